From an optimization exercise on the open Yosys and OpenROAD flow, aimed at small area, a short achievable clock period and few clock cycles per item; shortcuts taken in it are not production practice. Where RTL was checked, it was by simulation tests only, not by an equivalence proof against the original. Runs are listed by start time; runs that overlapped did not see each other's results, and the first one shown may already differ from the original design. Some runs may be left out. An edit can pass the tests and still lose a function that they never use. Only the layout flow was run in runs 2, 4 to 6, 8, 10 and 12; the RTL was not checked for function there. Power and IR drop assume default switching activity.

===== constraint.sdc =====
create_clock -name core_clock -period 10.0 [get_ports {i_clk}]
set_input_delay 2.0000 -clock core_clock [delete_from_list [all_inputs] [get_ports {i_clk}]]
set_output_delay 2.0000 -clock core_clock [all_outputs]
set_load 0.01 [all_outputs]

===== design.v =====
package cpid_pkg;
    localparam int SAMPLE_W   = 16;
    localparam int GAIN_W     = 20;
    localparam int LIMIT_W    = 15;
    localparam int DRIVE_W    = 16;
    localparam int CFG_IDX_W  = 3;
    localparam int CFG_DATA_W = 20;
    localparam int ERR_W   = SAMPLE_W + 1;
    localparam int DERR_W  = SAMPLE_W + 2;
    localparam int PROD_W  = GAIN_W + 1 + ERR_W;
    localparam int DPROD_W = GAIN_W + 1 + DERR_W;
    localparam int PD_W    = DPROD_W + 1;
    localparam logic [CFG_IDX_W-1:0] CFG_PROP_GAIN   = 3'd0;
    localparam logic [CFG_IDX_W-1:0] CFG_INTEG_GAIN  = 3'd1;
    localparam logic [CFG_IDX_W-1:0] CFG_DERIV_GAIN  = 3'd2;
    localparam logic [CFG_IDX_W-1:0] CFG_INTEG_LIMIT = 3'd3;
    localparam logic [CFG_IDX_W-1:0] CFG_OUT_LIMIT   = 3'd4;
    localparam logic [LIMIT_W-1:0] INTEG_LIMIT_RST = 15'd300;
    localparam logic [LIMIT_W-1:0] OUT_LIMIT_RST   = 15'd800;
    typedef struct packed {
        logic signed [SAMPLE_W-1:0] setpoint;
        logic signed [SAMPLE_W-1:0] measured;
        logic                       clear_integ;
    } t_in;
    typedef struct packed {
        logic signed [DRIVE_W-1:0] drive;
        logic                      out_clamped;
    } t_out;
    typedef struct packed {
        logic [GAIN_W-1:0]  prop_gain;
        logic [GAIN_W-1:0]  integ_gain;
        logic [GAIN_W-1:0]  deriv_gain;
        logic [LIMIT_W-1:0] integ_limit;
        logic [LIMIT_W-1:0] out_limit;
    } t_cfg;
    typedef struct packed {
        logic signed [PROD_W-1:0]  p_term;
        logic signed [PROD_W-1:0]  i_step;
        logic signed [DPROD_W-1:0] d_term;
        logic                      clear_integ;
    } t_prod;
endpackage
module cpid_cfg (
    input  logic                                i_clk,
    input  logic                                i_rst_n,
    input  logic                                i_cfg_we,
    input  logic [cpid_pkg::CFG_IDX_W-1:0]      i_cfg_idx,
    input  logic [cpid_pkg::CFG_DATA_W-1:0]     i_cfg_data,
    output cpid_pkg::t_cfg                      o_cfg
);
    cpid_pkg::t_cfg r_cfg;
    always_ff @(posedge i_clk) begin
        if (!i_rst_n) begin
            r_cfg.prop_gain   <= '0;
            r_cfg.integ_gain  <= '0;
            r_cfg.deriv_gain  <= '0;
            r_cfg.integ_limit <= cpid_pkg::INTEG_LIMIT_RST;
            r_cfg.out_limit   <= cpid_pkg::OUT_LIMIT_RST;
        end else if (i_cfg_we) begin
            unique case (i_cfg_idx)
                cpid_pkg::CFG_PROP_GAIN: begin
                    r_cfg.prop_gain <= i_cfg_data[cpid_pkg::GAIN_W-1:0];
                end
                cpid_pkg::CFG_INTEG_GAIN: begin
                    r_cfg.integ_gain <= i_cfg_data[cpid_pkg::GAIN_W-1:0];
                end
                cpid_pkg::CFG_DERIV_GAIN: begin
                    r_cfg.deriv_gain <= i_cfg_data[cpid_pkg::GAIN_W-1:0];
                end
                cpid_pkg::CFG_INTEG_LIMIT: begin
                    r_cfg.integ_limit <= i_cfg_data[cpid_pkg::LIMIT_W-1:0];
                end
                cpid_pkg::CFG_OUT_LIMIT: begin
                    r_cfg.out_limit <= i_cfg_data[cpid_pkg::LIMIT_W-1:0];
                end
                default: begin
                end
            endcase
        end
    end
    assign o_cfg = r_cfg;
endmodule
module cpid_front (
    input  logic              i_clk,
    input  logic              i_rst_n,
    input  cpid_pkg::t_cfg    i_cfg,
    input  logic              i_valid,
    output logic              o_stall,
    input  cpid_pkg::t_in     i_data,
    output logic              o_valid,
    input  logic              i_stall,
    output cpid_pkg::t_prod   o_prod
);
    logic                                   r_in_valid;
    cpid_pkg::t_in                          r_in;
    logic                                   r_prod_valid;
    cpid_pkg::t_prod                        r_prod;
    logic signed [cpid_pkg::ERR_W-1:0]      r_prev_err;
    logic                                   w_prod_stall;
    logic                                   w_in_stall;
    logic signed [cpid_pkg::ERR_W-1:0]      w_err;
    logic signed [cpid_pkg::DERR_W-1:0]     w_derr;
    logic signed [cpid_pkg::GAIN_W:0]       w_kp;
    logic signed [cpid_pkg::GAIN_W:0]       w_ki;
    logic signed [cpid_pkg::GAIN_W:0]       w_kd;
    cpid_pkg::t_prod                        n_prod;
    assign w_prod_stall = r_prod_valid && i_stall;
    assign w_in_stall   = r_in_valid && w_prod_stall;
    assign w_err  = $signed({r_in.setpoint[cpid_pkg::SAMPLE_W-1], r_in.setpoint})
                  - $signed({r_in.measured[cpid_pkg::SAMPLE_W-1], r_in.measured});
    assign w_derr = $signed({w_err[cpid_pkg::ERR_W-1], w_err})
                  - $signed({r_prev_err[cpid_pkg::ERR_W-1], r_prev_err});
    assign w_kp = $signed({1'b0, i_cfg.prop_gain});
    assign w_ki = $signed({1'b0, i_cfg.integ_gain});
    assign w_kd = $signed({1'b0, i_cfg.deriv_gain});
    always_comb begin
        n_prod.p_term      = w_kp * w_err;
        n_prod.i_step      = w_ki * w_err;
        n_prod.d_term      = w_kd * w_derr;
        n_prod.clear_integ = r_in.clear_integ;
    end
    always_ff @(posedge i_clk) begin
        if (!i_rst_n) begin
            r_in_valid   <= 1'b0;
            r_prod_valid <= 1'b0;
            r_prev_err   <= '0;
        end else begin
            if (!w_in_stall) begin
                r_in_valid <= i_valid;
            end
            if (!w_prod_stall) begin
                r_prod_valid <= r_in_valid;
            end
            if (r_in_valid && !w_prod_stall) begin
                r_prev_err <= w_err;
            end
        end
    end
    always_ff @(posedge i_clk) begin
        if (i_valid && !w_in_stall) begin
            r_in <= i_data;
        end
        if (r_in_valid && !w_prod_stall) begin
            r_prod <= n_prod;
        end
    end
    assign o_stall = w_in_stall;
    assign o_valid = r_prod_valid;
    assign o_prod  = r_prod;
endmodule
module cpid_integ #(
    parameter int GAIN_FRAC_BITS = 16
) (
    input  logic                                                   i_clk,
    input  logic                                                   i_rst_n,
    input  cpid_pkg::t_cfg                                         i_cfg,
    input  logic                                                   i_valid,
    output logic                                                   o_stall,
    input  cpid_pkg::t_prod                                        i_prod,
    output logic                                                   o_valid,
    input  logic                                                   i_stall,
    output logic signed [cpid_pkg::PD_W-1:0]                       o_pd,
    output logic signed [cpid_pkg::LIMIT_W+GAIN_FRAC_BITS:0]       o_integ
);
    localparam int IW  = cpid_pkg::LIMIT_W + GAIN_FRAC_BITS + 1;
    localparam int ISW = ((IW > cpid_pkg::PROD_W) ? IW : cpid_pkg::PROD_W) + 1;
    logic                                   r_valid;
    logic signed [IW-1:0]                   r_integ;
    logic signed [cpid_pkg::PD_W-1:0]       r_pd;
    logic                                   w_stall;
    logic                                   w_load;
    logic signed [IW-1:0]                   w_base;
    logic signed [ISW-1:0]                  w_isum;
    logic signed [ISW-1:0]                  w_ilim;
    logic signed [ISW-1:0]                  w_nlim;
    logic signed [IW-1:0]                   n_integ;
    logic signed [cpid_pkg::PD_W-1:0]       n_pd;
    assign w_stall = r_valid && i_stall;
    assign w_load  = i_valid && !w_stall;
    assign w_base = i_prod.clear_integ ? '0 : r_integ;
    assign w_isum = ISW'(w_base) + ISW'(i_prod.i_step);
    assign w_ilim = $signed(ISW'({i_cfg.integ_limit, {GAIN_FRAC_BITS{1'b0}}}));
    assign w_nlim = -w_ilim;
    always_comb begin
        if (w_isum > w_ilim) begin
            n_integ = IW'(w_ilim);
        end else if (w_isum < w_nlim) begin
            n_integ = IW'(w_nlim);
        end else begin
            n_integ = IW'(w_isum);
        end
    end
    assign n_pd = cpid_pkg::PD_W'(i_prod.p_term) + cpid_pkg::PD_W'(i_prod.d_term);
    always_ff @(posedge i_clk) begin
        if (!i_rst_n) begin
            r_valid <= 1'b0;
            r_integ <= '0;
        end else begin
            if (!w_stall) begin
                r_valid <= i_valid;
            end
            if (w_load) begin
                r_integ <= n_integ;
            end
        end
    end
    always_ff @(posedge i_clk) begin
        if (w_load) begin
            r_pd <= n_pd;
        end
    end
    assign o_stall = w_stall;
    assign o_valid = r_valid;
    assign o_pd    = r_pd;
    assign o_integ = r_integ;
endmodule
module cpid_out #(
    parameter int GAIN_FRAC_BITS = 16
) (
    input  logic                                                   i_clk,
    input  logic                                                   i_rst_n,
    input  cpid_pkg::t_cfg                                         i_cfg,
    input  logic                                                   i_valid,
    output logic                                                   o_stall,
    input  logic signed [cpid_pkg::PD_W-1:0]                       i_pd,
    input  logic signed [cpid_pkg::LIMIT_W+GAIN_FRAC_BITS:0]       i_integ,
    output logic                                                   o_valid,
    input  logic                                                   i_stall,
    output cpid_pkg::t_out                                         o_data
);
    localparam int IW = cpid_pkg::LIMIT_W + GAIN_FRAC_BITS + 1;
    localparam int TW = ((cpid_pkg::PD_W > IW) ? cpid_pkg::PD_W : IW) + 1;
    logic                           r_valid;
    cpid_pkg::t_out                 r_data;
    logic                           w_stall;
    logic signed [TW-1:0]           w_sum;
    logic signed [TW-1:0]           w_olim;
    logic signed [TW-1:0]           w_nlim;
    logic signed [TW-1:0]           w_clip;
    logic                           w_clamped;
    logic signed [TW-1:0]           w_floor;
    logic                           w_round_up;
    logic [TW-1:0]                  w_whole;
    cpid_pkg::t_out                 n_data;
    assign w_stall = r_valid && i_stall;
    assign w_sum  = TW'(i_pd) + TW'(i_integ);
    assign w_olim = $signed(TW'({i_cfg.out_limit, {GAIN_FRAC_BITS{1'b0}}}));
    assign w_nlim = -w_olim;
    always_comb begin
        if (w_sum > w_olim) begin
            w_clip    = w_olim;
            w_clamped = 1'b1;
        end else if (w_sum < w_nlim) begin
            w_clip    = w_nlim;
            w_clamped = 1'b1;
        end else begin
            w_clip    = w_sum;
            w_clamped = 1'b0;
        end
    end
    assign w_floor    = w_clip >>> GAIN_FRAC_BITS;
    assign w_round_up = w_clip[TW-1] && (w_clip[GAIN_FRAC_BITS-1:0] != '0);
    assign w_whole    = w_floor + TW'(w_round_up);
    always_comb begin
        n_data.drive       = w_whole[cpid_pkg::DRIVE_W-1:0];
        n_data.out_clamped = w_clamped;
    end
    always_ff @(posedge i_clk) begin
        if (!i_rst_n) begin
            r_valid <= 1'b0;
        end else if (!w_stall) begin
            r_valid <= i_valid;
        end
    end
    always_ff @(posedge i_clk) begin
        if (i_valid && !w_stall) begin
            r_data <= n_data;
        end
    end
    assign o_stall = w_stall;
    assign o_valid = r_valid;
    assign o_data  = r_data;
endmodule
module clamped_pid_controller #(
    parameter int GAIN_FRAC_BITS = 16
) (
    input  logic                                i_clk,
    input  logic                                i_rst_n,
    input  logic                                i_cfg_we,
    input  logic [cpid_pkg::CFG_IDX_W-1:0]      i_cfg_idx,
    input  logic [cpid_pkg::CFG_DATA_W-1:0]     i_cfg_data,
    input  logic                                i_valid,
    output logic                                o_stall,
    input  logic signed [cpid_pkg::SAMPLE_W-1:0] i_setpoint,
    input  logic signed [cpid_pkg::SAMPLE_W-1:0] i_measured,
    input  logic                                i_clear_integ,
    output logic                                o_valid,
    input  logic                                i_stall,
    output logic signed [cpid_pkg::DRIVE_W-1:0] o_drive,
    output logic                                o_clamped
);
    localparam int IW = cpid_pkg::LIMIT_W + GAIN_FRAC_BITS + 1;
    cpid_pkg::t_cfg                         w_cfg;
    logic                                   w_prod_valid;
    logic                                   w_prod_stall;
    cpid_pkg::t_prod                        w_prod;
    logic                                   w_sum_valid;
    logic                                   w_sum_stall;
    logic signed [cpid_pkg::PD_W-1:0]       w_pd;
    logic signed [IW-1:0]                   w_integ;
    cpid_pkg::t_in                          w_in;
    cpid_pkg::t_out                         w_out;
    always_comb begin
        w_in.setpoint    = i_setpoint;
        w_in.measured    = i_measured;
        w_in.clear_integ = i_clear_integ;
    end
    assign o_drive   = w_out.drive;
    assign o_clamped = w_out.out_clamped;
    cpid_cfg u_cfg (
        .i_clk      (i_clk),
        .i_rst_n    (i_rst_n),
        .i_cfg_we   (i_cfg_we),
        .i_cfg_idx  (i_cfg_idx),
        .i_cfg_data (i_cfg_data),
        .o_cfg      (w_cfg)
    );
    cpid_front u_front (
        .i_clk   (i_clk),
        .i_rst_n (i_rst_n),
        .i_cfg   (w_cfg),
        .i_valid (i_valid),
        .o_stall (o_stall),
        .i_data  (w_in),
        .o_valid (w_prod_valid),
        .i_stall (w_prod_stall),
        .o_prod  (w_prod)
    );
    cpid_integ #(
        .GAIN_FRAC_BITS (GAIN_FRAC_BITS)
    ) u_integ (
        .i_clk   (i_clk),
        .i_rst_n (i_rst_n),
        .i_cfg   (w_cfg),
        .i_valid (w_prod_valid),
        .o_stall (w_prod_stall),
        .i_prod  (w_prod),
        .o_valid (w_sum_valid),
        .i_stall (w_sum_stall),
        .o_pd    (w_pd),
        .o_integ (w_integ)
    );
    cpid_out #(
        .GAIN_FRAC_BITS (GAIN_FRAC_BITS)
    ) u_out (
        .i_clk   (i_clk),
        .i_rst_n (i_rst_n),
        .i_cfg   (w_cfg),
        .i_valid (w_sum_valid),
        .o_stall (w_sum_stall),
        .i_pd    (w_pd),
        .i_integ (w_integ),
        .o_valid (o_valid),
        .i_stall (i_stall),
        .o_data  (w_out)
    );
endmodule

===== run.sh =====
#!/bin/bash
# synth_recipe.tcl (not shown) runs the flow's synth.tcl, then flattens the netlist and writes it again
# the make line also repeats each setting of config.mk as NAME=value (left out here)
make -C /OpenROAD-flow-scripts/flow DESIGN_CONFIG=/design/flow/config.mk WORK_HOME=/design/flow/orfs CLKGATE_MAP_FILE= SYNTH_SCRIPT=/design/flow/synth_recipe.tcl finish

===== config.mk =====
export PLATFORM = sky130hd
export DESIGN_NAME = clamped_pid_controller
export DESIGN_NICKNAME = clamped_pid_controller
export VERILOG_FILES = /design/flow/design.v
export SDC_FILE = /design/flow/constraint.sdc
export NUM_CORES = 4
export LEC_CHECK = 0
export CAP_MARGIN = 20
export CORE_MARGIN = 2
export CORE_UTILIZATION = 40
export SLEW_MARGIN = 20

==> results of run 1 <==
[stage by stage]
step / util / instances
finish: 0.436 / 8556
global placement: 0.423 / 8456
global route: 0.436 / 8555
detailed placement: 0.423 / 8456
CTS: 0.434 / 8542
floorplan: - / 6649
[cell usage after synthesis, types with 13 or more instances]
cell and instances:
inv_1 1103, nand2_1 956, fa_1 831, ha_1 637, clkbuf_1 301, and2_1 293, nor2_1 244, a21oi_1 231
edfxtp_1 206, nor2b_1 169, o21ai_0 167, xnor2_1 165, dfxtp_1 143, nand2b_1 128, a21boi_0 125, a21o_1 95
nand3_1 92, nor3_1 77, nand4_1 66, o21a_1 53, xor2_1 51, a31oi_1 44, and3_1 39, o211ai_1 35
a211oi_1 32, o21bai_1 28, o22ai_1 28, nor3b_1 18, nand3b_1 16, nor4_1 15, mux2i_1 14, o311a_1 14
o311ai_0 14, a21boi_1 13
[logic make-up (layout without fill, tap and decap cells)]
family                   Yosys count  after routing  share of synthesized area
AO/OA/AOI/OAI                   1007           1007                      0.115
adder cells (fa/ha/maj)         1468           1468                      0.422
other                              0              1                          0
multiplexers                      17             17                    0.00298
AND/OR/NAND/NOR                 2174           2174                      0.181
XOR/XNOR                         216            216                     0.0324
buffers and inverters           1418           1407                     0.0918
flip-flops                       349            349                      0.155
[final cells by class]
| cell class | instances | area [um^2] |
|---|---|---|
| fillers | 14178 | 82000 |
| multi-input cells | 4882 | 44300 |
| flip-flops and latches | 349 | 9050 |
| inverters | 1104 | 4150 |
| well taps | 1917 | 2400 |
| repair buffers | 217 | 1870 |
| clock buffers | 58 | 1230 |
| clock inverters | 28 | 312 |
| diodes | 1 | 2.50 |
[routing by layer]
layer,global-route usage,up-vias
li1,-,21320
met1,0.302,22787
met2,0.398,1211
met3,0.0321,270
met4,0.0783,0
met5,0,-
[state kept, by name, indices dropped and copies added, names as in the netlist, 17 cells and up]
name                cells
u_cfg.r_cfg            90
u_front.r_in           33
u_front.r_prev_err     17
u_front.r_prod        116
u_integ.r_integ        32
u_integ.r_pd           40
u_out.r_data           17
[critical path: cells and delay by family (launching register included)]
family | cells | cell delay, ns
buffers and inverters | 6 | 0.77
adders and majority gates | 10 | 4.33
AOI/OAI and AO/OA | 16 | 3.09
and+or+nand+nor | 3 | 0.55
DFF | 1 | 0.37
xor gates and xnor gates | 1 | 0.13
[power groups by stage]
stage,registers [uW],clock network (uW),logic [uW]
5_1_grt,1890,1830,5460
2_1_floorplan,1840,0,3260
6_report,1880,1740,4900
3_3_place_gp,1910,0,4700
3_5_place_dp,1910,0,4760
4_1_cts,1880,1780,4800
[path summary, 6_finish.rpt]
check                                     endpoint  slack (ns)  depth (start not counted)
worst min-delay path             u_front.r_prod[0]        0.45                          0
worst max-delay path            u_front.r_prod[36]        0.52                         36
worst min register to register   u_front.r_prod[0]        0.45                          0
worst max register to register  u_front.r_prod[36]        0.52                         36
[repair_timing]
item	CTS	global route
hold buffers	0	0
setup buffers	0	11
gates cloned	0	2
endpoints found under the setup margin	5	37
resized for setup	4	61
pin swaps	0	12
==> summary.txt, run 1 <==
Place
  • HPWL after DPL: 134000 um
  • Placed instance area: 0.0615 mm^2
  • PortBufs: 79
  • Pre-CTS WS: -0.00996 ns
  • Placer Congestion: 0.933

Critical path
  • Arrival @ worst endpoint: 9.88 ns
  • Worst path max stage delay: 0.57 ns
  • Critical Path RT: 10.40 ns
  • Worst setup SP type: flop
  • CP Class: reg2reg
  • Crit-path max FO: 10
  • Critical Path Start: u_front.r_in[1]
  • Crit path max-delay cell type: fa_1
  • Crit-path most repeated cell: fa_1
  • RR Startpoint: u_front.r_in[1]
  • Critical Path Sink Type: flop

Clock tree
  • CTS max path bufs: 3
  • H-tree depth: 2
  • Clock Sink Count: 349
  • CTS Buf Count: 46
  • CTS tree: built
  • Clk latency of the worst-skew pair: 0.64 ns
  • Reg clk slew, reported paths: 0.07 ns
  • Clk Tree Root Cell: clkbuf_16

Timing
  • Final setup viols: 0
  • Final worst setup slack: 0.522 ns
  • Period utilization: 0.948
  • Slew Limit Headroom: 0.260
  • Setup_tns: 0 ns
  • Highest clock rate: 106 MHz
  • Fin Hold WS: 0.452 ns
  • Fin. Hold Viols: 0
  • Max Slew Vio Count: 0
  • Setup Skew: 0.0253 ns
  • Worst Max-Slew Pin Slew: 1.11 ns
  • Min Clock Period, post-route: 9.48 ns

Power and ir drop
  • Leak: 0.0298 uW
  • Clock power frac: 0.204
  • Int Power: 4550 uW
  • Switch share: 0.467
  • Psw: 3980 uW
  • Seq pwr share: 0.220
  • Design Power: 8520 uW
  • Worst vdd ir: 0.000183 V
  • Combinational share of power: 0.575
  • Power Density: 135 mW/mm^2

Run
  • Number of max-cap violations: 0

Yosys
  • Cell variety after synth: 89
  • Post-synth EDFFs: 206
  • Syn nets: 8178
  • Post-synth top area cell: fa_1
  • Yosys top cell area share: 0.285
  • Ys Warns: 5
  • Post-synth ARST share: 0
  • Ys flop type: edfxtp_1
  • Top post-synthesis cells by area: fa_1, ha_1, edfxtp_1
  • Cells after Synth: 6649
  • Synthesized flop and latch total: 349
  • Seq/Total Area, Yosys: 0.155
  • Mapped cell area: 0.0583 mm^2
  • Avg Inst Size Synth: 8.77 um^2

Layout
  • Final #Nets: 8129
  • Most frequent cells in the layout: inv_1, nand2_1, fa_1, ha_1, and2_1
  • Commonest non-fill, non-tap cell in the layout: inv_1
  • Final Instance Area: 0.0633 mm^2
  • Syn-to-layout area delta: 8.45%
  • Layout cell share with drive strength beyond 1: 0.0476

Min path
  • Hold Path Class: reg2reg
  • Hold_sp: u_front.r_in[0]

Drt
  • Final wirelength: 170000 um
  • DRT Pass-1 Iters: 6
  • Top layer in use: met4
  • Met3 wire length: 9360 um
  • DR WL/cell: 19.9 um
  • DRC violations left: 0
  • Wl on met1: 73200 um
  • Vias: 45588
  • DR iter-0 viols: 3098
  • Routed Antenna Nets: 0
  • Via density: 5.33
  • Routed wl met2: 81000 um

Global route
  • Vias in the first global route: 47440
  • Pin count of the biggest net entering global routing: 93
  • Antenna violations before repair: 3
  • Aggregate global routing overflow: 0
  • First-pass GRT wire length: 271000 um
  • GRT Resource Usage Total: 0.233

Floorplanning
  • Die H: 386 um
  • Core area: 0.145 mm^2
  • Starting Density: 0.402
  • Die width: 386 um
  • Ports: 80
  • Die area: 0.149 mm^2
  • Rows: 140

Status
  • Outcome: no timing/DRC/antenna violations
Testbench counts, summed over its fixed seeds: cycles 12,032, items 12,000.
## Run 2: large edit since run 1, in outline
design.v: 367 -> 3752 lines; modules unchanged: 1
  cpid_trees: new, 3484 lines, shown in part
  clamped_pid_controller: edited, 84 -> 186 lines
  removed: cpid_front, cpid_integ, cpid_out
==> module cpid_trees as of run 2, first 94 of 3484 lines <==
module cpid_trees (
    input  logic [19:0] i_kp,
    input  logic [19:0] i_ki,
    input  logic [19:0] i_kd,
    input  logic [16:0] i_err,
    input  logic [17:0] i_derr,
    output logic [37:0] o_is0,
    output logic [37:0] o_is1,
    output logic [39:0] o_pd0,
    output logic [39:0] o_pd1
);
    logic t_io0;
    logic t_it1;
    logic t_ip2;
    logic t_ip3;
    logic t_ip4;
    logic t_ip5;
    logic t_ip6;
    logic t_ip7;
    logic t_ip8;
    logic t_ip9;
    logic t_ip10;
    logic t_ip11;
    logic t_ip12;
    logic t_ip13;
    logic t_ip14;
    logic t_ip15;
    logic t_ip16;
    logic t_ip17;
    logic t_ip18;
    logic t_ip19;
    logic t_ip20;
    logic t_ip21;
    logic t_ip22;
    logic t_is23;
    logic t_io24;
    logic t_it25;
    logic t_ip26;
    logic t_ip27;
    logic t_ip28;
    logic t_ip29;
    logic t_ip30;
    logic t_ip31;
    logic t_ip32;
    logic t_ip33;
    logic t_ip34;
    logic t_ip35;
    logic t_ip36;
    logic t_ip37;
    logic t_ip38;
    logic t_ip39;
    logic t_ip40;
    logic t_ip41;
    logic t_ip42;
    logic t_ip43;
    logic t_ip44;
    logic t_ip45;
    logic t_ip46;
    logic t_is47;
    logic t_io48;
    logic t_it49;
    logic t_ip50;
    logic t_ip51;
    logic t_ip52;
    logic t_ip53;
    logic t_ip54;
    logic t_ip55;
    logic t_ip56;
    logic t_ip57;
    logic t_ip58;
    logic t_ip59;
    logic t_ip60;
    logic t_ip61;
    logic t_ip62;
    logic t_ip63;
    logic t_ip64;
    logic t_ip65;
    logic t_ip66;
    logic t_ip67;
    logic t_ip68;
    logic t_ip69;
    logic t_ip70;
    logic t_is71;
    logic t_io72;
    logic t_it73;
    logic t_ip74;
    logic t_ip75;
    logic t_ip76;
    logic t_ip77;
    logic t_ip78;
    logic t_ip79;
    logic t_ip80;
    logic t_ip81;
    logic t_ip82;
==> module clamped_pid_controller as of run 2 <==
module clamped_pid_controller #(
    parameter int GAIN_FRAC_BITS = 16
) (
    input  logic                                i_clk,
    input  logic                                i_rst_n,
    input  logic                                i_cfg_we,
    input  logic [cpid_pkg::CFG_IDX_W-1:0]      i_cfg_idx,
    input  logic [cpid_pkg::CFG_DATA_W-1:0]     i_cfg_data,
    input  logic                                i_valid,
    output logic                                o_stall,
    input  logic signed [cpid_pkg::SAMPLE_W-1:0] i_setpoint,
    input  logic signed [cpid_pkg::SAMPLE_W-1:0] i_measured,
    input  logic                                i_clear_integ,
    output logic                                o_valid,
    input  logic                                i_stall,
    output logic signed [cpid_pkg::DRIVE_W-1:0] o_drive,
    output logic                                o_clamped
);
    localparam int QN = 5;               
    localparam int WI = 38;              
    localparam int WP = 40;              
    cpid_pkg::t_cfg w_cfg;
    cpid_cfg u_cfg (
        .i_clk      (i_clk),
        .i_rst_n    (i_rst_n),
        .i_cfg_we   (i_cfg_we),
        .i_cfg_idx  (i_cfg_idx),
        .i_cfg_data (i_cfg_data),
        .o_cfg      (w_cfg)
    );
    logic       r_stall;
    logic [2:0] r_cnt;
    logic       w_acc;
    logic       w_take;
    logic [2:0] w_cnt;
    assign w_acc  = i_valid && !r_stall;
    assign w_take = o_valid && !i_stall;
    assign w_cnt  = r_cnt + 3'(w_acc) - 3'(w_take);
    always_ff @(posedge i_clk) begin
        if (!i_rst_n) begin
            r_cnt   <= '0;
            r_stall <= 1'b0;
        end else begin
            r_cnt   <= w_cnt;
            r_stall <= (w_cnt >= 3'(QN));
        end
    end
    assign o_stall = r_stall;
    logic               r_v1;
    logic signed [16:0] r_err;       
    logic signed [17:0] r_derr;
    logic               r_clr1;
    logic signed [16:0] w_err;
    logic signed [17:0] w_derr;
    assign w_err  = 17'(i_setpoint) - 17'(i_measured);
    assign w_derr = 18'(w_err) - 18'(r_err);
    always_ff @(posedge i_clk) begin
        if (!i_rst_n) begin
            r_v1  <= 1'b0;
            r_err <= '0;
        end else begin
            r_v1 <= w_acc;
            if (w_acc) r_err <= w_err;
        end
    end
    always_ff @(posedge i_clk) begin
        r_derr <= w_derr;
        r_clr1 <= i_clear_integ;
    end
    logic            r_v2;
    logic            r_clr2;
    logic [WI-1:0]   r_is0, r_is1;
    logic [WP-1:0]   r_pd0, r_pd1;
    logic [WI-1:0]   w_is0, w_is1;
    logic [WP-1:0]   w_pd0, w_pd1;
    cpid_trees u_trees (
        .i_kp   (w_cfg.prop_gain),
        .i_ki   (w_cfg.integ_gain),
        .i_kd   (w_cfg.deriv_gain),
        .i_err  (r_err),
        .i_derr (r_derr),
        .o_is0  (w_is0),
        .o_is1  (w_is1),
        .o_pd0  (w_pd0),
        .o_pd1  (w_pd1)
    );
    always_ff @(posedge i_clk) begin
        if (!i_rst_n) r_v2 <= 1'b0;
        else          r_v2 <= r_v1;
    end
    always_ff @(posedge i_clk) begin
        r_clr2 <= r_clr1;
        r_is0  <= w_is0;
        r_is1  <= w_is1;
        r_pd0  <= w_pd0;
        r_pd1  <= w_pd1;
    end
    logic               r_v3;
    logic signed [31:0] r_integ;
    logic [WP-1:0]      r_pd;
    logic [WI-1:0]      w_base;
    logic [WI-1:0]      w_ilim;
    logic [WI-1:0]      w_isum;
    logic [WI-1:0]      w_ihi;       
    logic [WI-1:0]      w_ilo;       
    logic signed [31:0] w_integ;
    assign w_base = r_clr2 ? '0 : WI'(r_integ);
    assign w_ilim = WI'({w_cfg.integ_limit, 16'd0});
    assign w_isum = w_base + r_is0 + r_is1;
    assign w_ihi  = w_base + r_is0 + r_is1 + ~w_ilim;
    assign w_ilo  = w_base + r_is0 + r_is1 + w_ilim;
    always_comb begin
        if (!w_ihi[WI-1])     w_integ = 32'(w_ilim);
        else if (w_ilo[WI-1]) w_integ = -(32'(w_ilim));
        else                  w_integ = w_isum[31:0];
    end
    always_ff @(posedge i_clk) begin
        if (!i_rst_n) begin
            r_v3    <= 1'b0;
            r_integ <= '0;
        end else begin
            r_v3 <= r_v2;
            if (r_v2) r_integ <= w_integ;
        end
    end
    always_ff @(posedge i_clk) begin
        r_pd <= r_pd0 + r_pd1;
    end
    logic [WP-1:0]  w_olim;
    logic [WP-1:0]  w_sum;
    logic [WP-1:0]  w_ohi;           
    logic [WP-1:0]  w_olo;           
    logic [23:0]    w_whole;
    logic [15:0]    w_drive;
    logic           w_clamped;
    assign w_olim = WP'({w_cfg.out_limit, 16'd0});
    assign w_sum  = r_pd + WP'(r_integ);
    assign w_ohi  = r_pd + WP'(r_integ) + ~w_olim;
    assign w_olo  = r_pd + WP'(r_integ) + w_olim;
    assign w_whole = w_sum[39:16] + 24'(w_sum[WP-1] && (w_sum[15:0] != '0));
    always_comb begin
        if (!w_ohi[WP-1]) begin
            w_drive   = 16'(w_cfg.out_limit);
            w_clamped = 1'b1;
        end else if (w_olo[WP-1]) begin
            w_drive   = -(16'(w_cfg.out_limit));
            w_clamped = 1'b1;
        end else begin
            w_drive   = w_whole[15:0];
            w_clamped = 1'b0;
        end
    end
    logic           r_hv;
    logic [16:0]    r_hd;
    logic [16:0]    r_q [QN-1];
    logic [1:0]     r_rp, r_wp;
    logic [2:0]     r_qn;
    logic           w_hfree;
    logic           w_qrd;
    logic           w_qwr;
    logic [16:0]    w_new;
    assign w_new   = {w_drive, w_clamped};
    assign w_hfree = !r_hv || !i_stall;
    assign w_qrd   = w_hfree && (r_qn != '0);
    assign w_qwr   = r_v3 && !(w_hfree && (r_qn == '0));
    always_ff @(posedge i_clk) begin
        if (!i_rst_n) begin
            r_hv <= 1'b0;
            r_rp <= '0;
            r_wp <= '0;
            r_qn <= '0;
        end else begin
            if (w_hfree) r_hv <= r_v3 || (r_qn != '0);
            if (w_qrd) r_rp <= r_rp + 2'd1;
            if (w_qwr) r_wp <= r_wp + 2'd1;
            r_qn <= r_qn + 3'(w_qwr) - 3'(w_qrd);
        end
    end
    always_ff @(posedge i_clk) begin
        if (w_hfree) r_hd <= w_qrd ? r_q[r_rp] : w_new;
        if (w_qwr) r_q[r_wp] <= w_new;
    end
    assign o_valid   = r_hv;
    assign o_drive   = r_hd[16:1];
    assign o_clamped = r_hd[0];
endmodule
--- a/config.mk
+++ b/config.mk
@@ -7,2 +7,3 @@
 export LEC_CHECK = 0
+export ABC_AREA = 1
 export CAP_MARGIN = 20
==> run 2 against run 1 <==
Still clean; synthesized cell count shrank 14%; setup slack gained 3.3 ns; highest routed layer is now met5; clock skew rose by 0.016 ns.
==> summary.txt, run 2 <==
Yosys
  • Synth top cells by count: nand2_1, inv_1, xor2_1 (was inv_1, nand2_1, fa_1)
  • Post-synth top area cell: fa_1 (unchanged)
  • Post-synth ARST share: 0 (unchanged)
  • Syn nets: 6603 (was 8178)
  • Cells after Synth: 5747 (was 6649)
  • Cell variety after synth: 57 (was 89)
  • Ys flop type: dfxtp_1 (was edfxtp_1)
  • Synthesized flop and latch total: 452 (was 349)
  • Most numerous cell in the Yosys netlist: nand2_1 (was inv_1)
  • Yosys top cell area share: 0.215 (was 0.285)
  • Avg Inst Size Synth: 8.13 um^2 (was 8.77 um^2)
  • Top post-synthesis cells by area: fa_1, dfxtp_1, xor2_1 (was fa_1, ha_1, edfxtp_1)
  • Ys Warns: 2 (was 5)
  • Mapped cell area: 0.0467 mm^2 (was 0.0583 mm^2)
  • Post-synth EDFFs: 85 (was 206)
  • Seq/Total Area, Yosys: 0.212 (was 0.155)

Layout
  • Layout cell share with drive strength beyond 1: 0.0412 (was 0.0476)
  • Syn-to-layout area delta: 8.29% (was 8.45%)
  • Max FFs per register: 90 (was 116)
  • Commonest non-fill, non-tap cell in the layout: nand2_1 (was inv_1)
  • Final #Nets: 6515 (was 8129)
  • Largest registers: u_cfg.r_cfg: 90 flops, r_q: 68 flops, r_pd: 40 flops (was u_front.r_prod: 116 flops, u_cfg.r_cfg: 90 flops, u_integ.r_pd: 40 flops)
  • Most frequent cells in the layout: nand2_1, inv_1, xor2_1, fa_1, o22ai_1 (was inv_1, nand2_1, fa_1, ha_1, and2_1)
  • Top reg by flops: u_cfg.r_cfg (was u_front.r_prod)
  • Filler-free cell count of the finished design: 7231 (was 8556)

Floorplanning
  • Die width: 346 um (was 386 um)
  • Die H: 346 um (was 386 um)
  • Core area: 0.116 mm^2 (was 0.145 mm^2)
  • Rows: 125 (was 140)
  • Ports: 80 (unchanged)
  • Starting Density: 0.403 (was 0.402)
  • Die area: 0.120 mm^2 (was 0.149 mm^2)

Clock tree
  • Post-CTS resize count: 0 (was 4)
  • Reg clk slew, reported paths: 0.07 ns (about the same)
  • CTS Buf Count: 51 (was 46)
  • Post-CTS Setup Inserts: 0 (unchanged)
  • Hold-fix buffers, CTS: 0 (unchanged)
  • H-tree depth: 2 (unchanged)
  • Clk latency of the worst-skew pair: 0.69 ns (was 0.64 ns)
  • Clk Tree Root Cell: clkbuf_16 (unchanged)
  • CTS tree: built (unchanged)
  • Clock Sink Count: 452 (was 349)
  • CTS max path bufs: 3 (unchanged)

Global route
  • Vias in the first global route: 40118 (was 47440)
  • Pin count of the biggest net entering global routing: 72 (was 93)
  • GRT Resource Usage Total: 0.275 (was 0.233)
  • Busiest grt layer: met2 (unchanged)
  • First-pass GRT wire length: 252000 um (was 271000 um)
  • Met3 Resource Use GR: 0.0725 (was 0.0321)
  • GR Util met2: 0.421 (was 0.398)
  • Met1 GRT Util: 0.360 (was 0.302)
  • Antenna violations before repair: 14 (was 3)
  • Aggregate global routing overflow: 0 (unchanged)

Timing
  • Worst Max-Slew Pin Slew: 1.24 ns (was 1.11 ns)
  • Highest clock rate: 161 MHz (was 106 MHz)
  • Fin. Hold Viols: 0 (unchanged)
  • Period utilization: 0.621 (was 0.948)
  • Setup Skew: 0.0412 ns (was 0.0253 ns)
  • Max Slew Vio Count: 0 (unchanged)
  • Slew Limit Headroom: 0.168 (was 0.260)
  • Final setup viols: 0 (unchanged)
  • Min Clock Period, post-route: 6.21 ns (was 9.48 ns)
  • Setup_tns: 0 ns (unchanged)
  • RSZ-0062 raised after global routing: no

Drt
  • Via density: 5.61 (was 5.33)
  • DRC violations left: 0 (unchanged)
  • DR WL/cell: 23.2 um (was 19.9 um)
  • Vias: 40590 (was 45588)
  • DR iter-0 viols: 4394 (was 3098)
  • DRT Pass-1 Iters: 7 (was 6)
  • Routed Antenna Nets: 0 (unchanged)
  • Final wirelength: 167000 um (was 170000 um)

Critical path
  • Arrival @ worst endpoint: 6.77 ns (was 9.88 ns)
  • Critical Path RT: 10.56 ns (was 10.40 ns)
  • CP Class: reg2reg (unchanged)
  • Worst path max stage delay: 0.52 ns (was 0.57 ns)
  • Critical Path Sink Type: flop (unchanged)
  • Crit-path max FO: 36 (was 10)
  • Reg2Reg Depth: 32 (was 36)
  • Crit-path most repeated cell: nand2_1 (was fa_1)
  • Worst setup SP type: flop (unchanged)
  • Crit path max-delay cell type: nand2_2 (was fa_1)

Place
  • HPWL after DPL: 125000 um (was 134000 um)
  • PortBufs: 79 (unchanged)
  • Placed insts: 7129 (was 8456)
  • Placer Congestion: 0.978 (was 0.933)

Min path
  • Hold Crit Depth: 0 (unchanged)
  • Hold Path Class: reg2reg (unchanged)

Run
  • Number of max-cap violations: 0 (unchanged)

Status
  • Outcome: no timing/DRC/antenna violations (unchanged)
==> run 2: cell type report <==
class                           count  area, um^2
Antenna cell                        6        15.0
Clock buffer                       62        1370
Clock inverter                     33         400
Fill cell                       11677       65400
Inverter                          875        3290
Multi-Input combinational cell   4138       32500
Sequential cell                   452        9900
Tap cell                         1524        1910
Timing Repair Buffer              141        1250
==> run 2: cell families (layout without fill, tap and decap cells) <==
family	after synthesis	count (layout)	share of synthesized area
DFF	452	452	0.212
muxes	2	2	0.000455
adders and majority gates	795	795	0.294
and+or+nand+nor	1471	1471	0.131
AOI/OAI and AO/OA	1222	1222	0.148
xor gates and xnor gates	648	648	0.122
buffers and inverters	1157	1111	0.0941
other	0	6	0
==> run 2: per-layer routing <==
metal	wire, um	up-vias	share of wire
met4	8910	6	0.053
met1	68600	19508	0.41
met5	212	-	0.0013
li1	-	18536	-
met2	72600	2124	0.43
met3	17100	416	0.10
==> run 2: final timing paths <==
check         start          end  slack, ns
max          r_clr2  r_integ[28]       3.79
min          r_clr1       r_clr2       0.40
max reg2reg  r_clr2  r_integ[28]       3.79
min reg2reg  r_clr1       r_clr2       0.40
==> run 2: per-stage QoR <==
stage | cell area [um^2] | worst slack (ns) | hold slack (ns) | util
after floorplan | 46700 | 4.80 | 0.310 | -
after CTS | 50600 | 3.84 | 0.395 | 0.436
after global placement | 48800 | 3.90 | 0.394 | 0.421
final | 50600 | 3.79 | 0.404 | 0.436
after global routing | 50600 | 3.28 | 0.407 | 0.436
after detailed placement | 48800 | 3.91 | 0.381 | 0.421
==> run 2: critical path, delay by kind of cell, from the launching register on <==
kind	cells	cell delay, ns
compound gates	3	0.62
xor+xnor	1	0.43
fa+ha+maj	3	1.15
buf+inv	5	0.91
flops	1	0.33
simple gates	20	2.62
Power of run 2 is not shown: default switching activity piles up to over one toggle a cycle in this logic, so the estimate is an artifact.
==> run 3: changes to the inputs <==
--- a/design.v
+++ b/design.v
@@ -51,31 +51,21 @@
     cpid_pkg::t_cfg r_cfg;
-    always_ff @(posedge i_clk) begin
-        if (!i_rst_n) begin
-            r_cfg.prop_gain   <= '0;
-            r_cfg.integ_gain  <= '0;
-            r_cfg.deriv_gain  <= '0;
-            r_cfg.integ_limit <= cpid_pkg::INTEG_LIMIT_RST;
-            r_cfg.out_limit   <= cpid_pkg::OUT_LIMIT_RST;
-        end else if (i_cfg_we) begin
-            unique case (i_cfg_idx)
-                cpid_pkg::CFG_PROP_GAIN: begin
-                    r_cfg.prop_gain <= i_cfg_data[cpid_pkg::GAIN_W-1:0];
-                end
-                cpid_pkg::CFG_INTEG_GAIN: begin
-                    r_cfg.integ_gain <= i_cfg_data[cpid_pkg::GAIN_W-1:0];
-                end
-                cpid_pkg::CFG_DERIV_GAIN: begin
-                    r_cfg.deriv_gain <= i_cfg_data[cpid_pkg::GAIN_W-1:0];
-                end
-                cpid_pkg::CFG_INTEG_LIMIT: begin
-                    r_cfg.integ_limit <= i_cfg_data[cpid_pkg::LIMIT_W-1:0];
-                end
-                cpid_pkg::CFG_OUT_LIMIT: begin
-                    r_cfg.out_limit <= i_cfg_data[cpid_pkg::LIMIT_W-1:0];
-                end
-                default: begin
-                end
-            endcase
+    logic [cpid_pkg::GAIN_W-1:0]  w_gain;
+    logic [cpid_pkg::LIMIT_W-1:0] w_ilim;
+    logic [cpid_pkg::LIMIT_W-1:0] w_olim;
+    logic [4:0]                   w_load;
+    assign w_gain = i_rst_n ? i_cfg_data[cpid_pkg::GAIN_W-1:0] : '0;
+    assign w_ilim = i_rst_n ? i_cfg_data[cpid_pkg::LIMIT_W-1:0] : cpid_pkg::INTEG_LIMIT_RST;
+    assign w_olim = i_rst_n ? i_cfg_data[cpid_pkg::LIMIT_W-1:0] : cpid_pkg::OUT_LIMIT_RST;
+    always_comb begin
+        for (int k = 0; k < 5; k++) begin
+            w_load[k] = !i_rst_n || (i_cfg_we && (i_cfg_idx == 3'(k)));
         end
     end
+    always_ff @(posedge i_clk) begin
+        if (w_load[0]) r_cfg.prop_gain   <= w_gain;
+        if (w_load[1]) r_cfg.integ_gain  <= w_gain;
+        if (w_load[2]) r_cfg.deriv_gain  <= w_gain;
+        if (w_load[3]) r_cfg.integ_limit <= w_ilim;
+        if (w_load[4]) r_cfg.out_limit   <= w_olim;
+    end
     assign o_cfg = r_cfg;
@@ -3566,2 +3556,701 @@
 endmodule
+module cpid_add17 (input logic [16:0] a, input logic [16:0] b, input logic ci, output logic [16:0] s);
+    logic [16:0] p, g;
+    logic gg0;
+    logic gg1;
+    logic pp1;
+    logic gg2;
+    logic pp2;
+    logic gg3;
+    logic pp3;
+    logic gg4;
+    logic pp4;
+    logic gg5;
+    logic pp5;
+    logic gg6;
+    logic pp6;
+    logic gg7;
+    logic pp7;
+    logic gg8;
+    logic gg9;
+    logic pp9;
+    logic gg10;
+    logic pp10;
+    logic gg11;
+    logic pp11;
+    logic gg12;
+    logic gg13;
+    logic pp13;
+    logic gg14;
+    logic gg15;
+    logic gg16;
+    logic gg17;
+    logic gg18;
+    logic gg19;
+    logic gg20;
+    logic gg21;
+    logic gg22;
+    logic gg23;
+    logic gg24;
+    logic gg25;
+    logic gg26;
+    assign p = a ^ b;
+    assign g = a & b;
+    logic g0c;
+    assign g0c = g[0] | (p[0] & ci);
+    assign gg0 = g[1] | (p[1] & g0c);
+    assign gg1 = g[3] | (p[3] & g[2]);
+    assign pp1 = p[3] & p[2];
+    assign gg2 = g[5] | (p[5] & g[4]);
+    assign pp2 = p[5] & p[4];
+    assign gg3 = g[7] | (p[7] & g[6]);
+    assign pp3 = p[7] & p[6];
+    assign gg4 = g[9] | (p[9] & g[8]);
+    assign pp4 = p[9] & p[8];
+    assign gg5 = g[11] | (p[11] & g[10]);
+    assign pp5 = p[11] & p[10];
+    assign gg6 = g[13] | (p[13] & g[12]);
+    assign pp6 = p[13] & p[12];
+    assign gg7 = g[15] | (p[15] & g[14]);
+    assign pp7 = p[15] & p[14];
+    assign gg8 = gg1 | (pp1 & gg0);
+    assign gg9 = gg3 | (pp3 & gg2);
+    assign pp9 = pp3 & pp2;
+    assign gg10 = gg5 | (pp5 & gg4);
+    assign pp10 = pp5 & pp4;
+    assign gg11 = gg7 | (pp7 & gg6);
+    assign pp11 = pp7 & pp6;
+    assign gg12 = gg9 | (pp9 & gg8);
+    assign gg13 = gg11 | (pp11 & gg10);
+    assign pp13 = pp11 & pp10;
+    assign gg14 = gg13 | (pp13 & gg12);
+    assign gg15 = gg10 | (pp10 & gg12);
+    assign gg16 = gg2 | (pp2 & gg8);
+    assign gg17 = gg4 | (pp4 & gg12);
+    assign gg18 = gg6 | (pp6 & gg15);
+    assign gg19 = g[2] | (p[2] & gg0);
+    assign gg20 = g[4] | (p[4] & gg8);
+    assign gg21 = g[6] | (p[6] & gg16);
+    assign gg22 = g[8] | (p[8] & gg12);
+    assign gg23 = g[10] | (p[10] & gg17);
+    assign gg24 = g[12] | (p[12] & gg15);
+    assign gg25 = g[14] | (p[14] & gg18);
+    assign gg26 = g[16] | (p[16] & gg14);
+    assign s[0] = p[0] ^ ci;
+    assign s[1] = p[1] ^ g0c;
+    assign s[2] = p[2] ^ gg0;
+    assign s[3] = p[3] ^ gg19;
+    assign s[4] = p[4] ^ gg8;
+    assign s[5] = p[5] ^ gg20;
+    assign s[6] = p[6] ^ gg16;
+    assign s[7] = p[7] ^ gg21;
+    assign s[8] = p[8] ^ gg12;
+    assign s[9] = p[9] ^ gg22;
+    assign s[10] = p[10] ^ gg17;
+    assign s[11] = p[11] ^ gg23;
+    assign s[12] = p[12] ^ gg15;
+    assign s[13] = p[13] ^ gg24;
+    assign s[14] = p[14] ^ gg18;
+    assign s[15] = p[15] ^ gg25;
+    assign s[16] = p[16] ^ gg14;
+endmodule
+module cpid_add18 (input logic [17:0] a, input logic [17:0] b, input logic ci, output logic [17:0] s);
+    logic [17:0] p, g;
+    logic gg0;
+    logic gg1;
+    logic pp1;
+    logic gg2;
+    logic pp2;
+    logic gg3;
+    logic pp3;
+    logic gg4;
+    logic pp4;
+    logic gg5;
+    logic pp5;
+    logic gg6;
+    logic pp6;
+    logic gg7;
+    logic pp7;
+    logic gg8;
+    logic pp8;
+    logic gg9;
+    logic gg10;
+    logic pp10;
+    logic gg11;
+    logic pp11;
+    logic gg12;
+    logic pp12;
+    logic gg13;
+    logic gg14;
+    logic pp14;
+    logic gg15;
+    logic gg16;
+    logic gg17;
+    logic gg18;
+    logic gg19;
+    logic gg20;
+    logic gg21;
+    logic gg22;
+    logic gg23;
+    logic gg24;
+    logic gg25;
+    logic gg26;
+    logic gg27;
+    logic gg28;
+    assign p = a ^ b;
+    assign g = a & b;
+    logic g0c;
+    assign g0c = g[0] | (p[0] & ci);
+    assign gg0 = g[1] | (p[1] & g0c);
+    assign gg1 = g[3] | (p[3] & g[2]);
+    assign pp1 = p[3] & p[2];
+    assign gg2 = g[5] | (p[5] & g[4]);
+    assign pp2 = p[5] & p[4];
+    assign gg3 = g[7] | (p[7] & g[6]);
+    assign pp3 = p[7] & p[6];
+    assign gg4 = g[9] | (p[9] & g[8]);
+    assign pp4 = p[9] & p[8];
+    assign gg5 = g[11] | (p[11] & g[10]);
+    assign pp5 = p[11] & p[10];
+    assign gg6 = g[13] | (p[13] & g[12]);
+    assign pp6 = p[13] & p[12];
+    assign gg7 = g[15] | (p[15] & g[14]);
+    assign pp7 = p[15] & p[14];
+    assign gg8 = g[17] | (p[17] & g[16]);
+    assign pp8 = p[17] & p[16];
+    assign gg9 = gg1 | (pp1 & gg0);
+    assign gg10 = gg3 | (pp3 & gg2);
+    assign pp10 = pp3 & pp2;
+    assign gg11 = gg5 | (pp5 & gg4);
+    assign pp11 = pp5 & pp4;
+    assign gg12 = gg7 | (pp7 & gg6);
+    assign pp12 = pp7 & pp6;
+    assign gg13 = gg10 | (pp10 & gg9);
+    assign gg14 = gg12 | (pp12 & gg11);
+    assign pp14 = pp12 & pp11;
+    assign gg15 = gg14 | (pp14 & gg13);
+    assign gg16 = gg11 | (pp11 & gg13);
+    assign gg17 = gg2 | (pp2 & gg9);
+    assign gg18 = gg4 | (pp4 & gg13);
+    assign gg19 = gg6 | (pp6 & gg16);
+    assign gg20 = gg8 | (pp8 & gg15);
+    assign gg21 = g[2] | (p[2] & gg0);
+    assign gg22 = g[4] | (p[4] & gg9);
+    assign gg23 = g[6] | (p[6] & gg17);
+    assign gg24 = g[8] | (p[8] & gg13);
+    assign gg25 = g[10] | (p[10] & gg18);
+    assign gg26 = g[12] | (p[12] & gg16);
+    assign gg27 = g[14] | (p[14] & gg19);
+    assign gg28 = g[16] | (p[16] & gg15);
+    assign s[0] = p[0] ^ ci;
+    assign s[1] = p[1] ^ g0c;
+    assign s[2] = p[2] ^ gg0;
+    assign s[3] = p[3] ^ gg21;
+    assign s[4] = p[4] ^ gg9;
+    assign s[5] = p[5] ^ gg22;
+    assign s[6] = p[6] ^ gg17;
+    assign s[7] = p[7] ^ gg23;
+    assign s[8] = p[8] ^ gg13;
+    assign s[9] = p[9] ^ gg24;
+    assign s[10] = p[10] ^ gg18;
+    assign s[11] = p[11] ^ gg25;
+    assign s[12] = p[12] ^ gg16;
+    assign s[13] = p[13] ^ gg26;
+    assign s[14] = p[14] ^ gg19;
+    assign s[15] = p[15] ^ gg27;
+    assign s[16] = p[16] ^ gg15;
+    assign s[17] = p[17] ^ gg28;
+endmodule
+module cpid_add38 (input logic [37:0] a, input logic [37:0] b, output logic [37:0] s);
+    logic [37:0] p, g;
+    logic gg0;
+    logic gg1;
+    logic pp1;
+    logic gg2;
+    logic pp2;
+    logic gg3;
+    logic pp3;
+    logic gg4;
+    logic pp4;
+    logic gg5;
+    logic pp5;
+    logic gg6;
+    logic pp6;
+    logic gg7;
+    logic pp7;
+    logic gg8;
+    logic pp8;
+    logic gg9;
+    logic pp9;
+    logic gg10;
+    logic pp10;
+    logic gg11;
+    logic pp11;
+    logic gg12;
+    logic pp12;
+    logic gg13;
+    logic pp13;
+    logic gg14;
+    logic pp14;
+    logic gg15;
+    logic pp15;
+    logic gg16;
+    logic pp16;
+    logic gg17;
+    logic pp17;
+    logic gg18;
+    logic pp18;
+    logic gg19;
+    logic gg20;
+    logic pp20;
+    logic gg21;
+    logic pp21;
+    logic gg22;
+    logic pp22;
+    logic gg23;
+    logic pp23;
+    logic gg24;
+    logic pp24;
+    logic gg25;
+    logic pp25;
+    logic gg26;
+    logic pp26;
+    logic gg27;
+    logic pp27;
+    logic gg28;
+    logic gg29;
+    logic pp29;
+    logic gg30;
+    logic pp30;
+    logic gg31;
+    logic pp31;
+    logic gg32;
+    logic gg33;
+    logic pp33;
+    logic gg34;
+    logic gg35;
+    logic gg36;
+    logic gg37;
+    logic gg38;
+    logic gg39;
+    logic gg40;
+    logic gg41;
+    logic gg42;
+    logic gg43;
+    logic gg44;
+    logic gg45;
+    logic gg46;
+    logic gg47;
+    logic gg48;
+    logic gg49;
+    logic gg50;
+    logic gg51;
+    logic gg52;
+    logic gg53;
+    logic gg54;
+    logic gg55;
+    logic gg56;
+    logic gg57;
+    logic gg58;
+    logic gg59;
+    logic gg60;
+    logic gg61;
+    logic gg62;
+    logic gg63;
+    logic gg64;
+    logic gg65;
+    logic gg66;
+    assign p = a ^ b;
+    assign g = a & b;
+    assign gg0 = g[1] | (p[1] & g[0]);
+    assign gg1 = g[3] | (p[3] & g[2]);
+    assign pp1 = p[3] & p[2];
+    assign gg2 = g[5] | (p[5] & g[4]);
+    assign pp2 = p[5] & p[4];
+    assign gg3 = g[7] | (p[7] & g[6]);
+    assign pp3 = p[7] & p[6];
+    assign gg4 = g[9] | (p[9] & g[8]);
+    assign pp4 = p[9] & p[8];
+    assign gg5 = g[11] | (p[11] & g[10]);
+    assign pp5 = p[11] & p[10];
+    assign gg6 = g[13] | (p[13] & g[12]);
+    assign pp6 = p[13] & p[12];
+    assign gg7 = g[15] | (p[15] & g[14]);
+    assign pp7 = p[15] & p[14];
+    assign gg8 = g[17] | (p[17] & g[16]);
+    assign pp8 = p[17] & p[16];
+    assign gg9 = g[19] | (p[19] & g[18]);
+    assign pp9 = p[19] & p[18];
+    assign gg10 = g[21] | (p[21] & g[20]);
+    assign pp10 = p[21] & p[20];
+    assign gg11 = g[23] | (p[23] & g[22]);
+    assign pp11 = p[23] & p[22];
+    assign gg12 = g[25] | (p[25] & g[24]);
+    assign pp12 = p[25] & p[24];
+    assign gg13 = g[27] | (p[27] & g[26]);
+    assign pp13 = p[27] & p[26];
+    assign gg14 = g[29] | (p[29] & g[28]);
+    assign pp14 = p[29] & p[28];
+    assign gg15 = g[31] | (p[31] & g[30]);
+    assign pp15 = p[31] & p[30];
+    assign gg16 = g[33] | (p[33] & g[32]);
+    assign pp16 = p[33] & p[32];
+    assign gg17 = g[35] | (p[35] & g[34]);
+    assign pp17 = p[35] & p[34];
+    assign gg18 = g[37] | (p[37] & g[36]);
+    assign pp18 = p[37] & p[36];
+    assign gg19 = gg1 | (pp1 & gg0);
+    assign gg20 = gg3 | (pp3 & gg2);
+    assign pp20 = pp3 & pp2;
+    assign gg21 = gg5 | (pp5 & gg4);
+    assign pp21 = pp5 & pp4;
+    assign gg22 = gg7 | (pp7 & gg6);
+    assign pp22 = pp7 & pp6;
+    assign gg23 = gg9 | (pp9 & gg8);
+    assign pp23 = pp9 & pp8;
+    assign gg24 = gg11 | (pp11 & gg10);
+    assign pp24 = pp11 & pp10;
+    assign gg25 = gg13 | (pp13 & gg12);
+    assign pp25 = pp13 & pp12;
+    assign gg26 = gg15 | (pp15 & gg14);
+    assign pp26 = pp15 & pp14;
+    assign gg27 = gg17 | (pp17 & gg16);
+    assign pp27 = pp17 & pp16;
+    assign gg28 = gg20 | (pp20 & gg19);
+    assign gg29 = gg22 | (pp22 & gg21);
+    assign pp29 = pp22 & pp21;
+    assign gg30 = gg24 | (pp24 & gg23);
+    assign pp30 = pp24 & pp23;
+    assign gg31 = gg26 | (pp26 & gg25);
+    assign pp31 = pp26 & pp25;
+    assign gg32 = gg29 | (pp29 & gg28);
+    assign gg33 = gg31 | (pp31 & gg30);
+    assign pp33 = pp31 & pp30;
+    assign gg34 = gg33 | (pp33 & gg32);
+    assign gg35 = gg30 | (pp30 & gg32);
+    assign gg36 = gg21 | (pp21 & gg28);
+    assign gg37 = gg23 | (pp23 & gg32);
+    assign gg38 = gg25 | (pp25 & gg35);
+    assign gg39 = gg27 | (pp27 & gg34);
+    assign gg40 = gg2 | (pp2 & gg19);
+    assign gg41 = gg4 | (pp4 & gg28);
+    assign gg42 = gg6 | (pp6 & gg36);
+    assign gg43 = gg8 | (pp8 & gg32);
+    assign gg44 = gg10 | (pp10 & gg37);
+    assign gg45 = gg12 | (pp12 & gg35);
+    assign gg46 = gg14 | (pp14 & gg38);
+    assign gg47 = gg16 | (pp16 & gg34);
+    assign gg48 = gg18 | (pp18 & gg39);
+    assign gg49 = g[2] | (p[2] & gg0);
+    assign gg50 = g[4] | (p[4] & gg19);
+    assign gg51 = g[6] | (p[6] & gg40);
+    assign gg52 = g[8] | (p[8] & gg28);
+    assign gg53 = g[10] | (p[10] & gg41);
+    assign gg54 = g[12] | (p[12] & gg36);
+    assign gg55 = g[14] | (p[14] & gg42);
+    assign gg56 = g[16] | (p[16] & gg32);
+    assign gg57 = g[18] | (p[18] & gg43);
+    assign gg58 = g[20] | (p[20] & gg37);
+    assign gg59 = g[22] | (p[22] & gg44);
+    assign gg60 = g[24] | (p[24] & gg35);
+    assign gg61 = g[26] | (p[26] & gg45);
+    assign gg62 = g[28] | (p[28] & gg38);
+    assign gg63 = g[30] | (p[30] & gg46);
+    assign gg64 = g[32] | (p[32] & gg34);
+    assign gg65 = g[34] | (p[34] & gg47);
+    assign gg66 = g[36] | (p[36] & gg39);
+    assign s[0] = p[0];
+    assign s[1] = p[1] ^ g[0];
+    assign s[2] = p[2] ^ gg0;
+    assign s[3] = p[3] ^ gg49;
+    assign s[4] = p[4] ^ gg19;
+    assign s[5] = p[5] ^ gg50;
+    assign s[6] = p[6] ^ gg40;
+    assign s[7] = p[7] ^ gg51;
+    assign s[8] = p[8] ^ gg28;
+    assign s[9] = p[9] ^ gg52;
+    assign s[10] = p[10] ^ gg41;
+    assign s[11] = p[11] ^ gg53;
+    assign s[12] = p[12] ^ gg36;
+    assign s[13] = p[13] ^ gg54;
+    assign s[14] = p[14] ^ gg42;
+    assign s[15] = p[15] ^ gg55;
+    assign s[16] = p[16] ^ gg32;
+    assign s[17] = p[17] ^ gg56;
+    assign s[18] = p[18] ^ gg43;
+    assign s[19] = p[19] ^ gg57;
+    assign s[20] = p[20] ^ gg37;
+    assign s[21] = p[21] ^ gg58;
+    assign s[22] = p[22] ^ gg44;
+    assign s[23] = p[23] ^ gg59;
+    assign s[24] = p[24] ^ gg35;
+    assign s[25] = p[25] ^ gg60;
+    assign s[26] = p[26] ^ gg45;
+    assign s[27] = p[27] ^ gg61;
+    assign s[28] = p[28] ^ gg38;
+    assign s[29] = p[29] ^ gg62;
+    assign s[30] = p[30] ^ gg46;
+    assign s[31] = p[31] ^ gg63;
+    assign s[32] = p[32] ^ gg34;
+    assign s[33] = p[33] ^ gg64;
+    assign s[34] = p[34] ^ gg47;
+    assign s[35] = p[35] ^ gg65;
+    assign s[36] = p[36] ^ gg39;
+    assign s[37] = p[37] ^ gg66;
+endmodule
+module cpid_add40 (input logic [39:0] a, input logic [39:0] b, output logic [39:0] s);
+    logic [39:0] p, g;
+    logic gg0;
+    logic gg1;
+    logic pp1;
+    logic gg2;
+    logic pp2;
+    logic gg3;
+    logic pp3;
+    logic gg4;
+    logic pp4;
+    logic gg5;
+    logic pp5;
+    logic gg6;
+    logic pp6;
+    logic gg7;
+    logic pp7;
+    logic gg8;
+    logic pp8;
+    logic gg9;
+    logic pp9;
+    logic gg10;
+    logic pp10;
+    logic gg11;
+    logic pp11;
+    logic gg12;
+    logic pp12;
+    logic gg13;
+    logic pp13;
+    logic gg14;
+    logic pp14;
+    logic gg15;
+    logic pp15;
+    logic gg16;
+    logic pp16;
+    logic gg17;
+    logic pp17;
+    logic gg18;
+    logic pp18;
+    logic gg19;
+    logic pp19;
+    logic gg20;
+    logic gg21;
+    logic pp21;
+    logic gg22;
+    logic pp22;
+    logic gg23;
+    logic pp23;
+    logic gg24;
+    logic pp24;
+    logic gg25;
+    logic pp25;
+    logic gg26;
+    logic pp26;
+    logic gg27;
+    logic pp27;
+    logic gg28;
+    logic pp28;
+    logic gg29;
+    logic pp29;
+    logic gg30;
+    logic gg31;
+    logic pp31;
+    logic gg32;
+    logic pp32;
+    logic gg33;
+    logic pp33;
+    logic gg34;
+    logic pp34;
+    logic gg35;
+    logic gg36;
+    logic pp36;
+    logic gg37;
+    logic gg38;
+    logic gg39;
+    logic gg40;
+    logic gg41;
+    logic gg42;
+    logic gg43;
+    logic gg44;
+    logic gg45;
+    logic gg46;
+    logic gg47;
+    logic gg48;
+    logic gg49;
+    logic gg50;
+    logic gg51;
+    logic gg52;
+    logic gg53;
+    logic gg54;
+    logic gg55;
+    logic gg56;
+    logic gg57;
+    logic gg58;
+    logic gg59;
+    logic gg60;
+    logic gg61;
+    logic gg62;
+    logic gg63;
+    logic gg64;
+    logic gg65;
+    logic gg66;
+    logic gg67;
+    logic gg68;
+    logic gg69;
+    logic gg70;
+    logic gg71;
+    assign p = a ^ b;
+    assign g = a & b;
+    assign gg0 = g[1] | (p[1] & g[0]);
+    assign gg1 = g[3] | (p[3] & g[2]);
+    assign pp1 = p[3] & p[2];
+    assign gg2 = g[5] | (p[5] & g[4]);
+    assign pp2 = p[5] & p[4];
+    assign gg3 = g[7] | (p[7] & g[6]);
+    assign pp3 = p[7] & p[6];
+    assign gg4 = g[9] | (p[9] & g[8]);
+    assign pp4 = p[9] & p[8];
+    assign gg5 = g[11] | (p[11] & g[10]);
+    assign pp5 = p[11] & p[10];
+    assign gg6 = g[13] | (p[13] & g[12]);
+    assign pp6 = p[13] & p[12];
+    assign gg7 = g[15] | (p[15] & g[14]);
+    assign pp7 = p[15] & p[14];
+    assign gg8 = g[17] | (p[17] & g[16]);
+    assign pp8 = p[17] & p[16];
+    assign gg9 = g[19] | (p[19] & g[18]);
+    assign pp9 = p[19] & p[18];
+    assign gg10 = g[21] | (p[21] & g[20]);
+    assign pp10 = p[21] & p[20];
+    assign gg11 = g[23] | (p[23] & g[22]);
+    assign pp11 = p[23] & p[22];
+    assign gg12 = g[25] | (p[25] & g[24]);
+    assign pp12 = p[25] & p[24];
+    assign gg13 = g[27] | (p[27] & g[26]);
+    assign pp13 = p[27] & p[26];
+    assign gg14 = g[29] | (p[29] & g[28]);
+    assign pp14 = p[29] & p[28];
+    assign gg15 = g[31] | (p[31] & g[30]);
+    assign pp15 = p[31] & p[30];
+    assign gg16 = g[33] | (p[33] & g[32]);
+    assign pp16 = p[33] & p[32];
+    assign gg17 = g[35] | (p[35] & g[34]);
+    assign pp17 = p[35] & p[34];
+    assign gg18 = g[37] | (p[37] & g[36]);
+    assign pp18 = p[37] & p[36];
+    assign gg19 = g[39] | (p[39] & g[38]);
+    assign pp19 = p[39] & p[38];
+    assign gg20 = gg1 | (pp1 & gg0);
+    assign gg21 = gg3 | (pp3 & gg2);
+    assign pp21 = pp3 & pp2;
+    assign gg22 = gg5 | (pp5 & gg4);
+    assign pp22 = pp5 & pp4;
+    assign gg23 = gg7 | (pp7 & gg6);
+    assign pp23 = pp7 & pp6;
+    assign gg24 = gg9 | (pp9 & gg8);
+    assign pp24 = pp9 & pp8;
+    assign gg25 = gg11 | (pp11 & gg10);
+    assign pp25 = pp11 & pp10;
+    assign gg26 = gg13 | (pp13 & gg12);
+    assign pp26 = pp13 & pp12;
+    assign gg27 = gg15 | (pp15 & gg14);
+    assign pp27 = pp15 & pp14;
+    assign gg28 = gg17 | (pp17 & gg16);
+    assign pp28 = pp17 & pp16;
+    assign gg29 = gg19 | (pp19 & gg18);
+    assign pp29 = pp19 & pp18;
+    assign gg30 = gg21 | (pp21 & gg20);
+    assign gg31 = gg23 | (pp23 & gg22);
+    assign pp31 = pp23 & pp22;
+    assign gg32 = gg25 | (pp25 & gg24);
+    assign pp32 = pp25 & pp24;
+    assign gg33 = gg27 | (pp27 & gg26);
+    assign pp33 = pp27 & pp26;
+    assign gg34 = gg29 | (pp29 & gg28);
+    assign pp34 = pp29 & pp28;
+    assign gg35 = gg31 | (pp31 & gg30);
+    assign gg36 = gg33 | (pp33 & gg32);
+    assign pp36 = pp33 & pp32;
+    assign gg37 = gg36 | (pp36 & gg35);
+    assign gg38 = gg32 | (pp32 & gg35);
+    assign gg39 = gg34 | (pp34 & gg37);
+    assign gg40 = gg22 | (pp22 & gg30);
+    assign gg41 = gg24 | (pp24 & gg35);
+    assign gg42 = gg26 | (pp26 & gg38);
+    assign gg43 = gg28 | (pp28 & gg37);
+    assign gg44 = gg2 | (pp2 & gg20);
+    assign gg45 = gg4 | (pp4 & gg30);
+    assign gg46 = gg6 | (pp6 & gg40);
+    assign gg47 = gg8 | (pp8 & gg35);
+    assign gg48 = gg10 | (pp10 & gg41);
+    assign gg49 = gg12 | (pp12 & gg38);
+    assign gg50 = gg14 | (pp14 & gg42);
+    assign gg51 = gg16 | (pp16 & gg37);
+    assign gg52 = gg18 | (pp18 & gg43);
+    assign gg53 = g[2] | (p[2] & gg0);
+    assign gg54 = g[4] | (p[4] & gg20);
+    assign gg55 = g[6] | (p[6] & gg44);
+    assign gg56 = g[8] | (p[8] & gg30);
+    assign gg57 = g[10] | (p[10] & gg45);
+    assign gg58 = g[12] | (p[12] & gg40);
+    assign gg59 = g[14] | (p[14] & gg46);
+    assign gg60 = g[16] | (p[16] & gg35);
+    assign gg61 = g[18] | (p[18] & gg47);
+    assign gg62 = g[20] | (p[20] & gg41);
+    assign gg63 = g[22] | (p[22] & gg48);
+    assign gg64 = g[24] | (p[24] & gg38);
+    assign gg65 = g[26] | (p[26] & gg49);
+    assign gg66 = g[28] | (p[28] & gg42);
+    assign gg67 = g[30] | (p[30] & gg50);
+    assign gg68 = g[32] | (p[32] & gg37);
+    assign gg69 = g[34] | (p[34] & gg51);
+    assign gg70 = g[36] | (p[36] & gg43);
+    assign gg71 = g[38] | (p[38] & gg52);
+    assign s[0] = p[0];
+    assign s[1] = p[1] ^ g[0];
+    assign s[2] = p[2] ^ gg0;
+    assign s[3] = p[3] ^ gg53;
+    assign s[4] = p[4] ^ gg20;
+    assign s[5] = p[5] ^ gg54;
+    assign s[6] = p[6] ^ gg44;
+    assign s[7] = p[7] ^ gg55;
+    assign s[8] = p[8] ^ gg30;
+    assign s[9] = p[9] ^ gg56;
+    assign s[10] = p[10] ^ gg45;
+    assign s[11] = p[11] ^ gg57;
+    assign s[12] = p[12] ^ gg40;
+    assign s[13] = p[13] ^ gg58;
+    assign s[14] = p[14] ^ gg46;
+    assign s[15] = p[15] ^ gg59;
+    assign s[16] = p[16] ^ gg35;
+    assign s[17] = p[17] ^ gg60;
+    assign s[18] = p[18] ^ gg47;
+    assign s[19] = p[19] ^ gg61;
+    assign s[20] = p[20] ^ gg41;
+    assign s[21] = p[21] ^ gg62;
+    assign s[22] = p[22] ^ gg48;
+    assign s[23] = p[23] ^ gg63;
+    assign s[24] = p[24] ^ gg38;
+    assign s[25] = p[25] ^ gg64;
+    assign s[26] = p[26] ^ gg49;
+    assign s[27] = p[27] ^ gg65;
+    assign s[28] = p[28] ^ gg42;
+    assign s[29] = p[29] ^ gg66;
+    assign s[30] = p[30] ^ gg50;
+    assign s[31] = p[31] ^ gg67;
+    assign s[32] = p[32] ^ gg37;
+    assign s[33] = p[33] ^ gg68;
+    assign s[34] = p[34] ^ gg51;
+    assign s[35] = p[35] ^ gg69;
+    assign s[36] = p[36] ^ gg43;
+    assign s[37] = p[37] ^ gg70;
+    assign s[38] = p[38] ^ gg52;
+    assign s[39] = p[39] ^ gg71;
+endmodule
 module clamped_pid_controller #(
@@ -3620,4 +4309,20 @@
     logic signed [17:0] w_derr;
-    assign w_err  = 17'(i_setpoint) - 17'(i_measured);
-    assign w_derr = 18'(w_err) - 18'(r_err);
+    logic [17:0] w_sp, w_nms, w_npv, w_ds, w_dc;
+    assign w_sp  = {{2{i_setpoint[15]}}, i_setpoint};
+    assign w_nms = ~{{2{i_measured[15]}}, i_measured};
+    assign w_npv = ~{r_err[16], r_err};
+    assign w_ds  = w_sp ^ w_nms ^ w_npv;
+    assign w_dc  = (w_sp & w_nms) | (w_sp & w_npv) | (w_nms & w_npv);
+    cpid_add17 u_err (
+        .a  (w_sp[16:0]),
+        .b  (w_nms[16:0]),
+        .ci (1'b1),
+        .s  (w_err)
+    );
+    cpid_add18 u_derr (
+        .a  (w_ds),
+        .b  ({w_dc[16:0], 1'b1}),
+        .ci (1'b1),
+        .s  (w_derr)
+    );
     always_ff @(posedge i_clk) begin
@@ -3667,16 +4372,28 @@
     logic [WI-1:0]      w_base;
-    logic [WI-1:0]      w_ilim;
     logic [WI-1:0]      w_isum;
-    logic [WI-1:0]      w_ihi;       
-    logic [WI-1:0]      w_ilo;       
+    logic signed [WI-17:0] w_ihi;
+    logic               w_ifnz;
+    logic               w_igt;
+    logic               w_ilt;
+    logic signed [31:0] w_ilim;
     logic signed [31:0] w_integ;
     assign w_base = r_clr2 ? '0 : WI'(r_integ);
-    assign w_ilim = WI'({w_cfg.integ_limit, 16'd0});
-    assign w_isum = w_base + r_is0 + r_is1;
-    assign w_ihi  = w_base + r_is0 + r_is1 + ~w_ilim;
-    assign w_ilo  = w_base + r_is0 + r_is1 + w_ilim;
+    logic [WI-1:0]      w_cs0, w_cs1;
+    assign w_cs0  = w_base ^ r_is0 ^ r_is1;
+    assign w_cs1  = (w_base & r_is0) | (w_base & r_is1) | (r_is0 & r_is1);
+    cpid_add38 u_isum (
+        .a (w_cs0),
+        .b ({w_cs1[WI-2:0], 1'b0}),
+        .s (w_isum)
+    );
+    assign w_ihi  = w_isum[WI-1:16];
+    assign w_ifnz = (w_isum[15:0] != '0);
+    assign w_igt  = (w_ihi > $signed({1'b0, w_cfg.integ_limit}))
+                 || ((w_ihi == $signed({1'b0, w_cfg.integ_limit})) && w_ifnz);
+    assign w_ilt  = (w_ihi < -$signed({1'b0, w_cfg.integ_limit}));
+    assign w_ilim = {1'b0, w_cfg.integ_limit, 16'd0};
     always_comb begin
-        if (!w_ihi[WI-1])     w_integ = 32'(w_ilim);
-        else if (w_ilo[WI-1]) w_integ = -(32'(w_ilim));
-        else                  w_integ = w_isum[31:0];
+        if (w_igt)      w_integ = w_ilim;
+        else if (w_ilt) w_integ = -w_ilim;
+        else            w_integ = w_isum[31:0];
     end
@@ -3691,22 +4408,33 @@
     end
+    logic [WP-1:0] w_pd;
+    cpid_add40 u_pd (
+        .a (r_pd0),
+        .b (r_pd1),
+        .s (w_pd)
+    );
     always_ff @(posedge i_clk) begin
-        r_pd <= r_pd0 + r_pd1;
+        r_pd <= w_pd;
     end
-    logic [WP-1:0]  w_olim;
-    logic [WP-1:0]  w_sum;
-    logic [WP-1:0]  w_ohi;           
-    logic [WP-1:0]  w_olo;           
-    logic [23:0]    w_whole;
-    logic [15:0]    w_drive;
-    logic           w_clamped;
-    assign w_olim = WP'({w_cfg.out_limit, 16'd0});
-    assign w_sum  = r_pd + WP'(r_integ);
-    assign w_ohi  = r_pd + WP'(r_integ) + ~w_olim;
-    assign w_olo  = r_pd + WP'(r_integ) + w_olim;
-    assign w_whole = w_sum[39:16] + 24'(w_sum[WP-1] && (w_sum[15:0] != '0));
+    logic [WP-1:0]         w_sum;
+    logic signed [WP-17:0] w_ohi;
+    logic                  w_ofnz;
+    logic                  w_ogt;
+    logic                  w_olt;
+    logic [15:0]           w_drive;
+    logic                  w_clamped;
+    cpid_add40 u_sum (
+        .a (r_pd),
+        .b (WP'(r_integ)),
+        .s (w_sum)
+    );
+    assign w_ohi  = w_sum[WP-1:16];
+    assign w_ofnz = (w_sum[15:0] != '0);
+    assign w_ogt  = (w_ohi > $signed({1'b0, w_cfg.out_limit}))
+                 || ((w_ohi == $signed({1'b0, w_cfg.out_limit})) && w_ofnz);
+    assign w_olt  = (w_ohi < -$signed({1'b0, w_cfg.out_limit}));
     always_comb begin
-        if (!w_ohi[WP-1]) begin
+        if (w_ogt) begin
             w_drive   = 16'(w_cfg.out_limit);
             w_clamped = 1'b1;
-        end else if (w_olo[WP-1]) begin
+        end else if (w_olt) begin
             w_drive   = -(16'(w_cfg.out_limit));
@@ -3714,3 +4442,3 @@
         end else begin
-            w_drive   = w_whole[15:0];
+            w_drive   = w_ohi[15:0] + 16'(w_sum[WP-1] && w_ofnz);
             w_clamped = 1'b0;
--- a/config.mk
+++ b/config.mk
@@ -10,3 +10,3 @@
 export CORE_MARGIN = 2
-export CORE_UTILIZATION = 40
+export CORE_UTILIZATION = 50
 export SLEW_MARGIN = 20
==> run 3 against run 2 <==
Non-clock buffer count is 3 higher; fmax is 3.1% lower; global-route usage is 4.1 points higher; hold slack worse by 0.038 ns; register-to-register slack worse by 0.20 ns; largest cell class unchanged; highest routed layer unchanged.
==> summary.txt, run 3 <==
Place
  • HPWL after DPL: 109000 um (was 125000 um)
  • Placer Congestion: 0.980 (was 0.978)
  • Pre-CTS WS: 3.59 ns (was 3.91 ns)
  • PortBufs: 79 (unchanged)

Drt
  • Via density: 5.77 (was 5.61)
  • Final wirelength: 147000 um (was 167000 um)
  • DRT Pass-1 Iters: 6 (was 7)
  • DR iter-0 viols: 3711 (was 4394)
  • DR WL/cell: 24.1 um (was 23.2 um)
  • DRC violations left: 0 (unchanged)
  • Vias: 35030 (was 40590)
  • Routed Antenna Nets: 0 (unchanged)

Critical path
  • Largest delay contributor family on the critical path: simple AND/OR/NAND/NOR gates (unchanged)
  • Arrival @ worst endpoint: 6.94 ns (was 6.77 ns)
  • Worst path max stage delay: 0.49 ns (was 0.52 ns)
  • Buf+Inv Stages, Crit Path: 5 (unchanged)
  • FF-to-FF setup slack: 3.59 ns (was 3.79 ns)
  • CP Class: reg2reg (unchanged)
  • Critical Path Sink Type: flop (unchanged)
  • Critical Path RT: 10.53 ns (was 10.56 ns)
  • Critical path depth in cells: 35 (was 32)
  • Crit-path max FO: 23 (was 36)
  • Worst setup SP type: flop (unchanged)
  • Crit path max-delay cell type: fa_1 (was nand2_2)
  • Worst reg2reg endpoint: r_integ[31] (was r_integ[28])
  • Reg2Reg Depth: 35 (was 32)
  • RR Startpoint: r_clr2 (unchanged)
  • Crit-path most repeated cell: nand2_1 (unchanged)

Yosys
  • Mapped cell area: 0.0452 mm^2 (was 0.0467 mm^2)
  • Avg Inst Size Synth: 9.20 um^2 (was 8.13 um^2)
  • Synth top cells by count: inv_1, fa_1, xor2_1 (was nand2_1, inv_1, xor2_1)
  • Post-synth top area cell: fa_1 (unchanged)
  • Synthesized flop and latch total: 452 (unchanged)
  • Seq/Total Area, Yosys: 0.239 (was 0.212)
  • Syn nets: 5844 (was 6603)
  • Cell variety after synth: 60 (was 57)
  • Ys flop type: dfxtp_1 (unchanged)
  • Post-synth EDFFs: 175 (was 85)
  • Post-synth ARST share: 0 (unchanged)
  • Cells after Synth: 4910 (was 5747)
  • Top post-synthesis cells by area: fa_1, dfxtp_1, edfxtp_1 (was fa_1, dfxtp_1, xor2_1)
  • Yosys top cell area share: 0.261 (was 0.215)
  • Most numerous cell in the Yosys netlist: inv_1 (was nand2_1)
  • Ys Warns: 2 (unchanged)

Clock tree
  • Clock Sink Count: 452 (unchanged)
  • CTS max path bufs: 3 (unchanged)
  • CTS tree: built (unchanged)
  • H-tree depth: 2 (unchanged)
  • Hold-fix buffers, CTS: 0 (unchanged)
  • Post-CTS Setup Inserts: 0 (unchanged)
  • Post-CTS resize count: 0 (unchanged)
  • Clk latency of the worst-skew pair: 0.68 ns (was 0.69 ns)
  • CTS Buf Count: 54 (was 51)
  • Reg clk slew, reported paths: 0.06 ns (was 0.07 ns)
  • Clk Tree Root Cell: clkbuf_16 (unchanged)

Floorplanning
  • Ports: 80 (unchanged)
  • Starting Density: 0.504 (was 0.403)
  • Rows: 110 (was 125)
  • Die H: 305 um (was 346 um)
  • Core area: 0.0897 mm^2 (was 0.116 mm^2)
  • Die area: 0.0928 mm^2 (was 0.120 mm^2)
  • Die width: 305 um (was 346 um)

Timing
  • Final setup viols: 0 (unchanged)
  • Fin. Hold Viols: 0 (unchanged)
  • Setup Skew: 0.0379 ns (was 0.0412 ns)
  • Min Clock Period, post-route: 6.41 ns (was 6.21 ns)
  • Max Slew Vio Count: 0 (unchanged)
  • Slew Limit Headroom: 0.265 (was 0.168)
  • RSZ-0062 raised after global routing: no (unchanged)
  • Period utilization: 0.641 (was 0.621)
  • Final worst setup slack: 3.59 ns (was 3.79 ns)
  • Worst Max-Slew Pin Slew: 1.10 ns (was 1.24 ns)
  • Setup_tns: 0 ns (unchanged)
  • Highest clock rate: 156 MHz (was 161 MHz)

Global route
  • Vias in the first global route: 35440 (was 40118)
  • Antenna violations before repair: 2 (was 14)
  • First-pass GRT wire length: 222000 um (was 252000 um)
  • Aggregate global routing overflow: 0 (unchanged)
  • GRT Resource Usage Total: 0.317 (was 0.275)
  • Pin count of the biggest net entering global routing: 64 (was 72)

Run
  • Number of max-cap violations: 0 (unchanged)

Layout
  • Most frequent cells in the layout: inv_1, fa_1, xor2_1, nand2_1, o22ai_1 (was nand2_1, inv_1, xor2_1, fa_1, o22ai_1)
  • Syn-to-layout area delta: 8.18% (was 8.29%)
  • Layout cell share with drive strength beyond 1: 0.0519 (was 0.0412)
  • Largest registers: u_cfg.r_cfg: 90 flops, r_q: 68 flops, r_pd: 40 flops (unchanged)
  • Top reg by flops: u_cfg.r_cfg (unchanged)
  • Max FFs per register: 90 (unchanged)
  • Final #Nets: 5783 (was 6515)
  • Commonest non-fill, non-tap cell in the layout: inv_1 (was nand2_1)

Min path
  • Hold Path Class: reg2reg (unchanged)
  • Hold Crit Depth: 0 (unchanged)
  • Hold endpoint: r_clr2 (unchanged)
  • Hold_sp: r_clr1 (unchanged)

Status
  • Outcome: no timing/DRC/antenna violations (unchanged)
## run 3: cell count changes after synthesis, sizes merged, moves of 34 or more
cell | before | now
a21oi | 368 | 202
inv | 812 | 848
dfxtp | 367 | 277
nor2 | 343 | 222
nand2 | 865 | 506
o21ai | 293 | 152
edfxtp | 85 | 175
xor2 | 600 | 566
fa | 503 | 589
clkbuf | 227 | 192
## run 3: worst max-delay path by stage
stage	start	endpoint	slack (ns)
after floorplan	r_clr2	r_integ[13]	4.64
after global placement	r_clr2	r_integ[31]	3.74
after detailed placement	r_clr2	r_integ[31]	3.59
after CTS	r_clr2	r_integ[31]	3.59
after global routing	r_clr2	r_integ[31]	2.98
final	r_clr2	r_integ[31]	3.59
## run 3: per-stage QoR
step,std cells,utilization,cell area [um^2],hold WS [ns]
2_1_floorplan,4910,-,45200,0.310
3_3_place_gp,5969,0.524,47000,0.359
3_5_place_dp,5969,0.524,47000,0.342
4_1_cts,6070,0.545,48900,0.368
5_1_grt,6070,0.545,48900,0.369
6_report,6072,0.545,48900,0.366
## run 3: cell families (layout without fill, tap and decap cells)
group / Yosys count / after routing / share of synthesized area
other: 0 / 2 / 0
multiplexers: 2 / 2 / 0.000471
AO/OA/AOI/OAI: 909 / 909 / 0.119
flip-flops: 452 / 452 / 0.239
AND/OR/NAND/NOR: 934 / 934 / 0.0897
XOR/XNOR: 601 / 601 / 0.117
buffers and inverters: 1139 / 1123 / 0.0960
adder cells (fa/ha/maj): 873 / 873 / 0.340
## run 3: final cells by class
class / instances / area, um^2
sequential: 452 / 10800
inverter: 878 / 3300
fill: 8210 / 40800
tap: 1176 / 1470
multi-input combinational: 3319 / 30100
clock buffer: 77 / 1600
timing repair buffer: 144 / 1270
antenna: 2 / 5.00
clock inverter: 24 / 300
## run 3: worst register-to-register path, delay by kind of cell, from the launching register on
| family | cells | cell delay (ns) |
|---|---|---|
| AND/OR/NAND/NOR | 20 | 2.57 |
| adder cells (fa/ha/maj) | 4 | 1.59 |
| AO/OA/AOI/OAI | 5 | 0.74 |
| buffers and inverters | 5 | 0.73 |
| flip-flops | 1 | 0.46 |
| XOR/XNOR | 1 | 0.19 |
## run 3: per-layer routing
| metal | vias up | track usage | routed length [um] |
|---|---|---|---|
| li1 | 15745 | - | - |
| met1 | 17153 | 0.433 | 61400 |
| met2 | 1756 | 0.479 | 63100 |
| met3 | 374 | 0.0749 | 14800 |
| met4 | 2 | 0.142 | 7290 |
| met5 | - | 0 | 8 |
Testbench counts for the RTL of run 3, summed over its fixed seeds: cycles 12,032, items 12,000.
Power of run 3 is left out for the same reason.
## Run 4: large edit since run 3, in outline
design.v: 4480 -> 4531 lines; modules unchanged: 5
  cpid_trees: edited, 3484 -> 3380 lines, shown in part
  cpid_add16: new, 97 lines
  clamped_pid_controller: edited, 225 -> 283 lines
==> module cpid_trees, changes in run 4, first 88 of 4528 lines <==
@@ -4,4 +4,8 @@
     input  logic [19:0] i_kd,
-    input  logic [16:0] i_err,
-    input  logic [17:0] i_derr,
+    input  logic [8:0]  i_e1,
+    input  logic [8:0]  i_e2,
+    input  logic [8:0]  i_en,
+    input  logic [8:0]  i_d1,
+    input  logic [8:0]  i_d2,
+    input  logic [8:0]  i_dn,
     output logic [37:0] o_is0,
@@ -11,4 +15,4 @@
 );
-    logic t_io0;
-    logic t_it1;
+    logic t_ip0;
+    logic t_ip1;
     logic t_ip2;
@@ -32,7 +36,7 @@
     logic t_ip20;
-    logic t_ip21;
+    logic t_is21;
     logic t_ip22;
-    logic t_is23;
-    logic t_io24;
-    logic t_it25;
+    logic t_ip23;
+    logic t_ip24;
+    logic t_ip25;
     logic t_ip26;
@@ -54,3 +58,3 @@
     logic t_ip42;
-    logic t_ip43;
+    logic t_is43;
     logic t_ip44;
@@ -58,5 +62,5 @@
     logic t_ip46;
-    logic t_is47;
-    logic t_io48;
-    logic t_it49;
+    logic t_ip47;
+    logic t_ip48;
+    logic t_ip49;
     logic t_ip50;
@@ -76,3 +80,3 @@
     logic t_ip64;
-    logic t_ip65;
+    logic t_is65;
     logic t_ip66;
@@ -82,5 +86,5 @@
     logic t_ip70;
-    logic t_is71;
-    logic t_io72;
-    logic t_it73;
+    logic t_ip71;
+    logic t_ip72;
+    logic t_ip73;
     logic t_ip74;
@@ -98,3 +102,3 @@
     logic t_ip86;
-    logic t_ip87;
+    logic t_is87;
     logic t_ip88;
@@ -106,5 +110,5 @@
     logic t_ip94;
-    logic t_is95;
-    logic t_io96;
-    logic t_it97;
+    logic t_ip95;
+    logic t_ip96;
+    logic t_ip97;
     logic t_ip98;
@@ -120,3 +124,3 @@
     logic t_ip108;
-    logic t_ip109;
+    logic t_is109;
     logic t_ip110;
@@ -130,5 +134,5 @@
     logic t_ip118;
-    logic t_is119;
-    logic t_io120;
-    logic t_it121;
+    logic t_ip119;
+    logic t_ip120;
+    logic t_ip121;
     logic t_ip122;
@@ -142,3 +146,3 @@
     logic t_ip130;
==> module cpid_add16 as of run 4 <==
module cpid_add16 (input logic [15:0] a, input logic [15:0] b, input logic ci, output logic [15:0] s);
    logic [15:0] p, g;
    logic gg0;
    logic gg1;
    logic pp1;
    logic gg2;
    logic pp2;
    logic gg3;
    logic pp3;
    logic gg4;
    logic pp4;
    logic gg5;
    logic pp5;
    logic gg6;
    logic pp6;
    logic gg7;
    logic pp7;
    logic gg8;
    logic gg9;
    logic pp9;
    logic gg10;
    logic pp10;
    logic gg11;
    logic pp11;
    logic gg12;
    logic gg13;
    logic pp13;
    logic gg14;
    logic gg15;
    logic gg16;
    logic gg17;
    logic gg18;
    logic gg19;
    logic gg20;
    logic gg21;
    logic gg22;
    logic gg23;
    logic gg24;
    logic gg25;
    assign p = a ^ b;
    assign g = a & b;
    logic g0c;
    assign g0c = g[0] | (p[0] & ci);
    assign gg0 = g[1] | (p[1] & g0c);
    assign gg1 = g[3] | (p[3] & g[2]);
    assign pp1 = p[3] & p[2];
    assign gg2 = g[5] | (p[5] & g[4]);
    assign pp2 = p[5] & p[4];
    assign gg3 = g[7] | (p[7] & g[6]);
    assign pp3 = p[7] & p[6];
    assign gg4 = g[9] | (p[9] & g[8]);
    assign pp4 = p[9] & p[8];
    assign gg5 = g[11] | (p[11] & g[10]);
    assign pp5 = p[11] & p[10];
    assign gg6 = g[13] | (p[13] & g[12]);
    assign pp6 = p[13] & p[12];
    assign gg7 = g[15] | (p[15] & g[14]);
    assign pp7 = p[15] & p[14];
    assign gg8 = gg1 | (pp1 & gg0);
    assign gg9 = gg3 | (pp3 & gg2);
    assign pp9 = pp3 & pp2;
    assign gg10 = gg5 | (pp5 & gg4);
    assign pp10 = pp5 & pp4;
    assign gg11 = gg7 | (pp7 & gg6);
    assign pp11 = pp7 & pp6;
    assign gg12 = gg9 | (pp9 & gg8);
    assign gg13 = gg11 | (pp11 & gg10);
    assign pp13 = pp11 & pp10;
    assign gg14 = gg13 | (pp13 & gg12);
    assign gg15 = gg10 | (pp10 & gg12);
    assign gg16 = gg2 | (pp2 & gg8);
    assign gg17 = gg4 | (pp4 & gg12);
    assign gg18 = gg6 | (pp6 & gg15);
    assign gg19 = g[2] | (p[2] & gg0);
    assign gg20 = g[4] | (p[4] & gg8);
    assign gg21 = g[6] | (p[6] & gg16);
    assign gg22 = g[8] | (p[8] & gg12);
    assign gg23 = g[10] | (p[10] & gg17);
    assign gg24 = g[12] | (p[12] & gg15);
    assign gg25 = g[14] | (p[14] & gg18);
    assign s[0] = p[0] ^ ci;
    assign s[1] = p[1] ^ g0c;
    assign s[2] = p[2] ^ gg0;
    assign s[3] = p[3] ^ gg19;
    assign s[4] = p[4] ^ gg8;
    assign s[5] = p[5] ^ gg20;
    assign s[6] = p[6] ^ gg16;
    assign s[7] = p[7] ^ gg21;
    assign s[8] = p[8] ^ gg12;
    assign s[9] = p[9] ^ gg22;
    assign s[10] = p[10] ^ gg17;
    assign s[11] = p[11] ^ gg23;
    assign s[12] = p[12] ^ gg15;
    assign s[13] = p[13] ^ gg24;
    assign s[14] = p[14] ^ gg18;
    assign s[15] = p[15] ^ gg25;
endmodule
==> module clamped_pid_controller, changes in run 4 <==
@@ -50,3 +50,6 @@
     logic signed [16:0] r_err;       
-    logic signed [17:0] r_derr;
+    logic [8:0]         r_e1, r_e2, r_en;    
+    logic [8:0]         r_d1, r_d2, r_dn;    
+    logic [8:0]         w_e1, w_e2, w_en;
+    logic [8:0]         w_d1, w_d2, w_dn;
     logic               r_clr1;
@@ -81,4 +84,22 @@
     end
-    always_ff @(posedge i_clk) begin
-        r_derr <= w_derr;
+    always_comb begin
+        logic [18:0] e, d;
+        e = {w_err[16], w_err[16], w_err, 1'b0};
+        d = {w_derr[17], w_derr, 1'b0};
+        for (int j = 0; j < 9; j++) begin
+            w_e1[j] = e[2*j+1] ^ e[2*j];
+            w_e2[j] = (e[2*j+2] && !e[2*j+1] && !e[2*j]) || (!e[2*j+2] && e[2*j+1] && e[2*j]);
+            w_en[j] = e[2*j+2];
+            w_d1[j] = d[2*j+1] ^ d[2*j];
+            w_d2[j] = (d[2*j+2] && !d[2*j+1] && !d[2*j]) || (!d[2*j+2] && d[2*j+1] && d[2*j]);
+            w_dn[j] = d[2*j+2];
+        end
+    end
+    always_ff @(posedge i_clk) begin
+        r_e1   <= w_e1;
+        r_e2   <= w_e2;
+        r_en   <= w_en;
+        r_d1   <= w_d1;
+        r_d2   <= w_d2;
+        r_dn   <= w_dn;
         r_clr1 <= i_clear_integ;
@@ -86,3 +107,2 @@
     logic            r_v2;
-    logic            r_clr2;
     logic [WI-1:0]   r_is0, r_is1;
@@ -95,4 +115,8 @@
         .i_kd   (w_cfg.deriv_gain),
-        .i_err  (r_err),
-        .i_derr (r_derr),
+        .i_e1   (r_e1),
+        .i_e2   (r_e2),
+        .i_en   (r_en),
+        .i_d1   (r_d1),
+        .i_d2   (r_d2),
+        .i_dn   (r_dn),
         .o_is0  (w_is0),
@@ -107,3 +131,2 @@
     always_ff @(posedge i_clk) begin
-        r_clr2 <= r_clr1;
         r_is0  <= w_is0;
@@ -114,3 +137,4 @@
     logic               r_v3;
-    logic signed [31:0] r_integ;
+    logic signed [31:0] r_integ;     
+    logic signed [31:0] r_iout;      
     logic [WP-1:0]      r_pd;
@@ -124,3 +148,3 @@
     logic signed [31:0] w_integ;
-    assign w_base = r_clr2 ? '0 : WI'(r_integ);
+    assign w_base = WI'(r_integ);
     logic [WI-1:0]      w_cs0, w_cs1;
@@ -135,5 +159,17 @@
     assign w_ifnz = (w_isum[15:0] != '0);
-    assign w_igt  = (w_ihi > $signed({1'b0, w_cfg.integ_limit}))
-                 || ((w_ihi == $signed({1'b0, w_cfg.integ_limit})) && w_ifnz);
-    assign w_ilt  = (w_ihi < -$signed({1'b0, w_cfg.integ_limit}));
+    logic [15:0] w_igt_s, w_ilt_s;
+    cpid_add16 u_igt (
+        .a  ({1'b0, w_ihi[14:0]}),
+        .b  ({1'b0, ~w_cfg.integ_limit}),
+        .ci (w_ifnz),
+        .s  (w_igt_s)
+    );
+    cpid_add16 u_ilt (
+        .a  ({1'b0, w_ihi[14:0]}),
+        .b  ({1'b0, w_cfg.integ_limit}),
+        .ci (1'b0),
+        .s  (w_ilt_s)
+    );
+    assign w_igt = !w_ihi[WI-17] && ((w_ihi[WI-18:15] != '0) || w_igt_s[15]);
+    assign w_ilt =  w_ihi[WI-17] && ((w_ihi[WI-18:15] != '1) || !w_ilt_s[15]);
     assign w_ilim = {1'b0, w_cfg.integ_limit, 16'd0};
@@ -150,4 +186,8 @@
             r_v3 <= r_v2;
-            if (r_v2) r_integ <= w_integ;
-        end
+            if (r_v1 && r_clr1) r_integ <= '0;
+            else if (r_v2)      r_integ <= w_integ;
+        end
+    end
+    always_ff @(posedge i_clk) begin
+        r_iout <= w_integ;
     end
@@ -171,3 +211,3 @@
         .a (r_pd),
-        .b (WP'(r_integ)),
+        .b (WP'(r_iout)),
         .s (w_sum)
@@ -176,5 +216,23 @@
     assign w_ofnz = (w_sum[15:0] != '0);
-    assign w_ogt  = (w_ohi > $signed({1'b0, w_cfg.out_limit}))
-                 || ((w_ohi == $signed({1'b0, w_cfg.out_limit})) && w_ofnz);
-    assign w_olt  = (w_ohi < -$signed({1'b0, w_cfg.out_limit}));
+    logic [15:0] w_ogt_s, w_olt_s, w_otz;
+    cpid_add16 u_ogt (
+        .a  ({1'b0, w_ohi[14:0]}),
+        .b  ({1'b0, ~w_cfg.out_limit}),
+        .ci (w_ofnz),
+        .s  (w_ogt_s)
+    );
+    cpid_add16 u_olt (
+        .a  ({1'b0, w_ohi[14:0]}),
+        .b  ({1'b0, w_cfg.out_limit}),
+        .ci (1'b0),
+        .s  (w_olt_s)
+    );
+    cpid_add16 u_otz (
+        .a  (w_ohi[15:0]),
+        .b  (16'd0),
+        .ci (w_sum[WP-1] && w_ofnz),
+        .s  (w_otz)
+    );
+    assign w_ogt = !w_ohi[WP-17] && ((w_ohi[WP-18:15] != '0) || w_ogt_s[15]);
+    assign w_olt =  w_ohi[WP-17] && ((w_ohi[WP-18:15] != '1) || !w_olt_s[15]);
     always_comb begin
@@ -187,3 +245,3 @@
         end else begin
-            w_drive   = w_ohi[15:0] + 16'(w_sum[WP-1] && w_ofnz);
+            w_drive   = w_otz;
             w_clamped = 1'b0;
--- a/config.mk
+++ b/config.mk
@@ -11,2 +11,3 @@
 export CORE_UTILIZATION = 50
+export SETUP_SLACK_MARGIN = 5
 export SLEW_MARGIN = 20
==> run 4 against run 3 <==
Non-clock buffer count increased by 73; area after synthesis up 2.0%; setup slack gained 1.1 ns; hold slack gained 0.062 ns; sequential cell count up 66; final area up 7.6%; global-route usage decreased by 1.3 points; final cell count up 0.53%; wire length shrank 2.6%; critical endpoint is now r_q[0][6]; highest routed layer is now met4.
==> summary.txt, run 4 <==
Clock tree
  • Clock Sink Count: 518 (was 452)
  • Hold-fix buffers, CTS: 0 (unchanged)
  • CTS Buf Count: 58 (was 54)
  • Reg clk slew, reported paths: 0.06 ns (about the same)
  • H-tree depth: 2 (unchanged)
  • Clk latency of the worst-skew pair: 0.67 ns (was 0.68 ns)
  • Clk Tree Root Cell: clkbuf_16 (unchanged)
  • CTS max path bufs: 3 (unchanged)
  • CTS tree: built (unchanged)

Critical path
  • Crit path max-delay cell type: fa_2 (was fa_1)
  • Worst setup path endpoint: r_q[0][6] (was r_integ[31])
  • Critical Path Sink Type: flop (unchanged)
  • Critical Path RT: 10.42 ns (was 10.53 ns)
  • Worst reg2reg endpoint: r_q[0][6] (was r_integ[31])
  • Reg2Reg Depth: 38 (was 35)
  • CP Class: reg2reg (unchanged)
  • RR Startpoint: r_pd[0] (was r_clr2)
  • Worst path max stage delay: 0.41 ns (was 0.49 ns)
  • Arrival @ worst endpoint: 5.70 ns (was 6.94 ns)
  • Worst setup SP type: flop (unchanged)
  • Crit-path most repeated cell: buf_4 (was nand2_1)
  • Critical Path Start: r_pd[0] (was r_clr2)
  • FF-to-FF setup slack: 4.72 ns (was 3.59 ns)
  • Crit-path max FO: 4 (was 23)

Timing
  • Setup_tns: 0 ns (unchanged)
  • Setup Skew: 0.0325 ns (was 0.0379 ns)
  • Slew Limit Headroom: 0.298 (was 0.265)
  • RSZ-0062 raised after global routing: yes (was no)
  • Final setup viols: 0 (unchanged)
  • Period utilization: 0.528 (was 0.641)
  • Highest clock rate: 189 MHz (was 156 MHz)
  • Min Clock Period, post-route: 5.28 ns (was 6.41 ns)
  • Worst Max-Slew Pin Slew: 1.05 ns (was 1.10 ns)
  • Fin. Hold Viols: 0 (unchanged)
  • Max Slew Vio Count: 0 (unchanged)

Yosys
  • Post-synth top area cell: fa_1 (unchanged)
  • Cell variety after synth: 55 (was 60)
  • Synthesized flop and latch total: 518 (was 452)
  • Post-synth EDFFs: 175 (unchanged)
  • Avg Inst Size Synth: 9.53 um^2 (was 9.20 um^2)
  • Ys flop type: dfxtp_1 (unchanged)
  • Post-synth ARST share: 0 (unchanged)
  • Syn nets: 5764 (was 5844)
  • Cells after Synth: 4835 (was 4910)
  • Top post-synthesis cells by area: fa_1, dfxtp_1, xor2_1 (was fa_1, dfxtp_1, edfxtp_1)
  • Most numerous cell in the Yosys netlist: inv_1 (unchanged)
  • Mapped cell area: 0.0461 mm^2 (was 0.0452 mm^2)
  • Synth top cells by count: inv_1, xor2_1, fa_1 (was inv_1, fa_1, xor2_1)
  • Ys Warns: 2 (unchanged)
  • Seq/Total Area, Yosys: 0.263 (was 0.239)
  • Yosys top cell area share: 0.256 (was 0.261)

Layout
  • Largest registers: u_cfg.r_cfg: 90 flops, r_q: 68 flops, r_pd: 40 flops (unchanged)
  • Top reg by flops: u_cfg.r_cfg (unchanged)
  • Filler instances: 7862 (was 8210)
  • Most frequent cells in the layout: inv_1, xor2_1, fa_1, o22ai_1, nand2_1 (was inv_1, fa_1, xor2_1, nand2_1, o22ai_1)
  • N_diodes: 0 (was 2)
  • Layout cell share with drive strength beyond 1: 0.124 (was 0.0519)
  • Max FFs per register: 90 (unchanged)
  • Syn-to-layout area delta: 14.2% (was 8.18%)
  • Final #Nets: 5799 (was 5783)
  • Commonest non-fill, non-tap cell in the layout: inv_1 (unchanged)

Place
  • HPWL after DPL: 99700 um (was 109000 um)
  • Placer Congestion: 0.936 (was 0.980)
  • PortBufs: 79 (unchanged)

Floorplanning
  • Core area: 0.0915 mm^2 (was 0.0897 mm^2)
  • Die H: 308 um (was 305 um)
  • Die width: 308 um (was 305 um)
  • Ports: 80 (unchanged)
  • Die area: 0.0946 mm^2 (was 0.0928 mm^2)
  • Starting Density: 0.504 (about the same)
  • Rows: 111 (was 110)

Drt
  • DRC violations left: 0 (unchanged)
  • Final wirelength: 143000 um (was 147000 um)
  • Routed Antenna Nets: 0 (unchanged)
  • DR WL/cell: 23.4 um (was 24.1 um)
  • DR iter-0 viols: 3370 (was 3711)
  • Vias: 34829 (was 35030)
  • DRT Pass-1 Iters: 8 (was 6)
  • Via density: 5.71 (was 5.77)

Min path
  • Hold Path Class: reg2reg (unchanged)
  • Hold Crit Depth: 2 (was 0)
  • Hold_sp: r_v2 (was r_clr1)

Global route
  • Aggregate global routing overflow: 0 (unchanged)
  • First-pass GRT wire length: 217000 um (was 222000 um)
  • Vias in the first global route: 35748 (was 35440)
  • GRT Resource Usage Total: 0.303 (was 0.317)
  • Pin count of the biggest net entering global routing: 65 (was 64)
  • Antenna violations before repair: 2 (unchanged)

Run
  • Number of max-cap violations: 0 (unchanged)

Status
  • Outcome: no timing/DRC/antenna violations (unchanged)
[run 4: changes by cell type in the layout (fill, tap and decap cells not counted), sizes merged, moves of 20 or more]
cell   before  now
a21oi     202  114
buf        66  139
dfxtp     277  343
xor2      566  632
nor2      222  169
o21ai     152  122
nand3     126  104
inv       851  831
[run 4: kinds of logic (layout without fill, tap and decap cells)]
| logic type | after synthesis | after routing | synth area share |
|---|---|---|---|
| AOI/OAI and AO/OA | 806 | 806 | 0.106 |
| muxes | 12 | 12 | 0.00274 |
| xor gates and xnor gates | 669 | 669 | 0.127 |
| adders and majority gates | 868 | 868 | 0.332 |
| and+or+nand+nor | 843 | 849 | 0.0764 |
| DFF | 518 | 518 | 0.263 |
| buffers and inverters | 1119 | 1196 | 0.0928 |
[run 4: layer usage]
metal	track usage	vias up	wire length (um)
met5	0	-	0
met4	0.147	0	7860
met3	0.0690	397	12900
met2	0.470	1738	63400
met1	0.402	17126	58700
li1	-	15568	-
[run 4: critical path, delay by kind of cell (launching register included)]
kind	cells	cell delay, ns
buf+inv	18	2.09
flops	1	0.33
compound gates	5	0.66
simple gates	11	0.87
xor+xnor	1	0.12
fa+ha+maj	3	0.96
[run 4: layout make-up]
type	count	area [um^2]	area share
clock buffer	75	1640	0.0312
clock inverter	33	503	0.00956
inverter	870	3420	0.0650
multi-input combinational	3204	31300	0.594
sequential	518	12100	0.231
tap	1186	1480	0.0282
timing repair buffer	217	2120	0.0403
timing repair inverter	1	30.0	0.000571
[run 4: worst min-delay path by stage]
stage                          end  slack, ns
after floorplan           r_is0[2]       0.35
after global placement        r_v3       0.41
after detailed placement      r_v3       0.41
after CTS                     r_v3       0.43
after global routing          r_v3       0.44
final                         r_v3       0.43
[run 4: metrics by stage]
| stage | setup WS (ns) | cell area, um^2 | std cells | util | hold WS [ns] |
|---|---|---|---|---|---|
| after floorplan | 4.92 | 46200 | 4835 | - | 0.353 |
| after global placement | 4.15 | 47800 | 5897 | 0.522 | 0.413 |
| after detailed placement | 4.05 | 47800 | 5897 | 0.522 | 0.411 |
| after CTS | 4.77 | 51800 | 6078 | 0.566 | 0.426 |
| after global routing | 4.48 | 52600 | 6104 | 0.575 | 0.440 |
| final | 4.72 | 52600 | 6104 | 0.575 | 0.428 |
[run 4: what timing repair did]
action | in CTS | in global routing
resized for setup | 257 | 183
setup buffers | 59 | 26
pin swaps | 98 | 101
setup endpoints to repair | 190 | 194
gates cloned | 14 | 0
Power of run 4 is left out for the same reason.
==> run 5: changes to the inputs <==
==> flow/run.sh (new file) <==
#!/bin/bash
set -euo pipefail
bash standard.sh SETUP_SLACK_MARGIN=6.5 finish > standard_flow.log 2>&1
==> standard.sh (new file) <==
#!/bin/bash
# synth_recipe.tcl (not shown) runs the flow's synth.tcl, then flattens the netlist and writes it again
# the make line also repeats each setting of config.mk as NAME=value (left out here)
make -C /OpenROAD-flow-scripts/flow DESIGN_CONFIG=/design/flow/config.mk WORK_HOME=/design/flow/orfs CLKGATE_MAP_FILE= SYNTH_SCRIPT=/design/flow/synth_recipe.tcl "${@:-finish}"
--- a/config.mk
+++ b/config.mk
@@ -11,3 +11,2 @@
 export CORE_UTILIZATION = 50
-export SETUP_SLACK_MARGIN = 5
 export SLEW_MARGIN = 20
removed: run.sh
==> run 5 against run 4 <==
Area after synthesis unchanged; core utilization is 7.1 points higher; still clean on timing, DRC and antenna; highest routed layer is now met5; final area rose by 12%; fmax fell by 1.2%; hold slack gained 0.010 ns; die area unchanged; first-iteration DRC count rose by 2.2%; wire length up 12%; synthesized cell count stayed put.
==> summary.txt, run 5 <==
Timing
  • Worst Max-Slew Pin Slew: 1.03 ns (was 1.05 ns)
  • Fin. Hold Viols: 0 (unchanged)
  • Period utilization: 0.534 (was 0.528)
  • Max Slew Vio Count: 0 (unchanged)
  • RSZ-0062 raised after global routing: yes (unchanged)
  • Final worst setup slack: 4.66 ns (was 4.72 ns)
  • Slew Limit Headroom: 0.315 (was 0.298)
  • Setup_tns: 0 ns (unchanged)
  • Min Clock Period, post-route: 5.34 ns (was 5.28 ns)
  • Final setup viols: 0 (unchanged)
  • Setup Skew: 0.0486 ns (was 0.0325 ns)
  • Highest clock rate: 187 MHz (was 189 MHz)

Clock tree
  • CTS max path bufs: 3 (unchanged)
  • Reg clk slew, reported paths: 0.06 ns (about the same)
  • Clock Sink Count: 518 (unchanged)
  • CTS tree: built (unchanged)
  • Hold-fix buffers, CTS: 0 (unchanged)
  • CTS Buf Count: 59 (was 58)
  • Clk latency of the worst-skew pair: 0.69 ns (was 0.67 ns)
  • H-tree depth: 2 (unchanged)
  • Clk Tree Root Cell: clkbuf_16 (unchanged)

Critical path
  • Buf+Inv Stages, Crit Path: 7 (was 18)
  • CP Class: reg2reg (unchanged)
  • Critical Path Sink Type: flop (unchanged)
  • Arrival @ worst endpoint: 5.91 ns (was 5.70 ns)
  • Crit-path max FO: 5 (was 4)
  • Critical Path RT: 10.56 ns (was 10.42 ns)
  • Worst setup SP type: flop (unchanged)
  • Worst path max stage delay: 0.40 ns (was 0.41 ns)
  • Largest delay contributor family on the critical path: simple AND/OR/NAND/NOR gates (was buffers and inverters)
  • Crit path max-delay cell type: fa_2 (unchanged)

Yosys
  • Yosys top cell area share: 0.256 (unchanged)
  • Post-synth top area cell: fa_1 (unchanged)
  • Synthesized flop and latch total: 518 (unchanged)
  • Syn nets: 5764 (unchanged)
  • Cells after Synth: 4835 (unchanged)
  • Avg Inst Size Synth: 9.53 um^2 (unchanged)
  • Ys flop type: dfxtp_1 (unchanged)
  • Most numerous cell in the Yosys netlist: inv_1 (unchanged)
  • Ys Warns: 2 (unchanged)
  • Cell variety after synth: 55 (unchanged)
  • Top post-synthesis cells by area: fa_1, dfxtp_1, xor2_1 (unchanged)
  • Synth top cells by count: inv_1, xor2_1, fa_1 (unchanged)
  • Post-synth ARST share: 0 (unchanged)
  • Seq/Total Area, Yosys: 0.263 (unchanged)
  • Post-synth EDFFs: 175 (unchanged)
  • Mapped cell area: 0.0461 mm^2 (unchanged)

Status
  • Outcome: no timing/DRC/antenna violations (unchanged)

Place
  • PortBufs: 79 (unchanged)
  • Pre-CTS WS: 3.94 ns (was 4.05 ns)
  • Placer Congestion: 0.939 (was 0.936)
  • HPWL after DPL: 104000 um (was 99700 um)

Layout
  • Syn-to-layout area delta: 28.3% (was 14.2%)
  • Final #Nets: 6126 (was 5799)
  • Most frequent cells in the layout: inv_1, xor2_1, fa_1, nand2_1, o22ai_1 (was inv_1, xor2_1, fa_1, o22ai_1, nand2_1)
  • Largest registers: u_cfg.r_cfg: 90 flops, r_q: 68 flops, r_pd: 40 flops (unchanged)
  • Footprint of the multi-input gates: 0.0337 mm^2 (was 0.0313 mm^2)
  • Layout cell share with drive strength beyond 1: 0.283 (was 0.124)
  • Top reg by flops: u_cfg.r_cfg (unchanged)
  • Max FFs per register: 90 (unchanged)
  • Commonest non-fill, non-tap cell in the layout: inv_1 (unchanged)
  • Filler instances: 7114 (was 7862)
  • FF/Latch Area: 0.0122 mm^2 (was 0.0121 mm^2)

Drt
  • Via density: 5.74 (was 5.71)
  • DRC violations left: 0 (unchanged)
  • Routed Antenna Nets: 0 (unchanged)
  • DR iter-0 viols: 3445 (was 3370)
  • Vias: 36923 (was 34829)
  • DR WL/cell: 24.7 um (was 23.4 um)
  • DRT Pass-1 Iters: 6 (was 8)
  • Final wirelength: 159000 um (was 143000 um)

Run
  • Number of max-cap violations: 0 (unchanged)

Global route
  • First-pass GRT wire length: 230000 um (was 217000 um)
  • Aggregate global routing overflow: 0 (unchanged)
  • Antenna violations before repair: 7 (was 2)
  • GRT Resource Usage Total: 0.325 (was 0.303)
  • Pin count of the biggest net entering global routing: 65 (unchanged)
  • Vias in the first global route: 37276 (was 35748)

Floorplanning
  • Die H: 308 um (unchanged)
  • Die area: 0.0946 mm^2 (unchanged)
  • Core area: 0.0915 mm^2 (unchanged)
  • Rows: 111 (unchanged)
  • Die width: 308 um (unchanged)
  • Starting Density: 0.504 (unchanged)
  • Ports: 80 (unchanged)

Min path
  • Hold Path Class: reg2reg (unchanged)
[run 5: cell counts after synthesis]
No cell type changed its count.
[run 5: what timing repair did]
action / 4_1_cts / 5_1_grt
resized for setup: 717 / 424
cloned: 30 / 8
setup endpoints to repair: 411 / 298
pin swaps: 295 / 250
setup buffers: 263 / 130
[run 5: cells by family (layout without fill, tap and decap cells)]
family	after synthesis	in the layout	share of synthesized area
AO/OA/AOI/OAI	806	806	0.106
XOR/XNOR	669	669	0.127
adder cells (fa/ha/maj)	868	868	0.332
buffers and inverters	1119	1520	0.0928
flip-flops	518	518	0.263
multiplexers	12	12	0.00274
other	0	1	0
AND/OR/NAND/NOR	843	853	0.0764
[run 5: layer usage]
| layer | track usage | vias up | routed length, um |
|---|---|---|---|
| li1 | - | 16256 | - |
| met1 | 0.422 | 18155 | 61200 |
| met2 | 0.509 | 1950 | 71400 |
| met3 | 0.0755 | 558 | 16000 |
| met4 | 0.170 | 4 | 10600 |
| met5 | 0 | - | 25 |
[run 5: final timing paths]
kind              slack (ns)  endpoint  startpoint  cells past startpoint
setup / recovery        4.66   r_hd[2]   r_iout[0]                     39
hold / removal          0.44      r_v3        r_v2                      2
setup reg to reg        4.66   r_hd[2]   r_iout[0]                     39
hold reg to reg         0.44      r_v3        r_v2                      2
[run 5: final cells by class]
type,instances,area share
tap,1186,0.0251
timing repair inverter,9,0.00182
clock inverter,31,0.00694
inverter,870,0.0670
multi-input combinational,3208,0.570
timing repair buffer,531,0.0943
sequential,518,0.207
antenna,1,0.0000423
clock buffer,79,0.0280
[run 5: stage by stage]
| stage | hold slack, ns | area, um^2 | std cells | utilization |
|---|---|---|---|---|
| after global routing | 0.465 | 59100 | 6433 | 0.646 |
| after floorplan | 0.354 | 48700 | 4835 | - |
| after global placement | 0.411 | 49100 | 5889 | 0.536 |
| after detailed placement | 0.423 | 49100 | 5890 | 0.536 |
| final | 0.438 | 59100 | 6433 | 0.646 |
| after CTS | 0.440 | 56300 | 6293 | 0.615 |
[run 5: tightest hold or removal path, stage by stage (launching register included)]
cell,delay [ns]
dfxtp_2,0.32
nand2_1,0.05
inv_1,0.03
Power of run 5 is left out for the same reason.
## Run 6: large edit since run 5, in outline
design.v: 4531 -> 4483 lines; modules unchanged: 5
  cpid_trees: edited, 3380 -> 3484 lines, shown in part
  clamped_pid_controller: edited, 283 -> 228 lines
  removed: cpid_add16
==> module cpid_trees, changes in run 6, first 88 of 4528 lines <==
@@ -4,8 +4,4 @@
     input  logic [19:0] i_kd,
-    input  logic [8:0]  i_e1,
-    input  logic [8:0]  i_e2,
-    input  logic [8:0]  i_en,
-    input  logic [8:0]  i_d1,
-    input  logic [8:0]  i_d2,
-    input  logic [8:0]  i_dn,
+    input  logic [16:0] i_err,
+    input  logic [17:0] i_derr,
     output logic [37:0] o_is0,
@@ -15,4 +11,4 @@
 );
-    logic t_ip0;
-    logic t_ip1;
+    logic t_io0;
+    logic t_it1;
     logic t_ip2;
@@ -36,7 +32,7 @@
     logic t_ip20;
-    logic t_is21;
+    logic t_ip21;
     logic t_ip22;
-    logic t_ip23;
-    logic t_ip24;
-    logic t_ip25;
+    logic t_is23;
+    logic t_io24;
+    logic t_it25;
     logic t_ip26;
@@ -58,3 +54,3 @@
     logic t_ip42;
-    logic t_is43;
+    logic t_ip43;
     logic t_ip44;
@@ -62,5 +58,5 @@
     logic t_ip46;
-    logic t_ip47;
-    logic t_ip48;
-    logic t_ip49;
+    logic t_is47;
+    logic t_io48;
+    logic t_it49;
     logic t_ip50;
@@ -80,3 +76,3 @@
     logic t_ip64;
-    logic t_is65;
+    logic t_ip65;
     logic t_ip66;
@@ -86,5 +82,5 @@
     logic t_ip70;
-    logic t_ip71;
-    logic t_ip72;
-    logic t_ip73;
+    logic t_is71;
+    logic t_io72;
+    logic t_it73;
     logic t_ip74;
@@ -102,3 +98,3 @@
     logic t_ip86;
-    logic t_is87;
+    logic t_ip87;
     logic t_ip88;
@@ -110,5 +106,5 @@
     logic t_ip94;
-    logic t_ip95;
-    logic t_ip96;
-    logic t_ip97;
+    logic t_is95;
+    logic t_io96;
+    logic t_it97;
     logic t_ip98;
@@ -124,3 +120,3 @@
     logic t_ip108;
-    logic t_is109;
+    logic t_ip109;
     logic t_ip110;
@@ -134,5 +130,5 @@
     logic t_ip118;
-    logic t_ip119;
-    logic t_ip120;
-    logic t_ip121;
+    logic t_is119;
+    logic t_io120;
+    logic t_it121;
     logic t_ip122;
@@ -146,3 +142,3 @@
     logic t_ip130;
==> module clamped_pid_controller, changes in run 6 <==
@@ -50,6 +50,3 @@
     logic signed [16:0] r_err;       
-    logic [8:0]         r_e1, r_e2, r_en;    
-    logic [8:0]         r_d1, r_d2, r_dn;    
-    logic [8:0]         w_e1, w_e2, w_en;
-    logic [8:0]         w_d1, w_d2, w_dn;
+    logic signed [17:0] r_derr;
     logic               r_clr1;
@@ -84,22 +81,4 @@
     end
-    always_comb begin
-        logic [18:0] e, d;
-        e = {w_err[16], w_err[16], w_err, 1'b0};
-        d = {w_derr[17], w_derr, 1'b0};
-        for (int j = 0; j < 9; j++) begin
-            w_e1[j] = e[2*j+1] ^ e[2*j];
-            w_e2[j] = (e[2*j+2] && !e[2*j+1] && !e[2*j]) || (!e[2*j+2] && e[2*j+1] && e[2*j]);
-            w_en[j] = e[2*j+2];
-            w_d1[j] = d[2*j+1] ^ d[2*j];
-            w_d2[j] = (d[2*j+2] && !d[2*j+1] && !d[2*j]) || (!d[2*j+2] && d[2*j+1] && d[2*j]);
-            w_dn[j] = d[2*j+2];
-        end
-    end
-    always_ff @(posedge i_clk) begin
-        r_e1   <= w_e1;
-        r_e2   <= w_e2;
-        r_en   <= w_en;
-        r_d1   <= w_d1;
-        r_d2   <= w_d2;
-        r_dn   <= w_dn;
+    always_ff @(posedge i_clk) begin
+        r_derr <= w_derr;
         r_clr1 <= i_clear_integ;
@@ -115,8 +94,4 @@
         .i_kd   (w_cfg.deriv_gain),
-        .i_e1   (r_e1),
-        .i_e2   (r_e2),
-        .i_en   (r_en),
-        .i_d1   (r_d1),
-        .i_d2   (r_d2),
-        .i_dn   (r_dn),
+        .i_err  (r_err),
+        .i_derr (r_derr),
         .o_is0  (w_is0),
@@ -159,17 +134,5 @@
     assign w_ifnz = (w_isum[15:0] != '0);
-    logic [15:0] w_igt_s, w_ilt_s;
-    cpid_add16 u_igt (
-        .a  ({1'b0, w_ihi[14:0]}),
-        .b  ({1'b0, ~w_cfg.integ_limit}),
-        .ci (w_ifnz),
-        .s  (w_igt_s)
-    );
-    cpid_add16 u_ilt (
-        .a  ({1'b0, w_ihi[14:0]}),
-        .b  ({1'b0, w_cfg.integ_limit}),
-        .ci (1'b0),
-        .s  (w_ilt_s)
-    );
-    assign w_igt = !w_ihi[WI-17] && ((w_ihi[WI-18:15] != '0) || w_igt_s[15]);
-    assign w_ilt =  w_ihi[WI-17] && ((w_ihi[WI-18:15] != '1) || !w_ilt_s[15]);
+    assign w_igt  = (w_ihi > $signed({1'b0, w_cfg.integ_limit}))
+                 || ((w_ihi == $signed({1'b0, w_cfg.integ_limit})) && w_ifnz);
+    assign w_ilt  = (w_ihi < -$signed({1'b0, w_cfg.integ_limit}));
     assign w_ilim = {1'b0, w_cfg.integ_limit, 16'd0};
@@ -216,23 +179,5 @@
     assign w_ofnz = (w_sum[15:0] != '0);
-    logic [15:0] w_ogt_s, w_olt_s, w_otz;
-    cpid_add16 u_ogt (
-        .a  ({1'b0, w_ohi[14:0]}),
-        .b  ({1'b0, ~w_cfg.out_limit}),
-        .ci (w_ofnz),
-        .s  (w_ogt_s)
-    );
-    cpid_add16 u_olt (
-        .a  ({1'b0, w_ohi[14:0]}),
-        .b  ({1'b0, w_cfg.out_limit}),
-        .ci (1'b0),
-        .s  (w_olt_s)
-    );
-    cpid_add16 u_otz (
-        .a  (w_ohi[15:0]),
-        .b  (16'd0),
-        .ci (w_sum[WP-1] && w_ofnz),
-        .s  (w_otz)
-    );
-    assign w_ogt = !w_ohi[WP-17] && ((w_ohi[WP-18:15] != '0) || w_ogt_s[15]);
-    assign w_olt =  w_ohi[WP-17] && ((w_ohi[WP-18:15] != '1) || !w_olt_s[15]);
+    assign w_ogt  = (w_ohi > $signed({1'b0, w_cfg.out_limit}))
+                 || ((w_ohi == $signed({1'b0, w_cfg.out_limit})) && w_ofnz);
+    assign w_olt  = (w_ohi < -$signed({1'b0, w_cfg.out_limit}));
     always_comb begin
@@ -245,3 +190,3 @@
         end else begin
-            w_drive   = w_otz;
+            w_drive   = w_ohi[15:0] + 16'(w_sum[WP-1] && w_ofnz);
             w_clamped = 1'b0;
removed: flow/run.sh
removed: standard.sh
==> run.sh (new file) <==
#!/bin/bash
# synth_recipe.tcl (not shown) runs the flow's synth.tcl, then flattens the netlist and writes it again
# the make line also repeats each setting of config.mk as NAME=value (left out here)
make -C /OpenROAD-flow-scripts/flow DESIGN_CONFIG=/design/flow/config.mk WORK_HOME=/design/flow/orfs CLKGATE_MAP_FILE= SYNTH_SCRIPT=/design/flow/synth_recipe.tcl finish
--- a/config.mk
+++ b/config.mk
@@ -11,2 +11,3 @@
 export CORE_UTILIZATION = 50
+export SETUP_SLACK_MARGIN = 5
 export SLEW_MARGIN = 20
==> run 6 against run 5 <==
Critical path depth down 29; die area down 0.98%; first-iteration DRC count up 11%; critical path type unchanged; count of clock-buffer cells in the layout down 4; synthesized cell count up 1.9%; still clean on timing, DRC and antenna; critical endpoint is now r_pd0[30]; final cell count down 3.8%.
==> summary.txt, run 6 <==
Critical path
  • Crit-path max FO: 40 (was 5)
  • Crit path max-delay cell type: a21oi_1 (was fa_2)
  • Critical path depth in cells: 10 (was 39)
  • Worst setup SP type: flop (unchanged)
  • Critical Path Sink Type: flop (unchanged)
  • Critical Path RT: 10.53 ns (was 10.56 ns)
  • Largest delay contributor family on the critical path: adder cells (was simple AND/OR/NAND/NOR gates)
  • Worst path max stage delay: 0.75 ns (was 0.40 ns)
  • Crit-path most repeated cell: fa_1
  • Buf+Inv Stages, Crit Path: 3 (was 7)
  • Critical path, cell by cell: clkinv_2 -> buf_4 -> a21oi_1 -> a21oi_1 -> fa_1 -> fa_1 -> fa_1 -> fa_1 -> inv_1 -> fa_1
  • CP Class: reg2reg (unchanged)
  • Arrival @ worst endpoint: 5.48 ns (was 5.91 ns)
  • Reg2Reg Depth: 10 (was 39)

Drt
  • Routed Antenna Nets: 0 (unchanged)
  • DRT Pass-1 Iters: 6 (unchanged)
  • Final wirelength: 152000 um (was 159000 um)
  • DR WL/cell: 24.5 um (was 24.7 um)
  • Via density: 5.83 (was 5.74)
  • DRC violations left: 0 (unchanged)
  • Vias: 36069 (was 36923)
  • DR iter-0 viols: 3809 (was 3445)

Clock tree
  • CTS tree: built (unchanged)
  • H-tree depth: 2 (unchanged)
  • CTS max path bufs: 3 (unchanged)
  • Clock Sink Count: 483 (was 518)
  • Reg clk slew, reported paths: 0.06 ns (about the same)
  • Clk latency of the worst-skew pair: 0.69 ns (about the same)
  • Hold-fix buffers, CTS: 0 (unchanged)
  • Clk Tree Root Cell: clkbuf_16 (unchanged)
  • CTS Buf Count: 58 (was 59)

Floorplanning
  • Rows: 110 (was 111)
  • Ports: 80 (unchanged)
  • Die width: 306 um (was 308 um)
  • Die area: 0.0937 mm^2 (was 0.0946 mm^2)
  • Core area: 0.0903 mm^2 (was 0.0915 mm^2)
  • Starting Density: 0.505 (was 0.504)
  • Die H: 306 um (was 308 um)

Status
  • Outcome: no timing/DRC/antenna violations (unchanged)

Timing
  • Fin. Hold Viols: 0 (unchanged)
  • Final setup viols: 0 (unchanged)
  • Setup Skew: 0.0349 ns (was 0.0486 ns)
  • Setup_tns: 0 ns (unchanged)
  • RSZ-0062 raised after global routing: yes (unchanged)
  • Period utilization: 0.495 (was 0.534)
  • Slew Limit Headroom: 0.320 (was 0.315)
  • Highest clock rate: 202 MHz (was 187 MHz)
  • Min Clock Period, post-route: 4.95 ns (was 5.34 ns)
  • Worst Max-Slew Pin Slew: 1.02 ns (was 1.03 ns)
  • Max Slew Vio Count: 0 (unchanged)

Global route
  • First-pass GRT wire length: 225000 um (was 230000 um)
  • Pin count of the biggest net entering global routing: 62 (was 65)
  • Vias in the first global route: 36031 (was 37276)
  • Antenna violations before repair: 3 (was 7)
  • GRT Resource Usage Total: 0.320 (was 0.325)
  • Aggregate global routing overflow: 0 (unchanged)

Yosys
  • Mapped cell area: 0.0456 mm^2 (was 0.0461 mm^2)
  • Syn nets: 5862 (was 5764)
  • Synth top cells by count: inv_1, fa_1, xor2_1 (was inv_1, xor2_1, fa_1)
  • Post-synth EDFFs: 175 (unchanged)
  • Yosys top cell area share: 0.258 (was 0.256)
  • Cells after Synth: 4928 (was 4835)
  • Cell variety after synth: 50 (was 55)
  • Post-synth top area cell: fa_1 (unchanged)
  • Most numerous cell in the Yosys netlist: inv_1 (unchanged)
  • Top post-synthesis cells by area: fa_1, dfxtp_1, edfxtp_1 (was fa_1, dfxtp_1, xor2_1)
  • Synthesized flop and latch total: 483 (was 518)
  • Ys flop type: dfxtp_1 (unchanged)
  • Seq/Total Area, Yosys: 0.250 (was 0.263)
  • Post-synth ARST share: 0 (unchanged)
  • Avg Inst Size Synth: 9.26 um^2 (was 9.53 um^2)
  • Ys Warns: 2 (unchanged)

Layout
  • Syn-to-layout area delta: 12.8% (was 28.3%)
  • Final Util: 0.570 (was 0.646)
  • Most frequent cells in the layout: inv_1, fa_1, xor2_1, o22ai_1, nand2_1 (was inv_1, xor2_1, fa_1, nand2_1, o22ai_1)
  • N_diodes: 0 (was 1)
  • Top reg by flops: u_cfg.r_cfg (unchanged)
  • Largest registers: u_cfg.r_cfg: 90 flops, r_q: 68 flops, r_pd: 40 flops (unchanged)
  • Layout cell share with drive strength beyond 1: 0.105 (was 0.283)
  • Final #Nets: 5898 (was 6126)
  • Max FFs per register: 90 (unchanged)
  • Commonest non-fill, non-tap cell in the layout: inv_1 (unchanged)

Run
  • Number of max-cap violations: 0 (unchanged)

Place
  • Placer Congestion: 0.992 (was 0.939)
  • HPWL after DPL: 110000 um (was 104000 um)
  • PortBufs: 79 (unchanged)

Min path
  • Hold Crit Depth: 2 (unchanged)
  • Hold Path Class: reg2reg (unchanged)
[run 6: layout make-up]
class                           count  area [um^2]
Clock inverter                     32          349
Timing Repair inverter             12         80.1
Inverter                          841         3350
Tap cell                         1176         1470
Multi-Input combinational cell   3354        31100
Sequential cell                   483        11500
Timing Repair Buffer              214         2030
Fill cell                        8086        38800
Clock buffer                       75         1610
[run 6: kinds of logic after synthesis]
group / count (synthesis) / synth area share
mux: 1 / 0.000219
buf+inv: 1099 / 0.0917
xor+xnor: 602 / 0.116
fa+ha+maj: 873 / 0.336
flops: 483 / 0.250
simple gates: 967 / 0.0890
compound gates: 903 / 0.117
[run 6: per-layer routing]
layer / track usage / up-vias / share of wire
met5: 0 / - / 0.000086
met4: 0.127 / 2 / 0.047
met3: 0.0914 / 414 / 0.11
met2: 0.491 / 1999 / 0.44
met1: 0.429 / 17607 / 0.40
li1: - / 16047 / -
[run 6: metrics by stage]
step,area (um^2),hold slack (ns),setup WS (ns),std cells
after floorplan,45600,0.354,5.02,4928
after CTS,50300,0.430,4.96,6132
after detailed placement,47400,0.420,3.98,5977
final,51400,0.425,5.05,6187
after global placement,47400,0.415,4.04,5977
after global routing,51400,0.460,4.91,6187
[run 6: timing repair]
action / CTS / global route
pin swaps: 26 / 70
endpoints found under the setup margin: 200 / 182
setup buffers: 34 / 46
cloned: 14 / 8
gates resized for setup: 144 / 186
[run 6: worst paths after layout]
kind                   from         to  slack (ns)
setup / recovery  r_err[11]  r_pd0[30]        5.05
setup reg to reg  r_err[11]  r_pd0[30]        5.05
hold reg to reg        r_v1       r_v2        0.43
hold / removal         r_v1       r_v2        0.43
[run 6: worst min-delay path, cell delays in order (launching register included)]
cell and delay, ns:
dfxtp_1 0.31, nand2_1 0.05, inv_1 0.03
Power of run 6 is left out for the same reason.
==> run 7: changes to the inputs <==
--- a/design.v
+++ b/design.v
@@ -4341,2 +4341,3 @@
     logic            r_v2;
+    logic            r_clr2;
     logic [WI-1:0]   r_is0, r_is1;
@@ -4361,2 +4362,3 @@
     always_ff @(posedge i_clk) begin
+        r_clr2 <= r_clr1;
         r_is0  <= w_is0;
@@ -4367,4 +4369,3 @@
     logic               r_v3;
-    logic signed [31:0] r_integ;     
-    logic signed [31:0] r_iout;      
+    logic signed [31:0] r_integ;
     logic [WP-1:0]      r_pd;
@@ -4378,3 +4379,3 @@
     logic signed [31:0] w_integ;
-    assign w_base = WI'(r_integ);
+    assign w_base = r_clr2 ? '0 : WI'(r_integ);
     logic [WI-1:0]      w_cs0, w_cs1;
@@ -4404,9 +4405,5 @@
             r_v3 <= r_v2;
-            if (r_v1 && r_clr1) r_integ <= '0;
-            else if (r_v2)      r_integ <= w_integ;
+            if (r_v2) r_integ <= w_integ;
         end
     end
-    always_ff @(posedge i_clk) begin
-        r_iout <= w_integ;
-    end
     logic [WP-1:0] w_pd;
@@ -4429,3 +4426,3 @@
         .a (r_pd),
-        .b (WP'(r_iout)),
+        .b (WP'(r_integ)),
         .s (w_sum)
==> run 7 against run 6 <==
Critical path depth increased by 19; largest cell class unchanged; wire length up 1.0%; area after synthesis down 0.95%; still clean on timing, DRC and antenna; via count is 0.56% higher; synthesized cell count down 0.37%; highest routed layer unchanged; non-clock buffer count increased by 35; critical endpoint is now r_integ[31]; die area shrank 0.94%; global-route usage increased by 0.48 points; sequential cell count decreased by 31; first-iteration DRC count up 0.63%; final cell count is essentially flat.
==> summary.txt, run 7 <==
Status
  • Outcome: no timing/DRC/antenna violations (unchanged)

Yosys
  • Ys Warns: 2 (unchanged)
  • Syn nets: 5844 (was 5862)
  • Post-synth top area cell: fa_1 (unchanged)
  • Ys flop type: dfxtp_1 (unchanged)
  • Synth top cells by count: inv_1, fa_1, xor2_1 (unchanged)
  • Cell variety after synth: 60 (was 50)
  • Synthesized flop and latch total: 452 (was 483)
  • Cells after Synth: 4910 (was 4928)
  • Yosys top cell area share: 0.261 (was 0.258)
  • Mapped cell area: 0.0452 mm^2 (was 0.0456 mm^2)
  • Avg Inst Size Synth: 9.20 um^2 (was 9.26 um^2)
  • Most numerous cell in the Yosys netlist: inv_1 (unchanged)
  • Seq/Total Area, Yosys: 0.239 (was 0.250)
  • Top post-synthesis cells by area: fa_1, dfxtp_1, edfxtp_1 (unchanged)
  • Post-synth EDFFs: 175 (unchanged)
  • Post-synth ARST share: 0 (unchanged)

Clock tree
  • Clk Tree Root Cell: clkbuf_16 (unchanged)
  • H-tree depth: 2 (unchanged)
  • CTS Buf Count: 53 (was 58)
  • Reg clk slew, reported paths: 0.07 ns (was 0.06 ns)
  • Clk latency of the worst-skew pair: 0.64 ns (was 0.69 ns)
  • CTS tree: built (unchanged)
  • Clock Sink Count: 452 (was 483)
  • CTS max path bufs: 3 (unchanged)

Timing
  • Highest clock rate: 200 MHz (was 202 MHz)
  • RSZ-0062 raised after global routing: yes (unchanged)
  • Min Clock Period, post-route: 5.01 ns (was 4.95 ns)
  • Fin. Hold Viols: 0 (unchanged)
  • Setup Skew: 0.0351 ns (was 0.0349 ns)
  • Setup_tns: 0 ns (unchanged)
  • Worst Max-Slew Pin Slew: 1.06 ns (was 1.02 ns)
  • Max Slew Vio Count: 0 (unchanged)
  • Final setup viols: 0 (unchanged)
  • Period utilization: 0.501 (was 0.495)
  • Fin Hold WS: 0.364 ns (was 0.425 ns)
  • Slew Limit Headroom: 0.286 (was 0.320)

Place
  • PortBufs: 79 (unchanged)
  • Placer Congestion: 0.969 (was 0.992)
  • HPWL after DPL: 109000 um (was 110000 um)
  • Placed instance area: 0.0470 mm^2 (was 0.0474 mm^2)

Layout
  • Layout cell share with drive strength beyond 1: 0.113 (was 0.105)
  • Most frequent cells in the layout: inv_1, fa_1, xor2_1, o22ai_1, nand2_1 (unchanged)
  • N_diodes: 0 (unchanged)
  • Largest registers: u_cfg.r_cfg: 90 flops, r_q: 68 flops, r_pd: 40 flops (unchanged)
  • Final #Nets: 5900 (was 5898)
  • Commonest non-fill, non-tap cell in the layout: inv_1 (unchanged)
  • Filler instances: 8028 (was 8086)
  • Top reg by flops: u_cfg.r_cfg (unchanged)
  • Final Instance Area: 0.0512 mm^2 (was 0.0514 mm^2)
  • Max FFs per register: 90 (unchanged)
  • Syn-to-layout area delta: 13.3% (was 12.8%)

Drt
  • Vias: 36270 (was 36069)
  • DR WL/cell: 24.7 um (was 24.5 um)
  • DRC violations left: 0 (unchanged)
  • DR iter-0 viols: 3833 (was 3809)
  • Final wirelength: 153000 um (was 152000 um)
  • Routed Antenna Nets: 0 (unchanged)
  • Via density: 5.86 (was 5.83)
  • DRT Pass-1 Iters: 7 (was 6)

Critical path
  • Buf+Inv Stages, Crit Path: 3 (unchanged)
  • CP Class: reg2reg (unchanged)
  • Worst path max stage delay: 0.52 ns (was 0.75 ns)
  • Critical Path RT: 10.53 ns (about the same)
  • Reg2Reg Depth: 29 (was 10)
  • FF-to-FF setup slack: 4.99 ns (was 5.05 ns)
  • Crit-path max FO: 6 (was 40)
  • Largest delay contributor family on the critical path: simple AND/OR/NAND/NOR gates (was adder cells)
  • Worst reg2reg endpoint: r_integ[31] (was r_pd0[30])
  • Worst setup SP type: flop (unchanged)
  • Crit-path most repeated cell: nand2_2 (was fa_1)
  • Worst setup path endpoint: r_integ[31] (was r_pd0[30])
  • Crit path max-delay cell type: fa_1 (was a21oi_1)
  • Arrival @ worst endpoint: 5.54 ns (was 5.48 ns)
  • RR Startpoint: r_clr2 (was r_err[11])
  • Critical path depth in cells: 29 (was 10)
  • Critical Path Sink Type: flop (unchanged)
  • Critical Path Start: r_clr2 (was r_err[11])

Run
  • Number of max-cap violations: 0 (unchanged)

Global route
  • GRT Resource Usage Total: 0.325 (was 0.320)
  • Pin count of the biggest net entering global routing: 64 (was 62)
  • Antenna violations before repair: 5 (was 3)
  • Vias in the first global route: 36541 (was 36031)
  • First-pass GRT wire length: 228000 um (was 225000 um)
  • Aggregate global routing overflow: 0 (unchanged)

Min path
  • Hold Path Class: reg2reg (unchanged)
  • Hold Crit Depth: 0 (was 2)
  • Hold_sp: r_clr1 (was r_v1)

Floorplanning
  • Ports: 80 (unchanged)
  • Die H: 305 um (was 306 um)
  • Die width: 305 um (was 306 um)
  • Core area: 0.0897 mm^2 (was 0.0903 mm^2)
  • Starting Density: 0.504 (was 0.505)
  • Die area: 0.0928 mm^2 (was 0.0937 mm^2)
  • Rows: 110 (unchanged)
## run 7: repair_timing
action                                  CTS  global route
gates resized for setup                 164           188
endpoints found under the setup margin  176           153
hold buffers                              0             0
cloned                                    9            10
setup buffers                            42            56
pin swaps                                39            72
## run 7: cells by family (layout without fill, tap and decap cells)
group | Yosys count | after routing | synth area share
AOI/OAI and AO/OA | 909 | 910 | 0.119
xor gates and xnor gates | 601 | 601 | 0.117
adders and majority gates | 873 | 873 | 0.340
buffers and inverters | 1139 | 1237 | 0.0960
DFF | 452 | 452 | 0.239
muxes | 2 | 2 | 0.000471
and+or+nand+nor | 934 | 935 | 0.0897
## run 7: cell type report
cell class | instances | area [um^2] | share of cell area
Sequential cell | 452 | 10900 | 0.212
Multi-Input combinational cell | 3321 | 31000 | 0.606
Clock buffer | 70 | 1490 | 0.0292
Timing Repair inverter | 11 | 87.6 | 0.00171
Clock inverter | 29 | 330 | 0.00645
Tap cell | 1176 | 1470 | 0.0287
Inverter | 878 | 3470 | 0.0678
Timing Repair Buffer | 249 | 2430 | 0.0476
## run 7: through the flow
stage,cells,setup slack (ns),utilization
floorplan,4910,5.00,-
global placement,5970,3.71,0.524
detailed placement,5970,3.67,0.524
CTS,6120,4.95,0.555
global route,6186,4.77,0.570
finish,6186,4.99,0.570
## run 7: worst min-delay path by stage
stage,slack [ns],end
floorplan,0.31,r_clr2
global placement,0.36,r_clr2
detailed placement,0.34,r_clr2
CTS,0.36,r_clr2
global route,0.36,r_clr2
finish,0.36,r_clr2
## run 7: worst register-to-register path: cells and delay by family (launching register included)
family          cells  cell delay (ns)
buf+inv             3             0.33
fa+ha+maj           4             1.48
flops               1             0.38
compound gates      6             0.81
simple gates       15             1.63
xor+xnor            1             0.27
## run 7: metal layers
layer  track usage  up-vias  part of all wire
met5             0        -           0.00046
met4         0.146       10             0.053
met3        0.0768      459              0.11
met2         0.507     2062              0.44
met1         0.431    17744              0.40
li1              -    15995                 -
Testbench counts for the RTL of run 7, summed over its fixed seeds: cycles 12,032, items 12,000.
Power of run 7 is left out for the same reason.
## Run 8: large edit since run 7, in outline
design.v: 4480 -> 5178 lines; modules unchanged: 5
  cpid_trees: edited, 3484 -> 3230 lines, shown in part
  cpid_add16: new, 97 lines
  cpid_add22: new, 131 lines
  cpid_add24: new, 149 lines
  cpid_carry16: new, 127 lines
  cpid_sign22: new, 161 lines
  cpid_sign24: new, 177 lines, not shown
  clamped_pid_controller: edited, 225 -> 335 lines, not shown
==> module cpid_trees, changes in run 8, first 86 of 4515 lines <==
@@ -4,4 +4,8 @@
     input  logic [19:0] i_kd,
-    input  logic [16:0] i_err,
-    input  logic [17:0] i_derr,
+    input  logic [8:0]  i_e1,
+    input  logic [8:0]  i_e2,
+    input  logic [8:0]  i_en,
+    input  logic [8:0]  i_d1,
+    input  logic [8:0]  i_d2,
+    input  logic [8:0]  i_dn,
     output logic [37:0] o_is0,
@@ -9,6 +13,7 @@
     output logic [39:0] o_pd0,
-    output logic [39:0] o_pd1
+    output logic [39:0] o_pd1,
+    output logic [39:0] o_pd2
 );
-    logic t_io0;
-    logic t_it1;
+    logic t_ip0;
+    logic t_ip1;
     logic t_ip2;
@@ -32,7 +37,7 @@
     logic t_ip20;
-    logic t_ip21;
+    logic t_is21;
     logic t_ip22;
-    logic t_is23;
-    logic t_io24;
-    logic t_it25;
+    logic t_ip23;
+    logic t_ip24;
+    logic t_ip25;
     logic t_ip26;
@@ -54,3 +59,3 @@
     logic t_ip42;
-    logic t_ip43;
+    logic t_is43;
     logic t_ip44;
@@ -58,5 +63,5 @@
     logic t_ip46;
-    logic t_is47;
-    logic t_io48;
-    logic t_it49;
+    logic t_ip47;
+    logic t_ip48;
+    logic t_ip49;
     logic t_ip50;
@@ -76,3 +81,3 @@
     logic t_ip64;
-    logic t_ip65;
+    logic t_is65;
     logic t_ip66;
@@ -82,5 +87,5 @@
     logic t_ip70;
-    logic t_is71;
-    logic t_io72;
-    logic t_it73;
+    logic t_ip71;
+    logic t_ip72;
+    logic t_ip73;
     logic t_ip74;
@@ -98,3 +103,3 @@
     logic t_ip86;
-    logic t_ip87;
+    logic t_is87;
     logic t_ip88;
@@ -106,5 +111,5 @@
     logic t_ip94;
-    logic t_is95;
-    logic t_io96;
-    logic t_it97;
+    logic t_ip95;
+    logic t_ip96;
+    logic t_ip97;
     logic t_ip98;
@@ -120,3 +125,3 @@
     logic t_ip108;
-    logic t_ip109;
+    logic t_is109;
     logic t_ip110;
@@ -130,5 +135,5 @@
     logic t_ip118;
-    logic t_is119;
-    logic t_io120;
-    logic t_it121;
==> module cpid_add16 as of run 8 <==
module cpid_add16 (input logic [15:0] a, input logic [15:0] b, input logic ci, output logic [15:0] s);
    logic [15:0] p, g;
    logic gg0;
    logic gg1;
    logic pp1;
    logic gg2;
    logic pp2;
    logic gg3;
    logic pp3;
    logic gg4;
    logic pp4;
    logic gg5;
    logic pp5;
    logic gg6;
    logic pp6;
    logic gg7;
    logic pp7;
    logic gg8;
    logic gg9;
    logic pp9;
    logic gg10;
    logic pp10;
    logic gg11;
    logic pp11;
    logic gg12;
    logic gg13;
    logic pp13;
    logic gg14;
    logic gg15;
    logic gg16;
    logic gg17;
    logic gg18;
    logic gg19;
    logic gg20;
    logic gg21;
    logic gg22;
    logic gg23;
    logic gg24;
    logic gg25;
    assign p = a ^ b;
    assign g = a & b;
    logic g0c;
    assign g0c = g[0] | (p[0] & ci);
    assign gg0 = g[1] | (p[1] & g0c);
    assign gg1 = g[3] | (p[3] & g[2]);
    assign pp1 = p[3] & p[2];
    assign gg2 = g[5] | (p[5] & g[4]);
    assign pp2 = p[5] & p[4];
    assign gg3 = g[7] | (p[7] & g[6]);
    assign pp3 = p[7] & p[6];
    assign gg4 = g[9] | (p[9] & g[8]);
    assign pp4 = p[9] & p[8];
    assign gg5 = g[11] | (p[11] & g[10]);
    assign pp5 = p[11] & p[10];
    assign gg6 = g[13] | (p[13] & g[12]);
    assign pp6 = p[13] & p[12];
    assign gg7 = g[15] | (p[15] & g[14]);
    assign pp7 = p[15] & p[14];
    assign gg8 = gg1 | (pp1 & gg0);
    assign gg9 = gg3 | (pp3 & gg2);
    assign pp9 = pp3 & pp2;
    assign gg10 = gg5 | (pp5 & gg4);
    assign pp10 = pp5 & pp4;
    assign gg11 = gg7 | (pp7 & gg6);
    assign pp11 = pp7 & pp6;
    assign gg12 = gg9 | (pp9 & gg8);
    assign gg13 = gg11 | (pp11 & gg10);
    assign pp13 = pp11 & pp10;
    assign gg14 = gg13 | (pp13 & gg12);
    assign gg15 = gg10 | (pp10 & gg12);
    assign gg16 = gg2 | (pp2 & gg8);
    assign gg17 = gg4 | (pp4 & gg12);
    assign gg18 = gg6 | (pp6 & gg15);
    assign gg19 = g[2] | (p[2] & gg0);
    assign gg20 = g[4] | (p[4] & gg8);
    assign gg21 = g[6] | (p[6] & gg16);
    assign gg22 = g[8] | (p[8] & gg12);
    assign gg23 = g[10] | (p[10] & gg17);
    assign gg24 = g[12] | (p[12] & gg15);
    assign gg25 = g[14] | (p[14] & gg18);
    assign s[0] = p[0] ^ ci;
    assign s[1] = p[1] ^ g0c;
    assign s[2] = p[2] ^ gg0;
    assign s[3] = p[3] ^ gg19;
    assign s[4] = p[4] ^ gg8;
    assign s[5] = p[5] ^ gg20;
    assign s[6] = p[6] ^ gg16;
    assign s[7] = p[7] ^ gg21;
    assign s[8] = p[8] ^ gg12;
    assign s[9] = p[9] ^ gg22;
    assign s[10] = p[10] ^ gg17;
    assign s[11] = p[11] ^ gg23;
    assign s[12] = p[12] ^ gg15;
    assign s[13] = p[13] ^ gg24;
    assign s[14] = p[14] ^ gg18;
    assign s[15] = p[15] ^ gg25;
endmodule
==> module cpid_add22 as of run 8 <==
module cpid_add22 (input logic [21:0] a, input logic [21:0] b, input logic ci, output logic [21:0] s);
    logic [21:0] p, g;
    logic gg0;
    logic gg1;
    logic pp1;
    logic gg2;
    logic pp2;
    logic gg3;
    logic pp3;
    logic gg4;
    logic pp4;
    logic gg5;
    logic pp5;
    logic gg6;
    logic pp6;
    logic gg7;
    logic pp7;
    logic gg8;
    logic pp8;
    logic gg9;
    logic pp9;
    logic gg10;
    logic pp10;
    logic gg11;
    logic gg12;
    logic pp12;
    logic gg13;
    logic pp13;
    logic gg14;
    logic pp14;
    logic gg15;
    logic pp15;
    logic gg16;
    logic gg17;
    logic pp17;
    logic gg18;
    logic gg19;
    logic gg20;
    logic gg21;
    logic gg22;
    logic gg23;
    logic gg24;
    logic gg25;
    logic gg26;
    logic gg27;
    logic gg28;
    logic gg29;
    logic gg30;
    logic gg31;
    logic gg32;
    logic gg33;
    logic gg34;
    logic gg35;
    assign p = a ^ b;
    assign g = a & b;
    logic g0c;
    assign g0c = g[0] | (p[0] & ci);
    assign gg0 = g[1] | (p[1] & g0c);
    assign gg1 = g[3] | (p[3] & g[2]);
    assign pp1 = p[3] & p[2];
    assign gg2 = g[5] | (p[5] & g[4]);
    assign pp2 = p[5] & p[4];
    assign gg3 = g[7] | (p[7] & g[6]);
    assign pp3 = p[7] & p[6];
    assign gg4 = g[9] | (p[9] & g[8]);
    assign pp4 = p[9] & p[8];
    assign gg5 = g[11] | (p[11] & g[10]);
    assign pp5 = p[11] & p[10];
    assign gg6 = g[13] | (p[13] & g[12]);
    assign pp6 = p[13] & p[12];
    assign gg7 = g[15] | (p[15] & g[14]);
    assign pp7 = p[15] & p[14];
    assign gg8 = g[17] | (p[17] & g[16]);
    assign pp8 = p[17] & p[16];
    assign gg9 = g[19] | (p[19] & g[18]);
    assign pp9 = p[19] & p[18];
    assign gg10 = g[21] | (p[21] & g[20]);
    assign pp10 = p[21] & p[20];
    assign gg11 = gg1 | (pp1 & gg0);
    assign gg12 = gg3 | (pp3 & gg2);
    assign pp12 = pp3 & pp2;
    assign gg13 = gg5 | (pp5 & gg4);
    assign pp13 = pp5 & pp4;
    assign gg14 = gg7 | (pp7 & gg6);
    assign pp14 = pp7 & pp6;
    assign gg15 = gg9 | (pp9 & gg8);
    assign pp15 = pp9 & pp8;
    assign gg16 = gg12 | (pp12 & gg11);
    assign gg17 = gg14 | (pp14 & gg13);
    assign pp17 = pp14 & pp13;
    assign gg18 = gg17 | (pp17 & gg16);
    assign gg19 = gg13 | (pp13 & gg16);
    assign gg20 = gg15 | (pp15 & gg18);
    assign gg21 = gg2 | (pp2 & gg11);
    assign gg22 = gg4 | (pp4 & gg16);
    assign gg23 = gg6 | (pp6 & gg19);
    assign gg24 = gg8 | (pp8 & gg18);
    assign gg25 = gg10 | (pp10 & gg20);
    assign gg26 = g[2] | (p[2] & gg0);
    assign gg27 = g[4] | (p[4] & gg11);
    assign gg28 = g[6] | (p[6] & gg21);
    assign gg29 = g[8] | (p[8] & gg16);
    assign gg30 = g[10] | (p[10] & gg22);
    assign gg31 = g[12] | (p[12] & gg19);
    assign gg32 = g[14] | (p[14] & gg23);
    assign gg33 = g[16] | (p[16] & gg18);
    assign gg34 = g[18] | (p[18] & gg24);
    assign gg35 = g[20] | (p[20] & gg20);
    assign s[0] = p[0] ^ ci;
    assign s[1] = p[1] ^ g0c;
    assign s[2] = p[2] ^ gg0;
    assign s[3] = p[3] ^ gg26;
    assign s[4] = p[4] ^ gg11;
    assign s[5] = p[5] ^ gg27;
    assign s[6] = p[6] ^ gg21;
    assign s[7] = p[7] ^ gg28;
    assign s[8] = p[8] ^ gg16;
    assign s[9] = p[9] ^ gg29;
    assign s[10] = p[10] ^ gg22;
    assign s[11] = p[11] ^ gg30;
    assign s[12] = p[12] ^ gg19;
    assign s[13] = p[13] ^ gg31;
    assign s[14] = p[14] ^ gg23;
    assign s[15] = p[15] ^ gg32;
    assign s[16] = p[16] ^ gg18;
    assign s[17] = p[17] ^ gg33;
    assign s[18] = p[18] ^ gg24;
    assign s[19] = p[19] ^ gg34;
    assign s[20] = p[20] ^ gg20;
    assign s[21] = p[21] ^ gg35;
endmodule
==> module cpid_add24 as of run 8 <==
module cpid_add24 (input logic [23:0] a, input logic [23:0] b, input logic ci, output logic [23:0] s);
    logic [23:0] p, g;
    logic gg0;
    logic gg1;
    logic pp1;
    logic gg2;
    logic pp2;
    logic gg3;
    logic pp3;
    logic gg4;
    logic pp4;
    logic gg5;
    logic pp5;
    logic gg6;
    logic pp6;
    logic gg7;
    logic pp7;
    logic gg8;
    logic pp8;
    logic gg9;
    logic pp9;
    logic gg10;
    logic pp10;
    logic gg11;
    logic pp11;
    logic gg12;
    logic gg13;
    logic pp13;
    logic gg14;
    logic pp14;
    logic gg15;
    logic pp15;
    logic gg16;
    logic pp16;
    logic gg17;
    logic pp17;
    logic gg18;
    logic gg19;
    logic pp19;
    logic gg20;
    logic pp20;
    logic gg21;
    logic gg22;
    logic gg23;
    logic gg24;
    logic gg25;
    logic gg26;
    logic gg27;
    logic gg28;
    logic gg29;
    logic gg30;
    logic gg31;
    logic gg32;
    logic gg33;
    logic gg34;
    logic gg35;
    logic gg36;
    logic gg37;
    logic gg38;
    logic gg39;
    logic gg40;
    assign p = a ^ b;
    assign g = a & b;
    logic g0c;
    assign g0c = g[0] | (p[0] & ci);
    assign gg0 = g[1] | (p[1] & g0c);
    assign gg1 = g[3] | (p[3] & g[2]);
    assign pp1 = p[3] & p[2];
    assign gg2 = g[5] | (p[5] & g[4]);
    assign pp2 = p[5] & p[4];
    assign gg3 = g[7] | (p[7] & g[6]);
    assign pp3 = p[7] & p[6];
    assign gg4 = g[9] | (p[9] & g[8]);
    assign pp4 = p[9] & p[8];
    assign gg5 = g[11] | (p[11] & g[10]);
    assign pp5 = p[11] & p[10];
    assign gg6 = g[13] | (p[13] & g[12]);
    assign pp6 = p[13] & p[12];
    assign gg7 = g[15] | (p[15] & g[14]);
    assign pp7 = p[15] & p[14];
    assign gg8 = g[17] | (p[17] & g[16]);
    assign pp8 = p[17] & p[16];
    assign gg9 = g[19] | (p[19] & g[18]);
    assign pp9 = p[19] & p[18];
    assign gg10 = g[21] | (p[21] & g[20]);
    assign pp10 = p[21] & p[20];
    assign gg11 = g[23] | (p[23] & g[22]);
    assign pp11 = p[23] & p[22];
    assign gg12 = gg1 | (pp1 & gg0);
    assign gg13 = gg3 | (pp3 & gg2);
    assign pp13 = pp3 & pp2;
    assign gg14 = gg5 | (pp5 & gg4);
    assign pp14 = pp5 & pp4;
    assign gg15 = gg7 | (pp7 & gg6);
    assign pp15 = pp7 & pp6;
    assign gg16 = gg9 | (pp9 & gg8);
    assign pp16 = pp9 & pp8;
    assign gg17 = gg11 | (pp11 & gg10);
    assign pp17 = pp11 & pp10;
    assign gg18 = gg13 | (pp13 & gg12);
    assign gg19 = gg15 | (pp15 & gg14);
    assign pp19 = pp15 & pp14;
    assign gg20 = gg17 | (pp17 & gg16);
    assign pp20 = pp17 & pp16;
    assign gg21 = gg19 | (pp19 & gg18);
    assign gg22 = gg20 | (pp20 & gg21);
    assign gg23 = gg14 | (pp14 & gg18);
    assign gg24 = gg16 | (pp16 & gg21);
    assign gg25 = gg2 | (pp2 & gg12);
    assign gg26 = gg4 | (pp4 & gg18);
    assign gg27 = gg6 | (pp6 & gg23);
    assign gg28 = gg8 | (pp8 & gg21);
    assign gg29 = gg10 | (pp10 & gg24);
    assign gg30 = g[2] | (p[2] & gg0);
    assign gg31 = g[4] | (p[4] & gg12);
    assign gg32 = g[6] | (p[6] & gg25);
    assign gg33 = g[8] | (p[8] & gg18);
    assign gg34 = g[10] | (p[10] & gg26);
    assign gg35 = g[12] | (p[12] & gg23);
    assign gg36 = g[14] | (p[14] & gg27);
    assign gg37 = g[16] | (p[16] & gg21);
    assign gg38 = g[18] | (p[18] & gg28);
    assign gg39 = g[20] | (p[20] & gg24);
    assign gg40 = g[22] | (p[22] & gg29);
    assign s[0] = p[0] ^ ci;
    assign s[1] = p[1] ^ g0c;
    assign s[2] = p[2] ^ gg0;
    assign s[3] = p[3] ^ gg30;
    assign s[4] = p[4] ^ gg12;
    assign s[5] = p[5] ^ gg31;
    assign s[6] = p[6] ^ gg25;
    assign s[7] = p[7] ^ gg32;
    assign s[8] = p[8] ^ gg18;
    assign s[9] = p[9] ^ gg33;
    assign s[10] = p[10] ^ gg26;
    assign s[11] = p[11] ^ gg34;
    assign s[12] = p[12] ^ gg23;
    assign s[13] = p[13] ^ gg35;
    assign s[14] = p[14] ^ gg27;
    assign s[15] = p[15] ^ gg36;
    assign s[16] = p[16] ^ gg21;
    assign s[17] = p[17] ^ gg37;
    assign s[18] = p[18] ^ gg28;
    assign s[19] = p[19] ^ gg38;
    assign s[20] = p[20] ^ gg24;
    assign s[21] = p[21] ^ gg39;
    assign s[22] = p[22] ^ gg29;
    assign s[23] = p[23] ^ gg40;
endmodule
==> module cpid_carry16 as of run 8 <==
module cpid_carry16 (input logic [15:0] a, input logic [15:0] b, output logic co);
    logic g0;
    logic p1;
    logic g2;
    logic p3;
    logic g4;
    logic p5;
    logic g6;
    logic p7;
    logic g8;
    logic p9;
    logic g10;
    logic p11;
    logic g12;
    logic p13;
    logic g14;
    logic p15;
    logic g16;
    logic p17;
    logic g18;
    logic p19;
    logic g20;
    logic p21;
    logic g22;
    logic p23;
    logic g24;
    logic p25;
    logic g26;
    logic p27;
    logic g28;
    logic p29;
    logic g30;
    logic p31;
    logic g32;
    logic p33;
    logic g34;
    logic p35;
    logic g36;
    logic p37;
    logic g38;
    logic p39;
    logic g40;
    logic p41;
    logic g42;
    logic p43;
    logic g44;
    logic p45;
    logic g46;
    logic p47;
    logic g48;
    logic p49;
    logic g50;
    logic p51;
    logic g52;
    logic p53;
    logic g54;
    logic p55;
    logic g56;
    logic p57;
    logic g58;
    logic p59;
    logic g60;
    logic p61;
    assign g0 = a[0] & b[0];
    assign p1 = a[0] | b[0];
    assign g2 = a[1] & b[1];
    assign p3 = a[1] | b[1];
    assign g4 = a[2] & b[2];
    assign p5 = a[2] | b[2];
    assign g6 = a[3] & b[3];
    assign p7 = a[3] | b[3];
    assign g8 = a[4] & b[4];
    assign p9 = a[4] | b[4];
    assign g10 = a[5] & b[5];
    assign p11 = a[5] | b[5];
    assign g12 = a[6] & b[6];
    assign p13 = a[6] | b[6];
    assign g14 = a[7] & b[7];
    assign p15 = a[7] | b[7];
    assign g16 = a[8] & b[8];
    assign p17 = a[8] | b[8];
    assign g18 = a[9] & b[9];
    assign p19 = a[9] | b[9];
    assign g20 = a[10] & b[10];
    assign p21 = a[10] | b[10];
    assign g22 = a[11] & b[11];
    assign p23 = a[11] | b[11];
    assign g24 = a[12] & b[12];
    assign p25 = a[12] | b[12];
    assign g26 = a[13] & b[13];
    assign p27 = a[13] | b[13];
    assign g28 = a[14] & b[14];
    assign p29 = a[14] | b[14];
    assign g30 = a[15] & b[15];
    assign p31 = a[15] | b[15];
    assign g32 = g2 | (p3 & g0);
    assign p33 = p3 & p1;
    assign g34 = g6 | (p7 & g4);
    assign p35 = p7 & p5;
    assign g36 = g10 | (p11 & g8);
    assign p37 = p11 & p9;
    assign g38 = g14 | (p15 & g12);
    assign p39 = p15 & p13;
    assign g40 = g18 | (p19 & g16);
    assign p41 = p19 & p17;
    assign g42 = g22 | (p23 & g20);
    assign p43 = p23 & p21;
    assign g44 = g26 | (p27 & g24);
    assign p45 = p27 & p25;
    assign g46 = g30 | (p31 & g28);
    assign p47 = p31 & p29;
    assign g48 = g34 | (p35 & g32);
    assign p49 = p35 & p33;
    assign g50 = g38 | (p39 & g36);
    assign p51 = p39 & p37;
    assign g52 = g42 | (p43 & g40);
    assign p53 = p43 & p41;
    assign g54 = g46 | (p47 & g44);
    assign p55 = p47 & p45;
    assign g56 = g50 | (p51 & g48);
    assign p57 = p51 & p49;
    assign g58 = g54 | (p55 & g52);
    assign p59 = p55 & p53;
    assign g60 = g58 | (p59 & g56);
    assign p61 = p59 & p57;
    assign co = g60;
endmodule
==> module cpid_sign22 as of run 8 <==
module cpid_sign22 (input logic [21:0] a, input logic [21:0] b, input logic c0, input logic c1, output logic s);
    logic g0;
    logic p1;
    logic g2;
    logic p3;
    logic g4;
    logic p5;
    logic g6;
    logic p7;
    logic g8;
    logic p9;
    logic g10;
    logic p11;
    logic g12;
    logic p13;
    logic g14;
    logic p15;
    logic g16;
    logic p17;
    logic g18;
    logic p19;
    logic g20;
    logic p21;
    logic g22;
    logic p23;
    logic g24;
    logic p25;
    logic g26;
    logic p27;
    logic g28;
    logic p29;
    logic g30;
    logic p31;
    logic g32;
    logic p33;
    logic g34;
    logic p35;
    logic g36;
    logic p37;
    logic g38;
    logic p39;
    logic g40;
    logic p41;
    logic g42;
    logic p43;
    logic g44;
    logic p45;
    logic g46;
    logic p47;
    logic g48;
    logic p49;
    logic g50;
    logic p51;
    logic g52;
    logic p53;
    logic g54;
    logic p55;
    logic g56;
    logic p57;
    logic g58;
    logic p59;
    logic g60;
    logic p61;
    logic g62;
    logic p63;
    logic g64;
    logic p65;
    logic g66;
    logic p67;
    logic g68;
    logic p69;
    logic g70;
    logic p71;
    logic g72;
    logic p73;
    logic g74;
    logic p75;
    logic g76;
    logic p77;
    logic c78;
    assign g0 = a[1] & b[0];
    assign p1 = a[1] ^ b[0];
    assign g2 = a[2] & b[1];
    assign p3 = a[2] ^ b[1];
    assign g4 = a[3] & b[2];
    assign p5 = a[3] ^ b[2];
    assign g6 = a[4] & b[3];
    assign p7 = a[4] ^ b[3];
    assign g8 = a[5] & b[4];
    assign p9 = a[5] ^ b[4];
    assign g10 = a[6] & b[5];
    assign p11 = a[6] ^ b[5];
    assign g12 = a[7] & b[6];
    assign p13 = a[7] ^ b[6];
    assign g14 = a[8] & b[7];
    assign p15 = a[8] ^ b[7];
    assign g16 = a[9] & b[8];
    assign p17 = a[9] ^ b[8];
    assign g18 = a[10] & b[9];
    assign p19 = a[10] ^ b[9];
    assign g20 = a[11] & b[10];
    assign p21 = a[11] ^ b[10];
    assign g22 = a[12] & b[11];
    assign p23 = a[12] ^ b[11];
    assign g24 = a[13] & b[12];
    assign p25 = a[13] ^ b[12];
    assign g26 = a[14] & b[13];
    assign p27 = a[14] ^ b[13];
    assign g28 = a[15] & b[14];
    assign p29 = a[15] ^ b[14];
    assign g30 = a[16] & b[15];
    assign p31 = a[16] ^ b[15];
    assign g32 = a[17] & b[16];
    assign p33 = a[17] ^ b[16];
    assign g34 = a[18] & b[17];
    assign p35 = a[18] ^ b[17];
    assign g36 = a[19] & b[18];
    assign p37 = a[19] ^ b[18];
    assign g38 = a[20] & b[19];
    assign p39 = a[20] ^ b[19];
    assign g40 = g2 | (p3 & g0);
    assign p41 = p3 & p1;
    assign g42 = g6 | (p7 & g4);
    assign p43 = p7 & p5;
    assign g44 = g10 | (p11 & g8);
    assign p45 = p11 & p9;
    assign g46 = g14 | (p15 & g12);
    assign p47 = p15 & p13;
    assign g48 = g18 | (p19 & g16);
    assign p49 = p19 & p17;
    assign g50 = g22 | (p23 & g20);
    assign p51 = p23 & p21;
    assign g52 = g26 | (p27 & g24);
    assign p53 = p27 & p25;
    assign g54 = g30 | (p31 & g28);
    assign p55 = p31 & p29;
    assign g56 = g34 | (p35 & g32);
    assign p57 = p35 & p33;
    assign g58 = g38 | (p39 & g36);
    assign p59 = p39 & p37;
    assign g60 = g42 | (p43 & g40);
    assign p61 = p43 & p41;
    assign g62 = g46 | (p47 & g44);
    assign p63 = p47 & p45;
    assign g64 = g50 | (p51 & g48);
    assign p65 = p51 & p49;
    assign g66 = g54 | (p55 & g52);
    assign p67 = p55 & p53;
    assign g68 = g58 | (p59 & g56);
    assign p69 = p59 & p57;
    assign g70 = g62 | (p63 & g60);
    assign p71 = p63 & p61;
    assign g72 = g66 | (p67 & g64);
    assign p73 = p67 & p65;
    assign g74 = g72 | (p73 & g70);
    assign p75 = p73 & p71;
    assign g76 = g68 | (p69 & g74);
    assign p77 = p69 & p75;
    assign c78 = (a[0] & c0) | (a[0] & c1) | (c0 & c1);
    assign s = a[21] ^ b[20] ^ (g76 | (p77 & c78));
endmodule
==> run 8 against run 7 <==
Fmax increased by 5.5%; clock skew up 0.0011 ns; hold slack worse by 0.031 ns; core utilization down 2.4 points; first-iteration DRC count shrank 1.5%; non-clock buffer count shrank 122; register-to-register slack better by 0.26 ns; via count grew 6.1%; final cell count up 12%; global-route usage decreased by 2.1 points; critical path type unchanged.
==> summary.txt, run 8 <==
Yosys
  • Ys Warns: 3 (was 2)
  • Cells after Synth: 5554 (was 4910)
  • Most numerous cell in the Yosys netlist: inv_1 (unchanged)
  • Mapped cell area: 0.0521 mm^2 (was 0.0452 mm^2)
  • Post-synth EDFFs: 192 (was 175)
  • Cell variety after synth: 53 (was 60)
  • Yosys top cell area share: 0.245 (was 0.261)
  • Synthesized flop and latch total: 605 (was 452)
  • Post-synth ARST share: 0 (unchanged)
  • Post-synth top area cell: fa_1 (unchanged)
  • Avg Inst Size Synth: 9.38 um^2 (was 9.20 um^2)
  • Top post-synthesis cells by area: fa_1, dfxtp_1, edfxtp_1 (unchanged)
  • Syn nets: 6606 (was 5844)
  • Seq/Total Area, Yosys: 0.269 (was 0.239)
  • Synth top cells by count: inv_1, fa_1, xor2_1 (unchanged)
  • Ys flop type: dfxtp_1 (unchanged)

Floorplanning
  • Die H: 327 um (was 305 um)
  • Starting Density: 0.503 (was 0.504)
  • Die area: 0.107 mm^2 (was 0.0928 mm^2)
  • Core area: 0.103 mm^2 (was 0.0897 mm^2)
  • Rows: 118 (was 110)
  • Die width: 327 um (was 305 um)
  • Ports: 80 (unchanged)

Drt
  • DR iter-0 viols: 3774 (was 3833)
  • DRC violations left: 0 (unchanged)
  • Vias: 38482 (was 36270)
  • Final wirelength: 160000 um (was 153000 um)
  • DRT Pass-1 Iters: 6 (was 7)
  • Via density: 5.54 (was 5.86)
  • DR WL/cell: 23.1 um (was 24.7 um)
  • Routed Antenna Nets: 0 (unchanged)

Place
  • Placed insts: 6810 (was 5970)
  • Pre-CTS WS: 5.01 ns (was 3.67 ns)
  • HPWL after DPL: 120000 um (was 109000 um)
  • Placer Congestion: 0.965 (was 0.969)
  • PortBufs: 79 (unchanged)

Critical path
  • Worst setup SP type: flop (unchanged)
  • Crit-path max FO: 25 (was 6)
  • Critical path, cell by cell: buf_4 -> clkinvlp_4 -> buf_4 -> xor2_1 -> fa_1 -> fa_1 -> fa_1 -> inv_1 -> fa_1 -> fa_1
  • Buf+Inv Stages, Crit Path: 4 (was 3)
  • Worst path max stage delay: 0.62 ns (was 0.52 ns)
  • Crit path max-delay cell type: clkinvlp_4 (was fa_1)
  • CP Class: reg2reg (unchanged)
  • Critical Path Sink Type: flop (unchanged)
  • Crit-path most repeated cell: fa_1 (was nand2_2)
  • Critical Path Start: r_en[3] (was r_clr2)
  • Largest delay contributor family on the critical path: adder cells (was simple AND/OR/NAND/NOR gates)
  • Arrival @ worst endpoint: 5.27 ns (was 5.54 ns)
  • RR Startpoint: r_en[3] (was r_clr2)
  • Critical Path RT: 10.52 ns (was 10.53 ns)

Layout
  • Largest registers: u_cfg.r_cfg: 90 flops, r_q: 85 flops, r_pd: 40 flops (was u_cfg.r_cfg: 90 flops, r_q: 68 flops, r_pd: 40 flops)
  • Filler-free cell count of the finished design: 6946 (was 6186)
  • Max FFs per register: 90 (unchanged)
  • Top reg by flops: u_cfg.r_cfg (unchanged)
  • Syn-to-layout area delta: 8.46% (was 13.3%)
  • Final #Nets: 6558 (was 5900)
  • Commonest non-fill, non-tap cell in the layout: inv_1 (unchanged)
  • FF/Latch Area: 0.0140 mm^2 (was 0.0109 mm^2)
  • Layout cell share with drive strength beyond 1: 0.0455 (was 0.113)
  • Most frequent cells in the layout: inv_1, fa_1, xor2_1, nand2_1, o22ai_1 (was inv_1, fa_1, xor2_1, o22ai_1, nand2_1)
  • Filler instances: 9364 (was 8028)
  • Footprint of the multi-input gates: 0.0327 mm^2 (was 0.0310 mm^2)

Timing
  • Worst Max-Slew Pin Slew: 1.16 ns (was 1.06 ns)
  • Setup Skew: 0.0362 ns (was 0.0351 ns)
  • Min Clock Period, post-route: 4.75 ns (was 5.01 ns)
  • Max Slew Vio Count: 0 (unchanged)
  • RSZ-0062 raised after global routing: no (was yes)
  • Slew Limit Headroom: 0.224 (was 0.286)
  • Fin. Hold Viols: 0 (unchanged)
  • Setup_tns: 0 ns (unchanged)
  • Fin Hold WS: 0.333 ns (was 0.364 ns)
  • Final worst setup slack: 5.25 ns (was 4.99 ns)
  • Highest clock rate: 211 MHz (was 200 MHz)
  • Final setup viols: 0 (unchanged)
  • Period utilization: 0.475 (was 0.501)

Clock tree
  • Clk latency of the worst-skew pair: 0.67 ns (was 0.64 ns)
  • Reg clk slew, reported paths: 0.06 ns (was 0.07 ns)
  • CTS Buf Count: 72 (was 53)
  • Hold-fix buffers, CTS: 0 (unchanged)
  • CTS tree: built (unchanged)
  • Clock Sink Count: 605 (was 452)
  • H-tree depth: 3 (was 2)
  • Clk Tree Root Cell: clkbuf_16 (unchanged)
  • CTS max path bufs: 3 (unchanged)

Status
  • Outcome: no timing/DRC/antenna violations (unchanged)

Global route
  • GRT Resource Usage Total: 0.304 (was 0.325)
  • First-pass GRT wire length: 243000 um (was 228000 um)
  • Vias in the first global route: 39480 (was 36541)
  • Pin count of the biggest net entering global routing: 66 (was 64)
  • Antenna violations before repair: 3 (was 5)
  • Aggregate global routing overflow: 0 (unchanged)

Min path
  • Hold_sp: r_clr0 (was r_clr1)
  • Hold Path Class: reg2reg (unchanged)

Run
  • Number of max-cap violations: 0 (unchanged)
[run 8: cell count changes in the layout (fill, tap and decap cells not counted), moves of 39 or more]
cell and delta:
nand3_1 +41, dfxtp_1 +158, nand2_1 +131, ha_1 +87
buf_4 -82, inv_1 +296, fa_1 +57, o21ai_0 -39
xor2_1 +71, clkinv_1 +40
[run 8: stage by stage]
stage	util	instance area [um^2]
3_3_place_gp	0.522	54000
5_1_grt	0.546	56500
3_5_place_dp	0.522	54000
4_1_cts	0.545	56500
6_report	0.546	56500
2_1_floorplan	-	52100
[run 8: layout make-up]
cell class	count	area share
multi-input combinational	3521	0.578
clock buffer	96	0.0360
inverter	1179	0.0785
clock inverter	36	0.00760
sequential	605	0.249
tap	1380	0.0306
timing repair buffer	127	0.0203
antenna	2	0.0000886
[run 8: path summary, 6_finish.rpt]
kind / to / slack (ns) / cells past startpoint
setup / recovery: r_pd1[21] / 5.25 / 10
hold / removal: r_clr1 / 0.33 / 0
setup reg to reg: r_pd1[21] / 5.25 / 10
hold reg to reg: r_clr1 / 0.33 / 0
[run 8: layer usage]
metal  global-route usage  wire [um]  vias to the layer above
met1                0.412      67300                    18687
met2                0.463      69100                     1917
met5                    0         13                        -
met3               0.0787      16500                      412
met4                0.128       7340                        2
li1                     -          -                    17464
[run 8: kinds of logic (layout without fill, tap and decap cells)]
kind of cell    Yosys count  count (layout)  synth area share
other cells               0               2                 0
buf+inv                1428            1438             0.105
simple gates           1011            1011            0.0839
compound gates          835             835            0.0970
xor+xnor                673             673             0.113
mux                      11              11           0.00223
flops                   605             605             0.269
fa+ha+maj               991             991             0.330
[run 8: worst reg2reg max path, delay by kind of cell (launching register included)]
kind	cells	cell delay [ns]
DFF	1	0.30
xor gates and xnor gates	1	0.21
adders and majority gates	5	2.53
buffers and inverters	4	1.58
[run 8: timing repair]
| item | 4_1_cts | 5_1_grt |
|---|---|---|
| setup buffers | 0 | 2 |
| gates resized for setup | 0 | 8 |
| endpoints found under the setup margin | 0 | 63 |
| endpoints found under the hold margin | 0 | 0 |
Power of run 8 is left out for the same reason.
==> run 9: too many edits to list; what changed since run 8 <==
design.v: 5178 -> 5177 lines; modules unchanged: 11
  cpid_trees: edited, 3230 -> 3230 lines, shown in part
  clamped_pid_controller: edited, 335 -> 334 lines
==> module cpid_trees, changes in run 9, first 85 of 2588 lines <==
@@ -218,14 +218,14 @@
     logic t_ihc201;
-    logic t_ihs202;
-    logic t_ihc203;
+    logic t_ifs202;
+    logic t_ifc203;
     logic t_ihs204;
     logic t_ihc205;
-    logic t_ihs206;
-    logic t_ihc207;
-    logic t_ifs208;
-    logic t_ifc209;
-    logic t_ihs210;
-    logic t_ihc211;
-    logic t_ihs212;
-    logic t_ihc213;
+    logic t_ifs206;
+    logic t_ifc207;
+    logic t_ihs208;
+    logic t_ihc209;
+    logic t_ifs210;
+    logic t_ifc211;
+    logic t_ifs212;
+    logic t_ifc213;
     logic t_ihs214;
@@ -234,8 +234,8 @@
     logic t_ifc217;
-    logic t_ihs218;
-    logic t_ihc219;
-    logic t_ifs220;
-    logic t_ifc221;
-    logic t_ihs222;
-    logic t_ihc223;
+    logic t_ifs218;
+    logic t_ifc219;
+    logic t_ihs220;
+    logic t_ihc221;
+    logic t_ifs222;
+    logic t_ifc223;
     logic t_ifs224;
@@ -250,6 +250,6 @@
     logic t_ifc233;
-    logic t_ihs234;
-    logic t_ihc235;
-    logic t_ifs236;
-    logic t_ifc237;
+    logic t_ifs234;
+    logic t_ifc235;
+    logic t_ihs236;
+    logic t_ihc237;
     logic t_ifs238;
@@ -262,4 +262,4 @@
     logic t_ifc245;
-    logic t_ifs246;
-    logic t_ifc247;
+    logic t_ihs246;
+    logic t_ihc247;
     logic t_ifs248;
@@ -272,4 +272,4 @@
     logic t_ifc255;
-    logic t_ifs256;
-    logic t_ifc257;
+    logic t_ihs256;
+    logic t_ihc257;
     logic t_ifs258;
@@ -284,4 +284,4 @@
     logic t_ifc267;
-    logic t_ifs268;
-    logic t_ifc269;
+    logic t_ihs268;
+    logic t_ihc269;
     logic t_ifs270;
@@ -296,4 +296,4 @@
     logic t_ifc279;
-    logic t_ifs280;
-    logic t_ifc281;
+    logic t_ihs280;
+    logic t_ihc281;
     logic t_ifs282;
@@ -304,4 +304,4 @@
     logic t_ifc287;
-    logic t_ihs288;
-    logic t_ihc289;
+    logic t_ifs288;
+    logic t_ifc289;
==> module clamped_pid_controller, changes in run 9 <==
@@ -120,2 +120,3 @@
     logic            r_v2;
+    logic            r_clr2;
     logic [WI-1:0]   r_is0, r_is1;
@@ -150,2 +151,3 @@
         r_pd2 <= w_pd2;
+        r_clr2 <= r_clr1;
     end
@@ -153,3 +155,2 @@
     logic signed [31:0] r_integ;     
-    logic signed [31:0] r_iout;      
     logic [WP-1:0]      r_pd;
@@ -167,3 +168,3 @@
     logic signed [31:0] w_integ;
-    assign w_base = WI'(r_integ);
+    assign w_base = r_clr2 ? '0 : WI'(r_integ);
     assign w_t0   = w_base ^ r_is0 ^ r_is1;
@@ -217,4 +218,3 @@
             r_v3 <= r_v2;
-            if (r_v1 && r_clr1) r_integ <= '0;
-            else if (r_v2)      r_integ <= w_integ;
+            if (r_v2) r_integ <= w_integ;
         end
@@ -230,3 +230,2 @@
     always_ff @(posedge i_clk) begin
-        r_iout <= w_integ;
         r_pd   <= w_pd;
@@ -245,3 +244,3 @@
     logic           w_clamped;
-    assign w_iext = WP'(r_iout);
+    assign w_iext = WP'(r_integ);
     cpid_add40 u_sum (
--- a/config.mk
+++ b/config.mk
@@ -11,2 +11,3 @@
 export CORE_UTILIZATION = 50
+export CTS_BUF_LIST = sky130_fd_sc_hd__clkbuf_4 sky130_fd_sc_hd__clkbuf_8
 export SETUP_SLACK_MARGIN = 5
==> run 9 against run 8 <==
Fmax grew 0.13%; area after synthesis is 1.3% lower; die area is 1.3% lower; sequential share of layout area fell by 0.83 points; largest cell class unchanged.
==> summary.txt, run 9 <==
Global route
  • Vias in the first global route: 38839 (was 39480)
  • Aggregate global routing overflow: 0 (unchanged)
  • First-pass GRT wire length: 237000 um (was 243000 um)
  • Pin count of the biggest net entering global routing: 44 (was 66)
  • GRT Resource Usage Total: 0.296 (was 0.304)
  • Antenna violations before repair: 4 (was 3)

Clock tree
  • Clock Sink Count: 574 (was 605)
  • Reg clk slew, reported paths: 0.08 ns (was 0.06 ns)
  • CTS Buf Count: 102 (was 72)
  • Hold-fix buffers, CTS: 0 (unchanged)
  • CTS tree: built (unchanged)
  • CTS max path bufs: 3 (unchanged)
  • Clk Tree Root Cell: clkbuf_8 (was clkbuf_16)
  • H-tree depth: 3 (unchanged)
  • Clk latency of the worst-skew pair: 0.80 ns (was 0.67 ns)

Timing
  • Max Slew Vio Count: 0 (unchanged)
  • Highest clock rate: 211 MHz (about the same)
  • Slew Limit Headroom: 0.306 (was 0.224)
  • Fin. Hold Viols: 0 (unchanged)
  • Min Clock Period, post-route: 4.74 ns (was 4.75 ns)
  • Final setup viols: 0 (unchanged)
  • RSZ-0062 raised after global routing: yes (was no)
  • Period utilization: 0.474 (was 0.475)
  • Setup_tns: 0 ns (unchanged)
  • Worst Max-Slew Pin Slew: 1.04 ns (was 1.16 ns)
  • Setup Skew: 0.0667 ns (was 0.0362 ns)

Critical path
  • Critical Path RT: 10.66 ns (was 10.52 ns)
  • Critical Path Sink Type: flop (unchanged)
  • Crit-path max FO: 20 (was 25)
  • Reg2Reg Depth: 12 (was 10)
  • CP Class: reg2reg (unchanged)
  • RR Startpoint: r_e2[1] (was r_en[3])
  • FF-to-FF setup slack: 5.26 ns (was 5.25 ns)
  • Worst reg2reg endpoint: r_pd2[24] (was r_pd1[21])
  • Worst setup SP type: flop (unchanged)
  • Arrival @ worst endpoint: 5.40 ns (was 5.27 ns)

Layout
  • Most frequent cells in the layout: inv_1, fa_1, xor2_1, nand2_1, o22ai_1 (unchanged)
  • Largest registers: u_cfg.r_cfg: 90 flops, r_q: 85 flops, r_pd: 40 flops (unchanged)
  • Syn-to-layout area delta: 8.63% (was 8.46%)
  • Final Util: 0.548 (was 0.546)
  • Top reg by flops: u_cfg.r_cfg (unchanged)
  • Final #Nets: 6480 (was 6558)
  • Max FFs per register: 90 (unchanged)
  • Layout cell share with drive strength beyond 1: 0.0637 (was 0.0455)
  • Commonest non-fill, non-tap cell in the layout: inv_1 (unchanged)
  • Filler instances: 9398 (was 9364)
  • Filler-free cell count of the finished design: 6862 (was 6946)

Yosys
  • Cell variety after synth: 59 (was 53)
  • Cells after Synth: 5417 (was 5554)
  • Yosys top cell area share: 0.252 (was 0.245)
  • Seq/Total Area, Yosys: 0.261 (was 0.269)
  • Synth top cells by count: inv_1, fa_1, xor2_1 (unchanged)
  • Avg Inst Size Synth: 9.49 um^2 (was 9.38 um^2)
  • Top post-synthesis cells by area: fa_1, dfxtp_1, edfxtp_1 (unchanged)
  • Post-synth top area cell: fa_1 (unchanged)
  • Syn nets: 6493 (was 6606)
  • Ys flop type: dfxtp_1 (unchanged)
  • Most numerous cell in the Yosys netlist: inv_1 (unchanged)
  • Post-synth ARST share: 0 (unchanged)
  • Synthesized flop and latch total: 574 (was 605)
  • Post-synth EDFFs: 192 (unchanged)
  • Ys Warns: 3 (unchanged)
  • Mapped cell area: 0.0514 mm^2 (was 0.0521 mm^2)

Drt
  • Routed Antenna Nets: 0 (unchanged)
  • DRC violations left: 0 (unchanged)
  • Final wirelength: 156000 um (was 160000 um)
  • Via density: 5.53 (was 5.54)
  • DR WL/cell: 22.7 um (was 23.1 um)
  • Vias: 37980 (was 38482)
  • DRT Pass-1 Iters: 7 (was 6)
  • DR iter-0 viols: 3563 (was 3774)

Floorplanning
  • Die area: 0.105 mm^2 (was 0.107 mm^2)
  • Die width: 325 um (was 327 um)
  • Ports: 80 (unchanged)
  • Die H: 325 um (was 327 um)
  • Starting Density: 0.505 (was 0.503)
  • Rows: 117 (was 118)
  • Core area: 0.102 mm^2 (was 0.103 mm^2)

Min path
  • Hold endpoint: r_clr1 (unchanged)
  • Hold_sp: r_clr0 (unchanged)
  • Hold Crit Depth: 0 (unchanged)
  • Hold Path Class: reg2reg (unchanged)

Place
  • HPWL after DPL: 118000 um (was 120000 um)
  • Placed insts: 6664 (was 6810)
  • PortBufs: 79 (unchanged)
  • Placer Congestion: 0.952 (was 0.965)

Run
  • Number of max-cap violations: 0 (unchanged)

Status
  • Outcome: no timing/DRC/antenna violations (unchanged)
run 9: cell types whose count changed after synthesis, moves of 10 or more:
| cell | previous run | this run |
|---|---|---|
| nand3b_1 | 12 | 2 |
| nor2_1 | 159 | 148 |
| nand2_2 | 10 | 29 |
| nand3_2 | 17 | 4 |
| o21ai_0 | 102 | 86 |
| fa_1 | 637 | 647 |
| and2_1 | 14 | 2 |
| inv_1 | 1118 | 1035 |
| o22ai_2 | 0 | 10 |
| ha_1 | 354 | 368 |
| nand3_1 | 145 | 120 |
| dfxtp_1 | 413 | 382 |
run 9: through the flow:
stage | setup WS (ns) | hold slack [ns] | area (um^2)
finish | 5.26 | 0.312 | 55900
floorplan | 5.73 | 0.310 | 51400
global placement | 4.95 | 0.315 | 53300
CTS | 5.05 | 0.308 | 55800
detailed placement | 4.90 | 0.313 | 53300
global route | 4.99 | 0.333 | 55900
run 9: layer usage:
layer	GRT usage	routed length, um	up-vias	share of wire
li1	-	-	17213	-
met1	0.391	64400	18533	0.41
met2	0.474	70600	1782	0.45
met3	0.0623	13700	450	0.088
met4	0.121	7250	2	0.046
met5	0	34	-	0.00022
run 9: timing repair:
item,in CTS,in global routing
endpoints found under the hold margin,0,0
setup buffers,0,4
setup endpoints to repair,14,32
resized for setup,1,6
run 9: worst max-delay path by stage:
stage                startpoint    endpoint  slack (ns)
CTS                     r_en[5]   r_pd2[22]        5.05
finish                  r_e2[1]   r_pd2[24]        5.26
floorplan           r_integ[31]  r_q[0][15]        5.73
detailed placement  r_integ[31]  r_q[0][15]        4.90
global placement    r_integ[31]  r_q[0][15]        4.95
global route        r_integ[31]  r_q[2][15]        4.99
run 9: final cells by class:
type / instances / area [um^2] / area share
clock inverter: 49 / 707 / 0.0127
antenna: 2 / 5.00 / 0.0000896
tap: 1368 / 1710 / 0.0306
sequential: 574 / 13400 / 0.240
inverter: 1106 / 4160 / 0.0745
multi-input combinational: 3493 / 32900 / 0.589
timing repair buffer: 127 / 1150 / 0.0205
clock buffer: 143 / 1820 / 0.0325
run 9: worst max-delay path, cell delays in order (launching register included):
cell	delay, ns
dfxtp_1	0.47
inv_1	0.63
buf_4	0.43
o22ai_1	0.15
xor2_1	0.20
fa_1	0.46
fa_1	0.47
fa_1	0.40
inv_1	0.09
fa_1	0.44
fa_1	0.38
inv_1	0.08
fa_1	0.40
run 9: cells by family after synthesis:
family	count (synthesis)	share of synthesized area
compound gates	842	0.101
xor+xnor	672	0.115
fa+ha+maj	1015	0.341
buf+inv	1350	0.101
flops	574	0.261
mux	5	0.000973
simple gates	959	0.0802
Testbench counts for the RTL of run 9, summed over its fixed seeds: cycles 12,040, items 12,000.
Power of run 9 is left out for the same reason.
==> run 10: changes to the inputs <==
==> design.v: back to that of run 6 <==
==> flow/run.sh (new file) <==
#!/bin/bash
set -euo pipefail
bash standard.sh SETUP_SLACK_MARGIN=5.6 finish > standard_flow.log 2>&1
==> standard.sh (new file) <==
#!/bin/bash
# synth_recipe.tcl (not shown) runs the flow's synth.tcl, then flattens the netlist and writes it again
# the make line also repeats each setting of config.mk as NAME=value (left out here)
make -C /OpenROAD-flow-scripts/flow DESIGN_CONFIG=/design/flow/config.mk WORK_HOME=/design/flow/orfs CLKGATE_MAP_FILE= SYNTH_SCRIPT=/design/flow/synth_recipe.tcl "${@:-finish}"
--- a/config.mk
+++ b/config.mk
@@ -11,4 +11,2 @@
 export CORE_UTILIZATION = 50
-export CTS_BUF_LIST = sky130_fd_sc_hd__clkbuf_4 sky130_fd_sc_hd__clkbuf_8
-export SETUP_SLACK_MARGIN = 5
 export SLEW_MARGIN = 20
removed: run.sh
==> run 10 against run 9 <==
Setup slack lost 0.022 ns; synthesized cell count shrank 9.0%; critical path depth rose by 4; wire length grew 3.3%; fmax is 0.47% lower; sequential cell count decreased by 91; final area grew 1.9%; global-route usage up 4.4 points; area after synthesis shrank 11%.
==> summary.txt, run 10 <==
Yosys
  • Cell variety after synth: 50 (was 59)
  • Yosys top cell area share: 0.258 (was 0.252)
  • Avg Inst Size Synth: 9.26 um^2 (was 9.49 um^2)
  • Post-synth EDFFs: 175 (was 192)
  • Top post-synthesis cells by area: fa_1, dfxtp_1, edfxtp_1 (unchanged)
  • Post-synth top area cell: fa_1 (unchanged)
  • Synthesized flop and latch total: 483 (was 574)
  • Syn nets: 5862 (was 6493)
  • Ys flop type: dfxtp_1 (unchanged)
  • Post-synth ARST share: 0 (unchanged)
  • Mapped cell area: 0.0456 mm^2 (was 0.0514 mm^2)
  • Seq/Total Area, Yosys: 0.250 (was 0.261)
  • Synth top cells by count: inv_1, fa_1, xor2_1 (unchanged)
  • Most numerous cell in the Yosys netlist: inv_1 (unchanged)
  • Cells after Synth: 4928 (was 5417)
  • Ys Warns: 2 (was 3)

Critical path
  • Critical path, cell by cell: nand2_4 -> inv_4 -> nor2_4 -> clkinvlp_4 -> buf_12 -> buf_16 -> buf_6 -> o22ai_2 -> xor2_1 -> fa_2 -> fa_2 -> fa_1 -> fa_2 -> fa_1 -> inv_2 -> fa_2 (was inv_1 -> buf_4 -> o22ai_1 -> xor2_1 -> fa_1 -> fa_1 -> fa_1 -> inv_1 -> fa_1 -> fa_1 -> inv_1 -> fa_1)
  • Crit-path max FO: 5 (was 20)
  • Crit-path most repeated cell: fa_2 (was fa_1)
  • Crit path max-delay cell type: fa_2 (was inv_1)
  • Worst path max stage delay: 0.54 ns (was 0.63 ns)
  • Arrival @ worst endpoint: 5.33 ns (was 5.40 ns)
  • Reg2Reg Depth: 16 (was 12)
  • Worst setup SP type: flop (unchanged)
  • Critical Path Sink Type: flop (unchanged)
  • CP Class: reg2reg (unchanged)
  • Critical Path RT: 10.56 ns (was 10.66 ns)

Drt
  • Routed Antenna Nets: 0 (unchanged)
  • Vias: 37892 (was 37980)
  • Via density: 5.93 (was 5.53)
  • DR WL/cell: 25.2 um (was 22.7 um)
  • DR iter-0 viols: 4269 (was 3563)
  • DRT Pass-1 Iters: 6 (was 7)
  • Final wirelength: 161000 um (was 156000 um)
  • DRC violations left: 0 (unchanged)

Timing
  • Max Slew Vio Count: 0 (unchanged)
  • Final setup viols: 0 (unchanged)
  • Setup_tns: 0 ns (unchanged)
  • Fin. Hold Viols: 0 (unchanged)
  • Slew Limit Headroom: 0.220 (was 0.306)
  • RSZ-0062 raised after global routing: yes (unchanged)
  • Min Clock Period, post-route: 4.76 ns (was 4.74 ns)
  • Setup Skew: 0.0363 ns (was 0.0667 ns)
  • Highest clock rate: 210 MHz (was 211 MHz)
  • Worst Max-Slew Pin Slew: 1.17 ns (was 1.04 ns)
  • Period utilization: 0.476 (was 0.474)

Floorplanning
  • Core area: 0.0903 mm^2 (was 0.102 mm^2)
  • Starting Density: 0.505 (about the same)
  • Rows: 110 (was 117)
  • Die H: 306 um (was 325 um)
  • Die width: 306 um (was 325 um)
  • Die area: 0.0937 mm^2 (was 0.105 mm^2)
  • Ports: 80 (unchanged)

Place
  • HPWL after DPL: 108000 um (was 118000 um)
  • PortBufs: 79 (unchanged)
  • Placer Congestion: 0.971 (was 0.952)

Clock tree
  • Reg clk slew, reported paths: 0.06 ns (was 0.08 ns)
  • CTS max path bufs: 3 (unchanged)
  • Clk Tree Root Cell: clkbuf_16 (was clkbuf_8)
  • Clk latency of the worst-skew pair: 0.69 ns (was 0.80 ns)
  • Clock Sink Count: 483 (was 574)
  • CTS tree: built (unchanged)
  • H-tree depth: 2 (was 3)
  • CTS Buf Count: 56 (was 102)

Global route
  • GRT Resource Usage Total: 0.340 (was 0.296)
  • Pin count of the biggest net entering global routing: 62 (was 44)
  • Antenna violations before repair: 5 (was 4)
  • First-pass GRT wire length: 239000 um (was 237000 um)
  • Aggregate global routing overflow: 0 (unchanged)
  • Vias in the first global route: 38469 (was 38839)

Min path
  • Hold Path Class: reg2reg (unchanged)
  • Hold Crit Depth: 2 (was 0)

Status
  • Outcome: no timing/DRC/antenna violations (unchanged)

Layout
  • Largest registers: u_cfg.r_cfg: 90 flops, r_q: 68 flops, r_pd: 40 flops (was u_cfg.r_cfg: 90 flops, r_q: 85 flops, r_pd: 40 flops)
  • N_diodes: 0 (was 2)
  • Layout cell share with drive strength beyond 1: 0.237 (was 0.0637)
  • Top reg by flops: u_cfg.r_cfg (unchanged)
  • Syn-to-layout area delta: 24.7% (was 8.63%)
  • Max FFs per register: 90 (unchanged)
  • Final #Nets: 6099 (was 6480)
  • Most frequent cells in the layout: inv_1, xor2_1, fa_1, o22ai_1, nand2_1 (was inv_1, fa_1, xor2_1, nand2_1, o22ai_1)
  • Commonest non-fill, non-tap cell in the layout: inv_1 (unchanged)

Run
  • Number of max-cap violations: 0 (unchanged)
[run 10: critical path, delay by kind of cell, from the launching register on]
family,cells,cell delay (ns)
and+or+nand+nor,2,0.33
DFF,1,0.36
AOI/OAI and AO/OA,1,0.14
adders and majority gates,6,2.83
xor gates and xnor gates,1,0.21
buffers and inverters,6,0.80
[run 10: final timing paths]
path	from	endpoint	slack [ns]
worst min register to register	r_v1	r_v2	0.42
worst max-delay path	r_err[13]	r_pd0[16]	5.24
worst max register to register	r_err[13]	r_pd0[16]	5.24
worst min-delay path	r_v1	r_v2	0.42
[run 10: kinds of logic after synthesis]
| logic type | count (synthesis) | synth area share |
|---|---|---|
| compound gates | 903 | 0.117 |
| flops | 483 | 0.250 |
| buf+inv | 1099 | 0.0917 |
| mux | 1 | 0.000219 |
| fa+ha+maj | 873 | 0.336 |
| simple gates | 967 | 0.0890 |
| xor+xnor | 602 | 0.116 |
[run 10: timing repair]
item	in CTS	in global routing
resized for setup	708	350
setup buffers	207	56
hold buffers	0	0
gates cloned	41	0
pin swaps	282	261
endpoints found under the setup margin	227	215
[run 10: stage by stage]
stage,hold slack (ns),worst slack [ns],instances,cell area [um^2],utilization
after detailed placement,0.415,4.23,5978,47600,0.527
after CTS,0.420,5.31,6331,54900,0.608
after global placement,0.404,4.27,5978,47600,0.527
after floorplan,0.352,5.58,4928,46200,-
after global routing,0.440,4.99,6388,56900,0.630
final,0.420,5.24,6388,56900,0.630
[run 10: metal layers]
layer	track usage	share of wire
met4	0.167	0.061
met2	0.508	0.43
met1	0.451	0.39
met3	0.103	0.12
met5	0	0.00039
[run 10: final cells by class]
| class | count | area [um^2] |
|---|---|---|
| clock buffer | 70 | 1530 |
| fill | 7279 | 33400 |
| sequential | 483 | 11500 |
| inverter | 841 | 3410 |
| tap | 1176 | 1470 |
| clock inverter | 35 | 435 |
| multi-input combinational | 3356 | 33900 |
| timing repair buffer | 416 | 4590 |
| timing repair inverter | 11 | 90.1 |
Power of run 10 is left out for the same reason.
==> run 11: changes to the inputs <==
==> design.v: back to that of run 9 <==
==> flow/run.sh (replaced) <==
#!/bin/bash
set -euo pipefail
bash standard.sh SETUP_SLACK_MARGIN=6.4 finish > standard_flow.log 2>&1
--- a/config.mk
+++ b/config.mk
@@ -11,2 +11,3 @@
 export CORE_UTILIZATION = 50
+export CTS_BUF_LIST = sky130_fd_sc_hd__clkbuf_4 sky130_fd_sc_hd__clkbuf_8
 export SLEW_MARGIN = 20
==> run 11 against run 10 <==
Die area grew 13%; non-clock buffer count grew 66; global-route usage shrank 2.0 points; clock skew grew 0.024 ns; final cell count grew 13%.
==> summary.txt, run 11 <==
Floorplanning
  • Die H: 325 um (was 306 um)
  • Core area: 0.102 mm^2 (was 0.0903 mm^2)
  • Starting Density: 0.505 (about the same)
  • Ports: 80 (unchanged)
  • Die area: 0.105 mm^2 (was 0.0937 mm^2)
  • Rows: 117 (was 110)
  • Die width: 325 um (was 306 um)

Yosys
  • Yosys top cell area share: 0.252 (was 0.258)
  • Most numerous cell in the Yosys netlist: inv_1 (unchanged)
  • Avg Inst Size Synth: 9.49 um^2 (was 9.26 um^2)
  • Synth top cells by count: inv_1, fa_1, xor2_1 (unchanged)
  • Mapped cell area: 0.0514 mm^2 (was 0.0456 mm^2)
  • Post-synth ARST share: 0 (unchanged)
  • Ys flop type: dfxtp_1 (unchanged)
  • Syn nets: 6493 (was 5862)
  • Post-synth top area cell: fa_1 (unchanged)
  • Ys Warns: 3 (was 2)
  • Seq/Total Area, Yosys: 0.261 (was 0.250)
  • Top post-synthesis cells by area: fa_1, dfxtp_1, edfxtp_1 (unchanged)
  • Synthesized flop and latch total: 574 (was 483)
  • Post-synth EDFFs: 192 (was 175)
  • Cells after Synth: 5417 (was 4928)
  • Cell variety after synth: 59 (was 50)

Critical path
  • Reg2Reg Depth: 33 (was 16)
  • CP Class: reg2reg (unchanged)
  • FF-to-FF setup slack: 5.60 ns (was 5.24 ns)
  • Crit path max-delay cell type: dfxtp_1 (was fa_2)
  • Worst setup SP type: flop (unchanged)
  • Crit-path most repeated cell: nand2_1 (was fa_2)
  • Worst reg2reg endpoint: r_q[4][15] (was r_pd0[16])
  • Crit-path max FO: 5 (unchanged)
  • Arrival @ worst endpoint: 4.92 ns (was 5.33 ns)
  • Worst path max stage delay: 0.35 ns (was 0.54 ns)
  • RR Startpoint: r_integ[4] (was r_err[13])
  • Critical Path Sink Type: flop (unchanged)
  • Critical Path RT: 10.52 ns (was 10.56 ns)

Clock tree
  • CTS tree: built (unchanged)
  • Clock Sink Count: 574 (was 483)
  • CTS max path bufs: 3 (unchanged)
  • Clk latency of the worst-skew pair: 0.81 ns (was 0.69 ns)
  • H-tree depth: 3 (was 2)
  • Clk Tree Root Cell: clkbuf_8 (was clkbuf_16)
  • Reg clk slew, reported paths: 0.06 ns (about the same)
  • CTS Buf Count: 100 (was 56)
  • Hold-fix buffers, CTS: 0 (unchanged)

Timing
  • RSZ-0062 raised after global routing: yes (unchanged)
  • Slew Limit Headroom: 0.279 (was 0.220)
  • Worst Max-Slew Pin Slew: 1.07 ns (was 1.17 ns)
  • Setup_tns: 0 ns (unchanged)
  • Max Slew Vio Count: 0 (unchanged)
  • Period utilization: 0.440 (was 0.476)
  • Final worst setup slack: 5.60 ns (was 5.24 ns)
  • Setup Skew: 0.0607 ns (was 0.0363 ns)
  • Highest clock rate: 227 MHz (was 210 MHz)
  • Min Clock Period, post-route: 4.40 ns (was 4.76 ns)
  • Final setup viols: 0 (unchanged)
  • Fin. Hold Viols: 0 (unchanged)

Drt
  • Via density: 5.66 (was 5.93)
  • Met3 wire length: 16400 um (was 19200 um)
  • Routed Antenna Nets: 0 (unchanged)
  • DRT Pass-1 Iters: 7 (was 6)
  • DRC violations left: 0 (unchanged)
  • Wl on met1: 67900 um (was 63400 um)
  • Top layer in use: met4 (was met5)
  • Vias: 40913 (was 37892)
  • DR iter-0 viols: 4243 (was 4269)
  • Routed wl met2: 78000 um (was 68600 um)
  • DR WL/cell: 24.1 um (was 25.2 um)
  • Final wirelength: 174000 um (was 161000 um)

Place
  • Pre-CTS WS: 4.33 ns (was 4.23 ns)
  • HPWL after DPL: 118000 um (was 108000 um)
  • Placer Congestion: 0.964 (was 0.971)
  • PortBufs: 79 (unchanged)

Layout
  • Top reg by flops: u_cfg.r_cfg (unchanged)
  • Largest registers: u_cfg.r_cfg: 90 flops, r_q: 85 flops, r_pd: 40 flops (was u_cfg.r_cfg: 90 flops, r_q: 68 flops, r_pd: 40 flops)
  • Syn-to-layout area delta: 24.4% (was 24.7%)
  • Final #Nets: 6852 (was 6099)
  • Max FFs per register: 90 (unchanged)
  • Commonest non-fill, non-tap cell in the layout: inv_1 (unchanged)
  • Footprint of the multi-input gates: 0.0364 mm^2 (was 0.0339 mm^2)
  • FF/Latch Area: 0.0136 mm^2 (was 0.0115 mm^2)
  • Filler instances: 8408 (was 7279)
  • Layout cell share with drive strength beyond 1: 0.260 (was 0.237)
  • Most frequent cells in the layout: inv_1, xor2_1, nand2_1, fa_1, o22ai_1 (was inv_1, xor2_1, fa_1, o22ai_1, nand2_1)

Global route
  • Antenna violations before repair: 7 (was 5)
  • Vias in the first global route: 40828 (was 38469)
  • Pin count of the biggest net entering global routing: 41 (was 62)
  • First-pass GRT wire length: 254000 um (was 239000 um)
  • Aggregate global routing overflow: 0 (unchanged)
  • GRT Resource Usage Total: 0.320 (was 0.340)

Min path
  • Hold Crit Depth: 0 (was 2)
  • Hold Path Class: reg2reg (unchanged)
  • Hold_sp: r_clr1 (was r_v1)
  • Hold endpoint: r_clr2 (was r_v2)

Status
  • Outcome: no timing/DRC/antenna violations (unchanged)

Run
  • Number of max-cap violations: 0 (unchanged)
-- run 11: cell count changes after synthesis, sizes merged, moves of 20 or more --
cell,change
inv,+245
dfxtp,+74
clkbuf,-20
nor2,-88
nand2,+102
o21ai,-72
fa,+58
xor2,+68
ha,+84
clkinv,+20
-- run 11: logic make-up after synthesis --
logic type                 Yosys count  share of synthesized area
muxes                                5                   0.000973
DFF                                574                      0.261
xor gates and xnor gates           672                      0.115
AOI/OAI and AO/OA                  842                      0.101
and+or+nand+nor                    959                     0.0802
buffers and inverters             1350                      0.101
adders and majority gates         1015                      0.341
-- run 11: through the flow --
step / utilization / area, um^2 / instances / hold WS, ns
5_1_grt: 0.628 / 64000 / 7231 / 0.332
4_1_cts: 0.595 / 60700 / 7120 / 0.328
3_5_place_dp: 0.525 / 53400 / 6670 / 0.317
6_report: 0.628 / 64000 / 7233 / 0.327
3_3_place_gp: 0.525 / 53400 / 6670 / 0.316
2_1_floorplan: - / 51800 / 5417 / 0.310
-- run 11: how the worst max path moves through the flow --
| stage | from | to | slack, ns | cells past startpoint |
|---|---|---|---|---|
| 6_report | r_integ[4] | r_q[4][15] | 5.60 | 33 |
| 5_1_grt | r_integ[31] | r_q[4][15] | 5.30 | 30 |
| 4_1_cts | r_integ[31] | r_q[4][15] | 5.69 | 30 |
| 3_5_place_dp | i_rst_n | r_integ[9] | 4.33 | 6 |
| 3_3_place_gp | i_rst_n | r_integ[5] | 4.46 | 6 |
| 2_1_floorplan | i_cfg_idx[2] | u_cfg.r_cfg[50] | 5.89 | 3 |
-- run 11: what timing repair did --
item	CTS	global route
setup buffers	236	103
pin swaps	119	317
cloned	26	7
setup endpoints to repair	278	207
resized for setup	681	540
-- run 11: worst max-delay path, delay by kind of cell (launching register included) --
family                     cells  cell delay, ns
DFF                            1            0.35
adders and majority gates      4            0.88
buffers and inverters          3            0.22
and+or+nand+nor               26            2.70
-- run 11: final cells by class --
cell class,instances,share of cell area
Antenna cell,3,0.000117
Clock buffer,135,0.0273
Clock inverter,53,0.00810
Inverter,1106,0.0733
Multi-Input combinational cell,3500,0.569
Sequential cell,574,0.213
Tap cell,1368,0.0268
Timing Repair Buffer,482,0.0819
Timing Repair inverter,12,0.00115
-- run 11: metal layers --
layer,vias to the layer above,GRT usage
met5,-,0
met4,0,0.163
met3,654,0.0749
met2,2249,0.509
met1,20049,0.407
li1,17961,-
Testbench counts for the RTL of run 11, summed over its fixed seeds: cycles 12,040, items 12,000.
Power of run 11 is left out for the same reason.
==> run 12: changes to the inputs <==
--- a/design.v
+++ b/design.v
@@ -4843,2 +4843,307 @@
 endmodule
+module cpid_sign40 (input logic [39:0] a, input logic [39:0] b, input logic c0, input logic c1, output logic s);
+    logic g0;
+    logic p1;
+    logic g2;
+    logic p3;
+    logic g4;
+    logic p5;
+    logic g6;
+    logic p7;
+    logic g8;
+    logic p9;
+    logic g10;
+    logic p11;
+    logic g12;
+    logic p13;
+    logic g14;
+    logic p15;
+    logic g16;
+    logic p17;
+    logic g18;
+    logic p19;
+    logic g20;
+    logic p21;
+    logic g22;
+    logic p23;
+    logic g24;
+    logic p25;
+    logic g26;
+    logic p27;
+    logic g28;
+    logic p29;
+    logic g30;
+    logic p31;
+    logic g32;
+    logic p33;
+    logic g34;
+    logic p35;
+    logic g36;
+    logic p37;
+    logic g38;
+    logic p39;
+    logic g40;
+    logic p41;
+    logic g42;
+    logic p43;
+    logic g44;
+    logic p45;
+    logic g46;
+    logic p47;
+    logic g48;
+    logic p49;
+    logic g50;
+    logic p51;
+    logic g52;
+    logic p53;
+    logic g54;
+    logic p55;
+    logic g56;
+    logic p57;
+    logic g58;
+    logic p59;
+    logic g60;
+    logic p61;
+    logic g62;
+    logic p63;
+    logic g64;
+    logic p65;
+    logic g66;
+    logic p67;
+    logic g68;
+    logic p69;
+    logic g70;
+    logic p71;
+    logic g72;
+    logic p73;
+    logic g74;
+    logic p75;
+    logic g76;
+    logic p77;
+    logic g78;
+    logic p79;
+    logic g80;
+    logic p81;
+    logic g82;
+    logic p83;
+    logic g84;
+    logic p85;
+    logic g86;
+    logic p87;
+    logic g88;
+    logic p89;
+    logic g90;
+    logic p91;
+    logic g92;
+    logic p93;
+    logic g94;
+    logic p95;
+    logic g96;
+    logic p97;
+    logic g98;
+    logic p99;
+    logic g100;
+    logic p101;
+    logic g102;
+    logic p103;
+    logic g104;
+    logic p105;
+    logic g106;
+    logic p107;
+    logic g108;
+    logic p109;
+    logic g110;
+    logic p111;
+    logic g112;
+    logic p113;
+    logic g114;
+    logic p115;
+    logic g116;
+    logic p117;
+    logic g118;
+    logic p119;
+    logic g120;
+    logic p121;
+    logic g122;
+    logic p123;
+    logic g124;
+    logic p125;
+    logic g126;
+    logic p127;
+    logic g128;
+    logic p129;
+    logic g130;
+    logic p131;
+    logic g132;
+    logic p133;
+    logic g134;
+    logic p135;
+    logic g136;
+    logic p137;
+    logic g138;
+    logic p139;
+    logic g140;
+    logic p141;
+    logic g142;
+    logic p143;
+    logic g144;
+    logic p145;
+    logic g146;
+    logic p147;
+    logic g148;
+    logic p149;
+    logic c150;
+    assign g0 = a[1] & b[0];
+    assign p1 = a[1] ^ b[0];
+    assign g2 = a[2] & b[1];
+    assign p3 = a[2] ^ b[1];
+    assign g4 = a[3] & b[2];
+    assign p5 = a[3] ^ b[2];
+    assign g6 = a[4] & b[3];
+    assign p7 = a[4] ^ b[3];
+    assign g8 = a[5] & b[4];
+    assign p9 = a[5] ^ b[4];
+    assign g10 = a[6] & b[5];
+    assign p11 = a[6] ^ b[5];
+    assign g12 = a[7] & b[6];
+    assign p13 = a[7] ^ b[6];
+    assign g14 = a[8] & b[7];
+    assign p15 = a[8] ^ b[7];
+    assign g16 = a[9] & b[8];
+    assign p17 = a[9] ^ b[8];
+    assign g18 = a[10] & b[9];
+    assign p19 = a[10] ^ b[9];
+    assign g20 = a[11] & b[10];
+    assign p21 = a[11] ^ b[10];
+    assign g22 = a[12] & b[11];
+    assign p23 = a[12] ^ b[11];
+    assign g24 = a[13] & b[12];
+    assign p25 = a[13] ^ b[12];
+    assign g26 = a[14] & b[13];
+    assign p27 = a[14] ^ b[13];
+    assign g28 = a[15] & b[14];
+    assign p29 = a[15] ^ b[14];
+    assign g30 = a[16] & b[15];
+    assign p31 = a[16] ^ b[15];
+    assign g32 = a[17] & b[16];
+    assign p33 = a[17] ^ b[16];
+    assign g34 = a[18] & b[17];
+    assign p35 = a[18] ^ b[17];
+    assign g36 = a[19] & b[18];
+    assign p37 = a[19] ^ b[18];
+    assign g38 = a[20] & b[19];
+    assign p39 = a[20] ^ b[19];
+    assign g40 = a[21] & b[20];
+    assign p41 = a[21] ^ b[20];
+    assign g42 = a[22] & b[21];
+    assign p43 = a[22] ^ b[21];
+    assign g44 = a[23] & b[22];
+    assign p45 = a[23] ^ b[22];
+    assign g46 = a[24] & b[23];
+    assign p47 = a[24] ^ b[23];
+    assign g48 = a[25] & b[24];
+    assign p49 = a[25] ^ b[24];
+    assign g50 = a[26] & b[25];
+    assign p51 = a[26] ^ b[25];
+    assign g52 = a[27] & b[26];
+    assign p53 = a[27] ^ b[26];
+    assign g54 = a[28] & b[27];
+    assign p55 = a[28] ^ b[27];
+    assign g56 = a[29] & b[28];
+    assign p57 = a[29] ^ b[28];
+    assign g58 = a[30] & b[29];
+    assign p59 = a[30] ^ b[29];
+    assign g60 = a[31] & b[30];
+    assign p61 = a[31] ^ b[30];
+    assign g62 = a[32] & b[31];
+    assign p63 = a[32] ^ b[31];
+    assign g64 = a[33] & b[32];
+    assign p65 = a[33] ^ b[32];
+    assign g66 = a[34] & b[33];
+    assign p67 = a[34] ^ b[33];
+    assign g68 = a[35] & b[34];
+    assign p69 = a[35] ^ b[34];
+    assign g70 = a[36] & b[35];
+    assign p71 = a[36] ^ b[35];
+    assign g72 = a[37] & b[36];
+    assign p73 = a[37] ^ b[36];
+    assign g74 = a[38] & b[37];
+    assign p75 = a[38] ^ b[37];
+    assign g76 = g2 | (p3 & g0);
+    assign p77 = p3 & p1;
+    assign g78 = g6 | (p7 & g4);
+    assign p79 = p7 & p5;
+    assign g80 = g10 | (p11 & g8);
+    assign p81 = p11 & p9;
+    assign g82 = g14 | (p15 & g12);
+    assign p83 = p15 & p13;
+    assign g84 = g18 | (p19 & g16);
+    assign p85 = p19 & p17;
+    assign g86 = g22 | (p23 & g20);
+    assign p87 = p23 & p21;
+    assign g88 = g26 | (p27 & g24);
+    assign p89 = p27 & p25;
+    assign g90 = g30 | (p31 & g28);
+    assign p91 = p31 & p29;
+    assign g92 = g34 | (p35 & g32);
+    assign p93 = p35 & p33;
+    assign g94 = g38 | (p39 & g36);
+    assign p95 = p39 & p37;
+    assign g96 = g42 | (p43 & g40);
+    assign p97 = p43 & p41;
+    assign g98 = g46 | (p47 & g44);
+    assign p99 = p47 & p45;
+    assign g100 = g50 | (p51 & g48);
+    assign p101 = p51 & p49;
+    assign g102 = g54 | (p55 & g52);
+    assign p103 = p55 & p53;
+    assign g104 = g58 | (p59 & g56);
+    assign p105 = p59 & p57;
+    assign g106 = g62 | (p63 & g60);
+    assign p107 = p63 & p61;
+    assign g108 = g66 | (p67 & g64);
+    assign p109 = p67 & p65;
+    assign g110 = g70 | (p71 & g68);
+    assign p111 = p71 & p69;
+    assign g112 = g74 | (p75 & g72);
+    assign p113 = p75 & p73;
+    assign g114 = g78 | (p79 & g76);
+    assign p115 = p79 & p77;
+    assign g116 = g82 | (p83 & g80);
+    assign p117 = p83 & p81;
+    assign g118 = g86 | (p87 & g84);
+    assign p119 = p87 & p85;
+    assign g120 = g90 | (p91 & g88);
+    assign p121 = p91 & p89;
+    assign g122 = g94 | (p95 & g92);
+    assign p123 = p95 & p93;
+    assign g124 = g98 | (p99 & g96);
+    assign p125 = p99 & p97;
+    assign g126 = g102 | (p103 & g100);
+    assign p127 = p103 & p101;
+    assign g128 = g106 | (p107 & g104);
+    assign p129 = p107 & p105;
+    assign g130 = g110 | (p111 & g108);
+    assign p131 = p111 & p109;
+    assign g132 = g116 | (p117 & g114);
+    assign p133 = p117 & p115;
+    assign g134 = g120 | (p121 & g118);
+    assign p135 = p121 & p119;
+    assign g136 = g124 | (p125 & g122);
+    assign p137 = p125 & p123;
+    assign g138 = g128 | (p129 & g126);
+    assign p139 = p129 & p127;
+    assign g140 = g112 | (p113 & g130);
+    assign p141 = p113 & p131;
+    assign g142 = g134 | (p135 & g132);
+    assign p143 = p135 & p133;
+    assign g144 = g138 | (p139 & g136);
+    assign p145 = p139 & p137;
+    assign g146 = g144 | (p145 & g142);
+    assign p147 = p145 & p143;
+    assign g148 = g140 | (p141 & g146);
+    assign p149 = p141 & p147;
+    assign c150 = (a[0] & c0) | (a[0] & c1) | (c0 & c1);
+    assign s = a[39] ^ b[38] ^ (g148 | (p149 & c150));
+endmodule
 module clamped_pid_controller #(
@@ -5076,3 +5381,4 @@
     logic [WP-1:0]  w_iext;
-    logic [WP-1:0]  w_sum;
+    logic           w_oneg;
+    logic [15:0]    w_qx, w_qy;
     logic           w_oc16;
@@ -5088,7 +5394,2 @@
     assign w_iext = WP'(r_integ);
-    cpid_add40 u_sum (
-        .a (r_pd),
-        .b (w_iext),
-        .s (w_sum)
-    );
     cpid_carry16 u_oc16 (
@@ -5123,6 +5424,16 @@
     assign w_olt = w_ols;
+    cpid_sign40 u_oneg (
+        .a  (r_pd),
+        .b  (w_iext[WP-1:1]),
+        .c0 (w_iext[0]),
+        .c1 (1'b0),
+        .s  (w_oneg)
+    );
+    assign w_qx = r_pd[31:16] ^ w_iext[31:16] ^ {15'd0, w_oc16};
+    assign w_qy = {((r_pd[30:16] & w_iext[30:16]) | (r_pd[30:16] & {14'd0, w_oc16})
+                  | (w_iext[30:16] & {14'd0, w_oc16})), 1'b0};
     cpid_add16 u_otz (
-        .a  (w_sum[31:16]),
-        .b  (16'd0),
-        .ci (w_sum[WP-1] && w_ofnz),
+        .a  (w_qx),
+        .b  (w_qy),
+        .ci (w_oneg && w_ofnz),
         .s  (w_otz)
==> flow/run.sh (replaced) <==
#!/bin/bash
set -euo pipefail
bash standard.sh SETUP_SLACK_MARGIN=6 finish > standard_flow.log 2>&1
==> run 12 against run 11 <==
Largest cell class unchanged; core utilization fell by 5.1 points; final area fell by 8.2%; area after synthesis barely moved; count of clock-buffer cells in the layout rose by 6; wire length fell by 5.0%; hold slack got worse by 0.0028 ns; first-iteration DRC count fell by 16%; setup slack improved by 0.0084 ns; clock skew fell by 0.011 ns; sequential share of layout area rose by 1.7 points; still clean; sequential cell count did not move.
==> summary.txt, run 12 <==
Yosys
  • Most numerous cell in the Yosys netlist: inv_1 (unchanged)
  • Post-synth ARST share: 0 (unchanged)
  • Ys flop type: dfxtp_1 (unchanged)
  • Avg Inst Size Synth: 9.49 um^2 (about the same)
  • Yosys top cell area share: 0.255 (was 0.252)
  • Syn nets: 6508 (was 6493)
  • Ys Warns: 4 (was 3)
  • Post-synth top area cell: fa_1 (unchanged)
  • Top post-synthesis cells by area: fa_1, dfxtp_1, edfxtp_1 (unchanged)
  • Cell variety after synth: 53 (was 59)
  • Synthesized flop and latch total: 574 (unchanged)
  • Synth top cells by count: inv_1, fa_1, xor2_1 (unchanged)
  • Mapped cell area: 0.0514 mm^2 (about the same)
  • Cells after Synth: 5419 (was 5417)
  • Seq/Total Area, Yosys: 0.261 (about the same)
  • Post-synth EDFFs: 192 (unchanged)

Drt
  • Via density: 5.60 (was 5.66)
  • DRT Pass-1 Iters: 6 (was 7)
  • DR iter-0 viols: 3561 (was 4243)
  • DR WL/cell: 23.6 um (was 24.1 um)
  • Vias: 39231 (was 40913)
  • DRC violations left: 0 (unchanged)
  • Final wirelength: 166000 um (was 174000 um)
  • Routed Antenna Nets: 0 (unchanged)

Floorplanning
  • Starting Density: 0.505 (about the same)
  • Die H: 325 um (about the same)
  • Rows: 117 (unchanged)
  • Ports: 80 (unchanged)
  • Core area: 0.102 mm^2 (unchanged)
  • Die area: 0.105 mm^2 (about the same)
  • Die width: 325 um (about the same)

Clock tree
  • Clk Tree Root Cell: clkbuf_8 (unchanged)
  • Hold-fix buffers, CTS: 0 (unchanged)
  • Clock Sink Count: 574 (unchanged)
  • CTS max path bufs: 3 (unchanged)
  • H-tree depth: 3 (unchanged)
  • CTS Buf Count: 103 (was 100)
  • Clk latency of the worst-skew pair: 0.81 ns (about the same)
  • CTS tree: built (unchanged)
  • Reg clk slew, reported paths: 0.06 ns (about the same)

Critical path
  • Worst path max stage delay: 0.50 ns (was 0.35 ns)
  • Arrival @ worst endpoint: 4.93 ns (was 4.92 ns)
  • Worst setup SP type: flop (unchanged)
  • Crit path max-delay cell type: nor4_4 (was dfxtp_1)
  • CP Class: reg2reg (unchanged)
  • Critical Path RT: 10.54 ns (was 10.52 ns)
  • FF-to-FF setup slack: 5.61 ns (was 5.60 ns)
  • Crit-path max FO: 4 (was 5)
  • Reg2Reg Depth: 26 (was 33)
  • Critical Path Sink Type: flop (unchanged)

Layout
  • Most frequent cells in the layout: inv_1, xor2_1, fa_1, nand2_1, o22ai_1 (was inv_1, xor2_1, nand2_1, fa_1, o22ai_1)
  • Layout cell share with drive strength beyond 1: 0.129 (was 0.260)
  • Largest registers: u_cfg.r_cfg: 90 flops, r_q: 85 flops, r_pd: 40 flops (unchanged)
  • Final #Nets: 6645 (was 6852)
  • Max FFs per register: 90 (unchanged)
  • Final Util: 0.577 (was 0.628)
  • Commonest non-fill, non-tap cell in the layout: inv_1 (unchanged)
  • Top reg by flops: u_cfg.r_cfg (unchanged)
  • Syn-to-layout area delta: 14.3% (was 24.4%)

Global route
  • First-pass GRT wire length: 247000 um (was 254000 um)
  • GRT Resource Usage Total: 0.310 (was 0.320)
  • Antenna violations before repair: 5 (was 7)
  • Aggregate global routing overflow: 0 (unchanged)
  • Vias in the first global route: 40555 (was 40828)
  • Pin count of the biggest net entering global routing: 41 (unchanged)

Timing
  • Period utilization: 0.439 (was 0.440)
  • RSZ-0062 raised after global routing: yes (unchanged)
  • Setup Skew: 0.0492 ns (was 0.0607 ns)
  • Final worst setup slack: 5.61 ns (was 5.60 ns)
  • Worst Max-Slew Pin Slew: 1.04 ns (was 1.07 ns)
  • Setup_tns: 0 ns (unchanged)
  • Fin. Hold Viols: 0 (unchanged)
  • Min Clock Period, post-route: 4.39 ns (was 4.40 ns)
  • Slew Limit Headroom: 0.300 (was 0.279)
  • Highest clock rate: 228 MHz (was 227 MHz)
  • Max Slew Vio Count: 0 (unchanged)
  • Final setup viols: 0 (unchanged)

Place
  • PortBufs: 79 (unchanged)
  • Pre-CTS WS: 4.72 ns (was 4.33 ns)
  • HPWL after DPL: 120000 um (was 118000 um)
  • Placer Congestion: 0.973 (was 0.964)

Run
  • Number of max-cap violations: 0 (unchanged)

Status
  • Outcome: no timing/DRC/antenna violations (unchanged)

Min path
  • Hold Crit Depth: 0 (unchanged)
  • Hold Path Class: reg2reg (unchanged)
## run 12: layout make-up
class	instances	area, um^2
sequential	574	13500
inverter	1121	4480
timing repair inverter	4	20.0
clock inverter	46	455
tap	1368	1710
timing repair buffer	267	2760
multi-input combinational	3485	34000
fill	9047	43100
antenna	1	2.50
clock buffer	141	1780
## run 12: path summary, 6_finish.rpt
check | start | end
setup / recovery | r_integ[2] | r_hd[16]
setup reg to reg | r_integ[2] | r_hd[16]
hold reg to reg | r_clr1 | r_clr2
hold / removal | r_clr1 | r_clr2
## run 12: per-layer routing
metal  track usage  share of wire  vias up
li1              -              -    17522
met1         0.393           0.40    19236
met2         0.498           0.46     1981
met3        0.0639          0.088      489
met4         0.164          0.058        3
met5       0.00408        0.00034        -
## run 12: critical path, delay by kind of cell (launching register included)
| family | cells | cell delay, ns |
|---|---|---|
| simple gates | 17 | 1.99 |
| fa+ha+maj | 4 | 1.31 |
| flops | 1 | 0.33 |
| xor+xnor | 2 | 0.30 |
| compound gates | 2 | 0.12 |
| buf+inv | 1 | 0.08 |
## run 12: logic make-up (layout without fill, tap and decap cells)
group / Yosys count / in the layout / synth area share
buf+inv: 1364 / 1579 / 0.101
mux: 6 / 6 / 0.00117
flops: 574 / 574 / 0.261
other cells: 0 / 1 / 0
xor+xnor: 668 / 668 / 0.114
simple gates: 938 / 942 / 0.0774
fa+ha+maj: 1028 / 1028 / 0.346
compound gates: 841 / 841 / 0.0999
## run 12: per-stage QoR
| stage | instances | hold WS (ns) | area (um^2) |
|---|---|---|---|
| 5_1_grt | 7007 | 0.333 | 58700 |
| 3_5_place_dp | 6675 | 0.315 | 53500 |
| 4_1_cts | 6917 | 0.329 | 56800 |
| 6_report | 7007 | 0.324 | 58700 |
| 2_1_floorplan | 5419 | 0.310 | 51500 |
| 3_3_place_gp | 6675 | 0.317 | 53500 |
## run 12: timing repair
item | 4_1_cts | 5_1_grt
setup buffers | 48 | 86
gates resized for setup | 196 | 275
pin swaps | 26 | 88
endpoints found under the setup margin | 226 | 134
endpoints found under the hold margin | 0 | 0
gates cloned | 7 | 3
Power of run 12 is left out for the same reason.
==> run 13: changes to the inputs <==
==> design.v: back to that of run 9 <==
==> run 13 against run 12 <==
Still clean; critical path depth increased by 5; sequential share of layout area increased by 0.11 points; synthesized cell count about the same; final area about the same; register-to-register slack improved by 0.15 ns; critical path type unchanged; critical endpoint is now r_q[0][15]; highest routed layer is now met4.
==> summary.txt, run 13 <==
Global route
  • GRT Resource Usage Total: 0.300 (was 0.310)
  • Pin count of the biggest net entering global routing: 41 (unchanged)
  • Antenna violations before repair: 2 (was 5)
  • Vias in the first global route: 39555 (was 40555)
  • First-pass GRT wire length: 242000 um (was 247000 um)
  • Aggregate global routing overflow: 0 (unchanged)

Yosys
  • Top post-synthesis cells by area: fa_1, dfxtp_1, edfxtp_1 (unchanged)
  • Avg Inst Size Synth: 9.49 um^2 (about the same)
  • Synth top cells by count: inv_1, fa_1, xor2_1 (unchanged)
  • Mapped cell area: 0.0514 mm^2 (about the same)
  • XOR/XNOR Fraction of Synth Area: 0.115 (was 0.114)
  • Seq/Total Area, Yosys: 0.261 (about the same)
  • Post-synth ARST share: 0 (unchanged)
  • Ys Warns: 3 (was 4)
  • Cells after Synth: 5417 (was 5419)
  • Adder and majority cell fraction of the synthesized area: 0.341 (was 0.346)
  • Mux cell area share after synthesis: 0.000973 (was 0.00117)
  • Compound-Gate Fraction of Synth Area: 0.101 (was 0.0999)
  • Post-synth EDFFs: 192 (unchanged)
  • Yosys top cell area share: 0.252 (was 0.255)
  • Syn nets: 6493 (was 6508)
  • Synthesized flop and latch total: 574 (unchanged)
  • Largest family of logic cells by synthesized area: adder cells (unchanged)
  • Ys flop type: dfxtp_1 (unchanged)
  • Most numerous cell in the Yosys netlist: inv_1 (unchanged)
  • Post-synth top area cell: fa_1 (unchanged)
  • Cell variety after synth: 59 (was 53)
  • Simple-gate share of the synthesized area: 0.0802 (was 0.0774)

Min path
  • Hold_sp: r_clr1 (unchanged)
  • Hold endpoint: r_clr2 (unchanged)
  • Hold Path Class: reg2reg (unchanged)
  • Hold Crit Depth: 0 (unchanged)

Clock tree
  • Clk latency of the worst-skew pair: 0.78 ns (was 0.81 ns)
  • CTS max path bufs: 3 (unchanged)
  • CTS Buf Count: 101 (was 103)
  • CTS tree: built (unchanged)
  • Reg clk slew, reported paths: 0.06 ns (about the same)
  • Clk Tree Root Cell: clkbuf_8 (unchanged)
  • H-tree depth: 3 (unchanged)
  • Hold-fix buffers, CTS: 0 (unchanged)
  • Clock Sink Count: 574 (unchanged)

Floorplanning
  • Core area: 0.102 mm^2 (unchanged)
  • Rows: 117 (unchanged)
  • Die area: 0.105 mm^2 (about the same)
  • Die H: 325 um (about the same)
  • Starting Density: 0.505 (about the same)
  • Die width: 325 um (about the same)
  • Ports: 80 (unchanged)

Layout
  • Largest registers: u_cfg.r_cfg: 90 flops, r_q: 85 flops, r_pd: 40 flops (unchanged)
  • Filler instances: 9090 (was 9047)
  • Footprint of the multi-input gates: 0.0342 mm^2 (was 0.0340 mm^2)
  • Final #Nets: 6612 (was 6645)
  • Most frequent cells in the layout: inv_1, xor2_1, fa_1, nand2_1, o22ai_1 (unchanged)
  • Syn-to-layout area delta: 14.1% (was 14.3%)
  • Max FFs per register: 90 (unchanged)
  • Commonest non-fill, non-tap cell in the layout: inv_1 (unchanged)
  • Layout cell share with drive strength beyond 1: 0.144 (was 0.129)
  • Top reg by flops: u_cfg.r_cfg (unchanged)
  • FF/Latch Area: 0.0135 mm^2 (about the same)

Drt
  • DRC violations left: 0 (unchanged)
  • DR WL/cell: 23.1 um (was 23.6 um)
  • Final wirelength: 161000 um (was 166000 um)
  • DR iter-0 viols: 3776 (was 3561)
  • Routed Antenna Nets: 0 (unchanged)
  • DRT Pass-1 Iters: 6 (unchanged)
  • Via density: 5.58 (was 5.60)
  • Vias: 38991 (was 39231)

Critical path
  • FF-to-FF setup slack: 5.76 ns (was 5.61 ns)
  • Arrival @ worst endpoint: 4.75 ns (was 4.93 ns)
  • Reg2Reg Depth: 31 (was 26)
  • RR Startpoint: r_pd[17] (was r_integ[2])
  • Worst path max stage delay: 0.37 ns (was 0.50 ns)
  • CP Class: reg2reg (unchanged)
  • Crit path max-delay cell type: dfxtp_4 (was nor4_4)
  • Critical Path RT: 10.51 ns (was 10.54 ns)
  • Critical Path Sink Type: flop (unchanged)
  • Worst setup SP type: flop (unchanged)
  • Crit-path most repeated cell: nand2_1
  • Worst reg2reg endpoint: r_q[0][15] (was r_hd[16])
  • Crit-path max FO: 5 (was 4)

Timing
  • Period utilization: 0.424 (was 0.439)
  • Final setup viols: 0 (unchanged)
  • Worst Max-Slew Pin Slew: 1.10 ns (was 1.04 ns)
  • Highest clock rate: 236 MHz (was 228 MHz)
  • Final worst setup slack: 5.76 ns (was 5.61 ns)
  • Slew Limit Headroom: 0.261 (was 0.300)
  • Max Slew Vio Count: 0 (unchanged)
  • RSZ-0062 raised after global routing: yes (unchanged)
  • Fin. Hold Viols: 0 (unchanged)
  • Setup_tns: 0 ns (unchanged)
  • Setup Skew: 0.0499 ns (was 0.0492 ns)
  • Min Clock Period, post-route: 4.24 ns (was 4.39 ns)

Status
  • Outcome: no timing/DRC/antenna violations (unchanged)

Run
  • Number of max-cap violations: 0 (unchanged)

Place
  • PortBufs: 79 (unchanged)
  • Placer Congestion: 0.957 (was 0.973)
  • HPWL after DPL: 117000 um (was 120000 um)
  • Pre-CTS WS: 4.47 ns (was 4.72 ns)
run 13: how the worst max path moves through the flow:
stage / start / endpoint / slack, ns / cells after the start
6_report: r_pd[17] / r_q[0][15] / 5.76 / 31
5_1_grt: r_integ[31] / r_hd[15] / 5.50 / 31
4_1_cts: r_integ[31] / r_q[0][15] / 5.66 / 30
3_5_place_dp: i_rst_n / r_integ[11] / 4.47 / 6
3_3_place_gp: i_rst_n / r_integ[3] / 4.52 / 6
2_1_floorplan: i_cfg_idx[2] / u_cfg.r_cfg[50] / 5.89 / 3
run 13: critical path, delay by kind of cell (launching register included):
kind	cells	cell delay, ns
buf+inv	2	0.15
flops	1	0.37
fa+ha+maj	4	0.83
compound gates	1	0.18
simple gates	24	2.45
run 13: through the flow:
| step | util | std cells | hold WS [ns] | area, um^2 |
|---|---|---|---|---|
| final | 0.576 | 6986 | 0.322 | 58700 |
| after CTS | 0.558 | 6903 | 0.325 | 56900 |
| after global placement | 0.523 | 6667 | 0.311 | 53300 |
| after global routing | 0.576 | 6985 | 0.340 | 58700 |
| after detailed placement | 0.523 | 6667 | 0.313 | 53300 |
| after floorplan | - | 5417 | 0.310 | 51400 |
run 13: kinds of logic after synthesis:
| kind of cell | Yosys count |
|---|---|
| mux | 5 |
| fa+ha+maj | 1015 |
| simple gates | 959 |
| buf+inv | 1350 |
| flops | 574 |
| xor+xnor | 672 |
| compound gates | 842 |
run 13: layer usage:
layer | track usage | wire length [um] | up-vias
met5 | 0 | 0 | -
met4 | 0.142 | 9010 | 0
met3 | 0.0597 | 14100 | 464
met2 | 0.477 | 72800 | 2000
met1 | 0.395 | 65300 | 19037
li1 | - | - | 17490
run 13: area by class of cell:
class,count,area share
multi-input combinational,3499,0.583
sequential,574,0.231
inverter,1106,0.0755
timing repair buffer,249,0.0432
clock buffer,149,0.0313
tap,1368,0.0292
clock inverter,34,0.00682
timing repair inverter,5,0.000469
antenna,2,0.0000853
run 13: what timing repair did:
| action | 4_1_cts | 5_1_grt |
|---|---|---|
| setup buffers | 48 | 72 |
| gates resized for setup | 256 | 281 |
| pin swaps | 35 | 92 |
| cloned | 5 | 9 |
| endpoints found under the setup margin | 184 | 123 |
Testbench counts for the RTL of run 13, summed over its fixed seeds: cycles 12,040, items 12,000.
Power of run 13 is left out for the same reason.
==> run 14: changes to the inputs <==
--- a/design.v
+++ b/design.v
@@ -4861,3 +4861,3 @@
 );
-    localparam int QN = 6;               
+    localparam int QN = 7;               
     localparam int QS = QN - 1;          
@@ -5123,6 +5123,21 @@
     assign w_olt = w_ols;
+    logic           r_v4;
+    logic [15:0]    r_ohi;
+    logic           r_oinc;
+    logic           r_ogt;
+    logic           r_olt;
+    always_ff @(posedge i_clk) begin
+        if (!i_rst_n) r_v4 <= 1'b0;
+        else          r_v4 <= r_v3;
+    end
+    always_ff @(posedge i_clk) begin
+        r_ohi  <= w_sum[31:16];
+        r_oinc <= w_sum[WP-1] && w_ofnz;
+        r_ogt  <= w_ogt;
+        r_olt  <= w_olt;
+    end
     cpid_add16 u_otz (
-        .a  (w_sum[31:16]),
+        .a  (r_ohi),
         .b  (16'd0),
-        .ci (w_sum[WP-1] && w_ofnz),
+        .ci (r_oinc),
         .s  (w_otz)
@@ -5130,6 +5145,6 @@
     always_comb begin
-        if (w_ogt) begin
+        if (r_ogt) begin
             w_drive   = 16'(w_cfg.out_limit);
             w_clamped = 1'b1;
-        end else if (w_olt) begin
+        end else if (r_olt) begin
             w_drive   = -(16'(w_cfg.out_limit));
@@ -5153,3 +5168,3 @@
     assign w_qrd   = w_hfree && (r_qn != '0);
-    assign w_qwr   = r_v3 && !(w_hfree && (r_qn == '0));
+    assign w_qwr   = r_v4 && !(w_hfree && (r_qn == '0));
     always_ff @(posedge i_clk) begin
@@ -5161,3 +5176,3 @@
         end else begin
-            if (w_hfree) r_hv <= r_v3 || (r_qn != '0);
+            if (w_hfree) r_hv <= r_v4 || (r_qn != '0);
             if (w_qrd) r_rp <= (r_rp == 3'(QS - 1)) ? '0 : r_rp + 3'd1;
==> run 14 against run 13 <==
Largest cell class unchanged; via count increased by 2.1%; critical path type unchanged; global-route usage increased by 0.47 points; critical path depth decreased by 18; fmax increased by 7.7%; first-iteration DRC count increased by 7.9%; clock skew increased by 0.018 ns.
==> summary.txt, run 14 <==
Status
  • Outcome: no timing/DRC/antenna violations (unchanged)

Critical path
  • Worst path max stage delay: 0.65 ns (was 0.37 ns)
  • Crit-path max FO: 10 (was 5)
  • Worst setup SP type: flop (unchanged)
  • CP Class: reg2reg (unchanged)
  • RR Startpoint: u_cfg.r_cfg[30] (was r_pd[17])
  • Critical Path RT: 10.70 ns (was 10.51 ns)
  • Critical Path Start: u_cfg.r_cfg[30] (was r_pd[17])
  • Largest delay contributor family on the critical path: adder cells (was simple AND/OR/NAND/NOR gates)
  • Critical path, cell by cell: clkinv_2 -> o22ai_1 -> xor2_1 -> fa_1 -> inv_1 -> fa_1 -> inv_1 -> fa_1 -> fa_1 -> inv_1 -> fa_1 -> inv_1 -> ha_1
  • Arrival @ worst endpoint: 4.64 ns (was 4.75 ns)
  • Crit-path most repeated cell: fa_1 (was nand2_1)
  • Buf+Inv Stages, Crit Path: 5 (was 2)
  • Critical Path Sink Type: flop (unchanged)
  • Crit path max-delay cell type: edfxtp_1 (was dfxtp_4)

Run
  • Number of max-cap violations: 0 (unchanged)

Yosys
  • Ys flop type: dfxtp_1 (unchanged)
  • Most numerous cell in the Yosys netlist: inv_1 (unchanged)
  • Cells after Synth: 5538 (was 5417)
  • Post-synth ARST share: 0 (unchanged)
  • Ys Warns: 3 (unchanged)
  • Cell variety after synth: 58 (was 59)
  • Synth top cells by count: inv_1, fa_1, xor2_1 (unchanged)
  • Synthesized flop and latch total: 611 (was 574)
  • Mapped cell area: 0.0526 mm^2 (was 0.0514 mm^2)
  • Avg Inst Size Synth: 9.49 um^2 (about the same)
  • Top post-synthesis cells by area: fa_1, dfxtp_1, edfxtp_1 (unchanged)
  • Seq/Total Area, Yosys: 0.273 (was 0.261)
  • Yosys top cell area share: 0.246 (was 0.252)
  • Post-synth EDFFs: 209 (was 192)
  • Post-synth top area cell: fa_1 (unchanged)
  • Syn nets: 6606 (was 6493)

Drt
  • Via density: 5.56 (was 5.58)
  • DR iter-0 viols: 4075 (was 3776)
  • DRT Pass-1 Iters: 6 (unchanged)
  • DRC violations left: 0 (unchanged)
  • Final wirelength: 166000 um (was 161000 um)
  • DR WL/cell: 23.2 um (was 23.1 um)
  • Routed Antenna Nets: 0 (unchanged)
  • Vias: 39796 (was 38991)

Timing
  • Fin. Hold Viols: 0 (unchanged)
  • Max Slew Vio Count: 0 (unchanged)
  • Worst Max-Slew Pin Slew: 1.15 ns (was 1.10 ns)
  • Highest clock rate: 254 MHz (was 236 MHz)
  • RSZ-0062 raised after global routing: yes (unchanged)
  • Fin Hold WS: 0.331 ns (was 0.322 ns)
  • Setup_tns: 0 ns (unchanged)
  • Final setup viols: 0 (unchanged)
  • Period utilization: 0.394 (was 0.424)
  • Min Clock Period, post-route: 3.94 ns (was 4.24 ns)
  • Setup Skew: 0.0684 ns (was 0.0499 ns)
  • Slew Limit Headroom: 0.230 (was 0.261)

Layout
  • Filler-free cell count of the finished design: 7160 (was 6986)
  • Final #Nets: 6759 (was 6612)
  • Filler instances: 9257 (was 9090)
  • Commonest non-fill, non-tap cell in the layout: inv_1 (unchanged)
  • Most frequent cells in the layout: inv_1, xor2_1, fa_1, nand2_1, o22ai_1 (unchanged)
  • Final Util: 0.574 (was 0.576)
  • Largest registers: r_q: 102 flops, u_cfg.r_cfg: 90 flops, r_pd: 40 flops (was u_cfg.r_cfg: 90 flops, r_q: 85 flops, r_pd: 40 flops)
  • Top reg by flops: r_q (was u_cfg.r_cfg)
  • Max FFs per register: 102 (was 90)
  • Layout cell share with drive strength beyond 1: 0.123 (was 0.144)
  • Syn-to-layout area delta: 13.5% (was 14.1%)
  • FF/Latch Area: 0.0144 mm^2 (was 0.0135 mm^2)
  • Footprint of the multi-input gates: 0.0333 mm^2 (was 0.0342 mm^2)

Place
  • Placed insts: 6809 (was 6667)
  • HPWL after DPL: 120000 um (was 117000 um)
  • PortBufs: 79 (unchanged)
  • Placer Congestion: 0.982 (was 0.957)

Global route
  • Aggregate global routing overflow: 0 (unchanged)
  • Antenna violations before repair: 3 (was 2)
  • First-pass GRT wire length: 247000 um (was 242000 um)
  • Pin count of the biggest net entering global routing: 44 (was 41)
  • Vias in the first global route: 40279 (was 39555)
  • GRT Resource Usage Total: 0.305 (was 0.300)

Clock tree
  • Reg clk slew, reported paths: 0.07 ns (was 0.06 ns)
  • Clk latency of the worst-skew pair: 0.83 ns (was 0.78 ns)
  • Clk Tree Root Cell: clkbuf_8 (unchanged)
  • Clock Sink Count: 611 (was 574)
  • CTS max path bufs: 3 (unchanged)
  • CTS Buf Count: 107 (was 101)
  • CTS tree: built (unchanged)
  • Hold-fix buffers, CTS: 0 (unchanged)
  • H-tree depth: 3 (unchanged)

Floorplanning
  • Core area: 0.104 mm^2 (was 0.102 mm^2)
  • Die area: 0.108 mm^2 (was 0.105 mm^2)
  • Die H: 328 um (was 325 um)
  • Starting Density: 0.506 (was 0.505)
  • Rows: 118 (was 117)
  • Die width: 328 um (was 325 um)
  • Ports: 80 (unchanged)

Min path
  • Hold_sp: r_clr0 (was r_clr1)
  • Hold Path Class: reg2reg (unchanged)
[run 14: cell types whose count changed after synthesis, sizes merged, moves of 13 or more]
cell,before,now
a22o,17,0
inv,1056,1163
o21ai,96,109
dfxtp,382,402
nand3,126,113
a22oi,0,21
edfxtp,192,209
[run 14: area by class of cell]
cell class | count | area share
Inverter | 1209 | 0.0811
Sequential cell | 611 | 0.241
Clock inverter | 35 | 0.00644
Timing Repair Buffer | 283 | 0.0500
Tap cell | 1380 | 0.0290
Timing Repair inverter | 4 | 0.000357
Multi-Input combinational cell | 3475 | 0.559
Clock buffer | 162 | 0.0334
Antenna cell | 1 | 0.0000420
[run 14: per-stage QoR]
step                worst slack (ns)  instance area [um^2]
floorplan                       5.96                 52600
finish                          6.06                 59600
global placement                5.27                 54600
detailed placement              5.18                 54600
global route                    5.93                 59600
CTS                             5.90                 58100
[run 14: layer usage]
layer / global-route usage / vias up / part of all wire
met5: 0 / - / 0.000054
met1: 0.406 / 19444 / 0.41
met2: 0.483 / 1991 / 0.45
li1: - / 17886 / -
met4: 0.132 / 2 / 0.048
met3: 0.0618 / 473 / 0.091
[run 14: logic make-up (layout without fill, tap and decap cells)]
kind of cell	after synthesis	in the layout	synth area share
AOI/OAI and AO/OA	852	852	0.0997
buffers and inverters	1452	1693	0.105
DFF	611	611	0.273
other	0	1	0
xor gates and xnor gates	666	666	0.111
muxes	6	6	0.00114
adders and majority gates	1007	1007	0.332
and+or+nand+nor	944	944	0.0778
[run 14: repair_timing]
action | CTS | global route
resized for setup | 162 | 192
cloned | 4 | 10
endpoints found under the setup margin | 107 | 67
pin swaps | 11 | 57
setup buffers | 59 | 80
[run 14: worst reg2reg max path: stages (launching register included)]
cell	delay, ns
edfxtp_1	0.65
clkinv_2	0.34
o22ai_1	0.24
xor2_1	0.11
fa_1	0.51
inv_1	0.05
fa_1	0.36
inv_1	0.16
fa_1	0.43
fa_1	0.41
inv_1	0.09
fa_1	0.17
inv_1	0.05
ha_1	0.27
[run 14: final timing paths]
check / slack [ns] / depth (start not counted) / to
setup / recovery: 6.06 / 13 / r_pd2[20]
hold / removal: 0.33 / 0 / r_clr1
setup reg to reg: 6.06 / 13 / r_pd2[20]
hold reg to reg: 0.33 / 0 / r_clr1
Testbench counts for the RTL of run 14, summed over its fixed seeds: cycles 12,048, items 12,000.
Power of run 14 is left out for the same reason.
==> run 15: changes to the inputs <==
==> flow/run.sh (replaced) <==
#!/bin/bash
set -euo pipefail
bash standard.sh SETUP_SLACK_MARGIN=6.2 "BUFFER_PORTS_ARGS=-buffer_cell sky130_fd_sc_hd__buf_4" finish > standard_flow.log 2>&1
==> run 15 against run 14 <==
Still clean; fmax up 3.0%; final cell count up 1.5%; core utilization up 1.8 points; area after synthesis unchanged; largest cell class unchanged.
==> summary.txt, run 15 <==
Status
  • Outcome: no timing/DRC/antenna violations (unchanged)

Yosys
  • Largest family of logic cells by synthesized area: adder cells (unchanged)
  • Yosys top cell area share: 0.246 (unchanged)
  • Synth top cells by count: inv_1, fa_1, xor2_1 (unchanged)
  • Post-synth top area cell: fa_1 (unchanged)
  • Simple-gate share of the synthesized area: 0.0778 (unchanged)
  • Seq/Total Area, Yosys: 0.273 (unchanged)
  • Synthesized flop and latch total: 611 (unchanged)
  • Post-synth ARST share: 0 (unchanged)
  • Ys flop type: dfxtp_1 (unchanged)
  • Compound-Gate Fraction of Synth Area: 0.0997 (unchanged)
  • Ys Warns: 3 (unchanged)
  • Avg Inst Size Synth: 9.49 um^2 (unchanged)
  • XOR/XNOR Fraction of Synth Area: 0.111 (unchanged)
  • Adder and majority cell fraction of the synthesized area: 0.332 (unchanged)
  • Post-synth EDFFs: 209 (unchanged)
  • Most numerous cell in the Yosys netlist: inv_1 (unchanged)
  • Cell variety after synth: 58 (unchanged)
  • Cells after Synth: 5538 (unchanged)
  • Mux cell area share after synthesis: 0.00114 (unchanged)
  • Syn nets: 6606 (unchanged)
  • Mapped cell area: 0.0526 mm^2 (unchanged)
  • Top post-synthesis cells by area: fa_1, dfxtp_1, edfxtp_1 (unchanged)

Drt
  • DR WL/cell: 23.4 um (was 23.2 um)
  • DR iter-0 viols: 3974 (was 4075)
  • DRT Pass-1 Iters: 7 (was 6)
  • Vias: 40682 (was 39796)
  • Routed Antenna Nets: 0 (unchanged)
  • DRC violations left: 0 (unchanged)
  • Via density: 5.60 (was 5.56)
  • Final wirelength: 170000 um (was 166000 um)

Floorplanning
  • Rows: 118 (unchanged)
  • Ports: 80 (unchanged)
  • Core area: 0.104 mm^2 (unchanged)
  • Starting Density: 0.506 (unchanged)
  • Die H: 328 um (unchanged)
  • Die area: 0.108 mm^2 (unchanged)
  • Die width: 328 um (unchanged)

Clock tree
  • Hold-fix buffers, CTS: 0 (unchanged)
  • CTS tree: built (unchanged)
  • Clk Tree Root Cell: clkbuf_8 (unchanged)
  • Clock Sink Count: 611 (unchanged)
  • H-tree depth: 3 (unchanged)
  • Clk latency of the worst-skew pair: 0.82 ns (was 0.83 ns)
  • CTS Buf Count: 108 (was 107)
  • Reg clk slew, reported paths: 0.07 ns (about the same)
  • CTS max path bufs: 3 (unchanged)

Global route
  • Pin count of the biggest net entering global routing: 44 (unchanged)
  • GRT Resource Usage Total: 0.311 (was 0.305)
  • Aggregate global routing overflow: 0 (unchanged)
  • First-pass GRT wire length: 251000 um (was 247000 um)
  • Vias in the first global route: 41027 (was 40279)
  • Antenna violations before repair: 7 (was 3)

Timing
  • Setup Skew: 0.0449 ns (was 0.0684 ns)
  • RSZ-0062 raised after global routing: yes (unchanged)
  • Setup_tns: 0 ns (unchanged)
  • Slew Limit Headroom: 0.245 (was 0.230)
  • Fin. Hold Viols: 0 (unchanged)
  • Final setup viols: 0 (unchanged)
  • Worst Max-Slew Pin Slew: 1.13 ns (was 1.15 ns)
  • Max Slew Vio Count: 0 (unchanged)
  • Period utilization: 0.383 (was 0.394)
  • Min Clock Period, post-route: 3.83 ns (was 3.94 ns)
  • Highest clock rate: 261 MHz (was 254 MHz)

Layout
  • Top reg by flops: r_q (unchanged)
  • Final #Nets: 6856 (was 6759)
  • Most frequent cells in the layout: inv_1, xor2_1, fa_1, nand2_1, o22ai_1 (unchanged)
  • Max FFs per register: 102 (unchanged)
  • Largest registers: r_q: 102 flops, u_cfg.r_cfg: 90 flops, r_pd: 40 flops (unchanged)
  • Commonest non-fill, non-tap cell in the layout: inv_1 (unchanged)
  • Layout cell share with drive strength beyond 1: 0.175 (was 0.123)
  • Syn-to-layout area delta: 17.0% (was 13.5%)

Critical path
  • Critical Path RT: 10.70 ns (about the same)
  • Worst setup SP type: flop (unchanged)
  • Crit-path max FO: 8 (was 10)
  • Reg2Reg Depth: 20 (was 13)
  • FF-to-FF setup slack: 6.17 ns (was 6.06 ns)
  • RR Startpoint: r_clr2 (was u_cfg.r_cfg[30])
  • Critical Path Sink Type: flop (unchanged)
  • Arrival @ worst endpoint: 4.53 ns (was 4.64 ns)
  • Worst reg2reg endpoint: r_integ[16] (was r_pd2[20])
  • CP Class: reg2reg (unchanged)

Min path
  • Hold Crit Depth: 0 (unchanged)
  • Hold_sp: r_clr0 (unchanged)
  • Hold endpoint: r_clr1 (unchanged)
  • Hold Path Class: reg2reg (unchanged)

Place
  • HPWL after DPL: 120000 um (about the same)
  • PortBufs: 79 (unchanged)
  • Placer Congestion: 0.975 (was 0.982)

Run
  • Number of max-cap violations: 0 (unchanged)
run 15: cell type report:
type | count | area (um^2)
Clock inverter | 53 | 549
Timing Repair Buffer | 374 | 3890
Inverter | 1209 | 4980
Tap cell | 1380 | 1730
Fill cell | 9024 | 42400
Timing Repair inverter | 6 | 33.8
Sequential cell | 611 | 14400
Multi-Input combinational cell | 3478 | 34000
Clock buffer | 152 | 1940
Antenna cell | 3 | 7.51
run 15: repair_timing:
action | in CTS | in global routing
endpoints found under the hold margin | 0 | 0
endpoints found under the setup margin | 115 | 74
pin swaps | 38 | 102
gates cloned | 14 | 8
gates resized for setup | 300 | 274
setup buffers | 98 | 128
run 15: logic make-up (layout without fill, tap and decap cells):
kind of cell,count (synthesis),count (layout)
buffers and inverters,1452,1794
DFF,611,611
other,0,3
xor gates and xnor gates,666,666
muxes,6,6
adders and majority gates,1007,1007
and+or+nand+nor,944,947
AOI/OAI and AO/OA,852,852
run 15: through the flow:
stage	area [um^2]	hold WS, ns	instances	util	setup slack, ns
final	61500	0.327	7266	0.592	6.17
after global routing	61500	0.338	7265	0.592	6.04
after CTS	59100	0.330	7126	0.569	6.13
after detailed placement	54400	0.321	6809	0.524	5.19
after global placement	54400	0.314	6809	0.524	5.21
after floorplan	52600	0.310	5538	-	5.89
run 15: metal layers:
layer | routed length [um] | up-vias | global-route usage | part of all wire
met2 | 76000 | 2283 | 0.492 | 0.45
met5 | 13 | - | 0 | 0.000076
li1 | - | 18077 | - | -
met3 | 17300 | 622 | 0.0766 | 0.10
met4 | 9790 | 2 | 0.151 | 0.058
met1 | 66900 | 19698 | 0.401 | 0.39
run 15: worst max-delay path by stage:
stage | from | to | cells after the start | slack (ns)
after detailed placement | r_integ[31] | r_integ[2] | 14 | 5.19
after global placement | r_integ[31] | r_integ[2] | 14 | 5.21
after global routing | r_integ[30] | r_integ[16] | 17 | 6.04
after CTS | u_cfg.r_cfg[82] | r_pd2[22] | 11 | 6.13
after floorplan | i_cfg_idx[2] | u_cfg.r_cfg[50] | 3 | 5.89
final | r_clr2 | r_integ[16] | 20 | 6.17
run 15: critical path: stages (launching register included):
cell	delay, ns
dfxtp_4	0.37
inv_8	0.09
buf_6	0.12
buf_16	0.14
nand2_4	0.05
fa_1	0.59
inv_2	0.06
fa_1	0.52
ha_4	0.31
nand2_4	0.06
nor2_4	0.12
nand2_4	0.07
nor4_4	0.28
nand3_2	0.16
buf_6	0.16
nand3_4	0.21
nand2_8	0.13
nand2_8	0.10
nand2_1	0.06
nand3_1	0.08
nand2_1	0.06
Power of run 15 is left out for the same reason.
==> run 16: changes to the inputs <==
==> flow/run.sh (replaced) <==
#!/bin/bash
set -euo pipefail
bash standard.sh SETUP_SLACK_MARGIN=6.2 finish > standard_flow.log 2>&1
==> run 16 against run 15 <==
Still clean; synthesized cell count stayed put; fmax is 0.81% higher; count of clock-buffer cells in the layout up 9; setup slack better by 0.031 ns; final cell count decreased by 0.39%; hold slack improved by 0.0022 ns; clock skew is 0.0083 ns higher; register-to-register slack improved by 0.03 ns; global-route usage fell by 0.16 points; area after synthesis stayed put.
==> summary.txt, run 16 <==
Floorplanning
  • Die area: 0.108 mm^2 (unchanged)
  • Ports: 80 (unchanged)
  • Die width: 328 um (unchanged)
  • Core area: 0.104 mm^2 (unchanged)
  • Rows: 118 (unchanged)
  • Die H: 328 um (unchanged)
  • Starting Density: 0.506 (unchanged)

Drt
  • DR WL/cell: 23.4 um (about the same)
  • Via density: 5.61 (was 5.60)
  • Vias: 40602 (was 40682)
  • Routed Antenna Nets: 0 (unchanged)
  • Final wirelength: 169000 um (was 170000 um)
  • DRT Pass-1 Iters: 9 (was 7)
  • DRC violations left: 0 (unchanged)
  • DR iter-0 viols: 4051 (was 3974)

Min path
  • Hold_sp: r_clr0 (unchanged)
  • Hold Crit Depth: 0 (unchanged)
  • Hold endpoint: r_clr1 (unchanged)
  • Hold Path Class: reg2reg (unchanged)

Place
  • HPWL after DPL: 118000 um (was 120000 um)
  • PortBufs: 79 (unchanged)
  • Placer Congestion: 0.994 (was 0.975)

Clock tree
  • CTS max path bufs: 3 (unchanged)
  • Reg clk slew, reported paths: 0.07 ns (about the same)
  • Clk latency of the worst-skew pair: 0.81 ns (was 0.82 ns)
  • CTS tree: built (unchanged)
  • H-tree depth: 3 (unchanged)
  • CTS Buf Count: 109 (was 108)
  • Clock Sink Count: 611 (unchanged)
  • Hold-fix buffers, CTS: 0 (unchanged)
  • Clk Tree Root Cell: clkbuf_8 (unchanged)

Layout
  • Most frequent cells in the layout: inv_1, xor2_1, fa_1, nand2_1, o22ai_1 (unchanged)
  • Layout cell share with drive strength beyond 1: 0.152 (was 0.175)
  • Largest registers: r_q: 102 flops, u_cfg.r_cfg: 90 flops, r_pd: 40 flops (unchanged)
  • Syn-to-layout area delta: 16.5% (was 17.0%)
  • Top reg by flops: r_q (unchanged)
  • Max FFs per register: 102 (unchanged)
  • Final #Nets: 6829 (was 6856)
  • Commonest non-fill, non-tap cell in the layout: inv_1 (unchanged)
  • Filler instances: 8988 (was 9024)

Global route
  • Pin count of the biggest net entering global routing: 45 (was 44)
  • GRT Resource Usage Total: 0.310 (was 0.311)
  • Vias in the first global route: 40816 (was 41027)
  • First-pass GRT wire length: 251000 um (about the same)
  • Aggregate global routing overflow: 0 (unchanged)
  • Antenna violations before repair: 2 (was 7)

Critical path
  • Arrival @ worst endpoint: 4.46 ns (was 4.53 ns)
  • Crit-path max FO: 4 (was 8)
  • Critical Path Sink Type: flop (unchanged)
  • RR Startpoint: u_cfg.r_cfg[76] (was r_clr2)
  • FF-to-FF setup slack: 6.21 ns (was 6.17 ns)
  • Critical Path RT: 10.66 ns (was 10.70 ns)
  • CP Class: reg2reg (unchanged)
  • Worst setup SP type: flop (unchanged)
  • Reg2Reg Depth: 13 (was 20)
  • Worst reg2reg endpoint: r_pd2[22] (was r_integ[16])

Timing
  • Period utilization: 0.379 (was 0.383)
  • Highest clock rate: 264 MHz (was 261 MHz)
  • Max Slew Vio Count: 0 (unchanged)
  • RSZ-0062 raised after global routing: yes (unchanged)
  • Worst Max-Slew Pin Slew: 1.15 ns (was 1.13 ns)
  • Setup Skew: 0.0533 ns (was 0.0449 ns)
  • Fin. Hold Viols: 0 (unchanged)
  • Slew Limit Headroom: 0.228 (was 0.245)
  • Final setup viols: 0 (unchanged)
  • Min Clock Period, post-route: 3.79 ns (was 3.83 ns)
  • Setup_tns: 0 ns (unchanged)

Yosys
  • Compound-Gate Fraction of Synth Area: 0.0997 (unchanged)
  • Synth top cells by count: inv_1, fa_1, xor2_1 (unchanged)
  • Simple-gate share of the synthesized area: 0.0778 (unchanged)
  • Avg Inst Size Synth: 9.49 um^2 (unchanged)
  • Post-synth EDFFs: 209 (unchanged)
  • Cells after Synth: 5538 (unchanged)
  • Ys Warns: 3 (unchanged)
  • Post-synth ARST share: 0 (unchanged)
  • Post-synth top area cell: fa_1 (unchanged)
  • Ys flop type: dfxtp_1 (unchanged)
  • Most numerous cell in the Yosys netlist: inv_1 (unchanged)
  • Adder and majority cell fraction of the synthesized area: 0.332 (unchanged)
  • Cell variety after synth: 58 (unchanged)
  • Mapped cell area: 0.0526 mm^2 (unchanged)
  • Seq/Total Area, Yosys: 0.273 (unchanged)
  • Yosys top cell area share: 0.246 (unchanged)
  • Synthesized flop and latch total: 611 (unchanged)
  • Mux cell area share after synthesis: 0.00114 (unchanged)
  • Syn nets: 6606 (unchanged)
  • Top post-synthesis cells by area: fa_1, dfxtp_1, edfxtp_1 (unchanged)
  • Largest family of logic cells by synthesized area: adder cells (unchanged)
  • XOR/XNOR Fraction of Synth Area: 0.111 (unchanged)

Status
  • Outcome: no timing/DRC/antenna violations (unchanged)

Run
  • Number of max-cap violations: 0 (unchanged)
-- run 16: cell counts after synthesis --
No cell type changed its count.
-- run 16: worst max path at each step --
stage | from | end
global route | r_integ[17] | r_integ[31]
global placement | r_integ[31] | r_integ[31]
floorplan | i_cfg_idx[2] | u_cfg.r_cfg[50]
finish | u_cfg.r_cfg[76] | r_pd2[22]
CTS | r_clr2 | r_integ[31]
detailed placement | r_integ[31] | r_integ[31]
-- run 16: logic make-up (layout without fill, tap and decap cells) --
logic type / Yosys count / in the layout
other cells: 0 / 4
mux: 6 / 6
buf+inv: 1452 / 1765
compound gates: 852 / 852
fa+ha+maj: 1007 / 1007
simple gates: 944 / 947
xor+xnor: 666 / 666
flops: 611 / 611
-- run 16: cell type report --
cell class	count	area [um^2]	share of cell area
clock inverter	43	480	0.00784
inverter	1209	5030	0.0821
clock buffer	161	1990	0.0325
sequential	611	14500	0.236
timing repair inverter	5	41.3	0.000674
multi-input combinational	3478	33700	0.551
tap	1380	1730	0.0282
antenna	4	10.0	0.000163
timing repair buffer	347	3800	0.0620
-- run 16: critical path, stage by stage (launching register included) --
cell	delay [ns]
edfxtp_1	0.40
clkinvlp_4	0.22
buf_6	0.19
o22ai_2	0.16
xor2_1	0.11
fa_1	0.44
inv_1	0.10
fa_2	0.45
fa_1	0.44
fa_2	0.40
inv_2	0.07
fa_2	0.19
inv_2	0.04
fa_1	0.44
-- run 16: through the flow --
stage	setup WS, ns	hold WS, ns	cells	area [um^2]	util
CTS	6.16	0.335	7145	59400	0.571
detailed placement	5.02	0.321	6808	54600	0.525
global route	6.00	0.343	7236	61200	0.589
global placement	5.12	0.315	6808	54600	0.525
finish	6.21	0.330	7238	61200	0.589
floorplan	5.89	0.310	5538	52600	-
-- run 16: layer usage --
layer	up-vias	GRT usage	part of all wire
met2	2232	0.489	0.45
met3	566	0.0577	0.094
met4	0	0.149	0.058
met5	-	0	0
li1	18008	-	-
met1	19796	0.413	0.40
-- run 16: what timing repair did --
| item | CTS | global route |
|---|---|---|
| pin swaps | 9 | 70 |
| setup endpoints to repair | 126 | 83 |
| resized for setup | 318 | 236 |
| gates cloned | 12 | 11 |
| setup buffers | 121 | 78 |
Power of run 16 is left out for the same reason.
==> run 17: changes to the inputs <==
--- a/config.mk
+++ b/config.mk
@@ -10,4 +10,5 @@
 export CORE_MARGIN = 2
-export CORE_UTILIZATION = 50
+export CORE_UTILIZATION = 60
 export CTS_BUF_LIST = sky130_fd_sc_hd__clkbuf_4 sky130_fd_sc_hd__clkbuf_8
+export PLACE_DENSITY = 0.7
 export SLEW_MARGIN = 20
==> run 17 against run 16 <==
Register-to-register slack worse by 0.14 ns; largest cell class unchanged; via count up 2.7%; non-clock buffer count up 50; global-route usage grew 4.9 points; critical endpoint is now r_pd2[20]; critical path type unchanged; count of clock-buffer cells in the layout down 8; core utilization is 12 points higher.
==> summary.txt, run 17 <==
Status
  • Outcome: no timing/DRC/antenna violations (unchanged)

Timing
  • Fin Hold WS: 0.331 ns (was 0.330 ns)
  • Worst Max-Slew Pin Slew: 1.09 ns (was 1.15 ns)
  • RSZ-0062 raised after global routing: yes (unchanged)
  • Min Clock Period, post-route: 3.93 ns (was 3.79 ns)
  • Highest clock rate: 254 MHz (was 264 MHz)
  • Max Slew Vio Count: 0 (unchanged)
  • Setup Skew: 0.0580 ns (was 0.0533 ns)
  • Period utilization: 0.393 (was 0.379)
  • Slew Limit Headroom: 0.271 (was 0.228)
  • Fin. Hold Viols: 0 (unchanged)
  • Setup_tns: 0 ns (unchanged)
  • Final setup viols: 0 (unchanged)
  • Final worst setup slack: 6.07 ns (was 6.21 ns)

Global route
  • First-pass GRT wire length: 244000 um (was 251000 um)
  • Vias in the first global route: 41544 (was 40816)
  • Pin count of the biggest net entering global routing: 41 (was 45)
  • Antenna violations before repair: 7 (was 2)
  • Aggregate global routing overflow: 0 (unchanged)
  • GRT Resource Usage Total: 0.359 (was 0.310)

Layout
  • Largest registers: r_q: 102 flops, u_cfg.r_cfg: 90 flops, r_pd: 40 flops (unchanged)
  • Final Instance Area: 0.0612 mm^2 (about the same)
  • Most frequent cells in the layout: inv_1, xor2_1, fa_1, nand2_1, o22ai_1 (unchanged)
  • Layout cell share with drive strength beyond 1: 0.160 (was 0.152)
  • Syn-to-layout area delta: 16.5% (about the same)
  • Final #Nets: 6884 (was 6829)
  • Top reg by flops: r_q (unchanged)
  • Max FFs per register: 102 (unchanged)
  • Commonest non-fill, non-tap cell in the layout: inv_1 (unchanged)

Floorplanning
  • Rows: 108 (was 118)
  • Die H: 300 um (was 328 um)
  • Die width: 300 um (was 328 um)
  • Ports: 80 (unchanged)
  • Die area: 0.0900 mm^2 (was 0.108 mm^2)
  • Core area: 0.0868 mm^2 (was 0.104 mm^2)
  • Starting Density: 0.606 (was 0.506)

Clock tree
  • CTS max path bufs: 3 (unchanged)
  • Clk latency of the worst-skew pair: 0.82 ns (was 0.81 ns)
  • Clock Sink Count: 611 (unchanged)
  • Hold-fix buffers, CTS: 0 (unchanged)
  • CTS tree: built (unchanged)
  • Clk Tree Root Cell: clkbuf_8 (unchanged)
  • H-tree depth: 3 (unchanged)
  • Reg clk slew, reported paths: 0.08 ns (was 0.07 ns)
  • CTS Buf Count: 106 (was 109)

Min path
  • Hold Crit Depth: 0 (unchanged)
  • Hold endpoint: r_clr1 (unchanged)
  • Hold_sp: r_clr0 (unchanged)
  • Hold Path Class: reg2reg (unchanged)

Yosys
  • Post-synth ARST share: 0 (unchanged)
  • Ys flop type: dfxtp_1 (unchanged)
  • Post-synth EDFFs: 209 (unchanged)
  • Ys Warns: 3 (unchanged)
  • Most numerous cell in the Yosys netlist: inv_1 (unchanged)
  • Cell variety after synth: 58 (unchanged)
  • Mapped cell area: 0.0526 mm^2 (unchanged)
  • Cells after Synth: 5538 (unchanged)
  • Avg Inst Size Synth: 9.49 um^2 (unchanged)
  • Yosys top cell area share: 0.246 (unchanged)
  • Top post-synthesis cells by area: fa_1, dfxtp_1, edfxtp_1 (unchanged)
  • Synth top cells by count: inv_1, fa_1, xor2_1 (unchanged)
  • Synthesized flop and latch total: 611 (unchanged)
  • Post-synth top area cell: fa_1 (unchanged)
  • Seq/Total Area, Yosys: 0.273 (unchanged)
  • Syn nets: 6606 (unchanged)

Critical path
  • CP Class: reg2reg (unchanged)
  • RR Startpoint: r_e2[1] (was u_cfg.r_cfg[76])
  • Buf+Inv Stages, Crit Path: 5 (unchanged)
  • Worst reg2reg endpoint: r_pd2[20] (was r_pd2[22])
  • Critical Path RT: 10.70 ns (was 10.66 ns)
  • FF-to-FF setup slack: 6.07 ns (was 6.21 ns)
  • Arrival @ worst endpoint: 4.63 ns (was 4.46 ns)
  • Crit path max-delay cell type: fa_2 (unchanged)
  • Reg2Reg Depth: 13 (unchanged)
  • Largest delay contributor family on the critical path: adder cells (unchanged)
  • Critical path, cell by cell: clkinvlp_4 -> buf_6 -> o22ai_1 -> xor2_1 -> fa_2 -> fa_2 -> inv_1 -> fa_2 -> fa_1 -> inv_1 -> fa_1 -> inv_1 -> ha_1 (was clkinvlp_4 -> buf_6 -> o22ai_2 -> xor2_1 -> fa_1 -> inv_1 -> fa_2 -> fa_1 -> fa_2 -> inv_2 -> fa_2 -> inv_2 -> fa_1)
  • Crit-path max FO: 19 (was 4)
  • Worst path max stage delay: 0.53 ns (was 0.45 ns)
  • Worst setup SP type: flop (unchanged)
  • Critical Path Sink Type: flop (unchanged)

Place
  • Placer Congestion: 1.01 (was 0.994)
  • HPWL after DPL: 114000 um (was 118000 um)
  • Placed instance area: 0.0543 mm^2 (was 0.0546 mm^2)
  • Pre-CTS WS: 5.04 ns (was 5.02 ns)
  • PortBufs: 79 (unchanged)

Run
  • Number of max-cap violations: 0 (unchanged)

Drt
  • DR iter-0 viols: 4597 (was 4051)
  • Final wirelength: 166000 um (was 169000 um)
  • Via density: 5.90 (was 5.61)
  • DRT Pass-1 Iters: 8 (was 9)
  • DR WL/cell: 23.4 um (about the same)
  • DRC violations left: 0 (unchanged)
  • Routed Antenna Nets: 0 (unchanged)
  • Vias: 41694 (was 40602)
## run 17: logic make-up after synthesis
family | count (synthesis) | share of synthesized area
XOR/XNOR | 666 | 0.111
adder cells (fa/ha/maj) | 1007 | 0.332
flip-flops | 611 | 0.273
AO/OA/AOI/OAI | 852 | 0.0997
buffers and inverters | 1452 | 0.105
multiplexers | 6 | 0.00114
AND/OR/NAND/NOR | 944 | 0.0778
## run 17: timing repair
action,CTS,global route
resized for setup,282,248
pin swaps,17,63
endpoints found under the setup margin,120,101
setup buffers,125,129
hold endpoints to repair,0,0
gates cloned,15,11
## run 17: worst reg2reg max path, cell delays in order (launching register included)
cell and delay (ns):
dfxtp_4 0.40, clkinvlp_4 0.15, buf_6 0.20, o22ai_1 0.31, xor2_1 0.35, fa_2 0.53
fa_2 0.40, inv_1 0.10, fa_2 0.44, fa_1 0.40, inv_1 0.08, fa_1 0.18
inv_1 0.05, ha_1 0.26
## run 17: per-layer routing
layer  part of all wire  wire (um)  global-route usage
met4              0.073      12000               0.207
met1               0.37      60600               0.450
met3               0.12      19800              0.0992
met2               0.44      73100               0.560
met5            0.00022         36                   0
## run 17: worst max path at each step
stage                          from               to  cells after the start
floorplan              i_cfg_idx[2]  u_cfg.r_cfg[50]                      3
global placement        r_integ[31]      r_integ[16]                     18
detailed placement      r_integ[31]      r_integ[16]                     18
CTS                 u_cfg.r_cfg[83]        r_pd2[24]                     11
global route                 r_clr2      r_integ[21]                     18
finish                      r_e2[1]        r_pd2[20]                     13
## run 17: layout make-up
type | instances | area [um^2]
multi-input cells | 3480 | 33800
fillers | 6436 | 25500
flip-flops and latches | 611 | 14400
inverters | 1209 | 5010
repair buffers | 397 | 4050
clock buffers | 153 | 1900
well taps | 1155 | 1450
clock inverters | 46 | 543
repair inverters | 11 | 86.3
diodes | 5 | 12.5
## run 17: per-stage QoR
step,utilization,instances
final,0.706,7067
after global routing,0.706,7065
after CTS,0.680,6922
after detailed placement,0.626,6583
after global placement,0.626,6583
after floorplan,-,5538
Power of run 17 is left out for the same reason.
==> run 18: changes to the inputs <==
==> flow/run.sh (replaced) <==
#!/bin/bash
set -euo pipefail
bash standard.sh SETUP_SLACK_MARGIN=6.3 finish > standard_flow.log 2>&1
--- a/config.mk
+++ b/config.mk
@@ -10,5 +10,4 @@
 export CORE_MARGIN = 2
-export CORE_UTILIZATION = 60
+export CORE_UTILIZATION = 50
 export CTS_BUF_LIST = sky130_fd_sc_hd__clkbuf_4 sky130_fd_sc_hd__clkbuf_8
-export PLACE_DENSITY = 0.7
 export SLEW_MARGIN = 20
==> run 18 against run 17 <==
Still clean; highest routed layer unchanged; hold slack improved by 0.0035 ns; final cell count is 3.4% higher; final area up 1.8%; area after synthesis is the same; core utilization fell by 11 points; die area up 20%.
==> summary.txt, run 18 <==
Status
  • Outcome: no timing/DRC/antenna violations (unchanged)

Clock tree
  • Reg clk slew, reported paths: 0.06 ns (was 0.08 ns)
  • CTS Buf Count: 108 (was 106)
  • Clock Sink Count: 611 (unchanged)
  • Hold-fix buffers, CTS: 0 (unchanged)
  • Clk Tree Root Cell: clkbuf_8 (unchanged)
  • CTS tree: built (unchanged)
  • H-tree depth: 3 (unchanged)
  • Clk latency of the worst-skew pair: 0.83 ns (was 0.82 ns)
  • CTS max path bufs: 3 (unchanged)

Timing
  • RSZ-0062 raised after global routing: yes (unchanged)
  • Period utilization: 0.378 (was 0.393)
  • Slew Limit Headroom: 0.281 (was 0.271)
  • Max Slew Vio Count: 0 (unchanged)
  • Worst Max-Slew Pin Slew: 1.07 ns (was 1.09 ns)
  • Setup_tns: 0 ns (unchanged)
  • Min Clock Period, post-route: 3.78 ns (was 3.93 ns)
  • Final setup viols: 0 (unchanged)
  • Fin. Hold Viols: 0 (unchanged)
  • Highest clock rate: 264 MHz (was 254 MHz)
  • Setup Skew: 0.0536 ns (was 0.0580 ns)

Layout
  • Largest registers: r_q: 102 flops, u_cfg.r_cfg: 90 flops, r_pd: 40 flops (unchanged)
  • Commonest non-fill, non-tap cell in the layout: inv_1 (unchanged)
  • Layout cell share with drive strength beyond 1: 0.179 (was 0.160)
  • Top reg by flops: r_q (unchanged)
  • Most frequent cells in the layout: inv_1, xor2_1, nand2_1, fa_1, o22ai_1 (was inv_1, xor2_1, fa_1, nand2_1, o22ai_1)
  • Final #Nets: 6898 (was 6884)
  • Filler-free cell count of the finished design: 7304 (was 7067)
  • Syn-to-layout area delta: 18.6% (was 16.5%)
  • Max FFs per register: 102 (unchanged)

Place
  • HPWL after DPL: 120000 um (was 114000 um)
  • Placed insts: 6806 (was 6583)
  • Placer Congestion: 0.971 (was 1.01)
  • PortBufs: 79 (unchanged)

Floorplanning
  • Rows: 118 (was 108)
  • Die width: 328 um (was 300 um)
  • Ports: 80 (unchanged)
  • Starting Density: 0.506 (was 0.606)
  • Die H: 328 um (was 300 um)
  • Core area: 0.104 mm^2 (was 0.0868 mm^2)
  • Die area: 0.108 mm^2 (was 0.0900 mm^2)

Critical path
  • Arrival @ worst endpoint: 4.45 ns (was 4.63 ns)
  • Worst reg2reg endpoint: r_pd2[22] (was r_pd2[20])
  • Crit-path max FO: 38 (was 19)
  • CP Class: reg2reg (unchanged)
  • Critical Path Sink Type: flop (unchanged)
  • Worst setup SP type: flop (unchanged)
  • Reg2Reg Depth: 11 (was 13)
  • RR Startpoint: r_e1[5] (was r_e2[1])
  • Worst setup path endpoint: r_pd2[22] (was r_pd2[20])
  • Critical Path Start: r_e1[5] (was r_e2[1])
  • FF-to-FF setup slack: 6.22 ns (was 6.07 ns)
  • Critical Path RT: 10.67 ns (was 10.70 ns)

Yosys
  • Cell variety after synth: 58 (unchanged)
  • Synth top cells by count: inv_1, fa_1, xor2_1 (unchanged)
  • Cells after Synth: 5538 (unchanged)
  • Syn nets: 6606 (unchanged)
  • Ys flop type: dfxtp_1 (unchanged)
  • Seq/Total Area, Yosys: 0.273 (unchanged)
  • Avg Inst Size Synth: 9.49 um^2 (unchanged)
  • Ys Warns: 3 (unchanged)
  • Most numerous cell in the Yosys netlist: inv_1 (unchanged)
  • Top post-synthesis cells by area: fa_1, dfxtp_1, edfxtp_1 (unchanged)
  • Mapped cell area: 0.0526 mm^2 (unchanged)
  • Yosys top cell area share: 0.246 (unchanged)
  • Post-synth top area cell: fa_1 (unchanged)
  • Post-synth ARST share: 0 (unchanged)
  • Post-synth EDFFs: 209 (unchanged)
  • Synthesized flop and latch total: 611 (unchanged)

Drt
  • DR iter-0 viols: 4000 (was 4597)
  • DRT Pass-1 Iters: 6 (was 8)
  • Final wirelength: 172000 um (was 166000 um)
  • Routed Antenna Nets: 0 (unchanged)
  • Vias: 40745 (was 41694)
  • DR WL/cell: 23.6 um (was 23.4 um)
  • Via density: 5.58 (was 5.90)
  • DRC violations left: 0 (unchanged)

Global route
  • Pin count of the biggest net entering global routing: 43 (was 41)
  • First-pass GRT wire length: 255000 um (was 244000 um)
  • GRT Resource Usage Total: 0.317 (was 0.359)
  • Aggregate global routing overflow: 0 (unchanged)
  • Antenna violations before repair: 3 (was 7)
  • Vias in the first global route: 41560 (was 41544)

Min path
  • Hold Path Class: reg2reg (unchanged)

Run
  • Number of max-cap violations: 0 (unchanged)
run 18: cell count changes in the layout (fill, tap and decap cells not counted), sizes merged, moves of 5 or more:
cell           delta
buf              +13
bufbuf            +7
bufinv            -5
clkdlybuf4s50    -18
dlygate4sd2      +18
run 18: cell families after synthesis:
group | after synthesis | synth area share
AND/OR/NAND/NOR | 944 | 0.0778
flip-flops | 611 | 0.273
multiplexers | 6 | 0.00114
XOR/XNOR | 666 | 0.111
AO/OA/AOI/OAI | 852 | 0.0997
adder cells (fa/ha/maj) | 1007 | 0.332
buffers and inverters | 1452 | 0.105
run 18: worst min-delay path by stage:
stage	slack, ns	startpoint	to	depth (start not counted)
finish	0.33	r_clr0	r_clr1	0
global route	0.36	r_clr0	r_clr1	0
CTS	0.34	r_clr0	r_clr1	0
detailed placement	0.32	r_clr0	r_clr1	0
global placement	0.32	r_clr0	r_clr1	0
floorplan	0.31	r_clr0	r_clr1	0
run 18: area by class of cell:
| cell class | instances | area [um^2] |
|---|---|---|
| Timing Repair inverter | 9 | 71.3 |
| Multi-Input combinational cell | 3477 | 34100 |
| Antenna cell | 3 | 7.51 |
| Inverter | 1209 | 5090 |
| Sequential cell | 611 | 14400 |
| Clock buffer | 157 | 2000 |
| Fill cell | 8854 | 41600 |
| Tap cell | 1380 | 1730 |
| Clock inverter | 44 | 415 |
| Timing Repair Buffer | 414 | 4510 |
run 18: per-stage QoR:
step / setup WS (ns) / utilization / hold WS (ns) / instance area (um^2)
final: 6.22 / 0.600 / 0.334 / 62300
after global routing: 6.07 / 0.600 / 0.356 / 62300
after CTS: 6.23 / 0.581 / 0.342 / 60400
after detailed placement: 4.89 / 0.525 / 0.319 / 54600
after global placement: 4.99 / 0.525 / 0.317 / 54600
after floorplan: 5.89 / - / 0.310 / 52700
run 18: metal layers:
metal  track usage  share of wire  up-vias  routed length, um
li1              -              -    18132                  -
met2         0.501           0.45     2216              78000
met3        0.0757          0.095      586              16400
met4         0.165          0.058        4              10100
met1         0.405           0.39    19807              67900
met5             0        0.00015        -                 25
run 18: worst max-delay path, stage by stage (launching register included):
cell and delay, ns:
dfxtp_2 0.39, inv_8 0.28, o22ai_1 0.18, xor2_1 0.18, fa_1 0.42, fa_1 0.44
fa_2 0.40, inv_1 0.09, fa_1 0.43, fa_2 0.34, inv_1 0.07, fa_1 0.40
run 18: what timing repair did:
item,4_1_cts,5_1_grt
gates cloned,21,4
setup buffers,184,85
endpoints found under the setup margin,157,115
pin swaps,42,131
resized for setup,419,275
Power of run 18 is left out for the same reason.

static timing again, ports no longer ideal:
The results above use ideal ports. As a check the final layouts listed here were re-extracted and re-timed, cells and wires unchanged. Step 1, drivers: a clkbuf_16 drives i_clk and a buf_2 each remaining input, both assumed. Step 2, shift: input delay + t, output delay - t, t = (earliest + latest rising clock arrival at the registers) / 2. This alone moves slack from input paths to output paths. Three values: no drivers, after step 1, after step 2; two values: the first two.
run	t, ns	setup slack, ns	hold slack, ns	slew at the worst register clock pin (ns)	worst slew at a driven data input, ns
run 1	0.709	0.522 / 0.522 / 0.522	0.452 / 0.452 / 0.452	0.07 / 0.07	0.17
run 2	0.738	3.789 / 3.789 / 3.789	0.404 / 0.404 / 0.404	0.07 / 0.07	0.05
run 3	0.728	3.591 / 3.591 / 3.591	0.366 / 0.366 / 0.366	0.08 / 0.08	0.07
run 4	0.720	4.723 / 4.723 / 4.451	0.428 / 0.428 / 0.428	0.07 / 0.07	0.07
run 5	0.745	4.658 / 4.658 / 4.658	0.438 / 0.438 / 0.438	0.07 / 0.07	0.06
run 6	0.738	5.055 / 5.055 / 4.473	0.425 / 0.425 / 0.425	0.07 / 0.07	0.07
run 7	0.694	4.990 / 4.990 / 4.627	0.364 / 0.364 / 0.364	0.07 / 0.07	0.06
run 8	0.724	5.252 / 5.252 / 5.032	0.333 / 0.333 / 0.333	0.08 / 0.08	0.08
run 9	0.842	5.258 / 5.258 / 4.899	0.312 / 0.312 / 0.312	0.08 / 0.08	0.05
run 10	0.742	5.236 / 5.236 / 5.026	0.420 / 0.420 / 0.420	0.07 / 0.07	0.06
run 11	0.847	5.602 / 5.602 / 5.602	0.327 / 0.327 / 0.327	0.07 / 0.07	0.06
run 12	0.854	5.610 / 5.610 / 5.353	0.324 / 0.324 / 0.324	0.08 / 0.08	0.06
run 13	0.826	5.757 / 5.757 / 5.371	0.322 / 0.322 / 0.322	0.07 / 0.07	0.05
run 14	0.867	6.060 / 6.060 / 5.284	0.331 / 0.331 / 0.331	0.07 / 0.07	0.06
run 15	0.865	6.175 / 6.175 / 5.430	0.327 / 0.327 / 0.327	0.08 / 0.08	0.06
run 16	0.857	6.206 / 6.204 / 5.481	0.330 / 0.330 / 0.330	0.07 / 0.07	0.07
run 17	0.865	6.067 / 6.067 / 5.492	0.331 / 0.331 / 0.331	0.08 / 0.08	0.06
run 18	0.873	6.218 / 6.218 / 5.674	0.334 / 0.334 / 0.334	0.07 / 0.07	0.06
After both steps setup and hold are still met in every run listed. The setup slack of run 14, which loses most, moves by 0.000 ns with the drivers and by -0.776 ns with both steps.
